Background: an optimization exercise with open tools, aiming at small area, a short achievable clock period and few clock cycles. Do not read the settings as production practice. Where RTL was checked, it was by simulation tests only, not by an equivalence proof against the original. Order is by start time. A run may have started before the one above it ended, and the first run may already hold edits. Not every run is shown, and edits may drop behaviour that the tests do not exercise. The RTL of runs 4 to 7, 15 and 27 was laid out without a check of its function. No activity file was given, so power comes from the tool's default toggle rates.

### flow/design.v
package fb_pkg;
	localparam int PKT_BITS = 52;
	localparam int SYM_FIELD_BITS = 8;
	localparam int COORD_BITS = 16;
	localparam int COLOR_BITS = 4;
	localparam int COLOR_WORD_BITS = 3 * COLOR_BITS;
	localparam logic [COLOR_BITS-1:0] DEFAULT_CHAN = COLOR_BITS'(5);
	typedef struct packed {
		logic [COLOR_WORD_BITS-1:0] color;
		logic [COORD_BITS-1:0]      width;
		logic [COORD_BITS-1:0]      height;
		logic [SYM_FIELD_BITS-1:0]  sym_id;
	} prog_pkt_t;
	typedef struct packed {
		logic [PKT_BITS-2*COORD_BITS-SYM_FIELD_BITS-1:0] rsvd;
		logic [COORD_BITS-1:0]                          top;
		logic [COORD_BITS-1:0]                          left;
		logic [SYM_FIELD_BITS-1:0]                      sym_id;
	} draw_pkt_t;
	typedef union packed {
		prog_pkt_t prog;
		draw_pkt_t draw;
	} pkt_word_t;
endpackage
`timescale 1ns/1ps
import fb_pkg::*;
module attr_tables
#(
	parameter int SYM_ID_BITS = 4
) (
	input  logic                       i_clk,
	input  logic                       i_prog_we,
	input  fb_pkg::pkt_word_t          i_pkt,
	input  logic [SYM_ID_BITS-1:0]     i_dim_id,
	input  logic [SYM_ID_BITS-1:0]     i_color_id,
	output logic [1:0]                 o_width,
	output logic [1:0]                 o_height,
	output logic [COLOR_WORD_BITS-1:0] o_color
);
	localparam int NUM_SYMS = 1 << SYM_ID_BITS;
	logic [COLOR_WORD_BITS-1:0] color_mem  [NUM_SYMS];
	logic [1:0]                 width_mem  [NUM_SYMS];
	logic [1:0]                 height_mem [NUM_SYMS];
	logic [SYM_ID_BITS-1:0] wr_id;
	logic [1:0]             wr_width;
	logic [1:0]             wr_height;
	assign wr_id = i_pkt.prog.sym_id[SYM_ID_BITS-1:0];
	always_comb begin
		wr_width  = i_pkt.prog.width[1:0];
		if (i_pkt.prog.width[COORD_BITS-1:2] != '0) begin
			wr_width = 2'd3;
		end
		wr_height = i_pkt.prog.height[1:0];
		if (i_pkt.prog.height[COORD_BITS-1:2] != '0 || i_pkt.prog.height[1:0] == 2'd3) begin
			wr_height = 2'd2;
		end
	end
	always_ff @(posedge i_clk) begin
		if (i_prog_we) begin
			color_mem[wr_id]  <= i_pkt.prog.color;
			width_mem[wr_id]  <= wr_width;
			height_mem[wr_id] <= wr_height;
		end
	end
	assign o_width  = width_mem[i_dim_id];
	assign o_height = height_mem[i_dim_id];
	always_ff @(posedge i_clk) begin
		o_color <= color_mem[i_color_id];
	end
endmodule
`timescale 1ns/1ps
import fb_pkg::*;
module draw_cmd_fifo
#(
	parameter int SYM_ID_BITS = 4
) (
	input  logic                   i_clk,
	input  logic                   n_btn_rst,
	input  logic                   i_push,
	input  fb_pkg::pkt_word_t      i_pkt,
	input  logic [1:0]             i_width,
	input  logic [1:0]             i_height,
	output logic                   o_valid,
	output logic [SYM_ID_BITS-1:0] o_id,
	output logic [1:0]             o_left,
	output logic [1:0]             o_top,
	output logic [1:0]             o_width,
	output logic [1:0]             o_height
);
	logic on_grid;
	assign on_grid = (i_pkt.draw.left[COORD_BITS-1:2] == '0) &&
	                 (i_pkt.draw.top[COORD_BITS-1:2] == '0) &&
	                 (i_pkt.draw.top[1:0] != 2'd3);
	always_ff @(posedge i_clk or negedge n_btn_rst) begin
		if (!n_btn_rst) begin
			o_valid <= 1'b0;
		end else begin
			o_valid <= i_push && on_grid;
		end
	end
	always_ff @(posedge i_clk) begin
		o_id     <= i_pkt.draw.sym_id[SYM_ID_BITS-1:0];
		o_left   <= i_pkt.draw.left[1:0];
		o_top    <= i_pkt.draw.top[1:0];
		o_width  <= i_width;
		o_height <= i_height;
	end
endmodule
`timescale 1ns/1ps
module sym_rasterizer
#(
	parameter int H_UNITS = 4,
	parameter int V_UNITS = 3
) (
	input  logic                         i_valid,
	input  logic [1:0]                   i_left,
	input  logic [1:0]                   i_top,
	input  logic [1:0]                   i_width,
	input  logic [1:0]                   i_height,
	output logic [H_UNITS*V_UNITS-1:0]   o_wr_mask
);
	logic [H_UNITS-1:0] col_hit;
	logic [V_UNITS-1:0] row_hit;
	logic [2:0]         right;
	logic [2:0]         bottom;
	assign right  = {1'b0, i_left} + {1'b0, i_width};
	assign bottom = {1'b0, i_top} + {1'b0, i_height};
	for (genvar x = 0; x < H_UNITS; x++) begin : g_col
		assign col_hit[x] = (3'(x) >= {1'b0, i_left}) && (3'(x) <= right);
	end
	for (genvar y = 0; y < V_UNITS; y++) begin : g_row
		assign row_hit[y] = (3'(y) >= {1'b0, i_top}) && (3'(y) <= bottom);
	end
	for (genvar u = 0; u < H_UNITS * V_UNITS; u++) begin : g_unit
		assign o_wr_mask[u] = i_valid && col_hit[u % H_UNITS] && row_hit[u / H_UNITS];
	end
endmodule
`timescale 1ns/1ps
module page_store #(
	parameter int SYM_ID_BITS = 4,
	parameter int H_UNITS = 4,
	parameter int V_UNITS = 3
) (
	input  logic                         i_clk,
	input  logic                         i_flip,
	input  logic [H_UNITS*V_UNITS-1:0]   i_wr_mask,
	input  logic [SYM_ID_BITS-1:0]       i_wr_id,
	input  logic [1:0]                   i_rd_col,
	input  logic [1:0]                   i_rd_row,
	input  logic [H_UNITS*V_UNITS-1:0]   i_clear_mask,
	output logic [SYM_ID_BITS-1:0]       o_rd_id
);
	localparam int NUM_UNITS = H_UNITS * V_UNITS;
	logic [SYM_ID_BITS-1:0] front [NUM_UNITS];
	logic [SYM_ID_BITS-1:0] back  [NUM_UNITS];
	for (genvar u = 0; u < NUM_UNITS; u++) begin : g_unit
		logic [SYM_ID_BITS-1:0] back_wr;
		logic [SYM_ID_BITS-1:0] front_clr;
		assign back_wr   = i_wr_mask[u] ? i_wr_id : back[u];
		assign front_clr = i_clear_mask[u] ? '0 : front[u];
		always_ff @(posedge i_clk) begin
			front[u] <= i_flip ? back_wr : front_clr;
			back[u]  <= i_flip ? front_clr : back_wr;
		end
	end
	logic [SYM_ID_BITS-1:0] row_rd [V_UNITS];
	for (genvar y = 0; y < V_UNITS; y++) begin : g_row
		assign row_rd[y] = front[y * H_UNITS + int'(i_rd_col)];
	end
	assign o_rd_id = i_rd_row[1] ? row_rd[2] : (i_rd_row[0] ? row_rd[1] : row_rd[0]);
endmodule
`timescale 1ns/1ps
import fb_pkg::*;
module pixel_colorer
#(
	parameter int SYM_ID_BITS = 4,
	parameter int H_UNITS = 4,
	parameter int V_UNITS = 3
) (
	input  logic                       i_clk,
	input  logic                       n_btn_rst,
	input  logic                       i_draw_en,
	input  logic [COORD_BITS-1:0]      i_sx,
	input  logic [COORD_BITS-1:0]      i_sy,
	input  logic [SYM_ID_BITS-1:0]     i_rd_id,
	input  logic [COLOR_WORD_BITS-1:0] i_color,
	output logic [1:0]                 o_rd_col,
	output logic [1:0]                 o_rd_row,
	output logic [H_UNITS*V_UNITS-1:0] o_clear_mask,
	output logic [SYM_ID_BITS-1:0]     o_color_id,
	output logic [COLOR_BITS-1:0]      o_color_r,
	output logic [COLOR_BITS-1:0]      o_color_g,
	output logic [COLOR_BITS-1:0]      o_color_b
);
	logic                   last_pix;
	logic                   en_q1;
	logic                   en_q2;
	logic [SYM_ID_BITS-1:0] id_q1;
	assign o_rd_col = i_sx[3:2];
	assign o_rd_row = i_sy[3:2];
	assign last_pix = i_draw_en && (i_sx[1:0] == 2'd3) && (i_sy[1:0] == 2'd3);
	for (genvar u = 0; u < H_UNITS * V_UNITS; u++) begin : g_clr
		assign o_clear_mask[u] = last_pix && (i_sx[3:2] == 2'(u % H_UNITS)) &&
		                         (i_sy[3:2] == 2'(u / H_UNITS));
	end
	always_ff @(posedge i_clk) begin
		id_q1 <= i_rd_id;
	end
	assign o_color_id = id_q1;
	always_ff @(posedge i_clk or negedge n_btn_rst) begin
		if (!n_btn_rst) begin
			en_q1 <= 1'b0;
			en_q2 <= 1'b0;
		end else begin
			en_q1 <= i_draw_en;
			en_q2 <= en_q1;
		end
	end
	always_ff @(posedge i_clk) begin
		if (en_q2) begin
			o_color_r <= i_color[COLOR_BITS-1:0];
			o_color_g <= i_color[2*COLOR_BITS-1:COLOR_BITS];
			o_color_b <= i_color[3*COLOR_BITS-1:2*COLOR_BITS];
		end else begin
			o_color_r <= DEFAULT_CHAN;
			o_color_g <= DEFAULT_CHAN;
			o_color_b <= DEFAULT_CHAN;
		end
	end
endmodule
`timescale 1ns/1ps
import fb_pkg::*;
module framebuf_manager
#(
	parameter int SYM_ID_BITS = 4,
	parameter int H_UNITS = 4,
	parameter int V_UNITS = 3
) (
	input  logic                  i_clk,
	input  logic                  n_btn_rst,
	input  logic                  i_sym_mode,
	input  logic                  i_pkt_valid,
	input  fb_pkg::pkt_word_t     i_pkt,
	input  logic                  i_frame_end,
	input  logic                  i_draw_en,
	input  logic [COORD_BITS-1:0] i_sx,
	input  logic [COORD_BITS-1:0] i_sy,
	output logic [COLOR_BITS-1:0] o_color_r,
	output logic [COLOR_BITS-1:0] o_color_g,
	output logic [COLOR_BITS-1:0] o_color_b,
	output logic                  o_cmd_full,
	output logic                  o_draw_idle
);
	localparam int NUM_UNITS = H_UNITS * V_UNITS;
	logic                       prog_we;
	logic                       draw_we;
	logic [1:0]                 sym_width;
	logic [1:0]                 sym_height;
	logic                       cmd_valid;
	logic [SYM_ID_BITS-1:0]     cmd_id;
	logic [1:0]                 cmd_left;
	logic [1:0]                 cmd_top;
	logic [1:0]                 cmd_width;
	logic [1:0]                 cmd_height;
	logic [NUM_UNITS-1:0]       wr_mask;
	logic [NUM_UNITS-1:0]       clear_mask;
	logic [1:0]                 rd_col;
	logic [1:0]                 rd_row;
	logic [SYM_ID_BITS-1:0]     rd_id;
	logic [SYM_ID_BITS-1:0]     color_id;
	logic [COLOR_WORD_BITS-1:0] color_word;
	assign prog_we = i_pkt_valid && !i_sym_mode;
	assign draw_we = i_pkt_valid && i_sym_mode;
	assign o_cmd_full  = 1'b0;
	assign o_draw_idle = 1'b1;
	attr_tables #(.SYM_ID_BITS(SYM_ID_BITS)) u_attr (
		.i_clk(i_clk), .i_prog_we(prog_we), .i_pkt(i_pkt),
		.i_dim_id(i_pkt.draw.sym_id[SYM_ID_BITS-1:0]), .i_color_id(color_id),
		.o_width(sym_width), .o_height(sym_height), .o_color(color_word)
	);
	draw_cmd_fifo #(.SYM_ID_BITS(SYM_ID_BITS)) u_fifo (
		.i_clk(i_clk), .n_btn_rst(n_btn_rst), .i_push(draw_we), .i_pkt(i_pkt),
		.i_width(sym_width), .i_height(sym_height),
		.o_valid(cmd_valid), .o_id(cmd_id), .o_left(cmd_left), .o_top(cmd_top),
		.o_width(cmd_width), .o_height(cmd_height)
	);
	sym_rasterizer #(.H_UNITS(H_UNITS), .V_UNITS(V_UNITS)) u_rast (
		.i_valid(cmd_valid), .i_left(cmd_left), .i_top(cmd_top),
		.i_width(cmd_width), .i_height(cmd_height), .o_wr_mask(wr_mask)
	);
	page_store #(.SYM_ID_BITS(SYM_ID_BITS), .H_UNITS(H_UNITS), .V_UNITS(V_UNITS)) u_pages (
		.i_clk(i_clk), .i_flip(i_frame_end), .i_wr_mask(wr_mask), .i_wr_id(cmd_id),
		.i_rd_col(rd_col), .i_rd_row(rd_row), .i_clear_mask(clear_mask), .o_rd_id(rd_id)
	);
	pixel_colorer #(.SYM_ID_BITS(SYM_ID_BITS), .H_UNITS(H_UNITS), .V_UNITS(V_UNITS)) u_colorer (
		.i_clk(i_clk), .n_btn_rst(n_btn_rst), .i_draw_en(i_draw_en),
		.i_sx(i_sx), .i_sy(i_sy), .i_rd_id(rd_id), .i_color(color_word),
		.o_rd_col(rd_col), .o_rd_row(rd_row), .o_clear_mask(clear_mask),
		.o_color_id(color_id),
		.o_color_r(o_color_r), .o_color_g(o_color_g), .o_color_b(o_color_b)
	);
endmodule
### flow/run.sh
#!/bin/bash
# synth_recipe.tcl (not shown) runs the flow's synth.tcl, then flattens the netlist and writes it again
# the make line also repeats each setting of config.mk as NAME=value (left out here)
make -C /OpenROAD-flow-scripts/flow DESIGN_CONFIG=/design/flow/config.mk WORK_HOME=/design/flow/orfs CLKGATE_MAP_FILE= SYNTH_SCRIPT=/design/flow/synth_recipe.tcl finish
### flow/config.mk
export PLATFORM = sky130hd
export DESIGN_NAME = framebuf_manager
export DESIGN_NICKNAME = framebuf_manager
export VERILOG_FILES = /design/flow/design.v
export SDC_FILE = /design/flow/constraint.sdc
export NUM_CORES = 4
export LEC_CHECK = 0
export CAP_MARGIN = 20
export CORE_MARGIN = 2
export CORE_UTILIZATION = 40
export SLEW_MARGIN = 20
### flow/constraint.sdc
create_clock -name core_clock -period 6.0 [get_ports {i_clk}]
set_input_delay 1.2000 -clock core_clock [delete_from_list [all_inputs] [get_ports {i_clk}]]
set_output_delay 1.2000 -clock core_clock [all_outputs]
set_load 0.01 [all_outputs]
==> results of run 1 <==
-- layout by cell type, fill, tap and decap left out, types with 2 or more instances in the layout --
master,Yosys,final
edfxtp_1,256,256
dfxtp_1,136,134
mux4_2,76,76
a22o_1,74,74
clkdlybuf4s50_1,0,72
clkbuf_16,0,45
mux2_2,39,39
a22oi_1,33,33
nand2_1,28,28
buf_4,2,19
nor2_1,30,18
nand3_1,15,15
o2bb2ai_1,14,14
inv_1,14,14
o21ai_0,12,12
a21oi_1,10,10
nand2b_1,10,10
clkinv_1,1,9
mux2i_1,9,9
clkbuf_1,34,9
nor2b_1,8,8
and2_1,8,8
nor2_2,0,8
nor4_1,7,7
nor3_2,1,5
a31oi_1,4,4
nor2_4,0,4
clkinv_2,0,4
nand4b_1,3,3
mux2_4,3,3
or2_2,3,3
clkbuf_8,0,3
dfrtp_1,3,3
nor3b_1,2,2
a2111oi_2,2,2
a31o_2,2,2
nand4_1,2,2
fa_1,2,2
ha_1,2,2
conb_1,2,2
-- per-layer routing --
| metal | vias to the layer above | global-route usage (%) | wire length (µm) |
|---|---|---|---|
| li1 | 3675 | - | - |
| met1 | 4144 | 24.1 | 14900 |
| met2 | 175 | 27.4 | 15800 |
| met3 | 50 | 3.06 | 1440 |
| met4 | 0 | 5.60 | 777 |
| met5 | - | 0 | 0 |
-- synthesized netlist by cell type (3+ instances only) --
cell type  count
nand2b_1      10
a21oi_1       10
mux2_4         3
nor3_1         4
inv_1         14
buf_1          4
nor2_1        30
nor2b_1        8
clkbuf_1      34
nor4_1         7
or2_2          3
a31oi_1        4
edfxtp_1     256
nand2_1       28
buf_2          6
mux2i_1        9
nand3_1       15
o21ai_0       12
nand4b_1       3
and2_1         8
dfrtp_1        3
a22o_1        74
mux2_2        39
o2bb2ai_1     14
mux4_2        76
a22oi_1       33
dfxtp_1      136
-- per-stage QoR --
step                      hold slack, ns  instances
after floorplan                    0.331        873
after global placement             0.341       1387
after detailed placement           0.340       1387
after CTS                          0.366       1459
after global routing               0.369       1459
final                              0.362       1459
-- registers in the layout, indices dropped and copies added (netlist names), 12 cells and up --
| register | flops |
|---|---|
| u_attr.height_mem | 32 |
| u_attr.color_mem | 192 |
| u_attr.width_mem | 32 |
| u_pages.front | 48 |
| u_attr.o_color | 12 |
| u_pages.back | 48 |
-- worst max-delay path by stage --
stage / startpoint / end
finish: i_pkt[1] / u_attr.color_mem[15][5]$_DFFE_PP_
global route: i_pkt[1] / u_attr.color_mem[12][5]$_DFFE_PP_
CTS: i_pkt[1] / u_attr.height_mem[4][0]$_DFFE_PP_
detailed placement: i_pkt[1] / u_attr.color_mem[4][1]$_DFFE_PP_
global placement: i_pkt[1] / u_attr.color_mem[15][3]$_DFFE_PP_
floorplan: i_pkt[0] / u_attr.color_mem[0][0]$_DFFE_PP_
-- layout make-up --
class / instances / area share, %
multi-input combinational: 416 / 24.6
tap: 468 / 3.32
inverter: 16 / 0.340
timing repair buffer: 92 / 4.92
sequential: 395 / 59.5
clock buffer: 57 / 6.81
clock inverter: 15 / 0.546
-- worst max-delay path, cell delays in order --
cell and delay (ns):
clkdlybuf4s50_1 1.24, nand4b_1 0.51, nor2_2 0.88
-- power groups by stage --
stage / Clock, W / Sequential (W) / Combinational, W
finish: 0.00246 / 0.00302 / 0.000316
global route: 0.00261 / 0.00303 / 0.000343
CTS: 0.00251 / 0.00302 / 0.000318
detailed placement: 0 / 0.00308 / 0.000317
global placement: 0 / 0.00307 / 0.000312
floorplan: 0 / 0.00305 / 0.000194
-- cell families (layout without fill, tap and decap cells) --
family	after synthesis	after routing	share of synthesized area, %
muxes	128	128	15.3
DFF	395	395	69.9
and+or+nand+nor	128	128	4.50
adders and majority gates	4	4	0.434
other	2	2	0.0501
buffers and inverters	62	180	1.65
AOI/OAI and AO/OA	154	154	8.17
==> metrics.md, run 1 <==
| Metric | Value |
|---|---|
| Status | no timing/DRC/antenna violations |
| Worst Hold Class | reg2reg |
| Hold EP | u_colorer.en_q2$_DFF_PN0_ |
| # setup viols final | 0 |
| Initial antenna violation count | 0 |
| Avg Inst Size Synth | 17.2 µm² |
| Synth top area share | 51.2% |
| # Post-CTS Setup Buffers | 0 |
| I/O pin count | 104 |
| Max Buffers Root-to-Sink | 3 |
| Crit path required time | 6.16 ns |
| Cell area after synthesis | 15000 µm² |
| Sequential share of the synthesized area | 69.9% |
| GRT Total Usage | 17.2% |
| Worst slew pin tran | 1.17 ns |
| Final hold vios | 0 |
| Antenna diodes | 0 |
| Synth Instances | 873 |
| Min-delay src | u_colorer.en_q1$_DFF_PN0_ |
| CTS Sinks | 395 |
| Setup repair after global routing missed its margin | no |
| Final Critical Period | 3.69 ns |
| Int Pwr | 0.00456 W |
| CTS root buffer | clkbuf_16 |
| Fmax achieved | 0.271 GHz |
| Cell variety after synth | 49 |
| Initial core utilization | 40.8% |
| H-tree Lvls | 2 |
| Hold path depth | 0 |
| Post-route DRC violation count | 0 |
| TritonCTS buffer count | 42 |
| Port bufs | 73 |
| Maximum fanout along the worst path | 21 |
| Fill count | 3101 |
| Pleak | 6.01 nW |
| Full die area | 39100 µm² |
| Drt first pass iters | 5 |
| Number of synthesized flops with an enable pin | 256 |
| Synth top area cells | edfxtp_1, dfxtp_1, mux4_2, a22o_1, mux2_2 |
| CP Class | in2reg |
| Combinational fraction of design power | 5.5% |
| Post_cts resized | 0 |
| First-pass GRT wire length | 50400 µm |
| Multi-input gate area | 4340 µm² |
| Post-DP Area | 16300 µm² |
| Via total after detailed routing | 8044 |
| Register Area | 10500 µm² |
| Ys flop type | edfxtp_1 |
| Largest net degree at the start of global routing | 69 |
| #FFs+latches synth | 395 |
| Worst R2R Path Depth | 7 |
| Antenna Nets Post-Route | 0 |
| DP Worst Slack | 1.75 ns |
| FFs w/ async S/R, synth | 0.759% |
| CTS tree | built |
| Power per cell area | 328 nW/µm² |
| Clk pwr share | 42.4% |
| Routed WL | 32900 µm |
| Yosys warning count | 7 |
| Final worst-path cycle share | 61.5% |
| Setup ws final | 2.31 ns |
| Via density | 5.51 |
| Layout cell share with drive strength beyond 1 | 22.5% |
| Peak VDD IR | 0.000197 V |
| # rows | 70 |
| Post-Syn Nets | 967 |
| Clock slew at reported path FFs | 0.06 ns |
| Flop2flop setup slack | 3.24 ns |
| WL/cell | 22.6 µm |
| CP Launch Type | input port |
| Crit. End Element | flip-flop |
| Iter 0 DRT Violations | 533 |
| Synth area leader | edfxtp_1 |
| Max_cap viols | 0 |
| Clk_skew | 0.0103 ns |
| Worst R2R Start | u_fifo.o_left[0]$_DFF_P_ |
| Power, Total | 0.00579 W |
| Synth-to-Final Area Change | 17.6% |
| NumNets Final | 1057 |
| Clock latency (worst-skew pair) | 0.55 ns |
| Dpl hpwl | 19600 µm |
| Vias in the first global route | 8219 |
| Max-slew violation count | 0 |
| RD Place Congestion | 0.752 |
| GRT overflow | 0 |
| CP arrival | 3.85 ns |
| Sequential share of power | 52.1% |
| Die X | 198 µm |
| Post-Route Utilization | 48.0% |
| Sw Ratio | 21.3% |
| Reg-to-Reg End | u_pages.back[3][0]$_DFF_P_ |
| Cell area after layout | 17600 µm² |
| Die Y | 198 µm |
| Switching power | 0.00123 W |
| Core area | 36800 µm² |
| Relative slew slack | 21.8% |
| Post-CTS Hold Fix Bufs | 0 |
| Setup TNS | 0 ns |
Testbench counts, summed over its fixed seeds: cycles 1,536.
==> inputs of run 2 (changes only) <==
--- a/flow/config.mk
+++ b/flow/config.mk
@@ -9,3 +9,4 @@
 export CORE_MARGIN = 2
 export CORE_UTILIZATION = 40
+export SETUP_SLACK_MARGIN = 4.0
 export SLEW_MARGIN = 20
==> run 2 against run 1 <==
  * Die area unchanged
  * Worst setup slack improved by 1.3 ns
  * Final cell count increased by 6.1%
  * Critical endpoint is now u_pages.front[6][2]$_DFF_P_
  * Largest cell class unchanged
  * Largest power group unchanged
==> metrics.md, run 2 <==
| Metric | Value |
|---|---|
| Initial core utilization | 40.8% |
| Power per cell area | 301 nW/µm² |
| Synth top area cells | edfxtp_1, dfxtp_1, mux4_2, a22o_1, mux2_2 |
| NumNets Final | 1140 |
| Synth top area share | 51.2% |
| Fmax achieved | 0.424 GHz |
| Post-route insts no fill | 1548 |
| #FFs+latches synth | 395 |
| Layout cell share with drive strength beyond 1 | 39.9% |
| Pleak | 6.86 nW |
| # setup viols final | 0 |
| Cell area after layout | 19600 µm² |
| CP Class | reg2reg |
| Post-DP Area | 16800 µm² |
| Top flop regs | u_attr.color_mem x192, u_pages.back x48, u_pages.front x48 |
| Maximum fanout along the worst path | 4 |
| Max Buffers Root-to-Sink | 3 |
| Post-Syn Nets | 967 |
| Most frequent cells in the layout | edfxtp_1, dfxtp_1, mux4_2 |
| Max-slew violation count | 0 |
| Crit path required time | 6.44 ns |
| Placed instance count | 1378 |
| CP Launch Type | flip-flop |
| Final worst-path cycle share | 39.3% |
| Clock latency (worst-skew pair) | 0.55 ns |
| Synth Instances | 873 |
| Largest register FFs | 192 |
| Largest reg by FF count | u_attr.color_mem |
| Final hold vios | 0 |
| H-tree Lvls | 2 |
| Hold WS | 0.354 ns |
| TritonCTS buffer count | 42 |
| Routed WL | 37400 µm |
| Synth area leader | edfxtp_1 |
| Largest net degree at the start of global routing | 68 |
| Peak VDD IR | 0.000167 V |
| CTS tree | built |
| First-pass GRT wire length | 55600 µm |
| Sequential share of power | 51.1% |
| Initial antenna violation count | 2 |
| CTS root buffer | clkbuf_16 |
| Dpl hpwl | 19800 µm |
| Cell variety after synth | 49 |
| Iter 0 DRT Violations | 716 |
| Relative slew slack | 45.4% |
| Avg Inst Size Synth | 17.2 µm² |
| Crit. End Element | flip-flop |
| WL/cell | 24.1 µm |
| CP arrival | 2.80 ns |
| Worst slew pin tran | 0.819 ns |
| Yosys warning count | 7 |
| Final Critical Period | 2.36 ns |
| DP Worst Slack | 2.11 ns |
| Full die area | 39100 µm² |
| Clk_skew | 0.0246 ns |
| Most numerous cell in the Yosys netlist | edfxtp_1 |
| Combinational fraction of design power | 7.0% |
| Core area | 36800 µm² |
| Setup ws final | 3.64 ns |
| CTS Sinks | 395 |
| I/O pin count | 104 |
| RD Place Congestion | 0.733 |
| GRT overflow | 0 |
| Ys flop type | edfxtp_1 |
| Switching power | 0.00131 W |
| Die X | 198 µm |
| Clock slew at reported path FFs | 0.06 ns |
| Commonest non-fill, non-tap cell in the layout | edfxtp_1 |
| Clk pwr share | 41.9% |
| Number of synthesized flops with an enable pin | 256 |
| Via density | 5.60 |
| Via total after detailed routing | 8664 |
| Sequential share of the synthesized area | 69.9% |
| GRT Total Usage | 19.3% |
| Vias in the first global route | 8946 |
| Port bufs | 73 |
| Synth top cells by count | edfxtp_1, dfxtp_1, mux4_2, a22o_1, mux2_2 |
| Sw Ratio | 22.2% |
| Setup repair after global routing missed its margin | yes |
| Cell area after synthesis | 15000 µm² |
| Worst Hold Class | reg2reg |
| FFs w/ async S/R, synth | 0.759% |
| Int Pwr | 0.00459 W |
| Post-route DRC violation count | 0 |
| Synth-to-Final Area Change | 30.6% |
| Max_cap viols | 0 |
| Antenna diodes | 0 |
| Antenna Nets Post-Route | 0 |
| Die Y | 198 µm |
| Setup TNS | 0 ns |
| # rows | 70 |
| Drt first pass iters | 5 |
| Status | no timing/DRC/antenna violations |
| Post-CTS Hold Fix Bufs | 0 |
run 2: cell counts after synthesis:
Identical to the previous run, type by type.
run 2: timing repair:
action,CTS,global route
gates cloned,7,2
gates resized for setup,223,59
setup buffers,65,18
pin swaps,52,28
setup endpoints to repair,449,343
run 2: through the flow:
step | total power (W) | utilization [%]
after detailed placement | 0.00342 | 45.6
final | 0.00590 | 53.3
after global placement | 0.00342 | 45.6
after floorplan | 0.00328 | -
after CTS | 0.00593 | 52.3
after global routing | 0.00611 | 53.3
run 2: area by class of cell:
cell class | instances | area [µm²]
fillers | 2904 | 17200
flip-flops and latches | 395 | 10500
multi-input cells | 418 | 5150
repair buffers | 173 | 1980
clock buffers | 62 | 1190
well taps | 468 | 586
clock inverters | 16 | 121
inverters | 16 | 65.1
run 2: logic make-up (layout without fill, tap and decap cells):
logic type,Yosys count,in the layout,synth area share [%]
flops,395,395,69.9
compound gates,154,154,8.17
mux,128,128,15.3
simple gates,128,130,4.50
buf+inv,62,267,1.65
fa+ha+maj,4,4,0.434
other cells,2,2,0.0501
run 2: path summary, 6_finish.rpt:
kind | depth (start not counted) | slack, ns | start | to
worst max-delay path | 7 | 3.64 | u_fifo.o_left[0]$_DFF_P_ | u_pages.front[6][2]$_DFF_P_
worst min-delay path | 0 | 0.35 | u_colorer.en_q1$_DFF_PN0_ | u_colorer.en_q2$_DFF_PN0_
worst max register to register | 7 | 3.64 | u_fifo.o_left[0]$_DFF_P_ | u_pages.front[6][2]$_DFF_P_
worst min register to register | 0 | 0.35 | u_colorer.en_q1$_DFF_PN0_ | u_colorer.en_q2$_DFF_PN0_
max in group asynchronous | 1 | 5.02 | n_btn_rst | u_colorer.en_q2$_DFF_PN0_
min in group asynchronous | 1 | 0.85 | n_btn_rst | u_colorer.en_q1$_DFF_PN0_
run 2: power groups by stage:
stage	sequential, W	clock, W	combinational, W
after floorplan	0.00305	0	0.000228
after detailed placement	0.00308	0	0.000346
after global placement	0.00308	0	0.000342
final	0.00301	0.00247	0.000415
after global routing	0.00302	0.00264	0.000447
after CTS	0.00301	0.00252	0.000397
run 2: metal layers:
| metal | share of wire [%] | global-route usage, % | wire length, µm |
|---|---|---|---|
| met2 | 49 | 31.6 | 18300 |
| met1 | 44 | 26.3 | 16500 |
| met5 | 0.083 | 0 | 31 |
| met3 | 4.8 | 3.41 | 1780 |
| met4 | 2.1 | 5.79 | 790 |
run 2: critical path, stage by stage, from the launching register on:
cell,delay [ns]
dfxtp_2,0.34
ha_4,0.16
inv_2,0.05
fa_2,0.46
a22oi_2,0.16
or4b_4,0.54
mux2_4,0.33
a22o_1,0.22
==> inputs of run 3 (changes only) <==
--- a/flow/config.mk
+++ b/flow/config.mk
@@ -9,4 +9,4 @@
 export CORE_MARGIN = 2
 export CORE_UTILIZATION = 40
-export SETUP_SLACK_MARGIN = 4.0
+export SETUP_SLACK_MARGIN = 3.5
 export SLEW_MARGIN = 20
==> run 3 against run 2 <==
  * Power decreased by 1.9%
  * Flip-flop and latch count did not move
  * Wire length down 6.4%
  * Clock power down 2%
  * Largest cell class unchanged
  * Sequential share of layout area increased by 3.2 points
  * First-iteration DRC count down 16%
  * Synthesized area is the same
  * Synthesized cell count is the same
  * Clock skew grew 0.0039 ns
  * Via count shrank 3.4%
  * Die area unchanged
  * Critical path type unchanged
==> metrics.md, run 3 <==
| Metric | Value |
|---|---|
| Post-route DRC violation count | 0 |
| Largest register FFs | 192 |
| Ys flop type | edfxtp_1 |
| TritonCTS buffer count | 42 |
| Sequential share of power | 52.0% |
| Final worst-path cycle share | 41.0% |
| Crit path required time | 6.42 ns |
| Final Critical Period | 2.46 ns |
| Cell area after synthesis | 15000 µm² |
| Antenna Nets Post-Route | 0 |
| Antenna diodes | 0 |
| GRT Total Usage | 18.0% |
| Sequential share of the synthesized area | 69.9% |
| Most frequent cells in the layout | edfxtp_1, dfxtp_1, mux4_2 |
| Max Buffers Root-to-Sink | 3 |
| Setup repair after global routing missed its margin | no |
| First-pass GRT wire length | 52500 µm |
| Peak VDD IR | 0.000191 V |
| Vias in the first global route | 8471 |
| FFs w/ async S/R, synth | 0.759% |
| Avg Inst Size Synth | 17.2 µm² |
| Clock latency (worst-skew pair) | 0.56 ns |
| Fmax achieved | 0.407 GHz |
| CP arrival | 2.88 ns |
| Via density | 5.59 |
| Die X | 198 µm |
| Combinational fraction of design power | 6.0% |
| Crit. End Element | flip-flop |
| Most numerous cell in the Yosys netlist | edfxtp_1 |
| Initial core utilization | 40.8% |
| Commonest non-fill, non-tap cell in the layout | edfxtp_1 |
| Int Pwr | 0.00452 W |
| Clk_skew | 0.0285 ns |
| Synth-to-Final Area Change | 23.0% |
| #FFs+latches synth | 395 |
| Dpl hpwl | 19700 µm |
| Initial antenna violation count | 0 |
| Pleak | 6.39 nW |
| Sw Ratio | 21.9% |
| CTS root buffer | clkbuf_16 |
| Post-CTS Hold Fix Bufs | 0 |
| Number of synthesized flops with an enable pin | 256 |
| RD Place Congestion | 0.727 |
| Switching power | 0.00127 W |
| Max-slew violation count | 0 |
| Clk pwr share | 42.0% |
| # setup viols final | 0 |
| Worst Hold Class | reg2reg |
| Final hold vios | 0 |
| Layout cell share with drive strength beyond 1 | 28.2% |
| Synth area leader | edfxtp_1 |
| Cell variety after synth | 49 |
| Routed WL | 35000 µm |
| Max_cap viols | 0 |
| H-tree Lvls | 2 |
| Synth top area cells | edfxtp_1, dfxtp_1, mux4_2, a22o_1, mux2_2 |
| Hold WS | 0.356 ns |
| Die Y | 198 µm |
| Core area | 36800 µm² |
| Via total after detailed routing | 8367 |
| Maximum fanout along the worst path | 4 |
| CP Launch Type | flip-flop |
| Largest net degree at the start of global routing | 69 |
| Synth top area share | 51.2% |
| Top flop regs | u_attr.color_mem x192, u_pages.back x48, u_pages.front x48 |
| Synth Instances | 873 |
| Largest reg by FF count | u_attr.color_mem |
| # rows | 70 |
| Status | no timing/DRC/antenna violations |
| Drt first pass iters | 5 |
| Synth top cells by count | edfxtp_1, dfxtp_1, mux4_2, a22o_1, mux2_2 |
| I/O pin count | 104 |
| Worst slew pin tran | 0.849 ns |
| Fill count | 3041 |
| GRT overflow | 0 |
| Post-Syn Nets | 967 |
| CTS tree | built |
| Yosys warning count | 7 |
| CP Class | reg2reg |
| Port bufs | 73 |
| WL/cell | 23.4 µm |
| Full die area | 39100 µm² |
| Iter 0 DRT Violations | 605 |
| Relative slew slack | 43.4% |
| Power per cell area | 314 nW/µm² |
| Setup TNS | 0 ns |
| Clock slew at reported path FFs | 0.06 ns |
| NumNets Final | 1092 |
| CTS Sinks | 395 |
run 3: kinds of logic after synthesis:
kind of cell    count (synthesis)  synth area share, %
flops                         395                 69.9
compound gates                154                 8.17
mux                           128                 15.3
simple gates                  128                 4.50
buf+inv                        62                 1.65
fa+ha+maj                       4                0.434
other cells                     2               0.0501
run 3: power groups by stage:
| stage | Sequential [W] | Combinational [W] | Clock, W |
|---|---|---|---|
| after floorplan | 0.00305 | 0.000203 | 0 |
| after global placement | 0.00308 | 0.000318 | 0 |
| after detailed placement | 0.00308 | 0.000323 | 0 |
| after CTS | 0.00302 | 0.000328 | 0.00248 |
| after global routing | 0.00302 | 0.000378 | 0.00260 |
| final | 0.00301 | 0.000349 | 0.00243 |
run 3: layer usage:
metal  global-route usage (%)  vias to the layer above  share of wire, %
met4                     4.98                        0               2.1
met3                     3.19                       61               5.1
met5                        0                        -                 0
met2                     28.7                      212                48
met1                     25.6                     4335                45
li1                         -                     3759                 -
run 3: what timing repair did:
| action | in CTS | in global routing |
|---|---|---|
| resized for setup | 39 | 33 |
| pin swaps | 22 | 4 |
| setup endpoints to repair | 378 | 316 |
| setup buffers | 38 | 3 |
| gates cloned | 0 | 2 |
run 3: worst paths after layout:
kind	startpoint	to	slack, ns	cells past startpoint
setup / recovery	u_fifo.o_top[0]$_DFF_P_	u_pages.back[6][3]$_DFF_P_	3.54	6
hold / removal	u_colorer.en_q1$_DFF_PN0_	u_colorer.en_q2$_DFF_PN0_	0.36	0
setup reg to reg	u_fifo.o_top[0]$_DFF_P_	u_pages.back[6][3]$_DFF_P_	3.54	6
hold reg to reg	u_colorer.en_q1$_DFF_PN0_	u_colorer.en_q2$_DFF_PN0_	0.36	0
max in group asynchronous	n_btn_rst	u_fifo.o_valid$_DFF_PN0_	4.97	1
min in group asynchronous	n_btn_rst	u_colorer.en_q1$_DFF_PN0_	0.86	1
run 3: stage by stage:
| step | setup WS [ns] | cell area (µm²) | std cells | power [W] | util (%) |
|---|---|---|---|---|---|
| 3_3_place_gp | 2.09 | 16400 | 1378 | 0.00339 | 44.5 |
| 6_report | 3.54 | 18500 | 1498 | 0.00579 | 50.2 |
| 2_1_floorplan | 3.33 | 15200 | 873 | 0.00325 | - |
| 3_5_place_dp | 2.05 | 16400 | 1378 | 0.00340 | 44.5 |
| 5_1_grt | 3.49 | 18500 | 1498 | 0.00599 | 50.2 |
| 4_1_cts | 3.49 | 18300 | 1492 | 0.00582 | 49.6 |
run 3: final cells by class:
class	instances	area [µm²]	share of cell area [%]
Clock buffer	63	1200	6.50
Clock inverter	13	108	0.583
Inverter	16	60.1	0.325
Multi-Input combinational cell	416	4580	24.8
Sequential cell	395	10500	56.9
Tap cell	468	586	3.17
Timing Repair Buffer	127	1420	7.71
run 3: worst max-delay path, stage by stage (launching register included):
cell	delay (ns)
dfxtp_2	0.36
ha_1	0.22
fa_2	0.58
nor3_4	0.08
or4b_4	0.54
mux2_1	0.37
a22o_1	0.19
==> inputs of run 4 (changes only) <==
--- a/flow/design.v
+++ b/flow/design.v
@@ -73,5 +73,7 @@
 module draw_cmd_fifo
 #(
-	parameter int SYM_ID_BITS = 4
+	parameter int SYM_ID_BITS = 4,
+	parameter int H_UNITS = 4,
+	parameter int V_UNITS = 3
 ) (
 	input  logic                   i_clk,
@@ -81,31 +83,28 @@
 	input  logic [1:0]             i_width,
 	input  logic [1:0]             i_height,
-	output logic                   o_valid,
 	output logic [SYM_ID_BITS-1:0] o_id,
-	output logic [1:0]             o_left,
-	output logic [1:0]             o_top,
-	output logic [1:0]             o_width,
-	output logic [1:0]             o_height
-);
-	logic on_grid;
-	assign on_grid = (i_pkt.draw.left[COORD_BITS-1:2] == '0) &&
-	                 (i_pkt.draw.top[COORD_BITS-1:2] == '0) &&
-	                 (i_pkt.draw.top[1:0] != 2'd3);
+	output logic [H_UNITS-1:0]     o_cols,
+	output logic [V_UNITS-1:0]     o_rows
+);
+	logic [H_UNITS-1:0] cols;
+	logic [V_UNITS-1:0] rows;
+	sym_rasterizer #(.H_UNITS(H_UNITS), .V_UNITS(V_UNITS)) u_rast (
+		.i_left(i_pkt.draw.left), .i_top(i_pkt.draw.top),
+		.i_width(i_width), .i_height(i_height), .o_cols(cols), .o_rows(rows)
+	);
 	always_ff @(posedge i_clk or negedge n_btn_rst) begin
 		if (!n_btn_rst) begin
-			o_valid <= 1'b0;
+			o_rows <= '0;
 		end else begin
-			o_valid <= i_push && on_grid;
-		end
-	end
-	always_ff @(posedge i_clk) begin
-		o_id     <= i_pkt.draw.sym_id[SYM_ID_BITS-1:0];
-		o_left   <= i_pkt.draw.left[1:0];
-		o_top    <= i_pkt.draw.top[1:0];
-		o_width  <= i_width;
-		o_height <= i_height;
-	end
-endmodule
-`timescale 1ns/1ps
+			o_rows <= i_push ? rows : '0;
+		end
+	end
+	always_ff @(posedge i_clk) begin
+		o_id   <= i_pkt.draw.sym_id[SYM_ID_BITS-1:0];
+		o_cols <= cols;
+	end
+endmodule
+`timescale 1ns/1ps
+import fb_pkg::*;
 module sym_rasterizer
 #(
@@ -113,25 +112,24 @@
 	parameter int V_UNITS = 3
 ) (
-	input  logic                         i_valid,
-	input  logic [1:0]                   i_left,
-	input  logic [1:0]                   i_top,
-	input  logic [1:0]                   i_width,
-	input  logic [1:0]                   i_height,
-	output logic [H_UNITS*V_UNITS-1:0]   o_wr_mask
-);
-	logic [H_UNITS-1:0] col_hit;
-	logic [V_UNITS-1:0] row_hit;
-	logic [2:0]         right;
-	logic [2:0]         bottom;
-	assign right  = {1'b0, i_left} + {1'b0, i_width};
-	assign bottom = {1'b0, i_top} + {1'b0, i_height};
+	input  logic [COORD_BITS-1:0] i_left,
+	input  logic [COORD_BITS-1:0] i_top,
+	input  logic [1:0]            i_width,
+	input  logic [1:0]            i_height,
+	output logic [H_UNITS-1:0]    o_cols,
+	output logic [V_UNITS-1:0]    o_rows
+);
+	logic       left_on;
+	logic       top_on;
+	logic [2:0] right;
+	logic [2:0] bottom;
+	assign left_on = (i_left[COORD_BITS-1:2] == '0);
+	assign top_on  = (i_top[COORD_BITS-1:2] == '0);
+	assign right   = {1'b0, i_left[1:0]} + {1'b0, i_width};
+	assign bottom  = {1'b0, i_top[1:0]} + {1'b0, i_height};
 	for (genvar x = 0; x < H_UNITS; x++) begin : g_col
-		assign col_hit[x] = (3'(x) >= {1'b0, i_left}) && (3'(x) <= right);
+		assign o_cols[x] = left_on && (2'(x) >= i_left[1:0]) && (3'(x) <= right);
 	end
 	for (genvar y = 0; y < V_UNITS; y++) begin : g_row
-		assign row_hit[y] = (3'(y) >= {1'b0, i_top}) && (3'(y) <= bottom);
-	end
-	for (genvar u = 0; u < H_UNITS * V_UNITS; u++) begin : g_unit
-		assign o_wr_mask[u] = i_valid && col_hit[u % H_UNITS] && row_hit[u / H_UNITS];
+		assign o_rows[y] = top_on && (2'(y) >= i_top[1:0]) && (3'(y) <= bottom);
 	end
 endmodule
@@ -257,10 +255,7 @@
 	logic [1:0]                 sym_width;
 	logic [1:0]                 sym_height;
-	logic                       cmd_valid;
 	logic [SYM_ID_BITS-1:0]     cmd_id;
-	logic [1:0]                 cmd_left;
-	logic [1:0]                 cmd_top;
-	logic [1:0]                 cmd_width;
-	logic [1:0]                 cmd_height;
+	logic [H_UNITS-1:0]         cmd_cols;
+	logic [V_UNITS-1:0]         cmd_rows;
 	logic [NUM_UNITS-1:0]       wr_mask;
 	logic [NUM_UNITS-1:0]       clear_mask;
@@ -279,14 +274,12 @@
 		.o_width(sym_width), .o_height(sym_height), .o_color(color_word)
 	);
-	draw_cmd_fifo #(.SYM_ID_BITS(SYM_ID_BITS)) u_fifo (
+	draw_cmd_fifo #(.SYM_ID_BITS(SYM_ID_BITS), .H_UNITS(H_UNITS), .V_UNITS(V_UNITS)) u_fifo (
 		.i_clk(i_clk), .n_btn_rst(n_btn_rst), .i_push(draw_we), .i_pkt(i_pkt),
 		.i_width(sym_width), .i_height(sym_height),
-		.o_valid(cmd_valid), .o_id(cmd_id), .o_left(cmd_left), .o_top(cmd_top),
-		.o_width(cmd_width), .o_height(cmd_height)
-	);
-	sym_rasterizer #(.H_UNITS(H_UNITS), .V_UNITS(V_UNITS)) u_rast (
-		.i_valid(cmd_valid), .i_left(cmd_left), .i_top(cmd_top),
-		.i_width(cmd_width), .i_height(cmd_height), .o_wr_mask(wr_mask)
-	);
+		.o_id(cmd_id), .o_cols(cmd_cols), .o_rows(cmd_rows)
+	);
+	for (genvar u = 0; u < NUM_UNITS; u++) begin : g_wr
+		assign wr_mask[u] = cmd_cols[u % H_UNITS] && cmd_rows[u / H_UNITS];
+	end
 	page_store #(.SYM_ID_BITS(SYM_ID_BITS), .H_UNITS(H_UNITS), .V_UNITS(V_UNITS)) u_pages (
 		.i_clk(i_clk), .i_flip(i_frame_end), .i_wr_mask(wr_mask), .i_wr_id(cmd_id),
==> run 4 against run 3 <==
  * Worst setup slack got worse by 0.24 ns
  * Maximum frequency fell by 8.8%
  * First-iteration DRC count fell by 6.9%
  * Flip-flop and latch count fell by 2
  * Design area rose by 0.14%
  * Wire length fell by 3.4%
  * Clock skew fell by 0.0059 ns
  * Final cell count rose by 6.8%
  * Critical path depth rose by 3
  * Synthesized cell count rose by 8.2%
  * Sequential power rose by 6%
  * Hold slack improved by 0.0062 ns
  * Critical path type is now in2reg
  * Critical endpoint is now u_fifo.o_cols[2]$_DFF_P_
==> metrics.md, run 4 <==
| Metric | Value |
|---|---|
| Sequential share of the synthesized area | 69.3% |
| Clock slew at reported path FFs | 0.06 ns |
| Hold WS | 0.363 ns |
| Die Y | 198 µm |
| Core area | 37400 µm² |
| Worst R2R Path Depth | 7 |
| Clock latency (worst-skew pair) | 0.56 ns |
| Antenna diodes | 0 |
| Max-slew violation count | 0 |
| Reg-to-Reg End | u_fifo.o_rows[2]$_DFF_PN0_ |
| Initial core utilization | 40.3% |
| Largest reg by FF count | u_attr.color_mem |
| Max Buffers Root-to-Sink | 3 |
| Dpl hpwl | 19100 µm |
| Peak VDD IR | 0.000270 V |
| Cell variety after synth | 37 |
| Iter 0 DRT Violations | 563 |
| Drt first pass iters | 5 |
| Post-CTS Hold Fix Bufs | 0 |
| Synth-to-Final Area Change | 22.5% |
| Status | no timing/DRC/antenna violations |
| CTS Sinks | 393 |
| GRT overflow | 0 |
| FFs w/ async S/R, synth | 1.27% |
| Relative slew slack | 36.6% |
| Synth top area cells | edfxtp_1, dfxtp_1, mux4_2, mux2i_1, o22ai_1 |
| Crit path from | i_pkt[0] |
| Final hold vios | 0 |
| Die X | 198 µm |
| #FFs+latches synth | 393 |
| CP arrival | 3.15 ns |
| CP endpoint | u_fifo.o_cols[2]$_DFF_P_ |
| Worst R2R Start | u_attr.height_mem[3][0]$_DFFE_PP_ |
| TritonCTS buffer count | 41 |
| # setup viols final | 0 |
| Ys flop type | edfxtp_1 |
| Full die area | 39300 µm² |
| First-pass GRT wire length | 50200 µm |
| CP Launch Type | input port |
| Clk_skew | 0.0226 ns |
| Via total after detailed routing | 8474 |
| Max_cap viols | 0 |
| Antenna Nets Post-Route | 0 |
| Avg Inst Size Synth | 16.0 µm² |
| Via density | 5.30 |
| Worst slew pin tran | 0.951 ns |
| Cell area after layout | 18500 µm² |
| H-tree Lvls | 2 |
| Largest register FFs | 192 |
| Setup repair after global routing missed its margin | yes |
| CTS tree | built |
| CTS root buffer | clkbuf_16 |
| Most numerous cell in the Yosys netlist | edfxtp_1 |
| Top flop regs | u_attr.color_mem x192, u_pages.back x48, u_pages.front x48 |
| Power per cell area | 336 nW/µm² |
| Port bufs | 73 |
| Synth top area share | 51.0% |
| # rows | 71 |
| Vias in the first global route | 8233 |
| RD Place Congestion | 0.742 |
| CP Class | in2reg |
| Crit path required time | 6.46 ns |
| WL/cell | 21.1 µm |
| Yosys warning count | 7 |
| Maximum fanout along the worst path | 5 |
| Fmax achieved | 0.371 GHz |
| Layout cell share with drive strength beyond 1 | 21.1% |
| Post-route DRC violation count | 0 |
| Crit. End Element | flip-flop |
| Most frequent cells in the layout | edfxtp_1, nand2_1, dfxtp_1 |
| Cell area after synthesis | 15100 µm² |
| Number of synthesized flops with an enable pin | 256 |
| Worst Hold Class | reg2reg |
| Hold path depth | 0 |
| GRT Total Usage | 17.4% |
| I/O pin count | 104 |
| Final worst-path cycle share | 44.9% |
| Synth area leader | edfxtp_1 |
| NumNets Final | 1150 |
| Routed WL | 33800 µm |
| Final Critical Period | 2.69 ns |
| Pleak | 6.64 nW |
| Synth top cells by count | edfxtp_1, dfxtp_1, nand2_1, o22ai_1, mux2i_1 |
| Commonest non-fill, non-tap cell in the layout | edfxtp_1 |
| Post-DP Area | 16400 µm² |
| Post-Route Utilization | 49.4% |
| Largest net degree at the start of global routing | 97 |
| Post-Syn Nets | 1039 |
| Setup TNS | 0 ns |
| Initial antenna violation count | 2 |
| Flop2flop setup slack | 3.77 ns |
| Synth Instances | 945 |
[run 4: cell count changes after synthesis, sizes merged, moves of 8 or more]
cell | before | now
inv | 15 | 1
a22o | 74 | 0
mux2i | 9 | 64
nand2 | 28 | 132
nor2 | 30 | 19
a21oi | 10 | 1
mux2 | 43 | 0
nor3 | 5 | 20
o22ai | 0 | 96
o2bb2ai | 14 | 0
o21ai | 12 | 4
[run 4: timing repair]
action | in CTS | in global routing
setup endpoints to repair | 389 | 252
resized for setup | 69 | 22
pin swaps | 32 | 3
setup buffers | 34 | 4
gates cloned | 1 | 0
[run 4: through the flow]
stage | std cells | power (W) | setup slack, ns
after floorplan | 945 | 0.00365 | 2.83
after global placement | 1485 | 0.00386 | 1.57
after detailed placement | 1485 | 0.00388 | 1.54
after CTS | 1596 | 0.00628 | 3.24
after global routing | 1600 | 0.00647 | 3.24
final | 1600 | 0.00622 | 3.31
[run 4: report_power, final]
group          leakage [nW]  internal, W  total, W  switching (W)
Combinational          2.45     0.000335  0.000649       0.000314
Clock                 0.623      0.00138   0.00238        0.00101
Sequential             3.57      0.00306   0.00318       0.000118
[run 4: metal layers]
metal / up-vias / track usage, % / share of wire [%]
met5: - / 0 / 0
met2: 200 / 27.8 / 49
met3: 43 / 3.46 / 4.7
met1: 4295 / 24.1 / 45
met4: 0 / 4.79 / 1.9
li1: 3936 / - / -
[run 4: cells by family (layout without fill, tap and decap cells)]
logic type               Yosys count  in the layout  synth area share, %
flip-flops                       393            393                 69.3
AND/OR/NAND/NOR                  223            223                 7.14
multiplexers                     136            136                 15.4
AO/OA/AOI/OAI                    131            131                 5.65
buffers and inverters             56            200                 1.96
adder cells (fa/ha/maj)            4              4                0.431
other                              2              2               0.0498
[run 4: cell type report]
| type | instances | area (µm²) |
|---|---|---|
| Fill cell | 3113 | 18900 |
| Sequential cell | 393 | 10500 |
| Multi-Input combinational cell | 496 | 4700 |
| Timing Repair Buffer | 123 | 1410 |
| Clock buffer | 65 | 1200 |
| Tap cell | 511 | 639 |
| Clock inverter | 11 | 65.1 |
| Inverter | 1 | 3.75 |
[run 4: worst min-delay path by stage]
stage                              startpoint                         to  slack (ns)
floorplan           u_colorer.en_q1$_DFF_PN0_  u_colorer.en_q2$_DFF_PN0_        0.33
global placement    u_colorer.en_q1$_DFF_PN0_  u_colorer.en_q2$_DFF_PN0_        0.35
detailed placement  u_colorer.en_q1$_DFF_PN0_  u_colorer.en_q2$_DFF_PN0_        0.34
CTS                 u_colorer.en_q1$_DFF_PN0_  u_colorer.en_q2$_DFF_PN0_        0.36
global route        u_colorer.en_q1$_DFF_PN0_  u_colorer.en_q2$_DFF_PN0_        0.38
finish              u_colorer.en_q1$_DFF_PN0_  u_colorer.en_q2$_DFF_PN0_        0.36
[run 4: critical path, stage by stage]
cell and delay, ns:
buf_16 0.10, buf_8 0.11, buf_4 0.12, mux4_2 0.49
a22oi_2 0.20, nand3_2 0.12, fa_2 0.59, nor2_2 0.05
a211oi_2 0.15
==> inputs of run 5 (changes only) <==
--- a/flow/design.v
+++ b/flow/design.v
@@ -73,7 +73,5 @@
 module draw_cmd_fifo
 #(
-	parameter int SYM_ID_BITS = 4,
-	parameter int H_UNITS = 4,
-	parameter int V_UNITS = 3
+	parameter int SYM_ID_BITS = 4
 ) (
 	input  logic                   i_clk,
@@ -83,28 +81,31 @@
 	input  logic [1:0]             i_width,
 	input  logic [1:0]             i_height,
+	output logic                   o_valid,
 	output logic [SYM_ID_BITS-1:0] o_id,
-	output logic [H_UNITS-1:0]     o_cols,
-	output logic [V_UNITS-1:0]     o_rows
+	output logic [1:0]             o_left,
+	output logic [1:0]             o_top,
+	output logic [1:0]             o_width,
+	output logic [1:0]             o_height
 );
-	logic [H_UNITS-1:0] cols;
-	logic [V_UNITS-1:0] rows;
-	sym_rasterizer #(.H_UNITS(H_UNITS), .V_UNITS(V_UNITS)) u_rast (
-		.i_left(i_pkt.draw.left), .i_top(i_pkt.draw.top),
-		.i_width(i_width), .i_height(i_height), .o_cols(cols), .o_rows(rows)
-	);
+	logic on_grid;
+	assign on_grid = (i_pkt.draw.left[COORD_BITS-1:2] == '0) &&
+	                 (i_pkt.draw.top[COORD_BITS-1:2] == '0) &&
+	                 (i_pkt.draw.top[1:0] != 2'd3);
 	always_ff @(posedge i_clk or negedge n_btn_rst) begin
 		if (!n_btn_rst) begin
-			o_rows <= '0;
+			o_valid <= 1'b0;
 		end else begin
-			o_rows <= i_push ? rows : '0;
+			o_valid <= i_push && on_grid;
 		end
 	end
 	always_ff @(posedge i_clk) begin
-		o_id   <= i_pkt.draw.sym_id[SYM_ID_BITS-1:0];
-		o_cols <= cols;
+		o_id     <= i_pkt.draw.sym_id[SYM_ID_BITS-1:0];
+		o_left   <= i_pkt.draw.left[1:0];
+		o_top    <= i_pkt.draw.top[1:0];
+		o_width  <= i_width;
+		o_height <= i_height;
 	end
 endmodule
 `timescale 1ns/1ps
-import fb_pkg::*;
 module sym_rasterizer
 #(
@@ -112,24 +113,33 @@
 	parameter int V_UNITS = 3
 ) (
-	input  logic [COORD_BITS-1:0] i_left,
-	input  logic [COORD_BITS-1:0] i_top,
-	input  logic [1:0]            i_width,
-	input  logic [1:0]            i_height,
-	output logic [H_UNITS-1:0]    o_cols,
-	output logic [V_UNITS-1:0]    o_rows
+	input  logic                         i_valid,
+	input  logic [1:0]                   i_left,
+	input  logic [1:0]                   i_top,
+	input  logic [1:0]                   i_width,
+	input  logic [1:0]                   i_height,
+	output logic [H_UNITS*V_UNITS-1:0]   o_wr_mask
 );
-	logic       left_on;
-	logic       top_on;
-	logic [2:0] right;
-	logic [2:0] bottom;
-	assign left_on = (i_left[COORD_BITS-1:2] == '0);
-	assign top_on  = (i_top[COORD_BITS-1:2] == '0);
-	assign right   = {1'b0, i_left[1:0]} + {1'b0, i_width};
-	assign bottom  = {1'b0, i_top[1:0]} + {1'b0, i_height};
-	for (genvar x = 0; x < H_UNITS; x++) begin : g_col
-		assign o_cols[x] = left_on && (2'(x) >= i_left[1:0]) && (3'(x) <= right);
+	logic [H_UNITS-1:0] col_hit;
+	logic [V_UNITS-1:0] row_hit;
+	logic [3:0]         x_reach;
+	logic [3:0]         y_reach;
+	assign x_reach = {i_width == 2'd3, i_width[1], i_width != 2'd0, 1'b1};
+	assign y_reach = {i_height == 2'd3, i_height[1], i_height != 2'd0, 1'b1};
+	always_comb begin
+		for (int x = 0; x < H_UNITS; x++) begin
+			col_hit[x] = 1'b0;
+			for (int l = 0; l <= x; l++) begin
+				col_hit[x] = col_hit[x] | ((i_left == 2'(l)) & x_reach[x - l]);
+			end
+		end
+		for (int y = 0; y < V_UNITS; y++) begin
+			row_hit[y] = 1'b0;
+			for (int t = 0; t <= y; t++) begin
+				row_hit[y] = row_hit[y] | ((i_top == 2'(t)) & y_reach[y - t]);
+			end
+		end
 	end
-	for (genvar y = 0; y < V_UNITS; y++) begin : g_row
-		assign o_rows[y] = top_on && (2'(y) >= i_top[1:0]) && (3'(y) <= bottom);
+	for (genvar u = 0; u < H_UNITS * V_UNITS; u++) begin : g_unit
+		assign o_wr_mask[u] = i_valid && col_hit[u % H_UNITS] && row_hit[u / H_UNITS];
 	end
 endmodule
@@ -255,7 +265,10 @@
 	logic [1:0]                 sym_width;
 	logic [1:0]                 sym_height;
+	logic                       cmd_valid;
 	logic [SYM_ID_BITS-1:0]     cmd_id;
-	logic [H_UNITS-1:0]         cmd_cols;
-	logic [V_UNITS-1:0]         cmd_rows;
+	logic [1:0]                 cmd_left;
+	logic [1:0]                 cmd_top;
+	logic [1:0]                 cmd_width;
+	logic [1:0]                 cmd_height;
 	logic [NUM_UNITS-1:0]       wr_mask;
 	logic [NUM_UNITS-1:0]       clear_mask;
@@ -274,12 +287,14 @@
 		.o_width(sym_width), .o_height(sym_height), .o_color(color_word)
 	);
-	draw_cmd_fifo #(.SYM_ID_BITS(SYM_ID_BITS), .H_UNITS(H_UNITS), .V_UNITS(V_UNITS)) u_fifo (
+	draw_cmd_fifo #(.SYM_ID_BITS(SYM_ID_BITS)) u_fifo (
 		.i_clk(i_clk), .n_btn_rst(n_btn_rst), .i_push(draw_we), .i_pkt(i_pkt),
 		.i_width(sym_width), .i_height(sym_height),
-		.o_id(cmd_id), .o_cols(cmd_cols), .o_rows(cmd_rows)
+		.o_valid(cmd_valid), .o_id(cmd_id), .o_left(cmd_left), .o_top(cmd_top),
+		.o_width(cmd_width), .o_height(cmd_height)
+	);
+	sym_rasterizer #(.H_UNITS(H_UNITS), .V_UNITS(V_UNITS)) u_rast (
+		.i_valid(cmd_valid), .i_left(cmd_left), .i_top(cmd_top),
+		.i_width(cmd_width), .i_height(cmd_height), .o_wr_mask(wr_mask)
 	);
-	for (genvar u = 0; u < NUM_UNITS; u++) begin : g_wr
-		assign wr_mask[u] = cmd_cols[u % H_UNITS] && cmd_rows[u / H_UNITS];
-	end
 	page_store #(.SYM_ID_BITS(SYM_ID_BITS), .H_UNITS(H_UNITS), .V_UNITS(V_UNITS)) u_pages (
 		.i_clk(i_clk), .i_flip(i_frame_end), .i_wr_mask(wr_mask), .i_wr_id(cmd_id),
==> run 5 against run 4 <==
  * Die area grew 0.32%
  * Highest routed layer unchanged
  * Hold slack lost 0.0057 ns
  * Utilization shrank 0.44 points
  * Synthesized cell count shrank 5.3%
  * Critical endpoint is now u_pages.back[3][3]$_DFF_P_
==> metrics.md, run 5 <==
| Metric | Value |
|---|---|
| Clock slew at reported path FFs | 0.06 ns |
| Initial core utilization | 40.4% |
| CTS tree | built |
| Crit. End Element | flip-flop |
| Via total after detailed routing | 8442 |
| Vias in the first global route | 8449 |
| Worst Hold Class | reg2reg |
| #FFs+latches synth | 395 |
| Final Critical Period | 2.52 ns |
| Routed WL | 34500 µm |
| Core area | 37500 µm² |
| TritonCTS buffer count | 41 |
| Switching power | 0.00123 W |
| Synth-to-Final Area Change | 21.4% |
| Hold path depth | 0 |
| Int Pwr | 0.00449 W |
| Flop2flop setup slack | 3.76 ns |
| Setup repair after global routing missed its margin | yes |
| Synth top cells by count | edfxtp_1, dfxtp_1, mux4_2, a22o_1, nand2_1 |
| RD Place Congestion | 0.791 |
| Number of synthesized flops with an enable pin | 256 |
| Most frequent cells in the layout | edfxtp_1, dfxtp_1, mux4_2 |
| Power per cell area | 311 nW/µm² |
| Worst slew pin tran | 1.01 ns |
| CP arrival | 2.97 ns |
| Setup TNS | 0 ns |
| Pleak | 6.33 nW |
| Synth Instances | 895 |
| Relative slew slack | 32.4% |
| Synth area leader | edfxtp_1 |
| Reg-to-Reg End | u_attr.o_color[8]$_DFF_P_ |
| Antenna Nets Post-Route | 0 |
| Layout cell share with drive strength beyond 1 | 23.4% |
| # rows | 71 |
| CP Class | in2reg |
| Min-delay src | u_colorer.en_q1$_DFF_PN0_ |
| H-tree Lvls | 2 |
| Post-route DRC violation count | 0 |
| Final hold vios | 0 |
| Combinational fraction of design power | 5.5% |
| CP max stage delay | 0.64 ns |
| Largest register FFs | 192 |
| Ys flop type | edfxtp_1 |
| FFs w/ async S/R, synth | 0.759% |
| Post-DP Area | 16500 µm² |
| NumNets Final | 1103 |
| Slowest-stage cell, CP | clkdlybuf4s50_1 |
| Cell area after layout | 18400 µm² |
| Iter 0 DRT Violations | 654 |
| Worst R2R Path Depth | 4 |
| Clk_skew | 0.0310 ns |
| GRT overflow | 0 |
| Initial antenna violation count | 1 |
| Sequence of cells on the critical path | clkdlybuf4s50_1, nor4bb_2, and2_1, a31oi_1, a22o_1 |
| Top flop regs | u_attr.color_mem x192, u_pages.back x48, u_pages.front x48 |
| Hold WS | 0.357 ns |
| Yosys warning count | 8 |
| WP buf/inv | 1 |
| Max_cap viols | 0 |
| Clock latency (worst-skew pair) | 0.56 ns |
| Post-Syn Nets | 985 |
| Synth top area cells | edfxtp_1, dfxtp_1, mux4_2, a22o_1, a22oi_1 |
| I/O pin count | 104 |
| Sequential share of the synthesized area | 69.3% |
| Hold EP | u_colorer.en_q2$_DFF_PN0_ |
| Full die area | 39400 µm² |
| GRT Total Usage | 17.7% |
| Final worst-path cycle share | 42.1% |
| Post-CTS Hold Fix Bufs | 0 |
| CTS Sinks | 395 |
| Die Y | 198 µm |
| Worst R2R Start | u_colorer.id_q1[0]$_DFF_P_ |
| Max Buffers Root-to-Sink | 3 |
| Drt first pass iters | 5 |
| Antenna diodes | 0 |
| Cell variety after synth | 52 |
| CTS root buffer | clkbuf_16 |
| CP Launch Type | input port |
| Crit path required time | 6.44 ns |
| Most Used Layer, Global Route | met2 |
| Met3 usage | 2.61% |
| Cell area after synthesis | 15100 µm² |
| Avg Inst Size Synth | 16.9 µm² |
| Synth top area share | 50.8% |
| Dpl hpwl | 19900 µm |
| Global-route met2 utilization | 28.5% |
| Status | no timing/DRC/antenna violations |
| Peak VDD IR | 0.000203 V |
| Post-route insts no fill | 1554 |
| Placed instance count | 1438 |
| Sequential share of power | 52.3% |
| Critical path's top delay family | buffers and inverters |
| Commonest non-fill, non-tap cell in the layout | edfxtp_1 |
| Largest net degree at the start of global routing | 65 |
| Most numerous cell in the Yosys netlist | edfxtp_1 |
| Max-slew violation count | 0 |
| Met1 GRT Util | 25.3% |
| Via density | 5.43 |
| Largest reg by FF count | u_attr.color_mem |
| First-pass GRT wire length | 52000 µm |
| Fmax achieved | 0.396 GHz |
| Clk pwr share | 42.2% |
| Port bufs | 73 |
| Sw Ratio | 21.5% |
| Power, Total | 0.00572 W |
| WL/cell | 22.2 µm |
| Die X | 198 µm |
| # setup viols final | 0 |
| Maximum fanout along the worst path | 4 |
## run 5: cell count changes after synthesis, moves of 15 or more
cell and change:
o22ai_1 -96, nand2_1 -83, a22o_1 +60, mux2i_1 -48, mux4_2 +22, a221o_1 +20, mux4_1 -18, nor3_1 +16
mux2_1 +15
## run 5: metrics by stage
| stage | utilization [%] | setup slack [ns] |
|---|---|---|
| after floorplan | - | 3.33 |
| after global placement | 44.0 | 2.08 |
| after detailed placement | 44.0 | 2.11 |
| after CTS | 48.7 | 3.44 |
| after global routing | 49.0 | 3.47 |
| final | 49.0 | 3.48 |
## run 5: final cells by class
cell class              count  area [µm²]
clock buffers              57        1120
clock inverters            16         151
fillers                  3168       19100
inverters                   3        11.3
multi-input cells         446        4600
flip-flops and latches    395       10500
well taps                 511         639
repair buffers            126        1350
## run 5: worst max path at each step
stage	cells past startpoint	slack [ns]	end	startpoint
2_1_floorplan	3	3.33	u_attr.color_mem[0][0]$_DFFE_PP_	i_pkt[0]
3_3_place_gp	4	2.08	u_attr.color_mem[3][6]$_DFFE_PP_	i_pkt[0]
3_5_place_dp	4	2.11	u_attr.color_mem[3][6]$_DFFE_PP_	i_pkt[0]
4_1_cts	6	3.44	u_pages.front[1][3]$_DFF_P_	i_sx[2]
5_1_grt	5	3.47	u_pages.front[4][1]$_DFF_P_	i_draw_en
6_report	5	3.48	u_pages.back[3][3]$_DFF_P_	i_draw_en
## run 5: repair_timing
| action | CTS | global route |
|---|---|---|
| setup endpoints to repair | 387 | 279 |
| gates cloned | 0 | 1 |
| resized for setup | 28 | 24 |
| setup buffers | 40 | 2 |
| pin swaps | 18 | 4 |
## run 5: worst register-to-register path, cell delays in order, from the launching register on
cell,delay (ns)
dfxtp_4,0.33
buf_4,0.72
mux4_2,0.66
a22oi_1,0.23
nand2_1,0.16
## run 5: logic make-up (layout without fill, tap and decap cells)
kind of cell | after synthesis | after routing | share of synthesized area, %
flops | 395 | 395 | 69.3
simple gates | 163 | 163 | 5.69
compound gates | 157 | 157 | 8.46
mux | 124 | 124 | 14.9
buf+inv | 54 | 202 | 1.58
other cells | 2 | 2 | 0.0496
## run 5: routing by layer
metal | up-vias | part of all wire [%]
li1 | 3855 | -
met1 | 4296 | 45
met2 | 242 | 48
met3 | 49 | 5.1
met4 | 0 | 2.0
met5 | - | 0
## run 5: power by group through the flow
stage / combinational (W) / sequential (W) / clock [W]
after floorplan: 0.000186 / 0.00304 / 0
after global placement: 0.000304 / 0.00305 / 0
after detailed placement: 0.000308 / 0.00305 / 0
after CTS: 0.000312 / 0.00299 / 0.00246
after global routing: 0.000340 / 0.00300 / 0.00257
final: 0.000315 / 0.00299 / 0.00241
==> inputs of run 6 (changes only) <==
--- a/flow/config.mk
+++ b/flow/config.mk
@@ -8,5 +8,7 @@
 export CAP_MARGIN = 20
 export CORE_MARGIN = 2
-export CORE_UTILIZATION = 40
+export CORE_UTILIZATION = 60
+export CTS_BUF_LIST = sky130_fd_sc_hd__clkbuf_4 sky130_fd_sc_hd__clkbuf_8
+export CTS_CLUSTER_SIZE = 30
 export SETUP_SLACK_MARGIN = 3.5
 export SLEW_MARGIN = 20
==> run 6 against run 5 <==
  * Utilization is 23 points higher
  * Wire length is 0.80% higher
  * Combinational power down 6%
  * Critical path depth increased by 1
  * Via count up 5.0%
  * Clock-buffer cell count rose by 28
  * Sequential power is essentially flat
  * Clock power fell by 13%
  * Hold slack got worse by 0.0044 ns
  * Non-clock buffer count is 15 lower
  * Die area shrank 33%
  * Maximum frequency grew 1.7%
  * Critical path type unchanged
  * Largest cell class unchanged
  * Largest power group unchanged
  * Highest routed layer unchanged
==> metrics.md, run 6 <==
| Metric | Value |
|---|---|
| Multi-input gate area | 4590 µm² |
| Crit. End Element | flip-flop |
| First-pass GRT wire length | 53200 µm |
| Worst Hold Class | reg2reg |
| Post-route insts no fill | 1394 |
| TritonCTS buffer count | 59 |
| Sequence of cells on the critical path | clkdlybuf4s50_1, nand2b_1, nor2_1, nand2_2, nor3_4, buf_12 |
| Flop2flop setup slack | 3.93 ns |
| Layout cell share with drive strength beyond 1 | 25.5% |
| Pleak | 6.23 nW |
| Final hold vios | 0 |
| Drt first pass iters | 7 |
| I/O pin count | 104 |
| # rows | 58 |
| Dpl hpwl | 20700 µm |
| Post-Syn Nets | 985 |
| Yosys warning count | 8 |
| Avg Inst Size Synth | 16.9 µm² |
| Status | no timing/DRC/antenna violations |
| Antenna Nets Post-Route | 0 |
| Largest reg by FF count | u_attr.color_mem |
| Largest register FFs | 192 |
| Sequential share of the synthesized area | 69.3% |
| Post-Route Utilization | 71.6% |
| Routed WL | 34800 µm |
| Vias in the first global route | 9146 |
| Synth Instances | 895 |
| Worst R2R Start | u_fifo.o_top[1]$_DFF_P_ |
| Initial core utilization | 60.6% |
| Most frequent cells in the layout | edfxtp_1, dfxtp_1, mux4_2 |
| Ys flop type | edfxtp_1 |
| Crit path required time | 6.30 ns |
| Die Y | 163 µm |
| Fill count | 1655 |
| Register Area | 10500 µm² |
| Hold WS | 0.352 ns |
| Relative slew slack | 33.1% |
| Synth top area cells | edfxtp_1, dfxtp_1, mux4_2, a22o_1, a22oi_1 |
| Worst R2R Path Depth | 4 |
| Min-delay src | u_colorer.en_q1$_DFF_PN0_ |
| Uppermost layer routed | met4 |
| Largest net degree at the start of global routing | 65 |
| Post-route DRC violation count | 0 |
| Core area | 25000 µm² |
| Fmax achieved | 0.403 GHz |
| Via density | 6.36 |
| Most numerous cell in the Yosys netlist | edfxtp_1 |
| Maximum fanout along the worst path | 16 |
| WL/cell | 24.9 µm |
| RD Place Congestion | 0.843 |
| Int Pwr | 0.00421 W |
| Antenna diodes | 0 |
| CP max stage delay | 0.56 ns |
| Metal-1 WL | 14800 µm |
| Power, Total | 0.00541 W |
| WP buf/inv | 2 |
| Setup TNS | 0 ns |
| Clk pwr share | 38.9% |
| Commonest non-fill, non-tap cell in the layout | edfxtp_1 |
| Switching power | 0.00120 W |
| Reg-to-Reg End | u_pages.back[10][3]$_DFF_P_ |
| Hold EP | u_colorer.en_q2$_DFF_PN0_ |
| NumNets Final | 1106 |
| Worst slew pin tran | 1.00 ns |
| Top flop regs | u_attr.color_mem x192, u_pages.back x48, u_pages.front x48 |
| Via total after detailed routing | 8866 |
| Clock slew at reported path FFs | 0.07 ns |
| CTS root buffer | clkbuf_8 |
| Max-slew violation count | 0 |
| FFs w/ async S/R, synth | 0.759% |
| Max Buffers Root-to-Sink | 3 |
| Crit path from | i_pkt_valid |
| # setup viols final | 0 |
| Clk_skew | 0.0333 ns |
| CP Class | in2reg |
| Final Critical Period | 2.48 ns |
| Cell area after synthesis | 15100 µm² |
| Iter 0 DRT Violations | 976 |
| Placed instance count | 1254 |
| Synth-to-Final Area Change | 18.1% |
| Synth top cells by count | edfxtp_1, dfxtp_1, mux4_2, a22o_1, nand2_1 |
| Number of synthesized flops with an enable pin | 256 |
| CP Launch Type | input port |
| Hold path depth | 0 |
| CTS Sinks | 395 |
| Setup repair after global routing missed its margin | no |
| Synth top area share | 50.8% |
| Initial antenna violation count | 0 |
| Combinational fraction of design power | 5.5% |
| Sequential share of power | 55.6% |
| Synth area leader | edfxtp_1 |
| Post-CTS Hold Fix Bufs | 0 |
| Sw Ratio | 22.2% |
| DR WL met2 | 16900 µm |
| Power per cell area | 303 nW/µm² |
| CP arrival | 2.78 ns |
| Critical path's top delay family | simple AND/OR/NAND/NOR gates |
| Slowest-stage cell, CP | clkdlybuf4s50_1 |
| Port bufs | 73 |
| #FFs+latches synth | 395 |
| GRT overflow | 0 |
| CTS tree | built |
| H-tree Lvls | 2 |
| Full die area | 26500 µm² |
| Die X | 163 µm |
| Max_cap viols | 0 |
| GRT Total Usage | 27.1% |
| Met3 wire length | 2130 µm |
| Clock latency (worst-skew pair) | 0.62 ns |
| Final worst-path cycle share | 41.4% |
| Peak VDD IR | 0.000289 V |
| Cell variety after synth | 52 |
run 6: cell counts after synthesis:
Identical to the previous run, type by type.
run 6: kinds of logic after synthesis:
| kind of cell | after synthesis | synth area share (%) |
|---|---|---|
| mux | 124 | 14.9 |
| simple gates | 163 | 5.69 |
| other cells | 2 | 0.0496 |
| compound gates | 157 | 8.46 |
| buf+inv | 54 | 1.58 |
| flops | 395 | 69.3 |
run 6: worst register-to-register path, stage by stage, from the launching register on:
cell,delay [ns]
dfxtp_1,0.50
a211o_1,0.24
nand2_1,0.36
or2_1,0.46
a221o_1,0.38
run 6: cell type report:
type | instances | share of cell area [%]
inverters | 3 | 0.0841
repair buffers | 111 | 6.71
clock inverters | 24 | 0.679
multi-input cells | 446 | 25.7
clock buffers | 85 | 5.81
well taps | 330 | 2.31
flip-flops and latches | 395 | 58.7
run 6: worst max-delay path by stage:
| stage | cells past startpoint | end | slack [ns] |
|---|---|---|---|
| 3_5_place_dp | 3 | u_attr.color_mem[3][10]$_DFFE_PP_ | 1.69 |
| 4_1_cts | 5 | u_pages.front[3][1]$_DFF_P_ | 3.51 |
| 5_1_grt | 6 | u_attr.color_mem[1][9]$_DFFE_PP_ | 3.51 |
| 6_report | 6 | u_attr.color_mem[1][9]$_DFFE_PP_ | 3.52 |
| 3_3_place_gp | 3 | u_attr.color_mem[3][0]$_DFFE_PP_ | 1.72 |
| 2_1_floorplan | 3 | u_attr.color_mem[0][0]$_DFFE_PP_ | 3.33 |
run 6: metal layers:
| metal | vias to the layer above | GRT usage, % |
|---|---|---|
| met3 | 73 | 4.53 |
| met1 | 4588 | 38.7 |
| met5 | - | 0 |
| met4 | 0 | 9.61 |
| li1 | 3875 | - |
| met2 | 330 | 42.8 |
run 6: timing repair:
item                       4_1_cts  5_1_grt
setup endpoints to repair      382       74
pin swaps                       18        1
resized for setup               26       10
setup buffers                   30        1
gates cloned                     0        0
run 6: power groups by stage:
stage          combinational (W)  clock (W)  sequential [W]
2_1_floorplan           0.000186          0         0.00304
3_3_place_gp            0.000280          0         0.00306
3_5_place_dp            0.000293          0         0.00306
4_1_cts                 0.000295    0.00214         0.00301
5_1_grt                 0.000322    0.00227         0.00301
6_report                0.000297    0.00210         0.00300
run 6: through the flow:
| stage | instance area (µm²) | setup WS [ns] |
|---|---|---|
| 4_1_cts | 17800 | 3.51 |
| 5_1_grt | 17900 | 3.51 |
| 2_1_floorplan | 15300 | 3.33 |
| 3_5_place_dp | 16200 | 1.69 |
| 3_3_place_gp | 16200 | 1.72 |
| 6_report | 17900 | 3.52 |
==> inputs of run 7 (changes only) <==
==> flow/flow/run.sh (new file) <==
#!/bin/bash
# The standard layout (standard.sh, unchanged synthesis and steps),
# with every input and output port buffered by a plain buf_2 instead of the
# cell buffer_ports picks by default. All tool output goes to flow.log
set -o pipefail
bash standard.sh "BUFFER_PORTS_ARGS=-buffer_cell sky130_fd_sc_hd__buf_2" finish > flow.log 2>&1
==> flow/standard.sh (new file) <==
#!/bin/bash
# synth_recipe.tcl (not shown) runs the flow's synth.tcl, then flattens the netlist and writes it again
# the make line also repeats each setting of config.mk as NAME=value (left out here)
make -C /OpenROAD-flow-scripts/flow DESIGN_CONFIG=/design/flow/config.mk WORK_HOME=/design/flow/orfs CLKGATE_MAP_FILE= SYNTH_SCRIPT=/design/flow/synth_recipe.tcl "${@:-finish}"
removed: flow/run.sh
==> run 7 against run 6 <==
  * Worst setup slack better by 0.032 ns
  * Combinational power decreased by 8.4%
  * Clock power rose by 7%
  * First-iteration DRC count fell by 16%
  * Synthesized cell count unchanged
  * Still clean on timing, DRC and antenna
  * Non-clock buffer count is 11 lower
==> metrics.md, run 7 <==
| Metric | Value |
|---|---|
| Final hold vios | 0 |
| Max-slew violation count | 0 |
| # rows | 58 |
| Drt first pass iters | 5 |
| Crit path required time | 6.53 ns |
| First-pass GRT wire length | 51400 µm |
| Clock slew at reported path FFs | 0.06 ns |
| #FFs+latches synth | 395 |
| Die X | 163 µm |
| Yosys warning count | 8 |
| Setup repair after global routing missed its margin | yes |
| Synth Instances | 895 |
| Reg-to-Reg End | u_attr.o_color[5]$_DFF_P_ |
| Pleak | 6.16 nW |
| CTS tree | built |
| Setup ws final | 3.55 ns |
| Synth area leader | edfxtp_1 |
| NumNets Final | 1096 |
| Crit. End Element | flip-flop |
| Flop2flop setup slack | 3.92 ns |
| Worst slew pin tran | 0.993 ns |
| Final Critical Period | 2.45 ns |
| CP arrival | 2.98 ns |
| Ys flop type | edfxtp_1 |
| Hold path depth | 0 |
| Via total after detailed routing | 8666 |
| Worst R2R Path Depth | 3 |
| Avg Inst Size Synth | 16.9 µm² |
| Setup TNS | 0 ns |
| Hold EP | u_colorer.en_q2$_DFF_PN0_ |
| Commonest non-fill, non-tap cell in the layout | edfxtp_1 |
| Post-route DRC violation count | 0 |
| # setup viols final | 0 |
| CTS Sinks | 395 |
| Power per cell area | 316 nW/µm² |
| Synth top cells by count | edfxtp_1, dfxtp_1, mux4_2, a22o_1, nand2_1 |
| Min-delay src | u_colorer.en_q1$_DFF_PN0_ |
| Top flop regs | u_attr.color_mem x192, u_pages.back x48, u_pages.front x48 |
| Die Y | 163 µm |
| Cell variety after synth | 52 |
| CTS root buffer | clkbuf_8 |
| Via density | 6.25 |
| Largest register FFs | 192 |
| Peak VDD IR | 0.000319 V |
| Vias in the first global route | 8805 |
| Port bufs | 73 |
| Most numerous cell in the Yosys netlist | edfxtp_1 |
| Max Buffers Root-to-Sink | 3 |
| Routed WL | 34100 µm |
| Fmax achieved | 0.408 GHz |
| Status | no timing/DRC/antenna violations |
| Largest reg by FF count | u_attr.color_mem |
| Post-Syn Nets | 985 |
| DP Worst Slack | 2.24 ns |
| FFs w/ async S/R, synth | 0.759% |
| Max_cap viols | 0 |
| Clk_skew | 0.0184 ns |
| CP Launch Type | input port |
| Most frequent cells in the layout | edfxtp_1, dfxtp_1, mux4_2 |
| CP Class | in2reg |
| Fill count | 1618 |
| Synth-to-Final Area Change | 15.2% |
| Core area | 25000 µm² |
| Worst R2R Start | u_colorer.id_q1[0]$_DFF_P_ |
| Iter 0 DRT Violations | 820 |
| Post-CTS Hold Fix Bufs | 0 |
| Final worst-path cycle share | 40.9% |
| RD Place Congestion | 0.845 |
| H-tree Lvls | 2 |
| Worst Hold Class | reg2reg |
| I/O pin count | 104 |
| Largest net degree at the start of global routing | 66 |
| GRT Total Usage | 26.3% |
| Cell area after synthesis | 15100 µm² |
| Relative slew slack | 33.8% |
| Initial core utilization | 60.6% |
| GRT overflow | 0 |
| TritonCTS buffer count | 60 |
| Dpl hpwl | 20100 µm |
| WL/cell | 24.6 µm |
| Number of synthesized flops with an enable pin | 256 |
| Clock latency (worst-skew pair) | 0.60 ns |
| Layout cell share with drive strength beyond 1 | 31.4% |
| Synth top area share | 50.8% |
| Synth top area cells | edfxtp_1, dfxtp_1, mux4_2, a22o_1, a22oi_1 |
| Sequential share of the synthesized area | 69.3% |
| Antenna Nets Post-Route | 0 |
| Maximum fanout along the worst path | 65 |
| Full die area | 26500 µm² |
| Initial antenna violation count | 1 |
run 7: worst max-delay path: stages:
cell      delay (ns)
buf_2           0.09
buf_8           0.35
clkinv_2        0.31
buf_4           0.37
a31oi_1         0.40
a221o_1         0.23
run 7: metal layers:
layer,vias up,GRT usage [%],part of all wire [%]
met3,61,5.37,7.0
met5,-,0,0
met2,323,41.4,48
li1,3851,-,-
met1,4431,37.7,43
met4,0,8.41,2.5
run 7: worst max path at each step:
stage,from,endpoint,cells past startpoint
final,i_frame_end,u_pages.back[7][1]$_DFF_P_,6
after global routing,i_frame_end,u_pages.back[7][1]$_DFF_P_,6
after CTS,i_pkt[0],u_attr.color_mem[3][9]$_DFFE_PP_,4
after detailed placement,i_pkt[0],u_attr.color_mem[3][10]$_DFFE_PP_,3
after global placement,i_pkt[0],u_attr.color_mem[3][10]$_DFFE_PP_,3
after floorplan,i_pkt[0],u_attr.color_mem[0][0]$_DFFE_PP_,3
run 7: repair_timing:
action                                  CTS  global route
resized for setup                         2             6
setup buffers                            22             0
pin swaps                                12             1
endpoints found under the setup margin  236           101
run 7: metrics by stage:
stage | utilization, % | std cells | power (W) | hold WS (ns) | area, µm²
global route | 69.8 | 1386 | 0.00572 | 0.364 | 17400
floorplan | - | 895 | 0.00322 | 0.331 | 15300
detailed placement | 63.6 | 1252 | 0.00332 | 0.336 | 15900
finish | 69.9 | 1387 | 0.00552 | 0.349 | 17400
CTS | 69.8 | 1386 | 0.00556 | 0.349 | 17400
global placement | 63.6 | 1252 | 0.00331 | 0.341 | 15900
run 7: cell families (layout without fill, tap and decap cells):
kind of cell	count (synthesis)	count (layout)	synth area share, %
AOI/OAI and AO/OA	157	157	8.46
buffers and inverters	54	215	1.58
DFF	395	395	69.3
muxes	124	124	14.9
other	2	3	0.0496
and+or+nand+nor	163	163	5.69
run 7: layout make-up:
class	instances	area [µm²]	area share (%)
sequential	395	10500	60.2
clock buffer	89	1090	6.27
tap	330	413	2.37
antenna	1	2.50	0.0144
inverter	3	12.5	0.0718
timing repair buffer	100	703	4.03
clock inverter	23	156	0.897
multi-input combinational	446	4570	26.2
run 7: power breakdown:
part	internal (W)	total, W	leakage (nW)	switching (W)
logic	0.000112	0.000272	1.94	0.000160
registers	0.00296	0.00300	3.56	0.0000455
clock network	0.00125	0.00224	0.665	0.000992
==> inputs of run 8 (changes only) <==
--- a/flow/design.v
+++ b/flow/design.v
@@ -151,4 +151,5 @@
 ) (
 	input  logic                         i_clk,
+	input  logic                         n_btn_rst,
 	input  logic                         i_flip,
 	input  logic [H_UNITS*V_UNITS-1:0]   i_wr_mask,
@@ -160,19 +161,35 @@
 );
 	localparam int NUM_UNITS = H_UNITS * V_UNITS;
-	logic [SYM_ID_BITS-1:0] front [NUM_UNITS];
-	logic [SYM_ID_BITS-1:0] back  [NUM_UNITS];
-	for (genvar u = 0; u < NUM_UNITS; u++) begin : g_unit
-		logic [SYM_ID_BITS-1:0] back_wr;
-		logic [SYM_ID_BITS-1:0] front_clr;
-		assign back_wr   = i_wr_mask[u] ? i_wr_id : back[u];
-		assign front_clr = i_clear_mask[u] ? '0 : front[u];
-		always_ff @(posedge i_clk) begin
-			front[u] <= i_flip ? back_wr : front_clr;
-			back[u]  <= i_flip ? front_clr : back_wr;
+	logic front_sel;
+	always_ff @(posedge i_clk or negedge n_btn_rst) begin
+		if (!n_btn_rst) begin
+			front_sel <= 1'b0;
+		end else if (i_flip) begin
+			front_sel <= ~front_sel;
 		end
 	end
+	logic [SYM_ID_BITS-1:0] unit_mem [2][NUM_UNITS];
+	for (genvar p = 0; p < 2; p++) begin : g_page
+		logic                   is_front;
+		logic [SYM_ID_BITS-1:0] wr_data;
+		assign is_front = (front_sel == 1'(p));
+		assign wr_data  = is_front ? '0 : i_wr_id;
+		for (genvar u = 0; u < NUM_UNITS; u++) begin : g_unit
+			logic wr_en;
+			assign wr_en = is_front ? i_clear_mask[u] : i_wr_mask[u];
+			always_ff @(posedge i_clk) begin
+				if (wr_en) begin
+					unit_mem[p][u] <= wr_data;
+				end
+			end
+		end
+	end
+	logic [SYM_ID_BITS-1:0] front_mem [NUM_UNITS];
+	for (genvar u = 0; u < NUM_UNITS; u++) begin : g_front
+		assign front_mem[u] = front_sel ? unit_mem[1][u] : unit_mem[0][u];
+	end
 	logic [SYM_ID_BITS-1:0] row_rd [V_UNITS];
 	for (genvar y = 0; y < V_UNITS; y++) begin : g_row
-		assign row_rd[y] = front[y * H_UNITS + int'(i_rd_col)];
+		assign row_rd[y] = front_mem[y * H_UNITS + int'(i_rd_col)];
 	end
 	assign o_rd_id = i_rd_row[1] ? row_rd[2] : (i_rd_row[0] ? row_rd[1] : row_rd[0]);
@@ -298,5 +315,5 @@
 	);
 	page_store #(.SYM_ID_BITS(SYM_ID_BITS), .H_UNITS(H_UNITS), .V_UNITS(V_UNITS)) u_pages (
-		.i_clk(i_clk), .i_flip(i_frame_end), .i_wr_mask(wr_mask), .i_wr_id(cmd_id),
+		.i_clk(i_clk), .n_btn_rst(n_btn_rst), .i_flip(i_frame_end), .i_wr_mask(wr_mask), .i_wr_id(cmd_id),
 		.i_rd_col(rd_col), .i_rd_row(rd_row), .i_clear_mask(clear_mask), .o_rd_id(rd_id)
 	);
==> run 8 against run 7 <==
  * Worst setup slack improved by 0.015 ns
  * Via count is 14% lower
  * Synthesized cell count down 17%
  * Utilization rose by 2.4 points
  * Wire length down 9.6%
  * Die area is 0.40% lower
  * Flip-flop and latch count rose by 1
  * Critical path type unchanged
  * Clock-buffer cell count rose by 13
  * Largest cell class unchanged
  * Highest routed layer is now met5
  * Maximum frequency up 0.60%
  * Largest power group unchanged
==> metrics.md, run 8 <==
| Metric | Value |
|---|---|
| Pleak | 5.95 nW |
| Top flop regs | u_attr.color_mem x192, u_pages.unit_mem x96 |
| Peak VDD IR | 0.000233 V |
| TritonCTS buffer count | 60 |
| Setup TNS | 0 ns |
| Iter 0 DRT Violations | 732 |
| CTS root buffer | clkbuf_8 |
| Dpl hpwl | 17800 µm |
| Post-Syn Nets | 832 |
| CTS Sinks | 396 |
| Sequential share of the synthesized area | 76.1% |
| Largest register FFs | 192 |
| Cell area after synthesis | 15100 µm² |
| Die X | 162 µm |
| Max_cap viols | 0 |
| Number of synthesized flops with an enable pin | 352 |
| Synth top area share | 70.1% |
| H-tree Lvls | 2 |
| NumNets Final | 966 |
| Synth-to-Final Area Change | 17.3% |
| FFs w/ async S/R, synth | 1.01% |
| Placed instance count | 1102 |
| Synth top area cells | edfxtp_1, mux4_2, dfxtp_1, mux2i_1, nand2_1 |
| Initial core utilization | 61.6% |
| Via density | 5.97 |
| Post-route DRC violation count | 0 |
| Max Buffers Root-to-Sink | 3 |
| Die Y | 162 µm |
| Clock slew at reported path FFs | 0.06 ns |
| Layout cell share with drive strength beyond 1 | 38.7% |
| CTS tree | built |
| Synth Instances | 742 |
| Max-slew violation count | 0 |
| Final Critical Period | 2.44 ns |
| Cell variety after synth | 42 |
| Synth top cells by count | edfxtp_1, mux4_2, dfxtp_1, nand2_1, nand3_1 |
| I/O pin count | 104 |
| # setup viols final | 0 |
| Clock latency (worst-skew pair) | 0.61 ns |
| First-pass GRT wire length | 46900 µm |
| Power per cell area | 361 nW/µm² |
| CP arrival | 2.66 ns |
| Largest reg by FF count | u_attr.color_mem |
| Fmax achieved | 0.410 GHz |
| Drt first pass iters | 5 |
| Full die area | 26400 µm² |
| Clk_skew | 0.0163 ns |
| Crit. End Element | flip-flop |
| Avg Inst Size Synth | 20.3 µm² |
| Min-delay src | u_colorer.en_q1$_DFF_PN0_ |
| GRT Total Usage | 24.5% |
| Initial antenna violation count | 1 |
| # rows | 57 |
| Power, Total | 0.00637 W |
| Yosys warning count | 8 |
| Maximum fanout along the worst path | 21 |
| RD Place Congestion | 0.803 |
| Worst slew pin tran | 1.12 ns |
| Synth area leader | edfxtp_1 |
| Commonest non-fill, non-tap cell in the layout | edfxtp_1 |
| Relative slew slack | 25.5% |
| CP Launch Type | input port |
| Worst R2R Start | u_colorer.id_q1[0]$_DFF_P_ |
| GRT overflow | 0 |
| Final worst-path cycle share | 40.6% |
| Antenna diodes | 0 |
| Worst Hold Class | reg2reg |
| Most frequent cells in the layout | edfxtp_1, mux4_2, clkbuf_8 |
| Post-DP Area | 15800 µm² |
| Via total after detailed routing | 7479 |
| Setup repair after global routing missed its margin | no |
| Core area | 24500 µm² |
| Antenna Nets Post-Route | 0 |
| Largest net degree at the start of global routing | 90 |
| Status | no timing/DRC/antenna violations |
| #FFs+latches synth | 396 |
| WL/cell | 24.6 µm |
| Ys flop type | edfxtp_1 |
| Crit path required time | 6.22 ns |
| Routed WL | 30800 µm |
| Post-Route Utilization | 72.2% |
| Crit path from | i_pkt[0] |
| Vias in the first global route | 7930 |
| Port bufs | 73 |
| Final hold vios | 0 |
| Cell area after layout | 17700 µm² |
| CP Class | in2reg |
| Most numerous cell in the Yosys netlist | edfxtp_1 |
| Post-route insts no fill | 1252 |
[run 8: cell types whose count changed after synthesis, sizes merged, moves of 21 or more]
| cell | change |
|---|---|
| dfxtp | -96 |
| edfxtp | +96 |
| a22o | -60 |
| a22oi | -28 |
| mux2 | -28 |
| o21ai | +21 |
[run 8: stage by stage]
stage / setup slack [ns] / hold slack, ns
2_1_floorplan: 3.33 / 0.331
3_3_place_gp: 2.38 / 0.343
3_5_place_dp: 2.32 / 0.362
4_1_cts: 3.48 / 0.363
5_1_grt: 3.52 / 0.389
6_report: 3.56 / 0.361
[run 8: repair_timing]
item | CTS | global route
setup buffers | 21 | 13
resized for setup | 2 | 7
hold buffers | 0 | 0
pin swaps | 9 | 9
endpoints found under the setup margin | 191 | 256
[run 8: worst paths after layout]
check	to	slack, ns	cells past startpoint
worst min register to register	u_colorer.en_q2$_DFF_PN0_	0.36	0
min in group asynchronous	u_colorer.en_q2$_DFF_PN0_	0.41	1
worst min-delay path	u_colorer.en_q2$_DFF_PN0_	0.36	0
worst max-delay path	u_attr.height_mem[8][0]$_DFFE_PP_	3.56	3
worst max register to register	u_attr.o_color[1]$_DFF_P_	3.74	2
max in group asynchronous	u_pages.front_sel$_DFFE_PN0P_	5.43	1
[run 8: power by group]
part	total (W)	internal [W]	switching (W)
combinational	0.000770	0.000408	0.000361
clock	0.00231	0.00132	0.000986
sequential	0.00329	0.00315	0.000143
total	0.00637	0.00488	0.00149
[run 8: per-layer routing]
| metal | wire length [µm] | vias up | global-route usage (%) | part of all wire (%) |
|---|---|---|---|---|
| met3 | 2020 | 62 | 5.09 | 6.5 |
| met1 | 13200 | 3844 | 35.7 | 43 |
| met5 | 13 | - | 0 | 0.042 |
| met4 | 650 | 2 | 8.21 | 2.1 |
| li1 | - | 3311 | - | - |
| met2 | 14900 | 260 | 38.1 | 48 |
[run 8: final cells by class]
class,instances,area (µm²)
Sequential cell,396,11500
Clock inverter,12,93.8
Inverter,3,11.3
Fill cell,1475,6790
Multi-Input combinational cell,305,3610
Clock buffer,102,1220
Tap cell,324,405
Timing Repair Buffer,110,853
[run 8: critical path: stages]
cell      delay, ns
clkbuf_4       0.29
or3_4          0.53
nor2_4         0.61
[run 8: kinds of logic after synthesis]
logic type / Yosys count / share of synthesized area, %
simple gates: 143 / 4.79
other cells: 2 / 0.0498
xor+xnor: 1 / 0.0581
mux: 120 / 16.0
buf+inv: 41 / 1.44
compound gates: 39 / 1.53
flops: 396 / 76.1
Testbench counts for the RTL of run 8, summed over its fixed seeds: cycles 1,536.
==> inputs of run 9 (changes only) <==
--- a/flow/config.mk
+++ b/flow/config.mk
@@ -9,6 +9,7 @@
 export CORE_MARGIN = 2
 export CORE_UTILIZATION = 60
-export CTS_BUF_LIST = sky130_fd_sc_hd__clkbuf_4 sky130_fd_sc_hd__clkbuf_8
-export CTS_CLUSTER_SIZE = 30
+export CTS_BUF_LIST = sky130_fd_sc_hd__clkbuf_16
+export CTS_CLUSTER_DIAMETER = 80
+export CTS_CLUSTER_SIZE = 36
 export SETUP_SLACK_MARGIN = 3.5
 export SLEW_MARGIN = 20
==> run 9 against run 8 <==
  * Design area fell by 4.9%
  * Synthesized cell count is the same
  * Sequential power hardly changed
  * Die area is the same
  * Combinational power up 0.6%
  * Critical path type unchanged
  * Flip-flop and latch count is the same
  * Via count decreased by 2.8%
  * Worst setup slack better by 0.016 ns
  * Still clean
==> metrics.md, run 9 <==
| Metric | Value |
|---|---|
| Sequential share of power | 61.8% |
| Post-DP Area | 15800 µm² |
| CP Class | in2reg |
| Post-Syn Nets | 832 |
| Simple-Gate Fraction of Synth Area | 4.79% |
| Post-CTS Hold Fix Bufs | 0 |
| Avg Inst Size Synth | 20.3 µm² |
| CTS Sinks | 396 |
| Initial core utilization | 61.6% |
| Die X | 162 µm |
| Via total after detailed routing | 7272 |
| Setup TNS | 0 ns |
| Port bufs | 73 |
| Dpl hpwl | 17800 µm |
| Synth-to-Final Area Change | 11.5% |
| Drt first pass iters | 5 |
| Switching power | 0.00128 W |
| CP max stage delay | 0.49 ns |
| CP arrival | 2.57 ns |
| Multi-input gate area | 3610 µm² |
| NumNets Final | 920 |
| Final worst-path cycle share | 40.3% |
| Fill count | 1536 |
| Ys flop type | edfxtp_1 |
| Relative slew slack | 27.9% |
| Synth top cells by count | edfxtp_1, mux4_2, dfxtp_1, nand2_1, nand3_1 |
| Slowest-stage cell, CP | nor4_4 |
| Via density | 6.26 |
| Cell area after synthesis | 15100 µm² |
| Sequential share of the synthesized area | 76.1% |
| Full die area | 26400 µm² |
| Max_cap viols | 0 |
| Final Critical Period | 2.42 ns |
| # setup viols final | 0 |
| RD Place Congestion | 0.803 |
| Largest net degree at the start of global routing | 90 |
| Peak VDD IR | 0.000267 V |
| FFs w/ async S/R, synth | 1.01% |
| Clock slew at reported path FFs | 0.13 ns |
| Setup repair after global routing missed its margin | no |
| CTS tree | built |
| Iter 0 DRT Violations | 912 |
| I/O pin count | 104 |
| CTS root buffer | clkbuf_16 |
| Cell variety after synth | 42 |
| GRT overflow | 0 |
| Max-slew violation count | 0 |
| Worst Hold Class | reg2reg |
| Most frequent cells in the layout | edfxtp_1, mux4_2, buf_2 |
| Clk_skew | 0.0240 ns |
| Antenna Nets Post-Route | 0 |
| Core area | 24500 µm² |
| CP Launch Type | input port |
| Register Area | 11500 µm² |
| Final hold vios | 0 |
| Main combinational cell family by area after synthesis | multiplexers |
| Critical path's top delay family | simple AND/OR/NAND/NOR gates |
| XOR/XNOR Fraction of Synth Area | 0.0581% |
| # rows | 57 |
| Largest reg by FF count | u_attr.color_mem |
| Synth top area share | 70.1% |
| Most numerous cell in the Yosys netlist | edfxtp_1 |
| Layout cell share with drive strength beyond 1 | 31.9% |
| Antenna diodes | 0 |
| Sw Ratio | 24.1% |
| Worst slew pin tran | 1.08 ns |
| WP buf/inv | 2 |
| H-tree Lvls | 1 |
| Yosys warning count | 8 |
| Number of synthesized flops with an enable pin | 352 |
| Max Buffers Root-to-Sink | 3 |
| Largest register FFs | 192 |
| Synth area leader | edfxtp_1 |
| Synth Instances | 742 |
| Combinational fraction of design power | 14.6% |
| Post-route DRC violation count | 0 |
| Crit. End Element | flip-flop |
| Die Y | 162 µm |
| Vias in the first global route | 7458 |
| First-pass GRT wire length | 45700 µm |
| Power per cell area | 316 nW/µm² |
| WL/cell | 25.9 µm |
| Clk pwr share | 23.6% |
| #FFs+latches synth | 396 |
| TritonCTS buffer count | 15 |
| Top flop regs | u_attr.color_mem x192, u_pages.unit_mem x96 |
| Clock latency (worst-skew pair) | 0.52 ns |
| Post-synthesis compound-gate area fraction | 1.53% |
| Fmax achieved | 0.413 GHz |
| Crit path required time | 6.15 ns |
| Routed WL | 30100 µm |
| Status | no timing/DRC/antenna violations |
| Initial antenna violation count | 1 |
| Synthesized-area fraction occupied by adder cells | 0% |
| Int Pwr | 0.00403 W |
| Sequence of cells on the critical path | buf_2, inv_1, nor4_4, nand2_1, o21ai_1 |
| Cell area after layout | 16800 µm² |
| Mux cell area share after synthesis | 16.0% |
| Maximum fanout along the worst path | 8 |
| GRT Total Usage | 23.7% |
| Commonest non-fill, non-tap cell in the layout | edfxtp_1 |
| Synth top area cells | edfxtp_1, mux4_2, dfxtp_1, mux2i_1, nand2_1 |
| Pleak | 5.47 nW |
## run 9: path summary, 6_finish.rpt
check / from / to / slack (ns) / depth (start not counted)
min in group asynchronous: n_btn_rst / u_colorer.en_q1$_DFF_PN0_ / 0.48 / 1
max reg2reg: u_colorer.id_q1[0]$_DFF_P_ / u_attr.o_color[1]$_DFF_P_ / 3.74 / 2
max: i_sy[3] / u_pages.unit_mem[10][0]$_DFFE_PP_ / 3.58 / 5
min reg2reg: u_colorer.en_q1$_DFF_PN0_ / u_colorer.en_q2$_DFF_PN0_ / 0.39 / 0
min: u_colorer.en_q1$_DFF_PN0_ / u_colorer.en_q2$_DFF_PN0_ / 0.39 / 0
max in group asynchronous: n_btn_rst / u_pages.front_sel$_DFFE_PN0P_ / 5.35 / 1
## run 9: stage by stage
stage          cells  power (W)  worst slack (ns)  hold WS, ns  util [%]
2_1_floorplan    742    0.00389              3.33        0.331         -
3_3_place_gp    1102    0.00407              2.38        0.343      64.8
3_5_place_dp    1102    0.00409              2.32        0.362      64.8
4_1_cts         1158    0.00531              3.51        0.392      68.3
5_1_grt         1162    0.00550              3.51        0.409      68.7
6_report        1162    0.00531              3.58        0.390      68.7
## run 9: layout make-up
cell class / count / area share (%)
clock buffer: 15 / 2.23
clock inverter: 10 / 0.372
inverter: 3 / 0.0670
multi-input combinational: 305 / 21.5
sequential: 396 / 68.3
tap: 324 / 2.41
timing repair buffer: 109 / 5.11
## run 9: per-layer routing
metal | track usage, % | vias up | routed length [µm]
met5 | 0 | - | 13
met4 | 4.71 | 2 | 608
met3 | 3.13 | 47 | 1780
met2 | 37.7 | 253 | 14600
met1 | 36.6 | 3793 | 13100
li1 | - | 3177 | -
## run 9: power groups by stage
stage | Combinational (W) | Clock [W] | Sequential [W]
3_3_place_gp | 0.000658 | 0 | 0.00341
3_5_place_dp | 0.000672 | 0 | 0.00342
6_report | 0.000775 | 0.00125 | 0.00328
4_1_cts | 0.000680 | 0.00128 | 0.00336
5_1_grt | 0.000828 | 0.00136 | 0.00331
2_1_floorplan | 0.000658 | 0 | 0.00324
## run 9: kinds of logic (layout without fill, tap and decap cells)
family / count (synthesis) / in the layout
AOI/OAI and AO/OA: 39 / 39
and+or+nand+nor: 143 / 143
xor gates and xnor gates: 1 / 1
DFF: 396 / 396
buffers and inverters: 41 / 137
other: 2 / 2
muxes: 120 / 120
## run 9: what timing repair did
action / CTS / global route
pin swaps: 17 / 3
gates resized for setup: 5 / 5
endpoints found under the setup margin: 308 / 88
setup buffers: 31 / 3
==> inputs of run 10 (changes only) <==
--- a/flow/config.mk
+++ b/flow/config.mk
@@ -10,6 +10,6 @@
 export CORE_UTILIZATION = 60
 export CTS_BUF_LIST = sky130_fd_sc_hd__clkbuf_16
-export CTS_CLUSTER_DIAMETER = 80
-export CTS_CLUSTER_SIZE = 36
+export CTS_CLUSTER_DIAMETER = 60
+export CTS_CLUSTER_SIZE = 30
 export SETUP_SLACK_MARGIN = 3.5
 export SLEW_MARGIN = 20
==> run 10 against run 9 <==
  * Worst setup slack lost 0.025 ns
  * Die area stayed put
  * Clock skew is 0.010 ns higher
  * Sequential share of layout area decreased by 2.0 points
  * Largest power group unchanged
  * Non-clock buffer count is the same
  * Combinational power down 1%
  * Register-to-register slack hardly changed
  * Utilization grew 2.1 points
  * Wire length is 1.2% higher
  * First-iteration DRC count down 0.99%
  * Synthesized cell count unchanged
  * Sequential power hardly changed
==> metrics.md, run 10 <==
| Metric | Value |
|---|---|
| Status | no timing/DRC/antenna violations |
| # setup viols final | 0 |
| Final hold vios | 0 |
| Top flop regs | u_attr.color_mem x192, u_pages.unit_mem x96 |
| Clock latency (worst-skew pair) | 0.56 ns |
| CP arrival | 2.62 ns |
| Vias in the first global route | 7593 |
| Largest register FFs | 192 |
| Maximum fanout along the worst path | 20 |
| Layout cell share with drive strength beyond 1 | 33.9% |
| Critical path's top delay family | simple AND/OR/NAND/NOR gates |
| Relative slew slack | 24.6% |
| First-pass GRT wire length | 46300 µm |
| I/O pin count | 104 |
| Fmax achieved | 0.409 GHz |
| Via total after detailed routing | 7423 |
| Peak VDD IR | 0.000292 V |
| Post-route DRC violation count | 0 |
| Cell variety after synth | 42 |
| Synth Instances | 742 |
| Ys flop type | edfxtp_1 |
| Crit. End Element | flip-flop |
| Die Y | 162 µm |
| Initial antenna violation count | 1 |
| # rows | 57 |
| Synth top area share | 70.1% |
| #FFs+latches synth | 396 |
| Synth top area cells | edfxtp_1, mux4_2, dfxtp_1, mux2i_1, nand2_1 |
| Core area | 24500 µm² |
| Number of synthesized flops with an enable pin | 352 |
| CP Class | in2reg |
| Crit path required time | 6.18 ns |
| Max-slew violation count | 0 |
| Most Used Layer, Global Route | met2 |
| Clk_skew | 0.0344 ns |
| Cell area after layout | 17300 µm² |
| WP buf/inv | 1 |
| Sequence of cells on the critical path | buf_2, and2_1, nand2_1, o21ai_1 |
| Fill count | 1501 |
| Antenna diodes | 0 |
| Synth area leader | edfxtp_1 |
| CTS tree | built |
| Slowest-stage cell, CP | o21ai_1 |
| Dpl hpwl | 17800 µm |
| Final worst-path cycle share | 40.8% |
| RD Place Congestion | 0.803 |
| GRT Total Usage | 24.0% |
| H-tree Lvls | 1 |
| Yosys warning count | 8 |
| Global-route met2 utilization | 38.3% |
| Power per cell area | 348 nW/µm² |
| CP max stage delay | 0.46 ns |
| Sequential share of the synthesized area | 76.1% |
| Pleak | 5.71 nW |
| Full die area | 26400 µm² |
| Synth-to-Final Area Change | 14.9% |
| CTS root buffer | clkbuf_16 |
| Most numerous cell in the Yosys netlist | edfxtp_1 |
| Cell area after synthesis | 15100 µm² |
| Iter 0 DRT Violations | 903 |
| TritonCTS buffer count | 27 |
| NumNets Final | 932 |
| Post-Syn Nets | 832 |
| CTS Sinks | 396 |
| Commonest non-fill, non-tap cell in the layout | edfxtp_1 |
| Antenna Nets Post-Route | 0 |
| Most frequent cells in the layout | edfxtp_1, mux4_2, buf_2 |
| Worst Hold Class | reg2reg |
| Synth top cells by count | edfxtp_1, mux4_2, dfxtp_1, nand2_1, nand3_1 |
| Max_cap viols | 0 |
| Routed WL | 30400 µm |
| Initial core utilization | 61.6% |
| Final Critical Period | 2.45 ns |
| Power, Total | 0.00601 W |
| Via density | 6.26 |
| WL/cell | 25.7 µm |
| Max Buffers Root-to-Sink | 3 |
| Clock slew at reported path FFs | 0.10 ns |
| Port bufs | 73 |
| Met3 usage | 3.95% |
| Setup repair after global routing missed its margin | no |
| Post-DP Area | 15800 µm² |
| Setup TNS | 0 ns |
| GRT overflow | 0 |
| Die X | 162 µm |
| CP Launch Type | input port |
| Met1 GRT Util | 36.2% |
| FFs w/ async S/R, synth | 1.01% |
| Largest net degree at the start of global routing | 90 |
| Worst slew pin tran | 1.13 ns |
| Drt first pass iters | 5 |
| Avg Inst Size Synth | 20.3 µm² |
| Largest reg by FF count | u_attr.color_mem |
==> run 10: path summary, 6_finish.rpt <==
path                                                      to  slack (ns)  cells after the start                        from
setup / recovery           u_pages.unit_mem[11][3]$_DFFE_PP_        3.55                      4                     i_sx[2]
hold / removal                     u_colorer.en_q2$_DFF_PN0_        0.36                      0   u_colorer.en_q1$_DFF_PN0_
setup reg to reg                   u_attr.o_color[6]$_DFF_P_        3.73                      2  u_colorer.id_q1[0]$_DFF_P_
hold reg to reg                    u_colorer.en_q2$_DFF_PN0_        0.36                      0   u_colorer.en_q1$_DFF_PN0_
max in group asynchronous      u_pages.front_sel$_DFFE_PN0P_        5.37                      1                   n_btn_rst
min in group asynchronous          u_colorer.en_q2$_DFF_PN0_        0.44                      1                   n_btn_rst
==> run 10: where the power goes <==
group	internal (W)	switching (W)	leakage, nW
clock network	0.000947	0.00101	0.473
registers	0.00314	0.000146	3.67
logic	0.000407	0.000357	1.57
total	0.00450	0.00152	5.71
==> run 10: layout make-up <==
cell class | count | area [µm²] | area share (%)
inverters | 3 | 11.3 | 0.0651
multi-input cells | 305 | 3600 | 20.8
repair buffers | 109 | 846 | 4.89
flip-flops and latches | 396 | 11500 | 66.3
clock buffers | 27 | 676 | 3.90
well taps | 324 | 405 | 2.34
clock inverters | 22 | 287 | 1.66
==> run 10: cell families (layout without fill, tap and decap cells) <==
group / Yosys count / in the layout / share of synthesized area [%]
flip-flops: 396 / 396 / 76.1
AND/OR/NAND/NOR: 143 / 143 / 4.79
multiplexers: 120 / 120 / 16.0
buffers and inverters: 41 / 161 / 1.44
AO/OA/AOI/OAI: 39 / 39 / 1.53
other: 2 / 2 / 0.0498
XOR/XNOR: 1 / 1 / 0.0581
==> run 10: timing repair <==
action / in CTS / in global routing
resized for setup: 4 / 3
pin swaps: 13 / 5
setup buffers: 27 / 7
hold buffers: 0 / 0
endpoints found under the setup margin: 296 / 166
==> run 10: worst reg2reg max path: cells and delay by family, from the launching register on <==
family	cells	cell delay (ns)
flip-flops	1	1.00
multiplexers	2	1.15
==> run 10: routing by layer <==
layer	up-vias	wire length, µm
met1	3880	13100
met3	48	1960
met2	260	14800
li1	3233	-
met5	-	11
met4	2	582
==> run 10: metrics by stage <==
stage               instances  setup WS (ns)  util, %  hold WS (ns)
floorplan                 742           3.33        -         0.331
global placement         1102           2.38     64.8         0.343
detailed placement       1102           2.32     64.8         0.362
CTS                      1178           3.48     70.2         0.370
global route             1186           3.49     70.8         0.386
finish                   1186           3.55     70.8         0.364
==> inputs of run 11 (changes only) <==
--- a/flow/config.mk
+++ b/flow/config.mk
@@ -10,6 +10,6 @@
 export CORE_UTILIZATION = 60
 export CTS_BUF_LIST = sky130_fd_sc_hd__clkbuf_16
-export CTS_CLUSTER_DIAMETER = 60
-export CTS_CLUSTER_SIZE = 30
-export SETUP_SLACK_MARGIN = 3.5
+export CTS_CLUSTER_DIAMETER = 100
+export CTS_CLUSTER_SIZE = 32
+export SETUP_SLACK_MARGIN = 3.7
 export SLEW_MARGIN = 20
==> run 11 against run 10 <==
  * Still clean on timing, DRC and antenna
  * Worst setup slack better by 0.19 ns
  * Power is 10% lower
  * Clock skew is 0.018 ns lower
  * Wire length increased by 0.50%
  * Critical path depth grew 4
  * Sequential share of layout area increased by 0.73 points
  * Utilization decreased by 0.77 points
  * Sequential power is 2% lower
==> metrics.md, run 11 <==
| Metric | Value |
|---|---|
| Max_cap viols | 0 |
| Cell variety after synth | 42 |
| FFs w/ async S/R, synth | 1.01% |
| GRT overflow | 0 |
| Post-Syn Nets | 832 |
| Layout cell share with drive strength beyond 1 | 35.6% |
| Via density | 6.24 |
| RD Place Congestion | 0.766 |
| Power per cell area | 315 nW/µm² |
| TritonCTS buffer count | 16 |
| Relative slew slack | 26.6% |
| Synth-to-Final Area Change | 13.6% |
| Via total after detailed routing | 7347 |
| Synth area leader | edfxtp_1 |
| Largest reg by FF count | u_attr.color_mem |
| NumNets Final | 934 |
| Final Critical Period | 2.26 ns |
| CP arrival | 2.48 ns |
| Worst Hold Class | reg2reg |
| Die X | 162 µm |
| Setup repair after global routing missed its margin | yes |
| Initial core utilization | 61.6% |
| Maximum fanout along the worst path | 8 |
| Sequential share of power | 60.0% |
| Most numerous cell in the Yosys netlist | edfxtp_1 |
| Synth top cells by count | edfxtp_1, mux4_2, dfxtp_1, nand2_1, nand3_1 |
| First-pass GRT wire length | 46100 µm |
| # setup viols final | 0 |
| Antenna diodes | 0 |
| #FFs+latches synth | 396 |
| Max-slew violation count | 0 |
| Dpl hpwl | 17900 µm |
| Peak VDD IR | 0.000355 V |
| Initial antenna violation count | 1 |
| Core area | 24500 µm² |
| Status | no timing/DRC/antenna violations |
| Fill count | 1496 |
| Placed instance count | 1105 |
| Synth top area share | 70.1% |
| H-tree Lvls | 1 |
| Post-route DRC violation count | 0 |
| Post-DP Area | 15900 µm² |
| Fmax achieved | 0.443 GHz |
| Cell area after synthesis | 15100 µm² |
| CP Class | in2reg |
| WL/cell | 26.0 µm |
| CTS Sinks | 396 |
| Clock slew at reported path FFs | 0.11 ns |
| Most frequent cells in the layout | edfxtp_1, mux4_2, buf_2 |
| Pleak | 5.65 nW |
| Avg Inst Size Synth | 20.3 µm² |
| Port bufs | 73 |
| Crit path required time | 6.22 ns |
| Final worst-path cycle share | 37.6% |
| Post-route insts no fill | 1178 |
| Synth top area cells | edfxtp_1, mux4_2, dfxtp_1, mux2i_1, nand2_1 |
| Switching power | 0.00131 W |
| Sequential share of the synthesized area | 76.1% |
| Flop2flop setup slack | 3.79 ns |
| Final hold vios | 0 |
| Yosys warning count | 8 |
| CTS tree | built |
| Cell area after layout | 17100 µm² |
| Int Pwr | 0.00409 W |
| Largest register FFs | 192 |
| Number of synthesized flops with an enable pin | 352 |
| Full die area | 26400 µm² |
| Die Y | 162 µm |
| Top flop regs | u_attr.color_mem x192, u_pages.unit_mem x96 |
| Antenna Nets Post-Route | 0 |
| CP Launch Type | input port |
| Post-Route Utilization | 70.0% |
| Clk_skew | 0.0165 ns |
| Largest net degree at the start of global routing | 49 |
| Ys flop type | edfxtp_1 |
| Commonest non-fill, non-tap cell in the layout | edfxtp_1 |
| Sw Ratio | 24.2% |
| Clk pwr share | 24.3% |
| I/O pin count | 104 |
| Clock latency (worst-skew pair) | 0.51 ns |
| Register Area | 11500 µm² |
| GRT Total Usage | 24.0% |
| Drt first pass iters | 7 |
| Crit. End Element | flip-flop |
| Max Buffers Root-to-Sink | 3 |
| Routed WL | 30600 µm |
| Setup TNS | 0 ns |
| Combinational fraction of design power | 15.7% |
| CTS root buffer | clkbuf_16 |
| Vias in the first global route | 7578 |
| Multi-input gate area | 3740 µm² |
| Synth Instances | 742 |
| Worst slew pin tran | 1.10 ns |
| Iter 0 DRT Violations | 657 |
| # rows | 57 |
==> run 11: cells by family after synthesis <==
group           Yosys count  share of synthesized area (%)
compound gates           39                           1.53
simple gates            143                           4.79
buf+inv                  41                           1.44
other cells               2                         0.0498
flops                   396                           76.1
mux                     120                           16.0
xor+xnor                  1                         0.0581
==> run 11: metrics by stage <==
step	hold WS (ns)	worst slack, ns	power [W]
final	0.364	3.74	0.00539
after global placement	0.336	2.37	0.00409
after floorplan	0.331	3.34	0.00391
after detailed placement	0.339	2.29	0.00411
after global routing	0.382	3.69	0.00559
after CTS	0.366	3.70	0.00542
==> run 11: metal layers <==
metal / up-vias / track usage, % / wire, µm
met3: 45 / 2.72 / 1700
met1: 3854 / 35.2 / 12800
li1: 3202 / - / -
met5: - / 0 / 11
met4: 2 / 5.67 / 722
met2: 244 / 40.0 / 15400
==> run 11: layout make-up <==
type | instances | area share (%)
tap | 324 | 2.37
inverter | 3 | 0.0658
sequential | 396 | 67.1
timing repair buffer | 122 | 5.84
clock buffer | 17 | 2.49
multi-input combinational | 305 | 21.8
clock inverter | 11 | 0.336
==> run 11: final timing paths <==
check,start,to,depth (start not counted)
max reg2reg,u_pages.front_sel$_DFFE_PN0P_,u_colorer.id_q1[0]$_DFF_P_,4
max in group asynchronous,n_btn_rst,u_pages.front_sel$_DFFE_PN0P_,1
min in group asynchronous,n_btn_rst,u_pages.front_sel$_DFFE_PN0P_,1
min,u_colorer.en_q1$_DFF_PN0_,u_colorer.en_q2$_DFF_PN0_,0
min reg2reg,u_colorer.en_q1$_DFF_PN0_,u_colorer.en_q2$_DFF_PN0_,0
max,i_draw_en,u_pages.unit_mem[10][2]$_DFFE_PP_,8
==> run 11: timing repair <==
action                                 CTS  global route
gates cloned                             0             0
pin swaps                               19             3
setup endpoints to repair              404            91
endpoints found under the hold margin    0             0
setup buffers                           43             2
resized for setup                        9            22
hold buffers                             0             0
==> run 11: power by group through the flow <==
stage	registers [W]	clock network, W	logic [W]
6_report	0.00324	0.00131	0.000846
5_1_grt	0.00325	0.00142	0.000911
2_1_floorplan	0.00324	0	0.000671
3_3_place_gp	0.00331	0	0.000778
4_1_cts	0.00324	0.00134	0.000841
3_5_place_dp	0.00332	0	0.000793
==> run 11: critical path, stage by stage <==
cell and delay (ns):
buf_2 0.13, nand4_1 0.10, buf_6 0.16, buf_4 0.14, nor4_4 0.27, buf_6 0.17
nand2_1 0.10, o21ai_4 0.22
==> inputs of run 12 (changes only) <==
--- a/flow/config.mk
+++ b/flow/config.mk
@@ -12,4 +12,4 @@
 export CTS_CLUSTER_DIAMETER = 100
 export CTS_CLUSTER_SIZE = 32
-export SETUP_SLACK_MARGIN = 3.7
+export SETUP_SLACK_MARGIN = 3.5
 export SLEW_MARGIN = 20
==> run 12 against run 11 <==
  * Highest routed layer unchanged
  * Critical path type unchanged
  * Flip-flop and latch count did not move
  * Largest cell class unchanged
  * Sequential power rose by 1%
  * Still clean
  * Clock power barely moved
==> metrics.md, run 12 <==
| Metric | Value |
|---|---|
| NumNets Final | 926 |
| Synth top cells by count | edfxtp_1, mux4_2, dfxtp_1, nand2_1, nand3_1 |
| Pleak | 5.55 nW |
| Via total after detailed routing | 7329 |
| Max-slew violation count | 0 |
| First-pass GRT wire length | 45700 µm |
| Top flop regs | u_attr.color_mem x192, u_pages.unit_mem x96 |
| Power per cell area | 317 nW/µm² |
| Synth area leader | edfxtp_1 |
| Relative slew slack | 30.8% |
| Most numerous cell in the Yosys netlist | edfxtp_1 |
| Yosys warning count | 8 |
| Synth Instances | 742 |
| Antenna Nets Post-Route | 0 |
| Synth-to-Final Area Change | 12.2% |
| CP arrival | 2.64 ns |
| Largest reg by FF count | u_attr.color_mem |
| Routed WL | 30300 µm |
| Drt first pass iters | 4 |
| Crit path required time | 6.17 ns |
| #FFs+latches synth | 396 |
| Setup repair after global routing missed its margin | yes |
| CP max stage delay | 0.46 ns |
| WL/cell | 25.9 µm |
| Sequence of cells on the critical path | buf_2, and2_1, nand2_1, o21ai_1 |
| Dpl hpwl | 17800 µm |
| Max Buffers Root-to-Sink | 3 |
| I/O pin count | 104 |
| Post-Syn Nets | 832 |
| Commonest non-fill, non-tap cell in the layout | edfxtp_1 |
| Final worst-path cycle share | 41.1% |
| Status | no timing/DRC/antenna violations |
| Number of synthesized flops with an enable pin | 352 |
| Critical path's top delay family | simple AND/OR/NAND/NOR gates |
| Die X | 162 µm |
| Slowest-stage cell, CP | and2_1 |
| Largest net degree at the start of global routing | 90 |
| CP Class | in2reg |
| Antenna diodes | 0 |
| # setup viols final | 0 |
| Setup ws final | 3.53 ns |
| Peak VDD IR | 0.000230 V |
| Fmax achieved | 0.405 GHz |
| Crit. End Element | flip-flop |
| Max_cap viols | 0 |
| # rows | 57 |
| Worst slew pin tran | 1.04 ns |
| Full die area | 26400 µm² |
| Initial core utilization | 61.6% |
| Initial antenna violation count | 1 |
| Sequential share of the synthesized area | 76.1% |
| CTS tree | built |
| Iter 0 DRT Violations | 699 |
| Most frequent cells in the layout | edfxtp_1, mux4_2, buf_2 |
| CTS root buffer | clkbuf_16 |
| DP Worst Slack | 2.32 ns |
| Port bufs | 73 |
| Core area | 24500 µm² |
| Synth top area cells | edfxtp_1, mux4_2, dfxtp_1, mux2i_1, nand2_1 |
| Vias in the first global route | 7502 |
| CP Launch Type | input port |
| Synth top area share | 70.1% |
| Clock slew at reported path FFs | 0.12 ns |
| Largest register FFs | 192 |
| TritonCTS buffer count | 16 |
| Post-route DRC violation count | 0 |
| Final Critical Period | 2.47 ns |
| WP buf/inv | 1 |
| Final hold vios | 0 |
| Cell variety after synth | 42 |
| FFs w/ async S/R, synth | 1.01% |
| GRT Total Usage | 23.7% |
| Via density | 6.26 |
| Layout cell share with drive strength beyond 1 | 31.8% |
| Setup TNS | 0 ns |
| CTS Sinks | 396 |
| H-tree Lvls | 1 |
| Clk_skew | 0.0220 ns |
| Flop2flop setup slack | 3.74 ns |
| Maximum fanout along the worst path | 20 |
| GRT overflow | 0 |
| Worst Hold Class | reg2reg |
| Cell area after synthesis | 15100 µm² |
| Die Y | 162 µm |
| Avg Inst Size Synth | 20.3 µm² |
| Clock latency (worst-skew pair) | 0.51 ns |
| Hold WS | 0.383 ns |
| Ys flop type | edfxtp_1 |
| RD Place Congestion | 0.803 |
| Post-Route Utilization | 69.1% |
[run 12: cell counts after synthesis]
No cell type changed its count.
[run 12: logic make-up (layout without fill, tap and decap cells)]
kind of cell	after synthesis	after routing	share of synthesized area, %
AO/OA/AOI/OAI	39	39	1.53
multiplexers	120	120	16.0
buffers and inverters	41	145	1.44
XOR/XNOR	1	1	0.0581
other	2	2	0.0498
AND/OR/NAND/NOR	143	143	4.79
flip-flops	396	396	76.1
[run 12: power breakdown]
group | leakage, nW | total [W] | switching, W | internal [W]
Clock | 0.273 | 0.00131 | 0.000777 | 0.000531
Sequential | 3.67 | 0.00328 | 0.000136 | 0.00314
Combinational | 1.61 | 0.000774 | 0.000365 | 0.000409
Total | 5.55 | 0.00536 | 0.00128 | 0.00408
[run 12: metrics by stage]
step / total power, W / instances / cell area, µm²
floorplan: 0.00389 / 742 / 15300
global placement: 0.00407 / 1102 / 15800
detailed placement: 0.00409 / 1102 / 15800
CTS: 0.00538 / 1159 / 16700
global route: 0.00556 / 1170 / 16900
finish: 0.00536 / 1170 / 16900
[run 12: routing by layer]
layer	up-vias	routed length (µm)	track usage, %
li1	3192	-	-
met1	3851	13000	35.8
met2	251	14800	37.8
met3	33	1870	3.46
met4	2	551	5.43
met5	-	13	0
[run 12: timing repair]
action | in CTS | in global routing
gates resized for setup | 5 | 3
endpoints found under the setup margin | 301 | 100
hold buffers | 0 | 0
setup buffers | 29 | 9
pin swaps | 17 | 4
[run 12: path summary, 6_finish.rpt]
| path | from | to | depth (start not counted) |
|---|---|---|---|
| setup / recovery | i_sx[2] | u_pages.unit_mem[11][0]$_DFFE_PP_ | 4 |
| hold / removal | u_colorer.en_q1$_DFF_PN0_ | u_colorer.en_q2$_DFF_PN0_ | 0 |
| setup reg to reg | u_colorer.id_q1[0]$_DFF_P_ | u_attr.o_color[1]$_DFF_P_ | 2 |
| hold reg to reg | u_colorer.en_q1$_DFF_PN0_ | u_colorer.en_q2$_DFF_PN0_ | 0 |
| max in group asynchronous | n_btn_rst | u_pages.front_sel$_DFFE_PN0P_ | 1 |
| min in group asynchronous | n_btn_rst | u_pages.front_sel$_DFFE_PN0P_ | 1 |
[run 12: final cells by class]
type | instances | area [µm²]
timing repair buffer | 114 | 921
sequential | 396 | 11500
clock buffer | 17 | 425
clock inverter | 11 | 57.6
multi-input combinational | 305 | 3600
inverter | 3 | 11.3
tap | 324 | 405
fill | 1534 | 7560
==> inputs of run 13 (changes only) <==
--- a/flow/config.mk
+++ b/flow/config.mk
@@ -11,5 +11,5 @@
 export CTS_BUF_LIST = sky130_fd_sc_hd__clkbuf_16
 export CTS_CLUSTER_DIAMETER = 100
-export CTS_CLUSTER_SIZE = 32
-export SETUP_SLACK_MARGIN = 3.5
+export CTS_CLUSTER_SIZE = 30
+export SETUP_SLACK_MARGIN = 4.0
 export SLEW_MARGIN = 20
==> run 13 against run 12 <==
  * Still clean on timing, DRC and antenna
  * Clock skew decreased by 0.0011 ns
  * Synthesized cell count stayed put
  * Via count increased by 3.0%
  * Register-to-register slack improved by 0.37 ns
  * Hold slack got worse by 0.013 ns
  * Die area unchanged
  * Clock power barely moved
  * Utilization rose by 4.1 points
  * Clock-buffer cell count unchanged
==> metrics.md, run 13 <==
| Metric | Value |
|---|---|
| NumNets Final | 952 |
| Via total after detailed routing | 7547 |
| H-tree Lvls | 1 |
| Power per cell area | 311 nW/µm² |
| TritonCTS buffer count | 17 |
| Initial core utilization | 61.6% |
| Antenna Nets Post-Route | 0 |
| Pleak | 5.95 nW |
| Number of synthesized flops with an enable pin | 352 |
| WL/cell | 27.1 µm |
| I/O pin count | 104 |
| Synth-to-Final Area Change | 18.8% |
| Top flop regs | u_attr.color_mem x192, u_pages.unit_mem x96 |
| Dpl hpwl | 17900 µm |
| CP Launch Type | flip-flop |
| Full die area | 26400 µm² |
| # setup viols final | 0 |
| Slowest-stage cell, CP | dfxtp_2 |
| Setup repair after global routing missed its margin | yes |
| Commonest non-fill, non-tap cell in the layout | edfxtp_1 |
| Avg Inst Size Synth | 20.3 µm² |
| Cell area after layout | 17900 µm² |
| Antenna diodes | 0 |
| CTS root buffer | clkbuf_16 |
| RD Place Congestion | 0.776 |
| Crit. End Element | output pin |
| Post-route DRC violation count | 0 |
| Max Buffers Root-to-Sink | 3 |
| DP Worst Slack | 2.27 ns |
| FFs w/ async S/R, synth | 1.01% |
| Largest register FFs | 192 |
| Peak VDD IR | 0.000249 V |
| Critical path's top delay family | flip-flops |
| Iter 0 DRT Violations | 697 |
| Final worst-path cycle share | 35.9% |
| Max_cap viols | 0 |
| Via density | 6.31 |
| Largest net degree at the start of global routing | 54 |
| Synth area leader | edfxtp_1 |
| #FFs+latches synth | 396 |
| Post-Syn Nets | 832 |
| Crit path required time | 4.80 ns |
| Setup ws final | 3.84 ns |
| CP Class | reg2out |
| Hold WS | 0.370 ns |
| Fmax achieved | 0.464 GHz |
| Cell area after synthesis | 15100 µm² |
| Post-CTS Hold Fix Bufs | 0 |
| Clk_skew | 0.0209 ns |
| Synth top area share | 70.1% |
| Final hold vios | 0 |
| WP buf/inv | 1 |
| Largest reg by FF count | u_attr.color_mem |
| Yosys warning count | 8 |
| Drt first pass iters | 5 |
| Status | no timing/DRC/antenna violations |
| GRT overflow | 0 |
| Worst Hold Class | reg2reg |
| CP max stage delay | 0.33 ns |
| Die X | 162 µm |
| CTS Sinks | 396 |
| Ys flop type | edfxtp_1 |
| Vias in the first global route | 7704 |
| Post-DP Area | 16000 µm² |
| Synth Instances | 742 |
| Relative slew slack | 42.0% |
| Sequence of cells on the critical path | buf_6 |
| Clock slew at reported path FFs | 0.11 ns |
| Initial antenna violation count | 0 |
| First-pass GRT wire length | 48000 µm |
| Maximum fanout along the worst path | 1 |
| Most frequent cells in the layout | edfxtp_1, mux4_2, buf_2 |
| Sequential share of the synthesized area | 76.1% |
| Routed WL | 32500 µm |
| Layout cell share with drive strength beyond 1 | 40.4% |
| Setup TNS | 0 ns |
| Cell variety after synth | 42 |
| Synth top area cells | edfxtp_1, mux4_2, dfxtp_1, mux2i_1, nand2_1 |
| Clock latency (worst-skew pair) | 0.52 ns |
| Die Y | 162 µm |
| # rows | 57 |
| Port bufs | 73 |
| CTS tree | built |
| Worst slew pin tran | 0.868 ns |
| Most numerous cell in the Yosys netlist | edfxtp_1 |
| CP arrival | 0.96 ns |
| Final Critical Period | 2.16 ns |
| Synth top cells by count | edfxtp_1, mux4_2, dfxtp_1, nand2_1, nand3_1 |
| GRT Total Usage | 25.1% |
| Core area | 24500 µm² |
| Max-slew violation count | 0 |
==> run 13: metal layers <==
metal / share of wire [%] / track usage, %
met1: 40 / 35.6
met2: 51 / 42.4
met3: 6.8 / 3.41
met4: 2.1 / 5.79
met5: 0 / 0
==> run 13: per-stage QoR <==
stage	utilization (%)	std cells	power (W)
floorplan	-	742	0.00391
global placement	65.5	1104	0.00409
detailed placement	65.5	1104	0.00412
CTS	71.6	1181	0.00550
global route	73.2	1196	0.00575
finish	73.2	1196	0.00556
==> run 13: cells by family (layout without fill, tap and decap cells) <==
family,Yosys count,in the layout,synth area share [%]
other,2,2,0.0498
xor gates and xnor gates,1,1,0.0581
DFF,396,396,76.1
buffers and inverters,41,171,1.44
muxes,120,120,16.0
AOI/OAI and AO/OA,39,39,1.53
and+or+nand+nor,143,143,4.79
==> run 13: worst paths after layout <==
path / start / endpoint / slack, ns / depth (start not counted)
max: u_colorer.o_color_r[1]$_SDFF_PN0_ / o_color_r[1] / 3.84 / 1
min: u_colorer.en_q1$_DFF_PN0_ / u_colorer.en_q2$_DFF_PN0_ / 0.37 / 0
max reg2reg: u_fifo.o_top[0]$_DFF_P_ / u_pages.unit_mem[23][3]$_DFFE_PP_ / 4.11 / 4
min reg2reg: u_colorer.en_q1$_DFF_PN0_ / u_colorer.en_q2$_DFF_PN0_ / 0.37 / 0
max in group asynchronous: n_btn_rst / u_pages.front_sel$_DFFE_PN0P_ / 5.27 / 1
min in group asynchronous: n_btn_rst / u_fifo.o_valid$_DFF_PN0_ / 0.52 / 1
==> run 13: final cells by class <==
type	instances	area (µm²)
timing repair buffer	139	1420
clock buffer	17	425
multi-input combinational	305	4080
clock inverter	12	65.1
sequential	396	11500
tap	324	405
inverter	3	11.3
fill	1434	6560
==> run 13: where the power goes <==
group / leakage (nW) / switching, W / internal, W / total, W
sequential: 3.67 / 0.0000902 / 0.00315 / 0.00324
clock: 0.276 / 0.000787 / 0.000536 / 0.00132
combinational: 2.01 / 0.000513 / 0.000487 / 0.00100
total: 5.95 / 0.00139 / 0.00417 / 0.00556
==> run 13: timing repair <==
item	CTS	global route
setup buffers	47	14
cloned	1	1
gates resized for setup	63	56
setup endpoints to repair	496	312
pin swaps	28	26
==> inputs of run 14 (changes only) <==
--- a/flow/config.mk
+++ b/flow/config.mk
@@ -12,4 +12,4 @@
 export CTS_CLUSTER_DIAMETER = 100
 export CTS_CLUSTER_SIZE = 30
-export SETUP_SLACK_MARGIN = 4.0
+export SETUP_SLACK_MARGIN = 3.85
 export SLEW_MARGIN = 20
==> run 14 against run 13 <==
  * Still clean on timing, DRC and antenna
  * Clock skew is essentially flat
  * Wire length shrank 5.1%
  * Register-to-register slack lost 0.23 ns
  * Critical path depth is the same
  * Clock power is essentially flat
  * Clock-buffer cell count is the same
  * Utilization shrank 2.4 points
==> metrics.md, run 14 <==
| Metric | Value |
|---|---|
| Mux cell area share after synthesis | 16.0% |
| Antenna diodes | 0 |
| CP Launch Type | flip-flop |
| Main combinational cell family by area after synthesis | multiplexers |
| CTS root buffer | clkbuf_16 |
| Synth Instances | 742 |
| Worst slew pin tran | 1.05 ns |
| GRT overflow | 0 |
| Sequence of cells on the critical path | buf_2 |
| Largest reg by FF count | u_attr.color_mem |
| Dpl hpwl | 18100 µm |
| Max-slew violation count | 0 |
| # setup viols final | 0 |
| Worst Hold Class | reg2reg |
| Ys flop type | edfxtp_1 |
| Pleak | 5.68 nW |
| RD Place Congestion | 0.775 |
| Synth area leader | edfxtp_1 |
| Post-Syn Nets | 832 |
| First-pass GRT wire length | 46800 µm |
| Max Buffers Root-to-Sink | 3 |
| WP buf/inv | 1 |
| Post-synthesis compound-gate area fraction | 1.53% |
| Antenna Nets Post-Route | 0 |
| Crit path required time | 4.80 ns |
| Iter 0 DRT Violations | 754 |
| Via density | 6.19 |
| Post-Route Utilization | 70.7% |
| Clk_skew | 0.0205 ns |
| Initial core utilization | 61.6% |
| Relative slew slack | 30.0% |
| CP max stage delay | 0.33 ns |
| Commonest non-fill, non-tap cell in the layout | edfxtp_1 |
| Largest net degree at the start of global routing | 49 |
| Die X | 162 µm |
| Number of synthesized flops with an enable pin | 352 |
| Final Critical Period | 2.17 ns |
| Top flop regs | u_attr.color_mem x192, u_pages.unit_mem x96 |
| Crit. End Element | output pin |
| CP Class | reg2out |
| Simple-Gate Fraction of Synth Area | 4.79% |
| I/O pin count | 104 |
| TritonCTS buffer count | 17 |
| Fmax achieved | 0.461 GHz |
| Full die area | 26400 µm² |
| Final hold vios | 0 |
| Maximum fanout along the worst path | 1 |
| # rows | 57 |
| Slowest-stage cell, CP | dfxtp_1 |
| WL/cell | 26.2 µm |
| GRT Total Usage | 24.4% |
| Peak VDD IR | 0.000324 V |
| Final worst-path cycle share | 36.1% |
| Largest register FFs | 192 |
| Status | no timing/DRC/antenna violations |
| Cell variety after synth | 42 |
| Clock slew at reported path FFs | 0.11 ns |
| Post-route DRC violation count | 0 |
| Synth top cells by count | edfxtp_1, mux4_2, dfxtp_1, nand2_1, nand3_1 |
| Power, Total | 0.00548 W |
| Core area | 24500 µm² |
| Clock latency (worst-skew pair) | 0.52 ns |
| Most frequent cells in the layout | edfxtp_1, mux4_2, buf_2 |
| Setup repair after global routing missed its margin | yes |
| Yosys warning count | 8 |
| Initial antenna violation count | 1 |
| NumNets Final | 931 |
| Cell area after synthesis | 15100 µm² |
| Layout cell share with drive strength beyond 1 | 36.8% |
| Die Y | 162 µm |
| Avg Inst Size Synth | 20.3 µm² |
| CP arrival | 0.97 ns |
| Max_cap viols | 0 |
| Drt first pass iters | 6 |
| XOR/XNOR Fraction of Synth Area | 0.0581% |
| CTS Sinks | 396 |
| Synth top area share | 70.1% |
| Via total after detailed routing | 7276 |
| Port bufs | 73 |
| FFs w/ async S/R, synth | 1.01% |
| Most numerous cell in the Yosys netlist | edfxtp_1 |
| Critical path's top delay family | flip-flops |
| Sequential share of the synthesized area | 76.1% |
| Hold WS | 0.378 ns |
| Synth-to-Final Area Change | 14.8% |
| Power per cell area | 317 nW/µm² |
| Synth top area cells | edfxtp_1, mux4_2, dfxtp_1, mux2i_1, nand2_1 |
| CTS tree | built |
| Synthesized-area fraction occupied by adder cells | 0% |
| #FFs+latches synth | 396 |
| Setup TNS | 0 ns |
| Vias in the first global route | 7689 |
| H-tree Lvls | 1 |
| Routed WL | 30800 µm |
## run 14: cell families after synthesis
family,after synthesis
flops,396
simple gates,143
mux,120
buf+inv,41
compound gates,39
other cells,2
xor+xnor,1
## run 14: worst register-to-register path: cells and delay by family (launching register included)
family / cells / cell delay (ns)
mux: 2 / 0.84
flops: 1 / 0.58
compound gates: 1 / 0.13
simple gates: 1 / 0.07
buf+inv: 1 / 0.35
## run 14: where the power goes
part	total [W]	switching (W)	leakage (nW)	internal, W
Clock	0.00132	0.000781	0.278	0.000534
Combinational	0.000924	0.000470	1.74	0.000455
Sequential	0.00324	0.0000942	3.67	0.00315
Total	0.00548	0.00135	5.68	0.00414
## run 14: metrics by stage
stage | setup WS, ns | std cells | cell area (µm²)
after detailed placement | 2.37 | 1104 | 16000
after CTS | 3.81 | 1172 | 17100
final | 3.83 | 1175 | 17300
after global placement | 2.43 | 1104 | 16000
after global routing | 3.79 | 1175 | 17300
after floorplan | 3.34 | 742 | 15500
## run 14: what timing repair did
action / in CTS / in global routing
setup buffers: 39 / 3
hold buffers: 0 / 0
gates cloned: 0 / 0
hold endpoints to repair: 0 / 0
endpoints found under the setup margin: 384 / 193
gates resized for setup: 22 / 25
pin swaps: 20 / 3
## run 14: routing by layer
layer  up-vias  wire, µm  share of wire (%)  track usage [%]
li1       3201         -                  -                -
met1      3848     12900                 42             34.6
met2       184     15800                 51             41.2
met3        41      1510                4.9             3.46
met4         2       592                1.9             5.51
met5         -         7              0.023                0
## run 14: final timing paths
path	start	cells after the start	slack (ns)	end
max	u_colorer.o_color_b[0]$_SDFF_PN1_	1	3.83	o_color_b[0]
min	u_colorer.en_q1$_DFF_PN0_	0	0.38	u_colorer.en_q2$_DFF_PN0_
max reg2reg	u_pages.front_sel$_DFFE_PN0P_	5	3.88	u_colorer.id_q1[2]$_DFF_P_
min reg2reg	u_colorer.en_q1$_DFF_PN0_	0	0.38	u_colorer.en_q2$_DFF_PN0_
max in group asynchronous	n_btn_rst	1	5.30	u_pages.front_sel$_DFFE_PN0P_
min in group asynchronous	n_btn_rst	1	0.51	u_pages.front_sel$_DFFE_PN0P_
## run 14: final cells by class
cell class / count / area (µm²)
Clock buffer: 17 / 425
Clock inverter: 12 / 71.3
Fill cell: 1478 / 7160
Inverter: 3 / 11.3
Multi-Input combinational cell: 305 / 3840
Sequential cell: 396 / 11500
Tap cell: 324 / 405
Timing Repair Buffer: 118 / 1060
==> inputs of run 15 (changes only) <==
--- a/flow/design.v
+++ b/flow/design.v
@@ -79,12 +79,8 @@
 	input  logic                   i_push,
 	input  fb_pkg::pkt_word_t      i_pkt,
-	input  logic [1:0]             i_width,
-	input  logic [1:0]             i_height,
 	output logic                   o_valid,
 	output logic [SYM_ID_BITS-1:0] o_id,
 	output logic [1:0]             o_left,
-	output logic [1:0]             o_top,
-	output logic [1:0]             o_width,
-	output logic [1:0]             o_height
+	output logic [1:0]             o_top
 );
 	logic on_grid;
@@ -103,6 +99,4 @@
 		o_left   <= i_pkt.draw.left[1:0];
 		o_top    <= i_pkt.draw.top[1:0];
-		o_width  <= i_width;
-		o_height <= i_height;
 	end
 endmodule
@@ -286,6 +280,4 @@
 	logic [1:0]                 cmd_left;
 	logic [1:0]                 cmd_top;
-	logic [1:0]                 cmd_width;
-	logic [1:0]                 cmd_height;
 	logic [NUM_UNITS-1:0]       wr_mask;
 	logic [NUM_UNITS-1:0]       clear_mask;
@@ -301,16 +293,14 @@
 	attr_tables #(.SYM_ID_BITS(SYM_ID_BITS)) u_attr (
 		.i_clk(i_clk), .i_prog_we(prog_we), .i_pkt(i_pkt),
-		.i_dim_id(i_pkt.draw.sym_id[SYM_ID_BITS-1:0]), .i_color_id(color_id),
+		.i_dim_id(cmd_id), .i_color_id(color_id),
 		.o_width(sym_width), .o_height(sym_height), .o_color(color_word)
 	);
 	draw_cmd_fifo #(.SYM_ID_BITS(SYM_ID_BITS)) u_fifo (
 		.i_clk(i_clk), .n_btn_rst(n_btn_rst), .i_push(draw_we), .i_pkt(i_pkt),
-		.i_width(sym_width), .i_height(sym_height),
-		.o_valid(cmd_valid), .o_id(cmd_id), .o_left(cmd_left), .o_top(cmd_top),
-		.o_width(cmd_width), .o_height(cmd_height)
+		.o_valid(cmd_valid), .o_id(cmd_id), .o_left(cmd_left), .o_top(cmd_top)
 	);
 	sym_rasterizer #(.H_UNITS(H_UNITS), .V_UNITS(V_UNITS)) u_rast (
 		.i_valid(cmd_valid), .i_left(cmd_left), .i_top(cmd_top),
-		.i_width(cmd_width), .i_height(cmd_height), .o_wr_mask(wr_mask)
+		.i_width(sym_width), .i_height(sym_height), .o_wr_mask(wr_mask)
 	);
 	page_store #(.SYM_ID_BITS(SYM_ID_BITS), .H_UNITS(H_UNITS), .V_UNITS(V_UNITS)) u_pages (
==> run 15 against run 14 <==
  * Still clean on timing, DRC and antenna
  * Sequential share of layout area is 1.1 points lower
  * Final cell count is 1.3% lower
  * Power is 1.4% lower
  * Combinational power is 7.5% lower
  * Maximum frequency is 11% lower
  * Utilization is 0.77 points higher
  * Worst setup slack worse by 0.26 ns
  * Critical endpoint is now u_pages.unit_mem[4][1]$_DFFE_PP_
  * Highest routed layer is now met4
==> metrics.md, run 15 <==
| Metric | Value |
|---|---|
| Pleak | 5.69 nW |
| Worst slew pin tran | 1.01 ns |
| Final hold vios | 0 |
| Crit path required time | 6.21 ns |
| Number of synthesized flops with an enable pin | 352 |
| Clock latency (worst-skew pair) | 0.53 ns |
| Sequence of cells on the critical path | buf_6, buf_6, mux4_2, nor3_2, o41ai_2, buf_4, nand3b_1, buf_6, o22ai_4 |
| CTS tree | built |
| Max Buffers Root-to-Sink | 3 |
| # rows | 57 |
| Cell variety after synth | 46 |
| Core area | 24500 µm² |
| Die Y | 162 µm |
| Crit. End Element | flip-flop |
| Die X | 162 µm |
| Antenna Nets Post-Route | 0 |
| Full die area | 26300 µm² |
| Post-route insts no fill | 1160 |
| GRT Total Usage | 24.6% |
| CP Class | reg2reg |
| Commonest non-fill, non-tap cell in the layout | edfxtp_1 |
| Final Critical Period | 2.43 ns |
| Largest register FFs | 192 |
| Clk_skew | 0.0418 ns |
| CP dominant cell by count | buf_6 |
| Setup repair after global routing missed its margin | yes |
| Final worst-path cycle share | 40.6% |
| Cell area after synthesis | 15000 µm² |
| H-tree Lvls | 1 |
| Initial core utilization | 61.5% |
| Fmax achieved | 0.411 GHz |
| RD Place Congestion | 0.736 |
| Combinational fraction of design power | 15.8% |
| Via total after detailed routing | 7412 |
| FFs w/ async S/R, synth | 1.02% |
| Drt first pass iters | 5 |
| Post-CTS Hold Fix Bufs | 0 |
| CP Launch Type | flip-flop |
| Synth area leader | edfxtp_1 |
| Peak VDD IR | 0.000290 V |
| Synth top cells by count | edfxtp_1, mux4_2, dfxtp_1, nor2_1 |
| Largest net degree at the start of global routing | 49 |
| Status | no timing/DRC/antenna violations |
| Slowest-stage cell, CP | dfxtp_4 |
| Routed WL | 31100 µm |
| Top flop regs | u_attr.color_mem x192, u_pages.unit_mem x96 |
| CTS Sinks | 392 |
| Maximum fanout along the worst path | 6 |
| Via density | 6.39 |
| Clock slew at reported path FFs | 0.11 ns |
| Synth-to-Final Area Change | 16.3% |
| NumNets Final | 915 |
| Int Pwr | 0.00409 W |
| Synth top area share | 70.3% |
| Placed instance count | 1084 |
| Port bufs | 73 |
| CP arrival | 2.65 ns |
| CP max stage delay | 0.40 ns |
| Avg Inst Size Synth | 21.0 µm² |
| Fill count | 1468 |
| Max_cap viols | 0 |
| Critical path's top delay family | compound AO/OA/AOI/OAI gates |
| Worst Hold Class | reg2reg |
| GRT overflow | 0 |
| Synth Instances | 715 |
| Iter 0 DRT Violations | 942 |
| TritonCTS buffer count | 17 |
| Initial antenna violation count | 0 |
| Relative slew slack | 32.3% |
| Sequential share of power | 59.7% |
| Post-route DRC violation count | 0 |
| I/O pin count | 104 |
| First-pass GRT wire length | 46900 µm |
| WL/cell | 26.8 µm |
| Setup TNS | 0 ns |
| Dpl hpwl | 17900 µm |
| Layout cell share with drive strength beyond 1 | 40.4% |
| CTS root buffer | clkbuf_16 |
| Synth top area cells | edfxtp_1, mux4_2, dfxtp_1, mux4_1, o22ai_1 |
| Max-slew violation count | 0 |
| Vias in the first global route | 7629 |
| Sequential share of the synthesized area | 75.8% |
| Post-Syn Nets | 805 |
| Yosys warning count | 8 |
| Ys flop type | edfxtp_1 |
| Most frequent cells in the layout | edfxtp_1, mux4_2, buf_2 |
| Switching power | 0.00131 W |
| WP buf/inv | 4 |
| Sw Ratio | 24.2% |
| Clk pwr share | 24.4% |
| Largest reg by FF count | u_attr.color_mem |
| Power per cell area | 309 nW/µm² |
| # setup viols final | 0 |
| #FFs+latches synth | 392 |
| Most numerous cell in the Yosys netlist | edfxtp_1 |
## run 15: power groups by stage
stage | registers (W) | logic, W | clock network [W]
floorplan | 0.00321 | 0.000617 | 0
global placement | 0.00335 | 0.000671 | 0
detailed placement | 0.00336 | 0.000690 | 0
CTS | 0.00325 | 0.000818 | 0.00134
global route | 0.00325 | 0.000913 | 0.00144
finish | 0.00323 | 0.000855 | 0.00132
## run 15: metrics by stage
stage               setup slack (ns)  instance area [µm²]  utilization (%)  total power (W)  hold slack [ns]
CTS                             3.59                17300             70.8          0.00541            0.367
global route                    3.50                17500             71.5          0.00560            0.379
finish                          3.57                17500             71.5          0.00540            0.363
floorplan                       3.34                15600                -          0.00383            0.331
global placement                2.74                16200             66.0          0.00402            0.340
detailed placement              2.65                16200             66.0          0.00405            0.343
## run 15: cell families after synthesis
logic type      share of synthesized area (%)
flops                                    75.8
fa+ha+maj                              0.0915
xor+xnor                               0.0583
compound gates                           2.07
simple gates                             4.03
buf+inv                                  1.36
mux                                      16.6
other cells                            0.0499
## run 15: path summary, 6_finish.rpt
check	startpoint	end	slack [ns]	cells after the start
setup / recovery	u_fifo.o_id[0]$_DFF_P_	u_pages.unit_mem[4][1]$_DFFE_PP_	3.57	9
hold / removal	u_colorer.en_q1$_DFF_PN0_	u_colorer.en_q2$_DFF_PN0_	0.36	0
setup reg to reg	u_fifo.o_id[0]$_DFF_P_	u_pages.unit_mem[4][1]$_DFFE_PP_	3.57	9
hold reg to reg	u_colorer.en_q1$_DFF_PN0_	u_colorer.en_q2$_DFF_PN0_	0.36	0
max in group asynchronous	n_btn_rst	u_pages.front_sel$_DFFE_PN0P_	5.40	1
min in group asynchronous	n_btn_rst	u_pages.front_sel$_DFFE_PN0P_	0.47	1
## run 15: layer usage
| metal | GRT usage, % | part of all wire, % |
|---|---|---|
| met1 | 37.1 | 42 |
| met2 | 40.1 | 50 |
| met3 | 2.53 | 6.2 |
| met4 | 5.55 | 1.9 |
| met5 | 0 | 0 |
## run 15: worst reg2reg max path, delay by kind of cell, from the launching register on
| family | cells | cell delay [ns] |
|---|---|---|
| buf+inv | 4 | 0.61 |
| mux | 1 | 0.37 |
| compound gates | 2 | 0.62 |
| simple gates | 2 | 0.14 |
| flops | 1 | 0.40 |
## run 15: layout make-up
class / count / area (µm²) / share of cell area, %
Multi-Input combinational cell: 280 / 4110 / 23.5
Clock inverter: 12 / 71.3 / 0.408
Sequential cell: 392 / 11400 / 65.3
Clock buffer: 17 / 425 / 2.43
Inverter: 7 / 26.3 / 0.150
Antenna cell: 1 / 2.50 / 0.0143
Timing Repair Buffer: 127 / 1040 / 5.94
Tap cell: 324 / 405 / 2.32
## run 15: repair_timing
item,4_1_cts,5_1_grt
resized for setup,49,21
endpoints found under the setup margin,331,163
pin swaps,24,21
setup buffers,40,6
gates cloned,0,0
endpoints found under the hold margin,0,0
==> inputs of run 16 (changes only) <==
--- a/flow/design.v
+++ b/flow/design.v
@@ -79,8 +79,12 @@
 	input  logic                   i_push,
 	input  fb_pkg::pkt_word_t      i_pkt,
+	input  logic [1:0]             i_width,
+	input  logic [1:0]             i_height,
 	output logic                   o_valid,
 	output logic [SYM_ID_BITS-1:0] o_id,
 	output logic [1:0]             o_left,
-	output logic [1:0]             o_top
+	output logic [1:0]             o_top,
+	output logic [1:0]             o_width,
+	output logic [1:0]             o_height
 );
 	logic on_grid;
@@ -99,4 +103,6 @@
 		o_left   <= i_pkt.draw.left[1:0];
 		o_top    <= i_pkt.draw.top[1:0];
+		o_width  <= i_width;
+		o_height <= i_height;
 	end
 endmodule
@@ -280,4 +286,6 @@
 	logic [1:0]                 cmd_left;
 	logic [1:0]                 cmd_top;
+	logic [1:0]                 cmd_width;
+	logic [1:0]                 cmd_height;
 	logic [NUM_UNITS-1:0]       wr_mask;
 	logic [NUM_UNITS-1:0]       clear_mask;
@@ -293,14 +301,16 @@
 	attr_tables #(.SYM_ID_BITS(SYM_ID_BITS)) u_attr (
 		.i_clk(i_clk), .i_prog_we(prog_we), .i_pkt(i_pkt),
-		.i_dim_id(cmd_id), .i_color_id(color_id),
+		.i_dim_id(i_pkt.draw.sym_id[SYM_ID_BITS-1:0]), .i_color_id(color_id),
 		.o_width(sym_width), .o_height(sym_height), .o_color(color_word)
 	);
 	draw_cmd_fifo #(.SYM_ID_BITS(SYM_ID_BITS)) u_fifo (
 		.i_clk(i_clk), .n_btn_rst(n_btn_rst), .i_push(draw_we), .i_pkt(i_pkt),
-		.o_valid(cmd_valid), .o_id(cmd_id), .o_left(cmd_left), .o_top(cmd_top)
+		.i_width(sym_width), .i_height(sym_height),
+		.o_valid(cmd_valid), .o_id(cmd_id), .o_left(cmd_left), .o_top(cmd_top),
+		.o_width(cmd_width), .o_height(cmd_height)
 	);
 	sym_rasterizer #(.H_UNITS(H_UNITS), .V_UNITS(V_UNITS)) u_rast (
 		.i_valid(cmd_valid), .i_left(cmd_left), .i_top(cmd_top),
-		.i_width(sym_width), .i_height(sym_height), .o_wr_mask(wr_mask)
+		.i_width(cmd_width), .i_height(cmd_height), .o_wr_mask(wr_mask)
 	);
 	page_store #(.SYM_ID_BITS(SYM_ID_BITS), .H_UNITS(H_UNITS), .V_UNITS(V_UNITS)) u_pages (
--- a/flow/config.mk
+++ b/flow/config.mk
@@ -6,4 +6,5 @@
 export NUM_CORES = 4
 export LEC_CHECK = 0
+export ABC_AREA = 1
 export CAP_MARGIN = 20
 export CORE_MARGIN = 2
==> run 16 against run 15 <==
  * Largest cell class unchanged
  * Synthesized cell count rose by 110%
  * Critical endpoint is now o_color_b[0]
  * Die area is 7.7% higher
  * Critical path depth fell by 8
  * Global-route usage rose by 0.89 points
==> metrics.md, run 16 <==
| Metric | Value |
|---|---|
| Post-Syn Nets | 1589 |
| Routed WL | 36400 µm |
| Via density | 5.42 |
| Clock latency (worst-skew pair) | 0.53 ns |
| Initial antenna violation count | 1 |
| Port bufs | 73 |
| Via total after detailed routing | 10400 |
| CTS tree | built |
| Avg Inst Size Synth | 10.8 µm² |
| Synth area leader | edfxtp_1 |
| Antenna Nets Post-Route | 0 |
| Dpl hpwl | 20600 µm |
| Layout cell share with drive strength beyond 1 | 13.9% |
| Post-route DRC violation count | 0 |
| Final Critical Period | 2.16 ns |
| Final worst-path cycle share | 35.9% |
| GRT overflow | 0 |
| Synth top area share | 65.1% |
| Sequence of cells on the critical path | buf_2 |
| Synth-to-Final Area Change | 11.1% |
| Die X | 168 µm |
| WP buf/inv | 1 |
| Slowest-stage cell, CP | dfxtp_1 |
| Most numerous cell in the Yosys netlist | nand2_1 |
| # rows | 60 |
| Post-Route Utilization | 67.4% |
| Largest net degree at the start of global routing | 107 |
| Setup repair after global routing missed its margin | yes |
| CP max stage delay | 0.32 ns |
| Synth top area cells | edfxtp_1, nand2_1, dfxtp_1, nand3_1, nor2_1 |
| Sequential share of the synthesized area | 70.7% |
| Crit path required time | 4.80 ns |
| GRT Total Usage | 25.5% |
| # setup viols final | 0 |
| Largest reg by FF count | u_attr.color_mem |
| CP Launch Type | flip-flop |
| TritonCTS buffer count | 17 |
| Crit. End Element | output pin |
| Pleak | 7.12 nW |
| NumNets Final | 1653 |
| Synth top cells by count | nand2_1, edfxtp_1, nor2_1, inv_1, nand3_1 |
| Iter 0 DRT Violations | 1038 |
| Core area | 26700 µm² |
| I/O pin count | 104 |
| Number of synthesized flops with an enable pin | 352 |
| Peak VDD IR | 0.000398 V |
| Cell variety after synth | 29 |
| #FFs+latches synth | 396 |
| Fill count | 2009 |
| Synth Instances | 1499 |
| Status | no timing/DRC/antenna violations |
| Critical path's top delay family | flip-flops |
| Register Area | 11500 µm² |
| Max Buffers Root-to-Sink | 3 |
| CP arrival | 0.96 ns |
| Die Y | 168 µm |
| Multi-input gate area | 4100 µm² |
| CTS Sinks | 396 |
| Drt first pass iters | 5 |
| Clk_skew | 0.0125 ns |
| Yosys warning count | 8 |
| CTS root buffer | clkbuf_16 |
| Fmax achieved | 0.464 GHz |
| FFs w/ async S/R, synth | 1.01% |
| Largest register FFs | 192 |
| Initial core utilization | 60.7% |
| Final hold vios | 0 |
| Cell area after synthesis | 16200 µm² |
| Ys flop type | edfxtp_1 |
| WL/cell | 19.0 µm |
| Top flop regs | u_attr.color_mem x192, u_pages.unit_mem x96 |
| Maximum fanout along the worst path | 1 |
| Commonest non-fill, non-tap cell in the layout | nand2_1 |
| Max-slew violation count | 0 |
| Max_cap viols | 0 |
| Worst Hold Class | reg2reg |
| H-tree Lvls | 1 |
| CP Class | reg2out |
| Setup TNS | 0 ns |
| RD Place Congestion | 0.834 |
| First-pass GRT wire length | 53900 µm |
| Vias in the first global route | 9337 |
| Clock slew at reported path FFs | 0.10 ns |
| Antenna diodes | 0 |
| Most frequent cells in the layout | nand2_1, edfxtp_1, inv_1 |
| Relative slew slack | 49.2% |
| Power per cell area | 319 nW/µm² |
| Full die area | 28400 µm² |
| Worst slew pin tran | 0.758 ns |
## run 16: cell types whose count changed in the layout (fill, tap and decap cells not counted), sizes merged, moves of 20 or more
cell / delta
o21ai: +79
o22ai: -20
inv: +143
mux4: -102
nand2: +420
nor2: +151
o211ai: +25
nand3: +126
## run 16: area by class of cell
type / instances / area share, %
repair inverters: 1 / 0.0278
flip-flops and latches: 396 / 63.7
multi-input cells: 883 / 22.7
inverters: 152 / 3.30
clock inverters: 12 / 0.375
repair buffers: 112 / 5.14
well taps: 341 / 2.37
clock buffers: 17 / 2.36
## run 16: logic make-up (layout without fill, tap and decap cells)
family	Yosys count	count (layout)	share of synthesized area, %
buffers and inverters	220	294	6.10
AO/OA/AOI/OAI	120	120	4.13
other	2	2	0.0463
AND/OR/NAND/NOR	760	760	19.0
flip-flops	396	396	70.7
XOR/XNOR	1	1	0.0540
## run 16: metal layers
layer / vias to the layer above / global-route usage (%) / wire length, µm
li1: 5080 / - / -
met1: 4921 / 36.8 / 15800
met2: 320 / 41.6 / 17400
met3: 45 / 3.69 / 2350
met4: 0 / 6.03 / 791
met5: - / 0 / 0
## run 16: path summary, 6_finish.rpt
kind / startpoint / end / slack (ns) / cells past startpoint
setup / recovery: u_colorer.o_color_b[0]$_SDFF_PN1_ / o_color_b[0] / 3.84 / 1
hold / removal: u_colorer.en_q1$_DFF_PN0_ / u_colorer.en_q2$_DFF_PN0_ / 0.37 / 0
setup reg to reg: u_pages.front_sel$_DFFE_PN0P_ / u_colorer.id_q1[0]$_DFF_P_ / 3.92 / 7
hold reg to reg: u_colorer.en_q1$_DFF_PN0_ / u_colorer.en_q2$_DFF_PN0_ / 0.37 / 0
max in group asynchronous: n_btn_rst / u_pages.front_sel$_DFFE_PN0P_ / 5.30 / 1
min in group asynchronous: n_btn_rst / u_fifo.o_valid$_DFF_PN0_ / 0.50 / 1
## run 16: power breakdown
group          total (W)  switching, W  internal, W  leakage (nW)
clock            0.00134      0.000802     0.000535         0.273
sequential       0.00321     0.0000637      0.00314          3.67
combinational    0.00120      0.000861     0.000338          3.18
## run 16: through the flow
stage	hold slack [ns]	worst slack, ns	cells	area, µm²	total power (W)
final	0.371	3.84	1914	18000	0.00574
after global routing	0.386	3.81	1914	18000	0.00599
after CTS	0.373	3.82	1911	18000	0.00575
after detailed placement	0.338	2.81	1855	17000	0.00444
after global placement	0.344	2.83	1854	17000	0.00441
after floorplan	0.331	3.57	1499	16600	0.00411
## run 16: timing repair
item | CTS | global route
setup endpoints to repair | 348 | 89
setup buffers | 27 | 2
hold buffers | 0 | 0
cloned | 0 | 1
pin swaps | 17 | 2
resized for setup | 6 | 14
Testbench counts for the RTL of run 16, summed over its fixed seeds: cycles 1,536.
==> inputs of run 17 (changes only) <==
==> flow/flow/run.sh (replaced) <==
#!/bin/bash
# The standard layout (standard.sh, unchanged synthesis and steps),
# with every input and output port buffered by a plain buf_2, and the clock
# tree built without buffers at its branching points. All tool output goes
# to flow.log
set -o pipefail
bash standard.sh "BUFFER_PORTS_ARGS=-buffer_cell sky130_fd_sc_hd__buf_2" \
	"CTS_ARGS=-sink_clustering_enable -repair_clock_nets -sink_clustering_size 30 -sink_clustering_max_diameter 100 -buf_list sky130_fd_sc_hd__clkbuf_16 -branching_point_buffers_distance 1000 -distance_between_buffers 1000" \
	finish > flow.log 2>&1
--- a/flow/config.mk
+++ b/flow/config.mk
@@ -6,5 +6,4 @@
 export NUM_CORES = 4
 export LEC_CHECK = 0
-export ABC_AREA = 1
 export CAP_MARGIN = 20
 export CORE_MARGIN = 2
==> run 17 against run 16 <==
  * Global-route usage is 1.1 points lower
  * Synthesized cell count is 51% lower
  * Combinational power is 23% lower
  * Hold slack better by 0.0067 ns
  * Critical endpoint unchanged
  * Utilization is 3.3 points higher
  * First-iteration DRC count is 27% lower
  * Sequential power hardly changed
  * Sequential share of layout area is 2.7 points higher
  * Critical path type unchanged
  * Clock power hardly changed
  * Synthesized area is 7.1% lower
  * Via count is 30% lower
  * Register-to-register slack worse by 0.04 ns
==> metrics.md, run 17 <==
| Metric | Value |
|---|---|
| Crit path required time | 4.80 ns |
| Power per cell area | 317 nW/µm² |
| CP max stage delay | 0.33 ns |
| CP Class | reg2out |
| Worst R2R Start | u_pages.front_sel$_DFFE_PN0P_ |
| Final Critical Period | 2.17 ns |
| Iter 0 DRT Violations | 754 |
| Worst Hold Class | reg2reg |
| Sequential share of the synthesized area | 76.1% |
| Slowest-stage cell, CP | dfxtp_1 |
| Post-Route Utilization | 70.7% |
| CP arrival | 0.97 ns |
| Max_cap viols | 0 |
| Clock slew at reported path FFs | 0.11 ns |
| Post-Syn Nets | 832 |
| Vias in the first global route | 7689 |
| Largest net degree at the start of global routing | 49 |
| First-pass GRT wire length | 46800 µm |
| CTS Sinks | 396 |
| Relative slew slack | 30.0% |
| GRT Total Usage | 24.4% |
| Cell area after synthesis | 15100 µm² |
| Flop2flop setup slack | 3.88 ns |
| Cell variety after synth | 42 |
| Full die area | 26400 µm² |
| Most frequent cells in the layout | edfxtp_1, mux4_2, buf_2 |
| Fill count | 1478 |
| Sequence of cells on the critical path | buf_2 |
| TritonCTS buffer count | 17 |
| Max Buffers Root-to-Sink | 3 |
| Synth Instances | 742 |
| CTS root buffer | clkbuf_16 |
| Port bufs | 73 |
| Critical path's top delay family | flip-flops |
| Largest register FFs | 192 |
| Synth top cells by count | edfxtp_1, mux4_2, dfxtp_1, nand2_1, nand3_1 |
| Initial antenna violation count | 1 |
| NumNets Final | 931 |
| Fmax achieved | 0.461 GHz |
| Worst slew pin tran | 1.05 ns |
| Post-route DRC violation count | 0 |
| Largest reg by FF count | u_attr.color_mem |
| I/O pin count | 104 |
| Layout cell share with drive strength beyond 1 | 36.8% |
| Pleak | 5.68 nW |
| Synth area leader | edfxtp_1 |
| Post-CTS Hold Fix Bufs | 0 |
| Die X | 162 µm |
| Synth-to-Final Area Change | 14.8% |
| Commonest non-fill, non-tap cell in the layout | edfxtp_1 |
| Ys flop type | edfxtp_1 |
| Synth top area cells | edfxtp_1, mux4_2, dfxtp_1, mux2i_1, nand2_1 |
| Clk_skew | 0.0205 ns |
| Crit path from | u_colorer.o_color_b[0]$_SDFF_PN1_ |
| H-tree Lvls | 1 |
| Max-slew violation count | 0 |
| CTS tree | built |
| # rows | 57 |
| Synth top area share | 70.1% |
| # setup viols final | 0 |
| Via density | 6.19 |
| Setup TNS | 0 ns |
| Via total after detailed routing | 7276 |
| Number of synthesized flops with an enable pin | 352 |
| RD Place Congestion | 0.775 |
| Min-delay src | u_colorer.en_q1$_DFF_PN0_ |
| #FFs+latches synth | 396 |
| Antenna Nets Post-Route | 0 |
| Top flop regs | u_attr.color_mem x192, u_pages.unit_mem x96 |
| GRT overflow | 0 |
| Core area | 24500 µm² |
| Most numerous cell in the Yosys netlist | edfxtp_1 |
| Maximum fanout along the worst path | 1 |
| CP Launch Type | flip-flop |
| Avg Inst Size Synth | 20.3 µm² |
| Routed WL | 30800 µm |
| Antenna diodes | 0 |
| Final worst-path cycle share | 36.1% |
| WP buf/inv | 1 |
| Peak VDD IR | 0.000324 V |
| Drt first pass iters | 6 |
| Dpl hpwl | 18100 µm |
| Final hold vios | 0 |
| Crit. End Element | output pin |
| Setup repair after global routing missed its margin | yes |
| Clock latency (worst-skew pair) | 0.52 ns |
| WL/cell | 26.2 µm |
| Initial core utilization | 61.6% |
| Yosys warning count | 8 |
| Status | no timing/DRC/antenna violations |
| FFs w/ async S/R, synth | 1.01% |
| Die Y | 162 µm |
run 17: changes by cell type in the layout (fill, tap and decap cells not counted), sizes merged, moves of 11 or more:
cell	delta
nand3	-111
nor2	-153
inv	-146
o21ai	-60
and2	+11
o211ai	-23
mux4	+96
mux2i	+20
nand2	-398
run 17: final timing paths:
check | end | cells after the start
max in group asynchronous | u_pages.front_sel$_DFFE_PN0P_ | 1
min in group asynchronous | u_pages.front_sel$_DFFE_PN0P_ | 1
max reg2reg | u_colorer.id_q1[2]$_DFF_P_ | 5
max | o_color_b[0] | 1
min | u_colorer.en_q2$_DFF_PN0_ | 0
min reg2reg | u_colorer.en_q2$_DFF_PN0_ | 0
run 17: cells by family (layout without fill, tap and decap cells):
logic type,Yosys count,after routing,share of synthesized area (%)
DFF,396,396,76.1
other,2,2,0.0498
buffers and inverters,41,150,1.44
and+or+nand+nor,143,143,4.79
muxes,120,120,16.0
xor gates and xnor gates,1,1,0.0581
AOI/OAI and AO/OA,39,39,1.53
run 17: routing by layer:
metal  part of all wire (%)  wire, µm  track usage (%)
met1                     42     12900             34.6
met2                     51     15800             41.2
met3                    4.9      1510             3.46
met4                    1.9       592             5.51
met5                  0.023         7                0
run 17: cell type report:
| class | instances | area (µm²) | area share [%] |
|---|---|---|---|
| Clock buffer | 17 | 425 | 2.46 |
| Sequential cell | 396 | 11500 | 66.4 |
| Timing Repair Buffer | 118 | 1060 | 6.15 |
| Multi-Input combinational cell | 305 | 3840 | 22.2 |
| Clock inverter | 12 | 71.3 | 0.412 |
| Inverter | 3 | 11.3 | 0.0651 |
| Tap cell | 324 | 405 | 2.34 |
run 17: per-stage QoR:
| stage | worst slack, ns | cells | hold WS [ns] | total power [W] | cell area, µm² |
|---|---|---|---|---|---|
| after CTS | 3.81 | 1172 | 0.383 | 0.00550 | 17100 |
| final | 3.83 | 1175 | 0.378 | 0.00548 | 17300 |
| after global routing | 3.79 | 1175 | 0.390 | 0.00568 | 17300 |
| after detailed placement | 2.37 | 1104 | 0.362 | 0.00412 | 16000 |
| after global placement | 2.43 | 1104 | 0.344 | 0.00409 | 16000 |
| after floorplan | 3.34 | 742 | 0.331 | 0.00391 | 15500 |
run 17: repair_timing:
| item | in CTS | in global routing |
|---|---|---|
| cloned | 0 | 0 |
| pin swaps | 20 | 3 |
| setup endpoints to repair | 384 | 193 |
| hold endpoints to repair | 0 | 0 |
| gates resized for setup | 22 | 25 |
| setup buffers | 39 | 3 |
run 17: power breakdown:
part | total, W | leakage, nW | switching, W | internal, W
logic | 0.000924 | 1.74 | 0.000470 | 0.000455
clock network | 0.00132 | 0.278 | 0.000781 | 0.000534
registers | 0.00324 | 3.67 | 0.0000942 | 0.00315
total | 0.00548 | 5.68 | 0.00135 | 0.00414
==> inputs of run 18 (changes only) <==
==> flow/flow/run.sh (replaced) <==
#!/bin/bash
# The standard layout (standard.sh, unchanged synthesis and steps),
# with every input and output port buffered by a plain buf_2, and the clock
# tree's sinks clustered in one level. All tool output goes to flow.log
set -o pipefail
bash standard.sh "BUFFER_PORTS_ARGS=-buffer_cell sky130_fd_sc_hd__buf_2" \
	"CTS_ARGS=-sink_clustering_enable -repair_clock_nets -sink_clustering_size 30 -sink_clustering_max_diameter 100 -buf_list sky130_fd_sc_hd__clkbuf_16 -sink_clustering_levels 1 -balance_levels" \
	finish > flow.log 2>&1
==> run 18 against run 17 <==
  * Hold slack unchanged
  * Design area unchanged
  * Largest power group unchanged
  * Power is the same
  * Still clean
  * Critical path depth is the same
  * Global-route usage is the same
  * Combinational power about the same
  * Maximum frequency stayed put
  * Critical path type unchanged
==> metrics.md, run 18 <==
| Metric | Value |
|---|---|
| Status | no timing/DRC/antenna violations |
| Top flop regs | u_attr.color_mem x192, u_pages.unit_mem x96 |
| GRT Total Usage | 24.4% |
| Synth Instances | 742 |
| Power, Total | 0.00548 W |
| Register Area | 11500 µm² |
| Fill count | 1478 |
| CTS Sinks | 396 |
| Flop2flop setup slack | 3.88 ns |
| Worst slew pin tran | 1.05 ns |
| Critical path's top delay family | flip-flops |
| Crit. End Element | output pin |
| Largest register FFs | 192 |
| Reg-to-Reg End | u_colorer.id_q1[2]$_DFF_P_ |
| Clk_skew | 0.0205 ns |
| Synth area leader | edfxtp_1 |
| CP Launch Type | flip-flop |
| Slowest-stage cell, CP | dfxtp_1 |
| Cell variety after synth | 42 |
| CP endpoint | o_color_b[0] |
| Worst R2R Path Depth | 5 |
| Full die area | 26400 µm² |
| Layout cell share with drive strength beyond 1 | 36.8% |
| Sequential share of the synthesized area | 76.1% |
| NumNets Final | 931 |
| Synth top area cells | edfxtp_1, mux4_2, dfxtp_1, mux2i_1, nand2_1 |
| WL/cell | 26.2 µm |
| Post-route DRC violation count | 0 |
| Clock slew at reported path FFs | 0.11 ns |
| Multi-input gate area | 3840 µm² |
| Final Critical Period | 2.17 ns |
| Maximum fanout along the worst path | 1 |
| Post-Syn Nets | 832 |
| Drt first pass iters | 6 |
| Synth top cells by count | edfxtp_1, mux4_2, dfxtp_1, nand2_1, nand3_1 |
| Pleak | 5.68 nW |
| Post-Route Utilization | 70.7% |
| Die X | 162 µm |
| CP max stage delay | 0.33 ns |
| Number of synthesized flops with an enable pin | 352 |
| First-pass GRT wire length | 46800 µm |
| Post-route insts no fill | 1175 |
| Clock latency (worst-skew pair) | 0.52 ns |
| Critical Path Stages | 1 |
| Final hold vios | 0 |
| Setup TNS | 0 ns |
| Antenna Nets Post-Route | 0 |
| Largest net degree at the start of global routing | 49 |
| Largest reg by FF count | u_attr.color_mem |
| Relative slew slack | 30.0% |
| # setup viols final | 0 |
| Sequence of cells on the critical path | buf_2 |
| Dpl hpwl | 18100 µm |
| Worst Hold Class | reg2reg |
| FFs w/ async S/R, synth | 1.01% |
| Fmax achieved | 0.461 GHz |
| Most frequent cells in the layout | edfxtp_1, mux4_2, buf_2 |
| Worst R2R Start | u_pages.front_sel$_DFFE_PN0P_ |
| Yosys warning count | 8 |
| Max Buffers Root-to-Sink | 3 |
| Initial antenna violation count | 1 |
| Synth top area share | 70.1% |
| Die Y | 162 µm |
| Setup ws final | 3.83 ns |
| Placed instance count | 1104 |
| Port bufs | 73 |
| # rows | 57 |
| I/O pin count | 104 |
| Commonest non-fill, non-tap cell in the layout | edfxtp_1 |
| Antenna diodes | 0 |
| Crit path from | u_colorer.o_color_b[0]$_SDFF_PN1_ |
| Vias in the first global route | 7689 |
| WP buf/inv | 1 |
| RD Place Congestion | 0.775 |
| Via density | 6.19 |
| Ys flop type | edfxtp_1 |
| Routed WL | 30800 µm |
| CTS tree | built |
| Iter 0 DRT Violations | 754 |
| #FFs+latches synth | 396 |
| Max_cap viols | 0 |
| Avg Inst Size Synth | 20.3 µm² |
| CP Class | reg2out |
| CTS root buffer | clkbuf_16 |
| Peak VDD IR | 0.000324 V |
| Final worst-path cycle share | 36.1% |
| Setup repair after global routing missed its margin | yes |
| TritonCTS buffer count | 17 |
| Initial core utilization | 61.6% |
| Most numerous cell in the Yosys netlist | edfxtp_1 |
| Core area | 24500 µm² |
| GRT overflow | 0 |
| Power per cell area | 317 nW/µm² |
| Via total after detailed routing | 7276 |
| DP Worst Slack | 2.37 ns |
| H-tree Lvls | 1 |
| Max-slew violation count | 0 |
| Crit path required time | 4.80 ns |
| Cell area after synthesis | 15100 µm² |
| CP arrival | 0.97 ns |
| Synth-to-Final Area Change | 14.8% |
==> run 18: cell counts after synthesis <==
Identical to the previous run, type by type.
==> run 18: logic make-up after synthesis <==
group           after synthesis  share of synthesized area, %
mux                         120                          16.0
xor+xnor                      1                        0.0581
compound gates               39                          1.53
flops                       396                          76.1
simple gates                143                          4.79
buf+inv                      41                          1.44
other cells                   2                        0.0498
==> run 18: cell type report <==
class / instances / area share (%)
flip-flops and latches: 396 / 66.4
multi-input cells: 305 / 22.2
repair buffers: 118 / 6.15
clock buffers: 17 / 2.46
well taps: 324 / 2.34
clock inverters: 12 / 0.412
inverters: 3 / 0.0651
==> run 18: worst reg2reg max path, cell delays in order, from the launching register on <==
cell	delay (ns)
dfrtp_4	0.58
buf_12	0.35
mux4_2	0.56
mux2_2	0.28
nand2_1	0.07
o211ai_1	0.13
==> run 18: through the flow <==
stage	hold WS (ns)	cell area (µm²)
after detailed placement	0.362	16000
after global placement	0.344	16000
after floorplan	0.331	15500
after global routing	0.390	17300
after CTS	0.383	17100
final	0.378	17300
==> run 18: how the worst min path moves through the flow <==
stage	from	to	slack, ns	cells past startpoint
floorplan	u_colorer.en_q1$_DFF_PN0_	u_colorer.en_q2$_DFF_PN0_	0.33	0
global placement	u_colorer.en_q1$_DFF_PN0_	u_colorer.en_q2$_DFF_PN0_	0.34	0
detailed placement	u_colorer.en_q1$_DFF_PN0_	u_colorer.en_q2$_DFF_PN0_	0.36	0
CTS	u_colorer.en_q1$_DFF_PN0_	u_colorer.en_q2$_DFF_PN0_	0.38	0
global route	u_colorer.en_q1$_DFF_PN0_	u_colorer.en_q2$_DFF_PN0_	0.39	0
finish	u_colorer.en_q1$_DFF_PN0_	u_colorer.en_q2$_DFF_PN0_	0.38	0
==> run 18: power breakdown <==
group	total [W]	leakage, nW	switching (W)	internal (W)
logic	0.000924	1.74	0.000470	0.000455
clock network	0.00132	0.278	0.000781	0.000534
registers	0.00324	3.67	0.0000942	0.00315
total	0.00548	5.68	0.00135	0.00414
==> run 18: metal layers <==
layer / global-route usage [%] / share of wire, % / vias to the layer above
met1: 34.6 / 42 / 3848
li1: - / - / 3201
met2: 41.2 / 51 / 184
met3: 3.46 / 4.9 / 41
met4: 5.51 / 1.9 / 2
met5: 0 / 0.023 / -
==> run 18: repair_timing <==
| action | CTS | global route |
|---|---|---|
| hold buffers | 0 | 0 |
| setup endpoints to repair | 384 | 193 |
| gates resized for setup | 22 | 25 |
| pin swaps | 20 | 3 |
| setup buffers | 39 | 3 |
==> inputs of run 19 (changes only) <==
==> flow/flow/run.sh (replaced) <==
#!/bin/bash
# The standard layout (standard.sh, unchanged synthesis and steps),
# with every input and output port buffered by a plain buf_2 instead of the
# cell buffer_ports picks by default. All tool output goes to flow.log
set -o pipefail
bash standard.sh "BUFFER_PORTS_ARGS=-buffer_cell sky130_fd_sc_hd__buf_2" finish > flow.log 2>&1
--- a/flow/config.mk
+++ b/flow/config.mk
@@ -6,4 +6,5 @@
 export NUM_CORES = 4
 export LEC_CHECK = 0
+export ABC_CLOCK_PERIOD_IN_PS = 2200
 export CAP_MARGIN = 20
 export CORE_MARGIN = 2
==> run 19 against run 18 <==
  * Still clean on timing, DRC and antenna
  * Synthesized area is the same
  * Design area is the same
  * Sequential power is essentially flat
  * Synthesized cell count is the same
  * Hold slack is the same
  * Critical endpoint unchanged
==> metrics.md, run 19 <==
| Metric | Value |
|---|---|
| Status | no timing/DRC/antenna violations |
| CTS tree | built |
| # rows | 57 |
| DR WL met2 | 15800 µm |
| Max-slew violation count | 0 |
| Post-route DRC violation count | 0 |
| Setup TNS | 0 ns |
| Antenna diodes | 0 |
| Synth top area cells | edfxtp_1, mux4_2, dfxtp_1, mux2i_1, nand2_1 |
| Most frequent cells in the layout | edfxtp_1, mux4_2, buf_2 |
| Max Buffers Root-to-Sink | 3 |
| Largest reg by FF count | u_attr.color_mem |
| # setup viols final | 0 |
| Full die area | 26400 µm² |
| Initial antenna violation count | 1 |
| Hold EP | u_colorer.en_q2$_DFF_PN0_ |
| Vias in the first global route | 7689 |
| Sequential share of the synthesized area | 76.1% |
| Fill count | 1478 |
| RD Place Congestion | 0.775 |
| Synth-to-Final Area Change | 14.8% |
| Worst slew pin tran | 1.05 ns |
| Layout cell share with drive strength beyond 1 | 36.8% |
| Post-Syn Nets | 832 |
| Core area | 24500 µm² |
| Hold path depth | 0 |
| Worst R2R Start | u_pages.front_sel$_DFFE_PN0P_ |
| Routed WL | 30800 µm |
| Top flop regs | u_attr.color_mem x192, u_pages.unit_mem x96 |
| Int Pwr | 0.00414 W |
| TritonCTS buffer count | 17 |
| Largest register FFs | 192 |
| Relative slew slack | 30.0% |
| Switching power | 0.00135 W |
| Crit. End Element | output pin |
| CTS root buffer | clkbuf_16 |
| Sequential share of power | 59.1% |
| Clock latency (worst-skew pair) | 0.52 ns |
| Register Area | 11500 µm² |
| Ys flop type | edfxtp_1 |
| Maximum fanout along the worst path | 1 |
| Clk_skew | 0.0205 ns |
| Sequence of cells on the critical path | buf_2 |
| Iter 0 DRT Violations | 754 |
| Combinational fraction of design power | 16.9% |
| CP Launch Type | flip-flop |
| Peak VDD IR | 0.000324 V |
| WP buf/inv | 1 |
| CP arrival | 0.97 ns |
| Flop2flop setup slack | 3.88 ns |
| Final worst-path cycle share | 36.1% |
| Post-CTS Hold Fix Bufs | 0 |
| Fmax achieved | 0.461 GHz |
| Cell area after synthesis | 15100 µm² |
| Via total after detailed routing | 7276 |
| Reg-to-Reg End | u_colorer.id_q1[2]$_DFF_P_ |
| Number of synthesized flops with an enable pin | 352 |
| Yosys warning count | 8 |
| #FFs+latches synth | 396 |
| Dpl hpwl | 18100 µm |
| Most numerous cell in the Yosys netlist | edfxtp_1 |
| Die Y | 162 µm |
| Port bufs | 73 |
| Antenna Nets Post-Route | 0 |
| Synth top cells by count | edfxtp_1, mux4_2, dfxtp_1, nand2_1, nand3_1 |
| CTS Sinks | 396 |
| Post-Route Utilization | 70.7% |
| FFs w/ async S/R, synth | 1.01% |
| Drt first pass iters | 6 |
| Critical path's top delay family | flip-flops |
| H-tree Lvls | 1 |
| Avg Inst Size Synth | 20.3 µm² |
| Via density | 6.19 |
| Initial core utilization | 61.6% |
| Metal-1 WL | 12900 µm |
| Cell variety after synth | 42 |
| Die X | 162 µm |
| Final hold vios | 0 |
| Setup repair after global routing missed its margin | yes |
| CP max stage delay | 0.33 ns |
| Synth top area share | 70.1% |
| GRT overflow | 0 |
| Max_cap viols | 0 |
| Sw Ratio | 24.5% |
| Min-delay src | u_colorer.en_q1$_DFF_PN0_ |
| GRT Total Usage | 24.4% |
| Commonest non-fill, non-tap cell in the layout | edfxtp_1 |
| Synth Instances | 742 |
| Synth area leader | edfxtp_1 |
| Largest net degree at the start of global routing | 49 |
| Clk pwr share | 24.0% |
| Crit path required time | 4.80 ns |
| Uppermost layer routed | met5 |
| WL/cell | 26.2 µm |
| Worst Hold Class | reg2reg |
| I/O pin count | 104 |
| NumNets Final | 931 |
| Power per cell area | 317 nW/µm² |
| Slowest-stage cell, CP | dfxtp_1 |
| Final Critical Period | 2.17 ns |
| Pleak | 5.68 nW |
| CP Class | reg2out |
| Worst R2R Path Depth | 5 |
| Clock slew at reported path FFs | 0.11 ns |
| Crit path from | u_colorer.o_color_b[0]$_SDFF_PN1_ |
| Met3 wire length | 1510 µm |
| Multi-input gate area | 3840 µm² |
| First-pass GRT wire length | 46800 µm |
[run 19: layer usage]
metal | vias up | track usage, %
met1 | 3848 | 34.6
met3 | 41 | 3.46
met2 | 184 | 41.2
met5 | - | 0
met4 | 2 | 5.51
li1 | 3201 | -
[run 19: layout make-up]
class	instances	area share, %
flip-flops and latches	396	66.4
multi-input cells	305	22.2
repair buffers	118	6.15
clock buffers	17	2.46
well taps	324	2.34
clock inverters	12	0.412
inverters	3	0.0651
[run 19: kinds of logic after synthesis]
logic type             Yosys count  synth area share [%]
buffers and inverters           41                  1.44
XOR/XNOR                         1                0.0581
AO/OA/AOI/OAI                   39                  1.53
multiplexers                   120                  16.0
other                            2                0.0498
AND/OR/NAND/NOR                143                  4.79
flip-flops                     396                  76.1
[run 19: worst register-to-register path, stage by stage (launching register included)]
cell and delay [ns]:
dfrtp_4 0.58, buf_12 0.35, mux4_2 0.56, mux2_2 0.28, nand2_1 0.07, o211ai_1 0.13
[run 19: stage by stage]
| stage | instances | instance area, µm² | power, W | setup WS (ns) | hold WS (ns) |
|---|---|---|---|---|---|
| 2_1_floorplan | 742 | 15500 | 0.00391 | 3.34 | 0.331 |
| 3_3_place_gp | 1104 | 16000 | 0.00409 | 2.43 | 0.344 |
| 3_5_place_dp | 1104 | 16000 | 0.00412 | 2.37 | 0.362 |
| 4_1_cts | 1172 | 17100 | 0.00550 | 3.81 | 0.383 |
| 5_1_grt | 1175 | 17300 | 0.00568 | 3.79 | 0.390 |
| 6_report | 1175 | 17300 | 0.00548 | 3.83 | 0.378 |
[run 19: repair_timing]
| action | CTS | global route |
|---|---|---|
| pin swaps | 20 | 3 |
| gates resized for setup | 22 | 25 |
| endpoints found under the setup margin | 384 | 193 |
| setup buffers | 39 | 3 |
[run 19: how the worst max path moves through the flow]
stage | endpoint | cells past startpoint | slack [ns]
floorplan | u_attr.color_mem[1][0]$_DFFE_PP_ | 3 | 3.34
global placement | u_attr.color_mem[3][3]$_DFFE_PP_ | 3 | 2.43
detailed placement | u_attr.color_mem[3][5]$_DFFE_PP_ | 3 | 2.37
CTS | o_color_g[2] | 1 | 3.81
global route | o_color_b[0] | 1 | 3.79
finish | o_color_b[0] | 1 | 3.83
[run 19: power groups by stage]
stage / registers (W) / logic (W) / clock network [W]
after global routing: 0.00326 / 0.000990 / 0.00143
after CTS: 0.00324 / 0.000910 / 0.00135
after global placement: 0.00336 / 0.000731 / 0
final: 0.00324 / 0.000924 / 0.00132
after detailed placement: 0.00337 / 0.000751 / 0
after floorplan: 0.00324 / 0.000672 / 0
==> inputs of run 20 (changes only) <==
==> flow/flow/run.sh (replaced) <==
#!/bin/bash
# The standard layout (standard.sh, unchanged synthesis and steps),
# with every input and output port buffered by a plain buf_1 instead of the
# cell buffer_ports picks by default. All tool output goes to flow.log
set -o pipefail
bash standard.sh "BUFFER_PORTS_ARGS=-buffer_cell sky130_fd_sc_hd__buf_1" finish > flow.log 2>&1
--- a/flow/config.mk
+++ b/flow/config.mk
@@ -6,5 +6,4 @@
 export NUM_CORES = 4
 export LEC_CHECK = 0
-export ABC_CLOCK_PERIOD_IN_PS = 2200
 export CAP_MARGIN = 20
 export CORE_MARGIN = 2
==> run 20 against run 19 <==
  * Final cell count is 2.3% higher
  * Critical path depth stayed put
  * Non-clock buffer count is 26 higher
  * Clock-buffer cell count stayed put
  * Sequential share of layout area is 0.64 points lower
  * Wire length is 1.7% higher
  * Hold slack worse by 0.014 ns
  * Via count is 2.4% higher
  * Clock power hardly changed
  * Design area is 0.93% higher
  * First-iteration DRC count is 1.9% higher
  * Register-to-register slack better by 0.09 ns
  * Largest power group unchanged
  * Highest routed layer is now met4
==> metrics.md, run 20 <==
| Metric | Value |
|---|---|
| Commonest non-fill, non-tap cell in the layout | edfxtp_1 |
| Relative slew slack | 39.6% |
| CTS Sinks | 396 |
| CP max stage delay | 0.34 ns |
| Synth top area cells | edfxtp_1, mux4_2, dfxtp_1, mux2i_1, nand2_1 |
| Die Y | 162 µm |
| Slowest-stage cell, CP | dfxtp_2 |
| Most Used Layer, Global Route | met2 |
| Met3 usage | 2.55% |
| WL/cell | 26.1 µm |
| CTS tree | built |
| Sequential share of the synthesized area | 76.1% |
| CTS root buffer | clkbuf_16 |
| # rows | 57 |
| GRT Total Usage | 24.2% |
| Layout cell share with drive strength beyond 1 | 32.7% |
| Register Area | 11500 µm² |
| Maximum fanout along the worst path | 1 |
| Clock slew at reported path FFs | 0.12 ns |
| I/O pin count | 104 |
| Max-slew violation count | 0 |
| Worst Hold Class | reg2reg |
| Crit path required time | 4.80 ns |
| TritonCTS buffer count | 17 |
| Yosys warning count | 8 |
| Synth top area share | 70.1% |
| Power per cell area | 313 nW/µm² |
| Post-route insts no fill | 1202 |
| Post-CTS Hold Fix Bufs | 0 |
| Status | no timing/DRC/antenna violations |
| #FFs+latches synth | 396 |
| Dpl hpwl | 17900 µm |
| Placed instance count | 1109 |
| CP Launch Type | flip-flop |
| Max Buffers Root-to-Sink | 3 |
| Initial core utilization | 61.6% |
| Most frequent cells in the layout | edfxtp_1, mux4_2, buf_1 |
| Worst slew pin tran | 0.904 ns |
| Port bufs | 73 |
| Pleak | 5.70 nW |
| GRT overflow | 0 |
| Die X | 162 µm |
| Ys flop type | edfxtp_1 |
| Fill count | 1501 |
| Global-route met2 utilization | 39.6% |
| Cell area after synthesis | 15100 µm² |
| Final worst-path cycle share | 36.2% |
| Post-Syn Nets | 832 |
| Clock latency (worst-skew pair) | 0.52 ns |
| Avg Inst Size Synth | 20.3 µm² |
| H-tree Lvls | 1 |
| Cell variety after synth | 42 |
| Routed WL | 31300 µm |
| CP Class | reg2out |
| Crit. End Element | output pin |
| Largest register FFs | 192 |
| Final hold vios | 0 |
| FFs w/ async S/R, synth | 1.01% |
| Iter 0 DRT Violations | 768 |
| Antenna diodes | 0 |
| Most numerous cell in the Yosys netlist | edfxtp_1 |
| Synth top cells by count | edfxtp_1, mux4_2, dfxtp_1, nand2_1, nand3_1 |
| Peak VDD IR | 0.000323 V |
| Synth-to-Final Area Change | 15.9% |
| Sequence of cells on the critical path | buf_6 |
| Initial antenna violation count | 0 |
| Largest net degree at the start of global routing | 49 |
| Clk_skew | 0.0272 ns |
| Via total after detailed routing | 7450 |
| Final Critical Period | 2.17 ns |
| Via density | 6.20 |
| Setup TNS | 0 ns |
| NumNets Final | 958 |
| Core area | 24500 µm² |
| Multi-input gate area | 3840 µm² |
| Max_cap viols | 0 |
| Fmax achieved | 0.460 GHz |
| Number of synthesized flops with an enable pin | 352 |
| Met1 GRT Util | 36.3% |
| Setup repair after global routing missed its margin | yes |
| Largest reg by FF count | u_attr.color_mem |
| Synth area leader | edfxtp_1 |
| Synth Instances | 742 |
| Vias in the first global route | 7625 |
| CP arrival | 0.97 ns |
| First-pass GRT wire length | 46700 µm |
| # setup viols final | 0 |
| Post-route DRC violation count | 0 |
| Top flop regs | u_attr.color_mem x192, u_pages.unit_mem x96 |
| Drt first pass iters | 5 |
| Critical path's top delay family | flip-flops |
| Antenna Nets Post-Route | 0 |
| Full die area | 26400 µm² |
| WP buf/inv | 1 |
| RD Place Congestion | 0.799 |
## run 20: cell counts after synthesis
No cell type changed its count.
## run 20: per-layer routing
| metal | vias to the layer above | routed length, µm |
|---|---|---|
| met1 | 3899 | 13300 |
| met5 | - | 0 |
| li1 | 3263 | - |
| met4 | 0 | 674 |
| met2 | 244 | 15700 |
| met3 | 44 | 1750 |
## run 20: per-stage QoR
stage               setup WS, ns  total power [W]  hold WS, ns  instance area (µm²)  util (%)
CTS                         3.75          0.00547        0.357                17100      70.1
detailed placement          2.50          0.00411        0.344                15900      65.1
global route                3.79          0.00567        0.377                17500      71.4
global placement            2.52          0.00408        0.342                15900      65.1
floorplan                   3.34          0.00391        0.331                15500         -
finish                      3.83          0.00546        0.364                17500      71.4
## run 20: cell type report
class,count,share of cell area [%]
Tap cell,324,2.32
Multi-Input combinational cell,306,22.0
Clock inverter,12,0.408
Clock buffer,17,2.44
Timing Repair Buffer,144,7.06
Sequential cell,396,65.7
Inverter,3,0.0645
## run 20: path summary, 6_finish.rpt
path                                                    from                             to  slack, ns  depth (start not counted)
max in group asynchronous                          n_btn_rst  u_pages.front_sel$_DFFE_PN0P_       5.20                          1
min in group asynchronous                          n_btn_rst  u_pages.front_sel$_DFFE_PN0P_       0.53                          1
hold reg to reg                    u_colorer.en_q1$_DFF_PN0_      u_colorer.en_q2$_DFF_PN0_       0.36                          0
setup / recovery           u_colorer.o_color_g[3]$_SDFF_PN0_                   o_color_g[3]       3.83                          1
setup reg to reg               u_pages.front_sel$_DFFE_PN0P_     u_colorer.id_q1[2]$_DFF_P_       3.97                          4
hold / removal                     u_colorer.en_q1$_DFF_PN0_      u_colorer.en_q2$_DFF_PN0_       0.36                          0
## run 20: cells by family after synthesis
group / count (synthesis) / synth area share (%)
compound gates: 39 / 1.53
xor+xnor: 1 / 0.0581
buf+inv: 41 / 1.44
flops: 396 / 76.1
mux: 120 / 16.0
other cells: 2 / 0.0498
simple gates: 143 / 4.79
## run 20: where the power goes
group	internal [W]	total, W	leakage [nW]	switching (W)
Combinational	0.000445	0.000902	1.75	0.000457
Clock	0.000534	0.00132	0.279	0.000782
Sequential	0.00315	0.00325	3.67	0.000100
Total	0.00412	0.00546	5.70	0.00134
## run 20: timing repair
| action | in CTS | in global routing |
|---|---|---|
| setup endpoints to repair | 408 | 186 |
| setup buffers | 46 | 14 |
| pin swaps | 20 | 6 |
| cloned | 1 | 3 |
| gates resized for setup | 39 | 42 |
==> inputs of run 21 (changes only) <==
==> flow/flow/run.sh (replaced) <==
#!/bin/bash
# The standard layout (standard.sh, unchanged synthesis and steps),
# with every input and output port buffered by a plain buf_2 instead of the
# cell buffer_ports picks by default. All tool output goes to flow.log
set -o pipefail
bash standard.sh "BUFFER_PORTS_ARGS=-buffer_cell sky130_fd_sc_hd__buf_2" finish > flow.log 2>&1
--- a/flow/config.mk
+++ b/flow/config.mk
@@ -12,4 +12,4 @@
 export CTS_CLUSTER_DIAMETER = 100
 export CTS_CLUSTER_SIZE = 30
-export SETUP_SLACK_MARGIN = 3.85
+export SETUP_SLACK_MARGIN = 3.8
 export SLEW_MARGIN = 20
==> run 21 against run 20 <==
  * Largest power group unchanged
  * Worst setup slack got worse by 0.013 ns
  * Critical path depth increased by 3
  * Synthesized area unchanged
  * Utilization decreased by 0.87 points
  * Global-route usage increased by 0.67 points
  * Clock skew decreased by 0.0051 ns
  * Register-to-register slack about the same
==> metrics.md, run 21 <==
| Metric | Value |
|---|---|
| Commonest non-fill, non-tap cell in the layout | edfxtp_1 |
| TritonCTS buffer count | 17 |
| Worst R2R Path Depth | 3 |
| Max Buffers Root-to-Sink | 3 |
| Routed WL | 31600 µm |
| CTS Sinks | 396 |
| XOR/XNOR Fraction of Synth Area | 0.0581% |
| Top flop regs | u_attr.color_mem x192, u_pages.unit_mem x96 |
| Worst Hold Class | reg2reg |
| Core area | 24500 µm² |
| CP Launch Type | input port |
| Synth top area cells | edfxtp_1, mux4_2, dfxtp_1, mux2i_1, nand2_1 |
| First-pass GRT wire length | 47500 µm |
| Cell variety after synth | 42 |
| Min-delay src | u_colorer.en_q1$_DFF_PN0_ |
| CP arrival | 2.42 ns |
| Iter 0 DRT Violations | 675 |
| Antenna Nets Post-Route | 0 |
| Synth top area share | 70.1% |
| Hold path depth | 0 |
| Worst slew pin tran | 1.06 ns |
| Reg-to-Reg End | u_attr.o_color[8]$_DFF_P_ |
| Ys flop type | edfxtp_1 |
| Post-Syn Nets | 832 |
| H-tree Lvls | 1 |
| Max_cap viols | 0 |
| GRT Total Usage | 24.9% |
| Hold EP | u_colorer.en_q2$_DFF_PN0_ |
| Most frequent cells in the layout | edfxtp_1, mux4_2, buf_2 |
| Power per cell area | 316 nW/µm² |
| Final worst-path cycle share | 36.5% |
| Die X | 162 µm |
| Clock latency (worst-skew pair) | 0.51 ns |
| Post-synthesis compound-gate area fraction | 1.53% |
| Maximum fanout along the worst path | 21 |
| Crit. End Element | flip-flop |
| Synth area leader | edfxtp_1 |
| FFs w/ async S/R, synth | 1.01% |
| NumNets Final | 932 |
| Flop2flop setup slack | 3.98 ns |
| Largest reg by FF count | u_attr.color_mem |
| Cell area after synthesis | 15100 µm² |
| Mux cell area share after synthesis | 16.0% |
| Final Critical Period | 2.19 ns |
| I/O pin count | 104 |
| Synth-to-Final Area Change | 14.5% |
| Layout cell share with drive strength beyond 1 | 36.4% |
| Via density | 6.29 |
| Full die area | 26400 µm² |
| Vias in the first global route | 7630 |
| Synthesized-area fraction occupied by adder cells | 0% |
| Synth top cells by count | edfxtp_1, mux4_2, dfxtp_1, nand2_1, nand3_1 |
| Clk_skew | 0.0220 ns |
| Port bufs | 73 |
| Initial antenna violation count | 1 |
| Setup repair after global routing missed its margin | yes |
| #FFs+latches synth | 396 |
| Peak VDD IR | 0.000252 V |
| Number of synthesized flops with an enable pin | 352 |
| Post-route insts no fill | 1177 |
| Post-CTS Hold Fix Bufs | 0 |
| GRT overflow | 0 |
| Clock slew at reported path FFs | 0.11 ns |
| Slowest-stage cell, CP | or3b_4 |
| Worst R2R Start | u_colorer.id_q1[0]$_DFF_P_ |
| Critical path's top delay family | simple AND/OR/NAND/NOR gates |
| CTS tree | built |
| Largest net degree at the start of global routing | 58 |
| Status | no timing/DRC/antenna violations |
| Main combinational cell family by area after synthesis | multiplexers |
| Dpl hpwl | 18300 µm |
| Final hold vios | 0 |
| CP max stage delay | 0.51 ns |
| WL/cell | 26.8 µm |
| RD Place Congestion | 0.809 |
| Die Y | 162 µm |
| Initial core utilization | 61.6% |
| Drt first pass iters | 6 |
| Sequence of cells on the critical path | clkbuf_4, or3b_4, nor3_4, buf_12 |
| # rows | 57 |
| Hold WS | 0.368 ns |
| Crit path required time | 6.24 ns |
| CP Class | in2reg |
| Power, Total | 0.00546 W |
| Largest register FFs | 192 |
| Synth Instances | 742 |
| Most numerous cell in the Yosys netlist | edfxtp_1 |
| Setup TNS | 0 ns |
| Avg Inst Size Synth | 20.3 µm² |
| Pleak | 5.67 nW |
| Post-route DRC violation count | 0 |
| Post-Route Utilization | 70.5% |
| Relative slew slack | 29.2% |
| Yosys warning count | 8 |
| Placed instance count | 1104 |
| CTS root buffer | clkbuf_16 |
| Simple-Gate Fraction of Synth Area | 4.79% |
| Via total after detailed routing | 7400 |
| Max-slew violation count | 0 |
| WP buf/inv | 2 |
| # setup viols final | 0 |
| Sequential share of the synthesized area | 76.1% |
| Fmax achieved | 0.457 GHz |
[run 21: cell counts after synthesis]
Identical to the previous run, type by type.
[run 21: through the flow]
step	area (µm²)	worst slack, ns
5_1_grt	17200	3.78
4_1_cts	17100	3.81
3_3_place_gp	16000	2.32
2_1_floorplan	15400	3.34
6_report	17300	3.81
3_5_place_dp	16000	2.26
[run 21: worst max-delay path by stage]
stage | from | to | slack, ns | depth (start not counted)
after CTS | i_draw_en | u_pages.unit_mem[10][2]$_DFFE_PP_ | 3.81 | 8
after floorplan | i_sym_mode | u_attr.color_mem[1][0]$_DFFE_PP_ | 3.34 | 3
after global routing | i_draw_en | u_pages.unit_mem[4][2]$_DFFE_PP_ | 3.78 | 7
after detailed placement | i_pkt[0] | u_attr.color_mem[3][6]$_DFFE_PP_ | 2.26 | 3
final | i_pkt[1] | u_attr.color_mem[1][11]$_DFFE_PP_ | 3.81 | 4
after global placement | i_pkt[0] | u_attr.color_mem[3][6]$_DFFE_PP_ | 2.32 | 3
[run 21: repair_timing]
| item | in CTS | in global routing |
|---|---|---|
| gates resized for setup | 26 | 19 |
| endpoints found under the setup margin | 416 | 175 |
| endpoints found under the hold margin | 0 | 0 |
| pin swaps | 22 | 4 |
| setup buffers | 39 | 4 |
| gates cloned | 0 | 0 |
[run 21: logic make-up (layout without fill, tap and decap cells)]
logic type,after synthesis,count (layout)
simple gates,143,143
other cells,2,3
flops,396,396
buf+inv,41,151
compound gates,39,39
mux,120,120
xor+xnor,1,1
[run 21: layout make-up]
type                       instances  area (µm²)
timing repair buffer             119        1050
antenna                            1        2.50
clock buffer                      17         425
clock inverter                    12        72.6
sequential                       396       11500
inverter                           3        11.3
fill                            1507        7210
tap                              324         405
multi-input combinational        305        3800
[run 21: report_power, final]
part / switching [W] / internal, W / leakage [nW]
sequential: 0.0000847 / 0.00315 / 3.67
combinational: 0.000461 / 0.000445 / 1.73
clock: 0.000787 / 0.000535 / 0.278
total: 0.00133 / 0.00413 / 5.67
[run 21: worst reg2reg max path: cells and delay by family (launching register included)]
family   cells  cell delay (ns)
buf+inv      1             0.29
flops        1             0.60
mux          2             1.01
[run 21: layer usage]
layer  wire length [µm]  up-vias  track usage [%]
li1                   -     3203                -
met1              12900     3904             35.9
met2              16200      246             42.1
met3               1840       47             2.93
met4                671        0             5.31
met5                  0        -                0
==> inputs of run 22 (changes only) <==
--- a/flow/config.mk
+++ b/flow/config.mk
@@ -10,6 +10,6 @@
 export CORE_UTILIZATION = 60
 export CTS_BUF_LIST = sky130_fd_sc_hd__clkbuf_16
-export CTS_CLUSTER_DIAMETER = 100
-export CTS_CLUSTER_SIZE = 30
-export SETUP_SLACK_MARGIN = 3.8
+export CTS_CLUSTER_DIAMETER = 90
+export CTS_CLUSTER_SIZE = 33
+export SETUP_SLACK_MARGIN = 3.85
 export SLEW_MARGIN = 20
==> run 22 against run 21 <==
  * Critical endpoint is now o_color_g[3]
  * Largest cell class unchanged
  * Critical path depth shrank 3
  * Hold slack gained 0.011 ns
  * Utilization grew 0.30 points
  * Power grew 0.35%
  * Clock power is essentially flat
  * Sequential share of layout area shrank 0.27 points
  * First-iteration DRC count grew 3.3%
  * Critical path type is now reg2out
  * Final cell count shrank 0.17%
  * Design area grew 0.43%
  * Maximum frequency grew 0.43%
==> metrics.md, run 22 <==
| Metric | Value |
|---|---|
| Yosys warning count | 8 |
| GRT overflow | 0 |
| Vias in the first global route | 7676 |
| Most numerous cell in the Yosys netlist | edfxtp_1 |
| Avg Inst Size Synth | 20.3 µm² |
| TritonCTS buffer count | 16 |
| CP Launch Type | flip-flop |
| Largest register FFs | 192 |
| Flop2flop setup slack | 3.91 ns |
| Status | no timing/DRC/antenna violations |
| Setup TNS | 0 ns |
| Simple-Gate Fraction of Synth Area | 4.79% |
| CP arrival | 0.98 ns |
| Switching power | 0.00134 W |
| Main combinational cell family by area after synthesis | multiplexers |
| Synth top area cells | edfxtp_1, mux4_2, dfxtp_1, mux2i_1, nand2_1 |
| Drt first pass iters | 5 |
| Crit. End Element | output pin |
| Number of synthesized flops with an enable pin | 352 |
| Fmax achieved | 0.459 GHz |
| Setup repair after global routing missed its margin | yes |
| Final Critical Period | 2.18 ns |
| Initial core utilization | 61.6% |
| Dpl hpwl | 18100 µm |
| Initial antenna violation count | 1 |
| Die X | 162 µm |
| WP buf/inv | 1 |
| Peak VDD IR | 0.000279 V |
| Synthesized-area fraction occupied by adder cells | 0% |
| Cell variety after synth | 42 |
| Port bufs | 73 |
| Commonest non-fill, non-tap cell in the layout | edfxtp_1 |
| CP max stage delay | 0.34 ns |
| Relative slew slack | 29.7% |
| H-tree Lvls | 1 |
| Synth top area share | 70.1% |
| Top flop regs | u_attr.color_mem x192, u_pages.unit_mem x96 |
| Synth Instances | 742 |
| CTS Sinks | 396 |
| Post-synthesis compound-gate area fraction | 1.53% |
| Combinational fraction of design power | 16.9% |
| Final worst-path cycle share | 36.3% |
| Final hold vios | 0 |
| Ys flop type | edfxtp_1 |
| Power per cell area | 316 nW/µm² |
| FFs w/ async S/R, synth | 1.01% |
| Cell area after layout | 17300 µm² |
| DP Worst Slack | 2.37 ns |
| Antenna Nets Post-Route | 0 |
| # setup viols final | 0 |
| GRT Total Usage | 24.4% |
| Antenna diodes | 0 |
| I/O pin count | 104 |
| Routed WL | 30800 µm |
| Setup ws final | 3.82 ns |
| Pleak | 5.68 nW |
| Post-CTS Hold Fix Bufs | 0 |
| Sequential share of power | 59.1% |
| #FFs+latches synth | 396 |
| Mux cell area share after synthesis | 16.0% |
| Post-Syn Nets | 832 |
| Die Y | 162 µm |
| Largest net degree at the start of global routing | 49 |
| Clock latency (worst-skew pair) | 0.52 ns |
| Worst Hold Class | reg2reg |
| Clock slew at reported path FFs | 0.11 ns |
| RD Place Congestion | 0.775 |
| Layout cell share with drive strength beyond 1 | 36.9% |
| Sequence of cells on the critical path | buf_6 |
| Via total after detailed routing | 7313 |
| CP Class | reg2out |
| Iter 0 DRT Violations | 697 |
| Most frequent cells in the layout | edfxtp_1, mux4_2, buf_2 |
| NumNets Final | 931 |
| Max_cap viols | 0 |
| Via density | 6.22 |
| Cell area after synthesis | 15100 µm² |
| Maximum fanout along the worst path | 1 |
| Post-route DRC violation count | 0 |
| CTS tree | built |
| Synth area leader | edfxtp_1 |
| Full die area | 26400 µm² |
| Largest reg by FF count | u_attr.color_mem |
| Worst slew pin tran | 1.05 ns |
| Crit path required time | 4.80 ns |
| Synth-to-Final Area Change | 15.0% |
| WL/cell | 26.2 µm |
| Clk pwr share | 24.0% |
| Critical path's top delay family | flip-flops |
| XOR/XNOR Fraction of Synth Area | 0.0581% |
| Sw Ratio | 24.5% |
| Slowest-stage cell, CP | dfxtp_2 |
| Post-DP Area | 16000 µm² |
| Int Pwr | 0.00414 W |
| Sequential share of the synthesized area | 76.1% |
| Max-slew violation count | 0 |
| First-pass GRT wire length | 46800 µm |
| Synth top cells by count | edfxtp_1, mux4_2, dfxtp_1, nand2_1, nand3_1 |
| Max Buffers Root-to-Sink | 3 |
| Core area | 24500 µm² |
| CTS root buffer | clkbuf_16 |
| Clk_skew | 0.0256 ns |
| # rows | 57 |
[run 22: metal layers]
metal  vias up  share of wire [%]  wire (µm)  GRT usage (%)
met5         -              0.023          7              0
li1       3198                  -          -              -
met4         2                2.4        748           5.79
met3        45                5.3       1630           3.26
met2       220                 51      15600           40.9
met1      3848                 42      12800           34.9
[run 22: final timing paths]
check,from,to,cells past startpoint
setup / recovery,u_colorer.o_color_g[3]$_SDFF_PN0_,o_color_g[3],1
min in group asynchronous,n_btn_rst,u_fifo.o_valid$_DFF_PN0_,1
hold reg to reg,u_colorer.en_q1$_DFF_PN0_,u_colorer.en_q2$_DFF_PN0_,0
setup reg to reg,u_pages.front_sel$_DFFE_PN0P_,u_colorer.id_q1[2]$_DFF_P_,5
hold / removal,u_colorer.en_q1$_DFF_PN0_,u_colorer.en_q2$_DFF_PN0_,0
max in group asynchronous,n_btn_rst,u_pages.front_sel$_DFFE_PN0P_,1
[run 22: area by class of cell]
| type | count | area, µm² |
|---|---|---|
| Sequential cell | 396 | 11500 |
| Fill cell | 1457 | 7140 |
| Multi-Input combinational cell | 305 | 3840 |
| Timing Repair Buffer | 119 | 1080 |
| Clock buffer | 17 | 425 |
| Tap cell | 324 | 405 |
| Clock inverter | 11 | 72.6 |
| Inverter | 3 | 11.3 |
[run 22: power groups by stage]
stage	registers [W]	logic, W	clock network (W)
6_report	0.00324	0.000925	0.00131
5_1_grt	0.00326	0.000991	0.00143
4_1_cts	0.00324	0.000910	0.00135
3_5_place_dp	0.00337	0.000751	0
3_3_place_gp	0.00336	0.000731	0
2_1_floorplan	0.00324	0.000672	0
[run 22: metrics by stage]
stage	total power, W	instances	util, %	hold WS, ns
after global placement	0.00409	1104	65.4	0.344
final	0.00548	1175	70.8	0.379
after global routing	0.00568	1175	70.8	0.385
after CTS	0.00550	1172	70.1	0.381
after detailed placement	0.00412	1104	65.4	0.362
after floorplan	0.00391	742	-	0.331
[run 22: logic make-up (layout without fill, tap and decap cells)]
kind of cell	Yosys count	count (layout)
XOR/XNOR	1	1
multiplexers	120	120
other	2	2
AO/OA/AOI/OAI	39	39
flip-flops	396	396
AND/OR/NAND/NOR	143	143
buffers and inverters	41	150
[run 22: what timing repair did]
| action | in CTS | in global routing |
|---|---|---|
| pin swaps | 20 | 3 |
| gates resized for setup | 22 | 25 |
| endpoints found under the setup margin | 384 | 149 |
| endpoints found under the hold margin | 0 | 0 |
| setup buffers | 40 | 3 |
==> inputs of run 23 (changes only) <==
==> flow/run.sh (new file) <==
#!/bin/bash
# synth_recipe.tcl (not shown) runs the flow's synth.tcl, then flattens the netlist and writes it again
# the make line also repeats each setting of config.mk as NAME=value (left out here)
make -C /OpenROAD-flow-scripts/flow DESIGN_CONFIG=/design/flow/config.mk WORK_HOME=/design/flow/orfs CLKGATE_MAP_FILE= SYNTH_SCRIPT=/design/flow/synth_recipe.tcl finish
--- a/flow/config.mk
+++ b/flow/config.mk
@@ -10,6 +10,6 @@
 export CORE_UTILIZATION = 60
 export CTS_BUF_LIST = sky130_fd_sc_hd__clkbuf_16
-export CTS_CLUSTER_DIAMETER = 90
-export CTS_CLUSTER_SIZE = 33
+export CTS_CLUSTER_DIAMETER = 100
+export CTS_CLUSTER_SIZE = 30
 export SETUP_SLACK_MARGIN = 3.85
 export SLEW_MARGIN = 20
removed: flow/flow/run.sh
removed: flow/standard.sh
==> run 23 against run 22 <==
  * Still clean
  * Utilization increased by 2.2 points
  * Worst setup slack improved by 0.011 ns
  * Synthesized cell count unchanged
  * Hold slack improved by 0.014 ns
  * Register-to-register slack improved by 0.02 ns
  * Maximum frequency increased by 0.50%
  * Combinational power increased by 2.9%
  * Synthesized area unchanged
  * Non-clock buffer count increased by 21
  * Sequential power about the same
  * Power increased by 1.0%
  * Critical endpoint unchanged
  * Largest power group unchanged
  * Highest routed layer is now met4
==> metrics.md, run 23 <==
| Metric | Value |
|---|---|
| Setup repair after global routing missed its margin | yes |
| Worst R2R Start | u_pages.front_sel$_DFFE_PN0P_ |
| Die Y | 162 µm |
| Register Area | 11500 µm² |
| Layout cell share with drive strength beyond 1 | 33.8% |
| Final hold vios | 0 |
| Final Critical Period | 2.17 ns |
| Avg Inst Size Synth | 20.3 µm² |
| Via density | 6.22 |
| Hold EP | u_colorer.en_q2$_DFF_PN0_ |
| Via total after detailed routing | 7463 |
| TritonCTS buffer count | 17 |
| Dpl hpwl | 18000 µm |
| CTS root buffer | clkbuf_16 |
| Full die area | 26400 µm² |
| Synth top area cells | edfxtp_1, mux4_2, dfxtp_1, mux2i_1, nand2_1 |
| Combinational fraction of design power | 17.2% |
| Status | no timing/DRC/antenna violations |
| CP max stage delay | 0.34 ns |
| Initial core utilization | 61.6% |
| Sequence of cells on the critical path | buf_6 |
| Max_cap viols | 0 |
| Relative slew slack | 26.3% |
| Clk pwr share | 24.1% |
| Switching power | 0.00136 W |
| Hold path depth | 0 |
| Sw Ratio | 24.5% |
| Slowest-stage cell, CP | dfxtp_2 |
| Vias in the first global route | 7675 |
| Fmax achieved | 0.461 GHz |
| Worst Hold Class | reg2reg |
| CP Class | reg2out |
| WL/cell | 26.1 µm |
| Core area | 24500 µm² |
| Post-route DRC violation count | 0 |
| Clock latency (worst-skew pair) | 0.53 ns |
| Most frequent cells in the layout | edfxtp_1, mux4_2, nand2_1, buf_4, dfxtp_1 |
| Antenna Nets Post-Route | 0 |
| Yosys warning count | 8 |
| Crit path required time | 4.80 ns |
| Fill count | 1402 |
| WP buf/inv | 1 |
| Post-Route Utilization | 73.1% |
| Critical path's top delay family | flip-flops |
| Synth Instances | 742 |
| Largest reg by FF count | u_attr.color_mem |
| Synth area leader | edfxtp_1 |
| Synth top area share | 70.1% |
| Most numerous cell in the Yosys netlist | edfxtp_1 |
| Commonest non-fill, non-tap cell in the layout | edfxtp_1 |
| Largest net degree at the start of global routing | 49 |
| Flop2flop setup slack | 3.93 ns |
| Final worst-path cycle share | 36.1% |
| Port bufs | 73 |
| Multi-input gate area | 3890 µm² |
| Synth-to-Final Area Change | 18.6% |
| Power per cell area | 310 nW/µm² |
| H-tree Lvls | 1 |
| Routed WL | 31300 µm |
| Sequential share of power | 58.7% |
| GRT overflow | 0 |
| Die X | 162 µm |
| Number of synthesized flops with an enable pin | 352 |
| Crit. End Element | output pin |
| GRT Total Usage | 24.5% |
| Worst slew pin tran | 1.10 ns |
| Min-delay src | u_colorer.en_q1$_DFF_PN0_ |
| Drt first pass iters | 5 |
| Max Buffers Root-to-Sink | 3 |
| Ys flop type | edfxtp_1 |
| Peak VDD IR | 0.000294 V |
| FFs w/ async S/R, synth | 1.01% |
| CP Launch Type | flip-flop |
| First-pass GRT wire length | 47100 µm |
| Top flop regs | u_attr.color_mem x192, u_pages.unit_mem x96 |
| #FFs+latches synth | 396 |
| Antenna diodes | 0 |
| RD Place Congestion | 0.813 |
| Clk_skew | 0.0234 ns |
| Initial antenna violation count | 0 |
| Clock slew at reported path FFs | 0.10 ns |
| Post-Syn Nets | 832 |
| Cell variety after synth | 42 |
| Sequential share of the synthesized area | 76.1% |
| Iter 0 DRT Violations | 736 |
| Pleak | 5.93 nW |
| Cell area after synthesis | 15100 µm² |
| Reg-to-Reg End | u_colorer.id_q1[2]$_DFF_P_ |
| CTS tree | built |
| Maximum fanout along the worst path | 1 |
| Synth top cells by count | edfxtp_1, mux4_2, dfxtp_1, nand2_1, nand3_1 |
| CTS Sinks | 396 |
| # setup viols final | 0 |
| CP arrival | 0.97 ns |
| Largest register FFs | 192 |
| Setup TNS | 0 ns |
| Worst R2R Path Depth | 5 |
| NumNets Final | 954 |
| # rows | 57 |
| I/O pin count | 104 |
| Int Pwr | 0.00418 W |
| Max-slew violation count | 0 |
[run 23: kinds of logic after synthesis]
| family | synth area share, % |
|---|---|
| simple gates | 4.79 |
| flops | 76.1 |
| compound gates | 1.53 |
| other cells | 0.0498 |
| xor+xnor | 0.0581 |
| buf+inv | 1.44 |
| mux | 16.0 |
[run 23: per-stage QoR]
step                area [µm²]  power [W]  worst slack, ns  std cells  hold WS [ns]
CTS                      17700    0.00555             3.81       1189         0.398
floorplan                15500    0.00391             3.34        742         0.331
global route             17900    0.00572             3.79       1199         0.404
detailed placement       16400    0.00416             1.83       1106         0.353
finish                   17900    0.00553             3.83       1199         0.393
global placement         16400    0.00413             1.86       1106         0.349
[run 23: power by group through the flow]
stage	clock network, W	registers [W]	logic (W)
2_1_floorplan	0	0.00324	0.000672
3_3_place_gp	0	0.00335	0.000785
3_5_place_dp	0	0.00336	0.000806
4_1_cts	0.00136	0.00325	0.000944
5_1_grt	0.00144	0.00326	0.00101
6_report	0.00133	0.00325	0.000952
[run 23: layer usage]
metal	wire [µm]	up-vias	part of all wire [%]	GRT usage [%]
li1	-	3248	-	-
met1	12700	3922	41	34.4
met2	16300	258	52	42.8
met3	1840	35	5.9	3.13
met4	501	0	1.6	4.02
met5	0	-	0	0
[run 23: what timing repair did]
action	in CTS	in global routing
pin swaps	34	17
gates cloned	4	1
hold buffers	0	0
gates resized for setup	175	42
endpoints found under the setup margin	448	225
setup buffers	49	9
[run 23: worst max-delay path by stage]
stage                                            startpoint                                to  slack, ns  depth (start not counted)
final                     u_colorer.o_color_g[3]$_SDFF_PN0_                      o_color_g[3]       3.83                          1
after global routing      u_colorer.o_color_b[1]$_SDFF_PN0_                      o_color_b[1]       3.79                          1
after CTS                 u_colorer.o_color_b[0]$_SDFF_PN1_                      o_color_b[0]       3.81                          1
after detailed placement                           i_pkt[1]  u_attr.color_mem[3][5]$_DFFE_PP_       1.83                          4
after global placement                             i_pkt[1]  u_attr.color_mem[3][6]$_DFFE_PP_       1.86                          4
after floorplan                                  i_sym_mode  u_attr.color_mem[1][0]$_DFFE_PP_       3.34                          3
[run 23: layout make-up]
type	instances	share of cell area, %
Sequential cell	396	64.3
Clock buffer	17	2.38
Inverter	3	0.0630
Multi-Input combinational cell	306	21.8
Clock inverter	13	0.413
Tap cell	324	2.27
Timing Repair Buffer	140	8.80
==> inputs of run 24 (changes only) <==
==> flow/flow/run.sh (new file) <==
#!/bin/bash
# The standard layout (standard.sh, unchanged synthesis and steps),
# with every input and output port buffered by a plain buf_2 instead of the
# cell buffer_ports picks by default. All tool output goes to flow.log
set -o pipefail
bash standard.sh "BUFFER_PORTS_ARGS=-buffer_cell sky130_fd_sc_hd__buf_2" finish > flow.log 2>&1
==> flow/standard.sh (new file) <==
#!/bin/bash
# synth_recipe.tcl (not shown) runs the flow's synth.tcl, then flattens the netlist and writes it again
# the make line also repeats each setting of config.mk as NAME=value (left out here)
make -C /OpenROAD-flow-scripts/flow DESIGN_CONFIG=/design/flow/config.mk WORK_HOME=/design/flow/orfs CLKGATE_MAP_FILE= SYNTH_SCRIPT=/design/flow/synth_recipe.tcl "${@:-finish}"
--- a/flow/config.mk
+++ b/flow/config.mk
@@ -8,8 +8,9 @@
 export CAP_MARGIN = 20
 export CORE_MARGIN = 2
-export CORE_UTILIZATION = 60
+export CORE_UTILIZATION = 70
 export CTS_BUF_LIST = sky130_fd_sc_hd__clkbuf_16
 export CTS_CLUSTER_DIAMETER = 100
 export CTS_CLUSTER_SIZE = 30
+export PLACE_DENSITY = 0.75
 export SETUP_SLACK_MARGIN = 3.85
 export SLEW_MARGIN = 20
removed: flow/run.sh
==> run 24 against run 23 <==
  * Critical endpoint is now u_pages.unit_mem[3][0]$_DFFE_PP_
  * Synthesized cell count is the same
  * Clock skew shrank 0.0011 ns
  * Power decreased by 0.91%
  * Utilization is 8.9 points higher
  * Die area shrank 14%
  * Non-clock buffer count fell by 20
  * Design area is 3.3% lower
  * Worst setup slack worse by 0.014 ns
  * Final cell count decreased by 5.9%
  * Critical path depth grew 6
==> metrics.md, run 24 <==
| Metric | Value |
|---|---|
| Status | no timing/DRC/antenna violations |
| NumNets Final | 933 |
| Relative slew slack | 26.4% |
| TritonCTS buffer count | 17 |
| Post-route DRC violation count | 0 |
| GRT overflow | 0 |
| Iter 0 DRT Violations | 799 |
| WL/cell | 28.4 µm |
| # rows | 53 |
| Die X | 151 µm |
| Final Critical Period | 2.18 ns |
| Yosys warning count | 8 |
| Cell area after synthesis | 15100 µm² |
| Initial core utilization | 71.5% |
| Clock latency (worst-skew pair) | 0.51 ns |
| RD Place Congestion | 0.774 |
| Final worst-path cycle share | 36.4% |
| Port bufs | 73 |
| Synth top area cells | edfxtp_1, mux4_2, dfxtp_1, mux2i_1, nand2_1 |
| Placed instance count | 1054 |
| Cell variety after synth | 42 |
| CP Class | in2reg |
| Full die area | 22700 µm² |
| Worst slew pin tran | 1.10 ns |
| Ys flop type | edfxtp_1 |
| Max Buffers Root-to-Sink | 3 |
| CTS Sinks | 396 |
| Synth area leader | edfxtp_1 |
| Crit path required time | 6.20 ns |
| Pleak | 5.70 nW |
| Post-Syn Nets | 832 |
| H-tree Lvls | 1 |
| Synth Instances | 742 |
| Power per cell area | 317 nW/µm² |
| GRT Total Usage | 29.4% |
| Drt first pass iters | 5 |
| Sequential share of the synthesized area | 76.1% |
| I/O pin count | 104 |
| FFs w/ async S/R, synth | 1.01% |
| Synth top area share | 70.1% |
| Layout cell share with drive strength beyond 1 | 36.5% |
| #FFs+latches synth | 396 |
| Synth-to-Final Area Change | 14.7% |
| Antenna Nets Post-Route | 0 |
| Number of synthesized flops with an enable pin | 352 |
| First-pass GRT wire length | 47200 µm |
| Via total after detailed routing | 7524 |
| Setup TNS | 0 ns |
| Post-route insts no fill | 1128 |
| Peak VDD IR | 0.000444 V |
| Antenna diodes | 0 |
| Clk_skew | 0.0223 ns |
| CP Launch Type | input port |
| Initial antenna violation count | 0 |
| Core area | 21100 µm² |
| Routed WL | 32100 µm |
| Largest net degree at the start of global routing | 49 |
| Largest reg by FF count | u_attr.color_mem |
| Vias in the first global route | 7729 |
| CP arrival | 2.38 ns |
| Via density | 6.67 |
| # setup viols final | 0 |
| Most numerous cell in the Yosys netlist | edfxtp_1 |
| Setup repair after global routing missed its margin | yes |
| Crit. End Element | flip-flop |
| Worst Hold Class | reg2reg |
| Synth top cells by count | edfxtp_1, mux4_2, dfxtp_1, nand2_1, nand3_1 |
| Clock slew at reported path FFs | 0.11 ns |
| Dpl hpwl | 18300 µm |
| Die Y | 151 µm |
| Maximum fanout along the worst path | 8 |
| Fmax achieved | 0.458 GHz |
| Final hold vios | 0 |
| Top flop regs | u_attr.color_mem x192, u_pages.unit_mem x96 |
| Largest register FFs | 192 |
| Most frequent cells in the layout | edfxtp_1, mux4_2, buf_2 |
| Max_cap viols | 0 |
| Max-slew violation count | 0 |
| Commonest non-fill, non-tap cell in the layout | edfxtp_1 |
| Avg Inst Size Synth | 20.3 µm² |
| CTS tree | built |
| CTS root buffer | clkbuf_16 |
-- run 24: path summary, 6_finish.rpt --
check	depth (start not counted)	from	to	slack, ns
setup / recovery	7	i_draw_en	u_pages.unit_mem[3][0]$_DFFE_PP_	3.82
hold / removal	0	u_colorer.en_q1$_DFF_PN0_	u_colorer.en_q2$_DFF_PN0_	0.37
setup reg to reg	3	u_colorer.id_q1[0]$_DFF_P_	u_attr.o_color[2]$_DFF_P_	3.97
hold reg to reg	0	u_colorer.en_q1$_DFF_PN0_	u_colorer.en_q2$_DFF_PN0_	0.37
max in group asynchronous	1	n_btn_rst	u_pages.front_sel$_DFFE_PN0P_	5.37
min in group asynchronous	1	n_btn_rst	u_pages.front_sel$_DFFE_PN0P_	0.48
-- run 24: logic make-up (layout without fill, tap and decap cells) --
family | Yosys count | in the layout | synth area share (%)
multiplexers | 120 | 120 | 16.0
other | 2 | 2 | 0.0498
buffers and inverters | 41 | 152 | 1.44
flip-flops | 396 | 396 | 76.1
AO/OA/AOI/OAI | 39 | 39 | 1.53
XOR/XNOR | 1 | 1 | 0.0581
AND/OR/NAND/NOR | 143 | 143 | 4.79
-- run 24: critical path: stages --
cell and delay (ns):
buf_4 0.11, nand4_1 0.09, buf_6 0.16, nor4_4 0.31
buf_6 0.17, nand2_1 0.07, o21ai_2 0.26
-- run 24: area by class of cell --
type                       count  area (µm²)
timing repair buffer         120        1120
tap                          275         344
multi-input combinational    305        3820
fill                         978        3810
clock buffer                  17         425
inverter                       3        15.0
sequential                   396       11500
clock inverter                12        71.3
-- run 24: metrics by stage --
stage | util [%] | instance area [µm²] | total power [W] | setup WS, ns | hold slack, ns
2_1_floorplan | - | 15500 | 0.00391 | 3.34 | 0.331
3_3_place_gp | 75.5 | 15900 | 0.00407 | 2.39 | 0.342
3_5_place_dp | 75.5 | 15900 | 0.00411 | 2.30 | 0.350
4_1_cts | 81.4 | 17200 | 0.00548 | 3.82 | 0.380
5_1_grt | 81.9 | 17300 | 0.00567 | 3.79 | 0.390
6_report | 81.9 | 17300 | 0.00548 | 3.82 | 0.373
-- run 24: metal layers --
layer | GRT usage, % | wire length [µm]
met4 | 7.94 | 893
met1 | 41.0 | 11800
met3 | 5.24 | 2650
met5 | 0 | 0
met2 | 49.2 | 16800
-- run 24: timing repair --
| item | CTS | global route |
|---|---|---|
| cloned | 0 | 0 |
| pin swaps | 22 | 6 |
| endpoints found under the setup margin | 384 | 258 |
| gates resized for setup | 34 | 21 |
| hold buffers | 0 | 0 |
| setup buffers | 41 | 4 |
-- run 24: power by group --
part / leakage (nW) / internal [W] / total, W / switching (W)
clock: 0.279 / 0.000534 / 0.00131 / 0.000773
combinational: 1.75 / 0.000466 / 0.000946 / 0.000480
sequential: 3.67 / 0.00315 / 0.00323 / 0.0000843
==> inputs of run 25 (changes only) <==
--- a/flow/config.mk
+++ b/flow/config.mk
@@ -8,9 +8,9 @@
 export CAP_MARGIN = 20
 export CORE_MARGIN = 2
-export CORE_UTILIZATION = 70
+export CORE_UTILIZATION = 65
 export CTS_BUF_LIST = sky130_fd_sc_hd__clkbuf_16
 export CTS_CLUSTER_DIAMETER = 100
 export CTS_CLUSTER_SIZE = 30
-export PLACE_DENSITY = 0.75
+export PLACE_DENSITY = 0.8
 export SETUP_SLACK_MARGIN = 3.85
 export SLEW_MARGIN = 20
==> run 25 against run 24 <==
  * Still clean
  * Final cell count grew 1.2%
  * Synthesized cell count is the same
  * Sequential share of layout area grew 0.14 points
  * Global-route usage shrank 2.2 points
  * Clock power is essentially flat
  * Register-to-register slack lost 0.07 ns
  * Die area grew 7.5%
  * Critical endpoint is now o_color_g[3]
  * Largest cell class unchanged
==> metrics.md, run 25 <==
| Metric | Value |
|---|---|
| Status | no timing/DRC/antenna violations |
| Most frequent cells in the layout | edfxtp_1, mux4_2, buf_2 |
| Worst R2R Start | u_pages.front_sel$_DFFE_PN0P_ |
| Relative slew slack | 23.6% |
| Simple-Gate Fraction of Synth Area | 4.79% |
| Mux cell area share after synthesis | 16.0% |
| Reg-to-Reg End | u_pages.unit_mem[16][2]$_DFFE_PP_ |
| RD Place Congestion | 0.788 |
| Maximum fanout along the worst path | 1 |
| Hold EP | u_colorer.en_q2$_DFF_PN0_ |
| Placed instance count | 1064 |
| CTS root buffer | clkbuf_16 |
| Pleak | 5.70 nW |
| Worst slew pin tran | 1.14 ns |
| Worst R2R Path Depth | 2 |
| Synth Instances | 742 |
| Clock slew at reported path FFs | 0.11 ns |
| Max Buffers Root-to-Sink | 3 |
| Fmax achieved | 0.456 GHz |
| Final Critical Period | 2.19 ns |
| Cell area after synthesis | 15100 µm² |
| Synth top cells by count | edfxtp_1, mux4_2, dfxtp_1, nand2_1, nand3_1 |
| Crit. End Element | output pin |
| Sequential share of power | 59.1% |
| Sequence of cells on the critical path | buf_2 |
| Via total after detailed routing | 7623 |
| Combinational fraction of design power | 16.6% |
| First-pass GRT wire length | 47200 µm |
| Drt first pass iters | 5 |
| Die Y | 156 µm |
| Power, Total | 0.00549 W |
| Cell variety after synth | 42 |
| Dpl hpwl | 17500 µm |
| WP buf/inv | 1 |
| Clk pwr share | 24.3% |
| Number of synthesized flops with an enable pin | 352 |
| Top flop regs | u_attr.color_mem x192, u_pages.unit_mem x96 |
| Avg Inst Size Synth | 20.3 µm² |
| CTS Sinks | 396 |
| Max_cap viols | 0 |
| Peak VDD IR | 0.000368 V |
| CP arrival | 0.99 ns |
| Setup TNS | 0 ns |
| WL/cell | 28.4 µm |
| Synth area leader | edfxtp_1 |
| NumNets Final | 935 |
| Setup repair after global routing missed its margin | yes |
| Final worst-path cycle share | 36.6% |
| Antenna Nets Post-Route | 0 |
| Main combinational cell family by area after synthesis | multiplexers |
| Core area | 22700 µm² |
| Initial core utilization | 66.4% |
| Hold WS | 0.383 ns |
| CTS tree | built |
| # setup viols final | 0 |
| Int Pwr | 0.00413 W |
| Clk_skew | 0.0228 ns |
| GRT overflow | 0 |
| Routed WL | 32400 µm |
| CP Class | reg2out |
| Die X | 156 µm |
| Synth top area cells | edfxtp_1, mux4_2, dfxtp_1, mux2i_1, nand2_1 |
| Met3 usage | 3.96% |
| Ys flop type | edfxtp_1 |
| Layout cell share with drive strength beyond 1 | 37.0% |
| Post-synthesis compound-gate area fraction | 1.53% |
| H-tree Lvls | 1 |
| TritonCTS buffer count | 17 |
| #FFs+latches synth | 396 |
| Crit path required time | 4.80 ns |
| CP max stage delay | 0.33 ns |
| I/O pin count | 104 |
| Final hold vios | 0 |
| Worst Hold Class | reg2reg |
| Commonest non-fill, non-tap cell in the layout | edfxtp_1 |
| # rows | 55 |
| Clock latency (worst-skew pair) | 0.52 ns |
| Antenna diodes | 0 |
| Via density | 6.68 |
| Sequential share of the synthesized area | 76.1% |
| Switching power | 0.00136 W |
| Post-route insts no fill | 1141 |
| Synth-to-Final Area Change | 14.5% |
| Synth top area share | 70.1% |
| Critical Path Stages | 1 |
| Yosys warning count | 8 |
| Power per cell area | 319 nW/µm² |
| Largest register FFs | 192 |
| Port bufs | 73 |
| Full die area | 24400 µm² |
| Most numerous cell in the Yosys netlist | edfxtp_1 |
| Iter 0 DRT Violations | 856 |
| Critical path's top delay family | flip-flops |
| Post-route DRC violation count | 0 |
| Vias in the first global route | 7661 |
| FFs w/ async S/R, synth | 1.01% |
| Max-slew violation count | 0 |
| Slowest-stage cell, CP | dfxtp_1 |
| Min-delay src | u_colorer.en_q1$_DFF_PN0_ |
| Largest reg by FF count | u_attr.color_mem |
| Most Used Layer, Global Route | met2 |
| GRT Total Usage | 27.1% |
| CP Launch Type | flip-flop |
| Met1 GRT Util | 37.5% |
| Flop2flop setup slack | 3.90 ns |
| Initial antenna violation count | 1 |
| Synthesized-area fraction occupied by adder cells | 0% |
| Largest net degree at the start of global routing | 49 |
| Post-Syn Nets | 832 |
| Hold path depth | 0 |
| Sw Ratio | 24.8% |
| XOR/XNOR Fraction of Synth Area | 0.0581% |
| Global-route met2 utilization | 45.6% |
==> run 25: how the worst max path moves through the flow <==
| stage | end | slack, ns | start |
|---|---|---|---|
| finish | o_color_g[3] | 3.81 | u_colorer.o_color_g[3]$_SDFF_PN0_ |
| floorplan | u_attr.color_mem[1][0]$_DFFE_PP_ | 3.34 | i_sym_mode |
| CTS | u_pages.unit_mem[0][1]$_DFFE_PP_ | 3.68 | i_draw_en |
| detailed placement | u_attr.color_mem[3][7]$_DFFE_PP_ | 2.29 | i_pkt[0] |
| global placement | u_attr.color_mem[3][7]$_DFFE_PP_ | 2.42 | i_pkt[0] |
| global route | o_color_g[2] | 3.79 | u_colorer.o_color_g[2]$_SDFF_PN1_ |
==> run 25: kinds of logic after synthesis <==
family	after synthesis
xor+xnor	1
compound gates	39
other cells	2
mux	120
simple gates	143
buf+inv	41
flops	396
==> run 25: routing by layer <==
| metal | up-vias | share of wire (%) |
|---|---|---|
| met2 | 382 | 51 |
| met5 | - | 0 |
| met3 | 80 | 7.8 |
| met4 | 0 | 3.4 |
| met1 | 3948 | 38 |
| li1 | 3213 | - |
==> run 25: per-stage QoR <==
stage | instance area (µm²) | worst slack [ns] | utilization [%]
3_3_place_gp | 15900 | 2.42 | 70.2
2_1_floorplan | 15500 | 3.34 | -
3_5_place_dp | 15900 | 2.29 | 70.2
6_report | 17200 | 3.81 | 75.9
5_1_grt | 17200 | 3.79 | 75.9
4_1_cts | 17100 | 3.68 | 75.3
==> run 25: area by class of cell <==
class	count	area [µm²]
clock inverter	13	80.1
multi-input combinational	305	3830
inverter	3	11.3
clock buffer	17	425
fill	1202	5460
tap	285	357
sequential	396	11500
timing repair buffer	122	1060
==> run 25: power groups by stage <==
stage | registers (W) | clock network (W) | logic (W)
final | 0.00325 | 0.00133 | 0.000912
after global routing | 0.00327 | 0.00143 | 0.000961
after CTS | 0.00326 | 0.00135 | 0.000856
after detailed placement | 0.00337 | 0 | 0.000737
after global placement | 0.00336 | 0 | 0.000708
after floorplan | 0.00324 | 0 | 0.000672
==> run 25: repair_timing <==
action,4_1_cts,5_1_grt
endpoints found under the hold margin,0,0
gates resized for setup,19,34
setup buffers,45,2
endpoints found under the setup margin,390,157
hold buffers,0,0
pin swaps,21,8
==> run 25: worst register-to-register path, stage by stage, from the launching register on <==
cell,delay [ns]
dfrtp_4,0.62
buf_8,0.23
nor2b_1,0.89
==> inputs of run 26 (changes only) <==
--- a/flow/config.mk
+++ b/flow/config.mk
@@ -12,5 +12,5 @@
 export CTS_CLUSTER_DIAMETER = 100
 export CTS_CLUSTER_SIZE = 30
-export PLACE_DENSITY = 0.8
+export PLACE_DENSITY = 0.7
 export SETUP_SLACK_MARGIN = 3.85
 export SLEW_MARGIN = 20
==> run 26 against run 25 <==
  * Maximum frequency increased by 1.2%
  * Power decreased by 0.41%
  * Via count decreased by 1.0%
  * Clock skew up 0.0038 ns
  * Combinational power is 1% lower
  * Global-route usage decreased by 1.4 points
  * Hold slack improved by 0.020 ns
  * Synthesized cell count stayed put
==> metrics.md, run 26 <==
| Metric | Value |
|---|---|
| Status | no timing/DRC/antenna violations |
| Antenna Nets Post-Route | 0 |
| Max_cap viols | 0 |
| Via total after detailed routing | 7544 |
| Die X | 156 µm |
| TritonCTS buffer count | 17 |
| Pleak | 5.68 nW |
| Cell area after synthesis | 15100 µm² |
| Synth top area cells | edfxtp_1, mux4_2, dfxtp_1, mux2i_1, nand2_1 |
| CP arrival | 0.97 ns |
| Largest reg by FF count | u_attr.color_mem |
| Setup TNS | 0 ns |
| Final hold vios | 0 |
| Clock slew at reported path FFs | 0.11 ns |
| Commonest non-fill, non-tap cell in the layout | edfxtp_1 |
| Full die area | 24400 µm² |
| Synth area leader | edfxtp_1 |
| CTS root buffer | clkbuf_16 |
| Max-slew violation count | 0 |
| Post-Syn Nets | 832 |
| Yosys warning count | 8 |
| Ys flop type | edfxtp_1 |
| Final Critical Period | 2.17 ns |
| Sequence of cells on the critical path | buf_6 |
| Flop2flop setup slack | 3.96 ns |
| Avg Inst Size Synth | 20.3 µm² |
| Top flop regs | u_attr.color_mem x192, u_pages.unit_mem x96 |
| Setup repair after global routing missed its margin | yes |
| RD Place Congestion | 0.786 |
| CP Class | reg2out |
| Power per cell area | 319 nW/µm² |
| Met3 usage | 3.46% |
| Clk pwr share | 24.2% |
| Synth top area share | 70.1% |
| # rows | 55 |
| Synth Instances | 742 |
| Met1 GRT Util | 36.9% |
| Largest register FFs | 192 |
| Sequential share of the synthesized area | 76.1% |
| Crit. End Element | output pin |
| Synth-to-Final Area Change | 14.0% |
| Crit path required time | 4.80 ns |
| Worst slew pin tran | 1.17 ns |
| WL/cell | 27.1 µm |
| # setup viols final | 0 |
| Initial antenna violation count | 0 |
| Combinational fraction of design power | 16.5% |
| Hold path depth | 0 |
| CTS Sinks | 396 |
| Post-Route Utilization | 75.6% |
| NumNets Final | 933 |
| Die Y | 156 µm |
| Initial core utilization | 66.4% |
| Fmax achieved | 0.462 GHz |
| Most frequent cells in the layout | edfxtp_1, mux4_2, buf_2 |
| Number of synthesized flops with an enable pin | 352 |
| Via density | 6.63 |
| GRT Total Usage | 25.7% |
| Slowest-stage cell, CP | dfxtp_2 |
| CP max stage delay | 0.34 ns |
| Relative slew slack | 22.1% |
| Worst R2R Start | u_pages.front_sel$_DFFE_PN0P_ |
| Antenna diodes | 0 |
| Worst R2R Path Depth | 5 |
| Int Pwr | 0.00413 W |
| H-tree Lvls | 1 |
| Dpl hpwl | 17700 µm |
| Vias in the first global route | 7569 |
| Post-CTS Hold Fix Bufs | 0 |
| Hold EP | u_colorer.en_q2$_DFF_PN0_ |
| Maximum fanout along the worst path | 1 |
| Clock latency (worst-skew pair) | 0.52 ns |
| FFs w/ async S/R, synth | 1.01% |
| Layout cell share with drive strength beyond 1 | 36.2% |
| #FFs+latches synth | 396 |
| Synth top cells by count | edfxtp_1, mux4_2, dfxtp_1, nand2_1, nand3_1 |
| I/O pin count | 104 |
| WP buf/inv | 1 |
| Sequential share of power | 59.3% |
| Core area | 22700 µm² |
| Iter 0 DRT Violations | 683 |
| Global-route met2 utilization | 43.7% |
| Switching power | 0.00134 W |
| Post-route DRC violation count | 0 |
| Clk_skew | 0.0266 ns |
| Routed WL | 30900 µm |
| Critical path's top delay family | flip-flops |
| Peak VDD IR | 0.000316 V |
| Cell variety after synth | 42 |
| Largest net degree at the start of global routing | 63 |
| CP Launch Type | flip-flop |
| Most Used Layer, Global Route | met2 |
| Sw Ratio | 24.5% |
| Hold WS | 0.403 ns |
| CTS tree | built |
| Min-delay src | u_colorer.en_q1$_DFF_PN0_ |
| GRT overflow | 0 |
| First-pass GRT wire length | 45100 µm |
| Drt first pass iters | 5 |
| Reg-to-Reg End | u_colorer.id_q1[1]$_DFF_P_ |
| Max Buffers Root-to-Sink | 3 |
| Most numerous cell in the Yosys netlist | edfxtp_1 |
| Final worst-path cycle share | 36.1% |
| Worst Hold Class | reg2reg |
| Port bufs | 73 |
run 26: cell count changes in the layout (fill, tap and decap cells not counted), sizes merged:
cell,previous run,this run
inv,15,14
buf,121,119
run 26: logic make-up (layout without fill, tap and decap cells):
logic type             count (synthesis)  in the layout  synth area share, %
AO/OA/AOI/OAI                         39             39                 1.53
XOR/XNOR                               1              1               0.0581
buffers and inverters                 41            152                 1.44
flip-flops                           396            396                 76.1
multiplexers                         120            120                 16.0
other                                  2              2               0.0498
AND/OR/NAND/NOR                      143            143                 4.79
run 26: how the worst max path moves through the flow:
stage                                                  from                                 to  slack (ns)  cells past startpoint
after CTS                 u_colorer.o_color_b[0]$_SDFF_PN1_                       o_color_b[0]        3.82                      1
after detailed placement                           i_pkt[0]   u_attr.color_mem[3][5]$_DFFE_PP_        2.35                      3
after floorplan                                  i_sym_mode   u_attr.color_mem[1][0]$_DFFE_PP_        3.34                      3
final                     u_colorer.o_color_b[0]$_SDFF_PN1_                       o_color_b[0]        3.83                      1
after global placement                             i_pkt[0]  u_attr.color_mem[3][11]$_DFFE_PP_        2.43                      3
after global routing      u_colorer.o_color_r[1]$_SDFF_PN0_                       o_color_r[1]        3.80                      1
run 26: through the flow:
stage	power [W]	cell area, µm²	worst slack, ns	std cells
4_1_cts	0.00545	17100	3.82	1136
3_3_place_gp	0.00408	15900	2.43	1064
5_1_grt	0.00565	17200	3.80	1138
3_5_place_dp	0.00411	15900	2.35	1064
2_1_floorplan	0.00391	15500	3.34	742
6_report	0.00547	17200	3.83	1138
run 26: routing by layer:
| metal | wire length [µm] | part of all wire (%) | up-vias |
|---|---|---|---|
| met3 | 2210 | 7.2 | 39 |
| met2 | 15900 | 51 | 357 |
| met4 | 584 | 1.9 | 0 |
| li1 | - | - | 3209 |
| met5 | 0 | 0 | - |
| met1 | 12200 | 40 | 3939 |
run 26: repair_timing:
action	CTS	global route
pin swaps	21	7
cloned	0	1
setup buffers	43	1
endpoints found under the setup margin	408	202
resized for setup	23	19
run 26: power by group through the flow:
stage	clock network [W]	logic [W]	registers, W
floorplan	0	0.000672	0.00324
global placement	0	0.000740	0.00334
detailed placement	0	0.000762	0.00335
CTS	0.00134	0.000873	0.00324
global route	0.00143	0.000962	0.00326
finish	0.00133	0.000902	0.00324
run 26: layout make-up:
| cell class | instances | area, µm² |
|---|---|---|
| repair buffers | 120 | 1030 |
| multi-input cells | 305 | 3800 |
| flip-flops and latches | 396 | 11500 |
| inverters | 3 | 11.3 |
| fillers | 1273 | 5540 |
| clock buffers | 17 | 425 |
| well taps | 285 | 357 |
| clock inverters | 12 | 71.3 |
==> inputs of run 27 (changes only) <==
--- a/flow/design.v
+++ b/flow/design.v
@@ -30,6 +30,8 @@
 ) (
 	input  logic                       i_clk,
+	input  logic                       n_btn_rst,
 	input  logic                       i_prog_we,
 	input  fb_pkg::pkt_word_t          i_pkt,
+	input  logic [SYM_ID_BITS-1:0]     i_last_id,
 	input  logic [SYM_ID_BITS-1:0]     i_dim_id,
 	input  logic [SYM_ID_BITS-1:0]     i_color_id,
@@ -42,7 +44,9 @@
 	logic [1:0]                 width_mem  [NUM_SYMS];
 	logic [1:0]                 height_mem [NUM_SYMS];
-	logic [SYM_ID_BITS-1:0] wr_id;
-	logic [1:0]             wr_width;
-	logic [1:0]             wr_height;
+	logic [SYM_ID_BITS-1:0]     wr_id;
+	logic [1:0]                 wr_width;
+	logic [1:0]                 wr_height;
+	logic                       color_we;
+	logic [COLOR_WORD_BITS-1:0] color_wr;
 	assign wr_id = i_pkt.prog.sym_id[SYM_ID_BITS-1:0];
 	always_comb begin
@@ -58,14 +62,26 @@
 	always_ff @(posedge i_clk) begin
 		if (i_prog_we) begin
-			color_mem[wr_id]  <= i_pkt.prog.color;
 			width_mem[wr_id]  <= wr_width;
 			height_mem[wr_id] <= wr_height;
 		end
 	end
-	assign o_width  = width_mem[i_dim_id];
-	assign o_height = height_mem[i_dim_id];
+	always_ff @(posedge i_clk or negedge n_btn_rst) begin
+		if (!n_btn_rst) begin
+			color_we <= 1'b0;
+		end else begin
+			color_we <= i_prog_we;
+		end
+	end
+	always_ff @(posedge i_clk) begin
+		color_wr <= i_pkt.prog.color;
+	end
 	always_ff @(posedge i_clk) begin
-		o_color <= color_mem[i_color_id];
+		if (color_we) begin
+			color_mem[i_last_id] <= color_wr;
+		end
 	end
+	assign o_width  = width_mem[i_dim_id];
+	assign o_height = height_mem[i_dim_id];
+	assign o_color = color_mem[i_color_id];
 endmodule
 `timescale 1ns/1ps
@@ -222,4 +238,5 @@
 	logic                   en_q2;
 	logic [SYM_ID_BITS-1:0] id_q1;
+	logic [SYM_ID_BITS-1:0] id_q2;
 	assign o_rd_col = i_sx[3:2];
 	assign o_rd_row = i_sy[3:2];
@@ -231,6 +248,7 @@
 	always_ff @(posedge i_clk) begin
 		id_q1 <= i_rd_id;
+		id_q2 <= id_q1;
 	end
-	assign o_color_id = id_q1;
+	assign o_color_id = id_q2;
 	always_ff @(posedge i_clk or negedge n_btn_rst) begin
 		if (!n_btn_rst) begin
@@ -300,5 +318,6 @@
 	assign o_draw_idle = 1'b1;
 	attr_tables #(.SYM_ID_BITS(SYM_ID_BITS)) u_attr (
-		.i_clk(i_clk), .i_prog_we(prog_we), .i_pkt(i_pkt),
+		.i_clk(i_clk), .n_btn_rst(n_btn_rst), .i_prog_we(prog_we), .i_pkt(i_pkt),
+		.i_last_id(cmd_id),
 		.i_dim_id(i_pkt.draw.sym_id[SYM_ID_BITS-1:0]), .i_color_id(color_id),
 		.o_width(sym_width), .o_height(sym_height), .o_color(color_word)
==> run 27 against run 26 <==
  * Sequential power is essentially flat
  * Sequential share of layout area rose by 0.69 points
  * Hold slack worse by 0.058 ns
  * Clock power hardly changed
  * Power grew 0.67%
  * Register-to-register slack worse by 0.05 ns
  * Critical path type unchanged
  * Largest cell class unchanged
  * Highest routed layer unchanged
==> metrics.md, run 27 <==
| Metric | Value |
|---|---|
| Status | no timing/DRC/antenna violations |
| Ys flop type | edfxtp_1 |
| CP Launch Type | flip-flop |
| Post-Syn Nets | 879 |
| Maximum fanout along the worst path | 1 |
| Reg-to-Reg End | u_pages.unit_mem[15][2]$_DFFE_PP_ |
| TritonCTS buffer count | 17 |
| GRT Total Usage | 24.5% |
| Sequential share of the synthesized area | 75.2% |
| Mux cell area share after synthesis | 15.6% |
| Setup TNS | 0 ns |
| Initial core utilization | 65.9% |
| Setup repair after global routing missed its margin | yes |
| CP max stage delay | 0.35 ns |
| Flop2flop setup slack | 3.91 ns |
| Max_cap viols | 0 |
| I/O pin count | 104 |
| #FFs+latches synth | 401 |
| Dpl hpwl | 18400 µm |
| DP Worst Slack | 2.93 ns |
| Clk_skew | 0.0177 ns |
| Hold path depth | 0 |
| Avg Inst Size Synth | 19.5 µm² |
| Largest net degree at the start of global routing | 49 |
| Post-route DRC violation count | 0 |
| Final hold vios | 0 |
| Number of synthesized flops with an enable pin | 352 |
| Fmax achieved | 0.460 GHz |
| Critical path's top delay family | flip-flops |
| Synth top cells by count | edfxtp_1, mux4_2, dfxtp_1, nand2_1, mux2i_1 |
| Synth Instances | 789 |
| Cell variety after synth | 42 |
| Final Critical Period | 2.17 ns |
| CTS Sinks | 401 |
| Iter 0 DRT Violations | 731 |
| WL/cell | 25.0 µm |
| Power per cell area | 321 nW/µm² |
| Initial antenna violation count | 0 |
| Final worst-path cycle share | 36.2% |
| Simple-Gate Fraction of Synth Area | 5.09% |
| Via density | 6.34 |
| CTS root buffer | clkbuf_16 |
| Worst R2R Start | u_pages.front_sel$_DFFE_PN0P_ |
| Sequence of cells on the critical path | buf_6 |
| Top flop regs | u_attr.color_mem x192, u_pages.unit_mem x96 |
| Crit path required time | 4.80 ns |
| Commonest non-fill, non-tap cell in the layout | edfxtp_1 |
| Vias in the first global route | 7504 |
| XOR/XNOR Fraction of Synth Area | 0.0569% |
| Relative slew slack | 27.0% |
| Post-synthesis compound-gate area fraction | 2.33% |
| Most frequent cells in the layout | edfxtp_1, mux4_2, buf_2 |
| Yosys warning count | 8 |
| Crit. End Element | output pin |
| Clock slew at reported path FFs | 0.11 ns |
| CP arrival | 0.97 ns |
| # rows | 56 |
| Largest register FFs | 192 |
| Largest reg by FF count | u_attr.color_mem |
| Synth area leader | edfxtp_1 |
| GRT overflow | 0 |
| Drt first pass iters | 8 |
| Antenna Nets Post-Route | 0 |
| Most numerous cell in the Yosys netlist | edfxtp_1 |
| Synthesized-area fraction occupied by adder cells | 0% |
| Cell area after synthesis | 15400 µm² |
| Slowest-stage cell, CP | dfxtp_2 |
| First-pass GRT wire length | 44500 µm |
| Worst slew pin tran | 1.09 ns |
| Port bufs | 73 |
| Peak VDD IR | 0.000378 V |
| Clock latency (worst-skew pair) | 0.51 ns |
| Layout cell share with drive strength beyond 1 | 33.0% |
| Hold WS | 0.345 ns |
| Power, Total | 0.00551 W |
| Min-delay src | u_colorer.id_q1[1]$_DFF_P_ |
| Synth top area share | 68.7% |
| WP buf/inv | 1 |
| Max-slew violation count | 0 |
| CP Class | reg2out |
| Core area | 23300 µm² |
| Die Y | 158 µm |
| Via total after detailed routing | 7619 |
| Full die area | 24900 µm² |
| Routed WL | 30000 µm |
| Pleak | 5.69 nW |
| Main combinational cell family by area after synthesis | multiplexers |
| CTS tree | built |
| RD Place Congestion | 0.810 |
| Die X | 158 µm |
| Synth top area cells | edfxtp_1, mux4_2, dfxtp_1, mux4_1, mux2i_1 |
| Setup ws final | 3.83 ns |
| H-tree Lvls | 1 |
| Critical Path Stages | 1 |
| Max Buffers Root-to-Sink | 3 |
| Hold EP | u_colorer.id_q2[1]$_DFF_P_ |
| Worst Hold Class | reg2reg |
| # setup viols final | 0 |
| FFs w/ async S/R, synth | 1.25% |
| Worst R2R Path Depth | 3 |
| NumNets Final | 962 |
| Antenna diodes | 0 |
| Synth-to-Final Area Change | 11.6% |
-- run 27: cell count changes in the layout (fill, tap and decap cells not counted), sizes merged, moves of 5 or more --
cell | previous run | this run
mux2i | 20 | 38
buf | 119 | 105
mux4 | 96 | 84
nor2 | 22 | 33
a22oi | 4 | 10
o211ai | 4 | 10
o22ai | 0 | 6
and2 | 11 | 6
-- run 27: through the flow --
| step | utilization [%] | area (µm²) | instances |
|---|---|---|---|
| floorplan | - | 15600 | 789 |
| global placement | 69.8 | 16300 | 1156 |
| detailed placement | 69.8 | 16300 | 1156 |
| CTS | 72.6 | 16900 | 1193 |
| global route | 73.6 | 17200 | 1201 |
| finish | 73.6 | 17200 | 1201 |
-- run 27: kinds of logic after synthesis --
group	after synthesis
AOI/OAI and AO/OA	57
xor gates and xnor gates	1
buffers and inverters	45
DFF	401
muxes	126
other	2
and+or+nand+nor	157
-- run 27: worst max path at each step --
stage                                 startpoint  slack (ns)                          endpoint
3_3_place_gp                             i_sx[2]        3.00  u_pages.unit_mem[1][3]$_DFFE_PP_
6_report       u_colorer.o_color_b[2]$_SDFF_PN1_        3.83                      o_color_b[2]
3_5_place_dp                             i_sx[2]        2.93  u_pages.unit_mem[9][1]$_DFFE_PP_
5_1_grt                                  i_sy[0]        3.80  u_pages.unit_mem[8][1]$_DFFE_PP_
4_1_cts        u_colorer.o_color_b[3]$_SDFF_PN0_        3.81                      o_color_b[3]
2_1_floorplan                            i_sy[0]        3.48  u_pages.unit_mem[5][0]$_DFFE_PP_
-- run 27: timing repair --
action | 4_1_cts | 5_1_grt
resized for setup | 25 | 28
pin swaps | 4 | 5
endpoints found under the setup margin | 154 | 97
setup buffers | 8 | 8
hold buffers | 0 | 0
-- run 27: per-layer routing --
metal / vias up / wire length, µm / GRT usage, %
met5: - / 0 / 0
met4: 0 / 727 / 6.45
met2: 323 / 15200 / 40.6
li1: 3345 / - / -
met3: 55 / 1750 / 2.74
met1: 3896 / 12400 / 35.6
-- run 27: where the power goes --
| part | leakage [nW] | internal (W) | total (W) | switching (W) |
|---|---|---|---|---|
| Sequential | 3.71 | 0.00315 | 0.00323 | 0.0000784 |
| Clock | 0.278 | 0.000534 | 0.00132 | 0.000787 |
| Combinational | 1.70 | 0.000451 | 0.000957 | 0.000506 |
| Total | 5.69 | 0.00414 | 0.00551 | 0.00137 |
-- run 27: cell type report --
cell class,count,area [µm²]
Clock buffer,17,425
Clock inverter,12,61.3
Fill cell,1352,6160
Inverter,3,11.3
Multi-Input combinational cell,343,3900
Sequential cell,401,11600
Tap cell,319,399
Timing Repair Buffer,106,777

-- port drivers added, routing unchanged --
Ports are ideal in the flow. The routed layouts listed here were re-timed in OpenROAD.
Step 1 (the two cells are an assumption about what drives the block):
set clk [get_ports {i_clk}]
set_driving_cell -lib_cell sky130_fd_sc_hd__clkbuf_16 $clk
set_driving_cell -lib_cell sky130_fd_sc_hd__buf_2 [delete_from_list [all_inputs] $clk]
Step 2 also shifts input and output timing later by t, the mid clock arrival at the registers, as if the neighbouring blocks saw the same clock.
a / b / c = no drivers / after step 1 / after step 2; a / b = the first two.
run | t (ns) | setup slack, ns | pins driven straight from the clock port
run 1 | 0.597 | 2.312 / 2.337 / 1.740 | 1
run 2 | 0.594 | 3.640 / 3.640 / 3.274 | 1
run 3 | 0.597 | 3.542 / 3.542 / 3.021 | 1
run 4 | 0.607 | 3.305 / 3.194 / 2.587 | 1
run 5 | 0.593 | 3.476 / 3.501 / 2.909 | 1
run 6 | 0.655 | 3.517 / 3.538 / 2.884 | 1
run 7 | 0.644 | 3.549 / 3.577 / 2.933 | 1
run 8 | 0.643 | 3.563 / 3.579 / 2.936 | 1
run 9 | 0.556 | 3.579 / 3.605 / 3.049 | 1
run 10 | 0.593 | 3.555 / 3.580 / 2.987 | 1
run 11 | 0.560 | 3.744 / 3.745 / 3.185 | 1
run 12 | 0.555 | 3.532 / 3.559 / 3.004 | 1
run 13 | 0.556 | 3.844 / 3.797 / 3.298 | 1
run 14 | 0.555 | 3.831 / 3.784 / 3.326 | 1
run 15 | 0.557 | 3.567 / 3.567 / 3.194 | 1
run 16 | 0.574 | 3.844 / 3.792 / 3.335 | 1
run 17 | 0.555 | 3.831 / 3.784 / 3.326 | 1
run 18 | 0.555 | 3.831 / 3.784 / 3.326 | 1
run 19 | 0.555 | 3.831 / 3.784 / 3.326 | 1
run 20 | 0.554 | 3.826 / 3.778 / 3.287 | 1
run 21 | 0.554 | 3.812 / 3.788 / 3.280 | 1
run 22 | 0.560 | 3.822 / 3.774 / 3.330 | 1
run 23 | 0.565 | 3.833 / 3.785 / 3.282 | 1
run 24 | 0.553 | 3.818 / 3.788 / 3.277 | 1
run 25 | 0.568 | 3.807 / 3.756 / 3.326 | 1
run 26 | 0.555 | 3.833 / 3.784 / 3.363 | 1
run 27 | 0.553 | 3.828 / 3.778 / 3.334 | 1
After both steps setup and hold are still met in every run listed. The setup slack of run 4, which loses most, moves by -0.111 ns with the drivers and by -0.718 ns with both steps.
